This is an optimization exercise on Yosys and OpenROAD, whose aim is small area and a short achievable clock period, not a production implementation. RTL that was checked went through simulation tests only; none was proved equivalent to the original. Runs are listed by start time; runs that overlapped did not see each other's results, and the first one shown may already differ from the original design. The series may have gaps, and a smaller design here may also do less where the tests do not look. Function not checked in runs 1 and 6 to 11: the RTL went through the layout flow alone. Power is estimated from default activity; no workload was simulated.

$ cat flow/config.mk
export PLATFORM = sky130hd
export DESIGN_NAME = out_layer_top
export DESIGN_NICKNAME = out_layer_top
export VERILOG_FILES = /design/flow/design.v
export SDC_FILE = /design/flow/constraint.sdc
export NUM_CORES = 4
export LEC_CHECK = 0
export CAP_MARGIN = 20
export CORE_MARGIN = 2
export CORE_UTILIZATION = 40
export SLEW_MARGIN = 20
$ cat flow/constraint.sdc
create_clock -name core_clock -period 10.0 [get_ports {clk}]
set_input_delay 2.0000 -clock core_clock [delete_from_list [all_inputs] [get_ports {clk}]]
set_output_delay 2.0000 -clock core_clock [all_outputs]
set_load 0.01 [all_outputs]
$ cat flow/design.v
package out_layer_pkg;
	localparam int FIX_WIDTH = 16;                         
	localparam int INT_BITS  = 5;                          
	localparam int FRAC_BITS = FIX_WIDTH - INT_BITS - 1;   
	localparam int DIFF_WIDTH = FIX_WIDTH + 1;   
	localparam int PROD_WIDTH = 2 * FIX_WIDTH;   
	typedef logic signed [FIX_WIDTH-1:0] fix_t;
	typedef logic signed [DIFF_WIDTH-1:0] diff_t;
	typedef logic signed [PROD_WIDTH-1:0] prod_t;
	localparam fix_t FIX_ONE = fix_t'(2 ** FRAC_BITS);
	localparam fix_t FIX_MAX = {1'b0, {(FIX_WIDTH-1){1'b1}}};   
	localparam fix_t FIX_MIN = {1'b1, {(FIX_WIDTH-1){1'b0}}};   
	localparam int NEURONS      = 16;  
	localparam int LANES        = 4;   
	localparam int LAYERS       = 3;   
	localparam int EXTRA_CLOCKS = 2;   
	localparam int CPC = NEURONS / LANES + EXTRA_CLOCKS;
	localparam int DEPTH = NEURONS / LANES;
	localparam int ANS_DELAY = CPC * (LAYERS - 1);
	localparam int COST_FN = 0;
	localparam int CYC_W  = (CPC > 1) ? $clog2(CPC) : 1;
	localparam int ADDR_W = (DEPTH > 1) ? $clog2(DEPTH) : 1;
	typedef logic [CYC_W-1:0]  cycle_idx_t;   
	typedef logic [ADDR_W-1:0] dmem_addr_t;   
	typedef fix_t [LANES-1:0] fix_lanes_t;
	typedef logic [LANES-1:0] ans_lanes_t;
	typedef struct packed {
		fix_lanes_t act;    
		fix_lanes_t adot;   
	} fwd_sample_t;
	typedef struct packed {
		logic       we;     
		logic       bank;   
		dmem_addr_t addr;
		fix_lanes_t data;
	} dmem_wr_t;
	typedef struct packed {
		logic       bank;
		dmem_addr_t addr;
	} dmem_rd_t;
	localparam int LANES_W = LANES * FIX_WIDTH;           
	localparam int FWD_W   = 2 * LANES_W;                 
	localparam int WR_W    = 2 + ADDR_W + LANES_W;        
	localparam int RD_W    = 1 + ADDR_W;                  
endpackage
`timescale 1ns/1ps
module ans_delay_line (
	input  logic                            clk,
	input  logic                            ok_i,    
	input  logic [out_layer_pkg::LANES-1:0] ans_i,
	output logic [out_layer_pkg::LANES-1:0] ans_o
);
	out_layer_pkg::ans_lanes_t stage_q [out_layer_pkg::ANS_DELAY];
	always_ff @(posedge clk) begin
		stage_q[0] <= ans_i;
		for (int i = 1; i < out_layer_pkg::ANS_DELAY - 1; i++) begin
			stage_q[i] <= stage_q[i-1];
		end
		stage_q[out_layer_pkg::ANS_DELAY-1] <= ok_i ? stage_q[out_layer_pkg::ANS_DELAY-2] : '0;
	end
	assign ans_o = stage_q[out_layer_pkg::ANS_DELAY-1];
endmodule
`timescale 1ns/1ps
module cost_unit (
	input  logic        clk,
	input  logic [15:0] act_i,    
	input  logic [15:0] adot_i,   
	input  logic        y_i,      
	output logic [15:0] del_o     
);
	logic [16:0] diff;
	logic [15:0] d_n;
	logic [16:0] a_ext;
	logic [7:0]  one_n, two_n, neg_n;
	assign diff = {act_i[15], act_i} - {6'd0, y_i, 10'd0};
	assign d_n  = (diff[16] != diff[15]) ? 16'h8000 : diff[15:0];
	assign a_ext = {adot_i, 1'b0};
	for (genvar i = 0; i < 8; i++) begin : g_enc
		logic b2, b1, b0;
		assign b2 = a_ext[2*i+2];
		assign b1 = a_ext[2*i+1];
		assign b0 = a_ext[2*i];
		assign one_n[i] = b1 ^ b0;
		assign two_n[i] = (b2 & ~b1 & ~b0) | (~b2 & b1 & b0);
		assign neg_n[i] = b2 & ~(b1 & b0);
	end
	logic [15:0] d_q;
	logic [7:0]  one_q, two_q, neg_q;
	always_ff @(posedge clk) begin
		d_q   <= d_n;
		one_q <= one_n;
		two_q <= two_n;
		neg_q <= neg_n;
	end
	logic fc10, fc100, fc102, fc104, fc106, fc108, fc110, fc112, fc118, fc124, fc126, fc128, fc130, fc132, fc134, fc136, fc138, fc14, fc140, fc142, fc144, fc146, fc148, fc150, fc152, fc154, fc156, fc158, fc16, fc160, fc162, fc164, fc170, fc172, fc174, fc176, fc178, fc180, fc182, fc184, fc186, fc188, fc190, fc192, fc194, fc196, fc198, fc20, fc200, fc202, fc204, fc206, fc208, fc210, fc212, fc214, fc216, fc218, fc22, fc26, fc28, fc32, fc34, fc38, fc40, fc46, fc48, fc54, fc58, fc6, fc62, fc64, fc66, fc68, fc70, fc72, fc74, fc76, fc78, fc80, fc82, fc84, fc86, fc88, fc90, fc92, fc94, fc96, fc98, fs101, fs103, fs105, fs107, fs109, fs111, fs117, fs123, fs125, fs127, fs129, fs13, fs131, fs133, fs135, fs137, fs139, fs141, fs143, fs145, fs147, fs149, fs15, fs151, fs153, fs155, fs157, fs159, fs161, fs163, fs169, fs171, fs173, fs175, fs177, fs179, fs181, fs183, fs185, fs187, fs189, fs19, fs191, fs193, fs195, fs197, fs199, fs201, fs203, fs205, fs207, fs209, fs21, fs211, fs213, fs215, fs217, fs25, fs27, fs31, fs33, fs37, fs39, fs45, fs47, fs5, fs53, fs57, fs61, fs63, fs65, fs67, fs69, fs71, fs73, fs75, fs77, fs79, fs81, fs83, fs85, fs87, fs89, fs9, fs91, fs93, fs95, fs97, fs99, hc116, hc12, hc120, hc122, hc166, hc168, hc18, hc2, hc24, hc30, hc36, hc4, hc42, hc50, hc52, hc56, hc60, hc8, hs1, hs11, hs115, hs119, hs121, hs165, hs167, hs17, hs23, hs29, hs3, hs35, hs41, hs49, hs51, hs55, hs59, hs7, oc114, oc44, os113, os43, pp0_0, pp0_1, pp0_10, pp0_11, pp0_12, pp0_13, pp0_14, pp0_15, pp0_16, pp0_2, pp0_3, pp0_4, pp0_5, pp0_6, pp0_7, pp0_8, pp0_9, pp1_0, pp1_1, pp1_10, pp1_11, pp1_12, pp1_13, pp1_14, pp1_15, pp1_16, pp1_2, pp1_3, pp1_4, pp1_5, pp1_6, pp1_7, pp1_8, pp1_9, pp2_0, pp2_1, pp2_10, pp2_11, pp2_12, pp2_13, pp2_14, pp2_15, pp2_16, pp2_2, pp2_3, pp2_4, pp2_5, pp2_6, pp2_7, pp2_8, pp2_9, pp3_0, pp3_1, pp3_10, pp3_11, pp3_12, pp3_13, pp3_14, pp3_15, pp3_16, pp3_2, pp3_3, pp3_4, pp3_5, pp3_6, pp3_7, pp3_8, pp3_9, pp4_0, pp4_1, pp4_10, pp4_11, pp4_12, pp4_13, pp4_14, pp4_15, pp4_16, pp4_2, pp4_3, pp4_4, pp4_5, pp4_6, pp4_7, pp4_8, pp4_9, pp5_0, pp5_1, pp5_10, pp5_11, pp5_12, pp5_13, pp5_14, pp5_15, pp5_16, pp5_2, pp5_3, pp5_4, pp5_5, pp5_6, pp5_7, pp5_8, pp5_9, pp6_0, pp6_1, pp6_10, pp6_11, pp6_12, pp6_13, pp6_14, pp6_15, pp6_16, pp6_2, pp6_3, pp6_4, pp6_5, pp6_6, pp6_7, pp6_8, pp6_9, pp7_0, pp7_1, pp7_10, pp7_11, pp7_12, pp7_13, pp7_14, pp7_15, pp7_16, pp7_2, pp7_3, pp7_4, pp7_5, pp7_6, pp7_7, pp7_8, pp7_9;
	assign pp0_0 = ((one_q[0] & d_q[0]) | (two_q[0] & 1'b0)) ^ neg_q[0];
	assign pp0_1 = ((one_q[0] & d_q[1]) | (two_q[0] & d_q[0])) ^ neg_q[0];
	assign pp0_2 = ((one_q[0] & d_q[2]) | (two_q[0] & d_q[1])) ^ neg_q[0];
	assign pp0_3 = ((one_q[0] & d_q[3]) | (two_q[0] & d_q[2])) ^ neg_q[0];
	assign pp0_4 = ((one_q[0] & d_q[4]) | (two_q[0] & d_q[3])) ^ neg_q[0];
	assign pp0_5 = ((one_q[0] & d_q[5]) | (two_q[0] & d_q[4])) ^ neg_q[0];
	assign pp0_6 = ((one_q[0] & d_q[6]) | (two_q[0] & d_q[5])) ^ neg_q[0];
	assign pp0_7 = ((one_q[0] & d_q[7]) | (two_q[0] & d_q[6])) ^ neg_q[0];
	assign pp0_8 = ((one_q[0] & d_q[8]) | (two_q[0] & d_q[7])) ^ neg_q[0];
	assign pp0_9 = ((one_q[0] & d_q[9]) | (two_q[0] & d_q[8])) ^ neg_q[0];
	assign pp0_10 = ((one_q[0] & d_q[10]) | (two_q[0] & d_q[9])) ^ neg_q[0];
	assign pp0_11 = ((one_q[0] & d_q[11]) | (two_q[0] & d_q[10])) ^ neg_q[0];
	assign pp0_12 = ((one_q[0] & d_q[12]) | (two_q[0] & d_q[11])) ^ neg_q[0];
	assign pp0_13 = ((one_q[0] & d_q[13]) | (two_q[0] & d_q[12])) ^ neg_q[0];
	assign pp0_14 = ((one_q[0] & d_q[14]) | (two_q[0] & d_q[13])) ^ neg_q[0];
	assign pp0_15 = ((one_q[0] & d_q[15]) | (two_q[0] & d_q[14])) ^ neg_q[0];
	assign pp0_16 = ((one_q[0] & d_q[15]) | (two_q[0] & d_q[15])) ^ neg_q[0];
	assign pp1_0 = ((one_q[1] & d_q[0]) | (two_q[1] & 1'b0)) ^ neg_q[1];
	assign pp1_1 = ((one_q[1] & d_q[1]) | (two_q[1] & d_q[0])) ^ neg_q[1];
	assign pp1_2 = ((one_q[1] & d_q[2]) | (two_q[1] & d_q[1])) ^ neg_q[1];
	assign pp1_3 = ((one_q[1] & d_q[3]) | (two_q[1] & d_q[2])) ^ neg_q[1];
	assign pp1_4 = ((one_q[1] & d_q[4]) | (two_q[1] & d_q[3])) ^ neg_q[1];
	assign pp1_5 = ((one_q[1] & d_q[5]) | (two_q[1] & d_q[4])) ^ neg_q[1];
	assign pp1_6 = ((one_q[1] & d_q[6]) | (two_q[1] & d_q[5])) ^ neg_q[1];
	assign pp1_7 = ((one_q[1] & d_q[7]) | (two_q[1] & d_q[6])) ^ neg_q[1];
	assign pp1_8 = ((one_q[1] & d_q[8]) | (two_q[1] & d_q[7])) ^ neg_q[1];
	assign pp1_9 = ((one_q[1] & d_q[9]) | (two_q[1] & d_q[8])) ^ neg_q[1];
	assign pp1_10 = ((one_q[1] & d_q[10]) | (two_q[1] & d_q[9])) ^ neg_q[1];
	assign pp1_11 = ((one_q[1] & d_q[11]) | (two_q[1] & d_q[10])) ^ neg_q[1];
	assign pp1_12 = ((one_q[1] & d_q[12]) | (two_q[1] & d_q[11])) ^ neg_q[1];
	assign pp1_13 = ((one_q[1] & d_q[13]) | (two_q[1] & d_q[12])) ^ neg_q[1];
	assign pp1_14 = ((one_q[1] & d_q[14]) | (two_q[1] & d_q[13])) ^ neg_q[1];
	assign pp1_15 = ((one_q[1] & d_q[15]) | (two_q[1] & d_q[14])) ^ neg_q[1];
	assign pp1_16 = ((one_q[1] & d_q[15]) | (two_q[1] & d_q[15])) ^ neg_q[1];
	assign pp2_0 = ((one_q[2] & d_q[0]) | (two_q[2] & 1'b0)) ^ neg_q[2];
	assign pp2_1 = ((one_q[2] & d_q[1]) | (two_q[2] & d_q[0])) ^ neg_q[2];
	assign pp2_2 = ((one_q[2] & d_q[2]) | (two_q[2] & d_q[1])) ^ neg_q[2];
	assign pp2_3 = ((one_q[2] & d_q[3]) | (two_q[2] & d_q[2])) ^ neg_q[2];
	assign pp2_4 = ((one_q[2] & d_q[4]) | (two_q[2] & d_q[3])) ^ neg_q[2];
	assign pp2_5 = ((one_q[2] & d_q[5]) | (two_q[2] & d_q[4])) ^ neg_q[2];
	assign pp2_6 = ((one_q[2] & d_q[6]) | (two_q[2] & d_q[5])) ^ neg_q[2];
	assign pp2_7 = ((one_q[2] & d_q[7]) | (two_q[2] & d_q[6])) ^ neg_q[2];
	assign pp2_8 = ((one_q[2] & d_q[8]) | (two_q[2] & d_q[7])) ^ neg_q[2];
	assign pp2_9 = ((one_q[2] & d_q[9]) | (two_q[2] & d_q[8])) ^ neg_q[2];
	assign pp2_10 = ((one_q[2] & d_q[10]) | (two_q[2] & d_q[9])) ^ neg_q[2];
	assign pp2_11 = ((one_q[2] & d_q[11]) | (two_q[2] & d_q[10])) ^ neg_q[2];
	assign pp2_12 = ((one_q[2] & d_q[12]) | (two_q[2] & d_q[11])) ^ neg_q[2];
	assign pp2_13 = ((one_q[2] & d_q[13]) | (two_q[2] & d_q[12])) ^ neg_q[2];
	assign pp2_14 = ((one_q[2] & d_q[14]) | (two_q[2] & d_q[13])) ^ neg_q[2];
	assign pp2_15 = ((one_q[2] & d_q[15]) | (two_q[2] & d_q[14])) ^ neg_q[2];
	assign pp2_16 = ((one_q[2] & d_q[15]) | (two_q[2] & d_q[15])) ^ neg_q[2];
	assign pp3_0 = ((one_q[3] & d_q[0]) | (two_q[3] & 1'b0)) ^ neg_q[3];
	assign pp3_1 = ((one_q[3] & d_q[1]) | (two_q[3] & d_q[0])) ^ neg_q[3];
	assign pp3_2 = ((one_q[3] & d_q[2]) | (two_q[3] & d_q[1])) ^ neg_q[3];
	assign pp3_3 = ((one_q[3] & d_q[3]) | (two_q[3] & d_q[2])) ^ neg_q[3];
	assign pp3_4 = ((one_q[3] & d_q[4]) | (two_q[3] & d_q[3])) ^ neg_q[3];
	assign pp3_5 = ((one_q[3] & d_q[5]) | (two_q[3] & d_q[4])) ^ neg_q[3];
	assign pp3_6 = ((one_q[3] & d_q[6]) | (two_q[3] & d_q[5])) ^ neg_q[3];
	assign pp3_7 = ((one_q[3] & d_q[7]) | (two_q[3] & d_q[6])) ^ neg_q[3];
	assign pp3_8 = ((one_q[3] & d_q[8]) | (two_q[3] & d_q[7])) ^ neg_q[3];
	assign pp3_9 = ((one_q[3] & d_q[9]) | (two_q[3] & d_q[8])) ^ neg_q[3];
	assign pp3_10 = ((one_q[3] & d_q[10]) | (two_q[3] & d_q[9])) ^ neg_q[3];
	assign pp3_11 = ((one_q[3] & d_q[11]) | (two_q[3] & d_q[10])) ^ neg_q[3];
	assign pp3_12 = ((one_q[3] & d_q[12]) | (two_q[3] & d_q[11])) ^ neg_q[3];
	assign pp3_13 = ((one_q[3] & d_q[13]) | (two_q[3] & d_q[12])) ^ neg_q[3];
	assign pp3_14 = ((one_q[3] & d_q[14]) | (two_q[3] & d_q[13])) ^ neg_q[3];
	assign pp3_15 = ((one_q[3] & d_q[15]) | (two_q[3] & d_q[14])) ^ neg_q[3];
	assign pp3_16 = ((one_q[3] & d_q[15]) | (two_q[3] & d_q[15])) ^ neg_q[3];
	assign pp4_0 = ((one_q[4] & d_q[0]) | (two_q[4] & 1'b0)) ^ neg_q[4];
	assign pp4_1 = ((one_q[4] & d_q[1]) | (two_q[4] & d_q[0])) ^ neg_q[4];
	assign pp4_2 = ((one_q[4] & d_q[2]) | (two_q[4] & d_q[1])) ^ neg_q[4];
	assign pp4_3 = ((one_q[4] & d_q[3]) | (two_q[4] & d_q[2])) ^ neg_q[4];
	assign pp4_4 = ((one_q[4] & d_q[4]) | (two_q[4] & d_q[3])) ^ neg_q[4];
	assign pp4_5 = ((one_q[4] & d_q[5]) | (two_q[4] & d_q[4])) ^ neg_q[4];
	assign pp4_6 = ((one_q[4] & d_q[6]) | (two_q[4] & d_q[5])) ^ neg_q[4];
	assign pp4_7 = ((one_q[4] & d_q[7]) | (two_q[4] & d_q[6])) ^ neg_q[4];
	assign pp4_8 = ((one_q[4] & d_q[8]) | (two_q[4] & d_q[7])) ^ neg_q[4];
	assign pp4_9 = ((one_q[4] & d_q[9]) | (two_q[4] & d_q[8])) ^ neg_q[4];
	assign pp4_10 = ((one_q[4] & d_q[10]) | (two_q[4] & d_q[9])) ^ neg_q[4];
	assign pp4_11 = ((one_q[4] & d_q[11]) | (two_q[4] & d_q[10])) ^ neg_q[4];
	assign pp4_12 = ((one_q[4] & d_q[12]) | (two_q[4] & d_q[11])) ^ neg_q[4];
	assign pp4_13 = ((one_q[4] & d_q[13]) | (two_q[4] & d_q[12])) ^ neg_q[4];
	assign pp4_14 = ((one_q[4] & d_q[14]) | (two_q[4] & d_q[13])) ^ neg_q[4];
	assign pp4_15 = ((one_q[4] & d_q[15]) | (two_q[4] & d_q[14])) ^ neg_q[4];
	assign pp4_16 = ((one_q[4] & d_q[15]) | (two_q[4] & d_q[15])) ^ neg_q[4];
	assign pp5_0 = ((one_q[5] & d_q[0]) | (two_q[5] & 1'b0)) ^ neg_q[5];
	assign pp5_1 = ((one_q[5] & d_q[1]) | (two_q[5] & d_q[0])) ^ neg_q[5];
	assign pp5_2 = ((one_q[5] & d_q[2]) | (two_q[5] & d_q[1])) ^ neg_q[5];
	assign pp5_3 = ((one_q[5] & d_q[3]) | (two_q[5] & d_q[2])) ^ neg_q[5];
	assign pp5_4 = ((one_q[5] & d_q[4]) | (two_q[5] & d_q[3])) ^ neg_q[5];
	assign pp5_5 = ((one_q[5] & d_q[5]) | (two_q[5] & d_q[4])) ^ neg_q[5];
	assign pp5_6 = ((one_q[5] & d_q[6]) | (two_q[5] & d_q[5])) ^ neg_q[5];
	assign pp5_7 = ((one_q[5] & d_q[7]) | (two_q[5] & d_q[6])) ^ neg_q[5];
	assign pp5_8 = ((one_q[5] & d_q[8]) | (two_q[5] & d_q[7])) ^ neg_q[5];
	assign pp5_9 = ((one_q[5] & d_q[9]) | (two_q[5] & d_q[8])) ^ neg_q[5];
	assign pp5_10 = ((one_q[5] & d_q[10]) | (two_q[5] & d_q[9])) ^ neg_q[5];
	assign pp5_11 = ((one_q[5] & d_q[11]) | (two_q[5] & d_q[10])) ^ neg_q[5];
	assign pp5_12 = ((one_q[5] & d_q[12]) | (two_q[5] & d_q[11])) ^ neg_q[5];
	assign pp5_13 = ((one_q[5] & d_q[13]) | (two_q[5] & d_q[12])) ^ neg_q[5];
	assign pp5_14 = ((one_q[5] & d_q[14]) | (two_q[5] & d_q[13])) ^ neg_q[5];
	assign pp5_15 = ((one_q[5] & d_q[15]) | (two_q[5] & d_q[14])) ^ neg_q[5];
	assign pp5_16 = ((one_q[5] & d_q[15]) | (two_q[5] & d_q[15])) ^ neg_q[5];
	assign pp6_0 = ((one_q[6] & d_q[0]) | (two_q[6] & 1'b0)) ^ neg_q[6];
	assign pp6_1 = ((one_q[6] & d_q[1]) | (two_q[6] & d_q[0])) ^ neg_q[6];
	assign pp6_2 = ((one_q[6] & d_q[2]) | (two_q[6] & d_q[1])) ^ neg_q[6];
	assign pp6_3 = ((one_q[6] & d_q[3]) | (two_q[6] & d_q[2])) ^ neg_q[6];
	assign pp6_4 = ((one_q[6] & d_q[4]) | (two_q[6] & d_q[3])) ^ neg_q[6];
	assign pp6_5 = ((one_q[6] & d_q[5]) | (two_q[6] & d_q[4])) ^ neg_q[6];
	assign pp6_6 = ((one_q[6] & d_q[6]) | (two_q[6] & d_q[5])) ^ neg_q[6];
	assign pp6_7 = ((one_q[6] & d_q[7]) | (two_q[6] & d_q[6])) ^ neg_q[6];
	assign pp6_8 = ((one_q[6] & d_q[8]) | (two_q[6] & d_q[7])) ^ neg_q[6];
	assign pp6_9 = ((one_q[6] & d_q[9]) | (two_q[6] & d_q[8])) ^ neg_q[6];
	assign pp6_10 = ((one_q[6] & d_q[10]) | (two_q[6] & d_q[9])) ^ neg_q[6];
	assign pp6_11 = ((one_q[6] & d_q[11]) | (two_q[6] & d_q[10])) ^ neg_q[6];
	assign pp6_12 = ((one_q[6] & d_q[12]) | (two_q[6] & d_q[11])) ^ neg_q[6];
	assign pp6_13 = ((one_q[6] & d_q[13]) | (two_q[6] & d_q[12])) ^ neg_q[6];
	assign pp6_14 = ((one_q[6] & d_q[14]) | (two_q[6] & d_q[13])) ^ neg_q[6];
	assign pp6_15 = ((one_q[6] & d_q[15]) | (two_q[6] & d_q[14])) ^ neg_q[6];
	assign pp6_16 = ((one_q[6] & d_q[15]) | (two_q[6] & d_q[15])) ^ neg_q[6];
	assign pp7_0 = ((one_q[7] & d_q[0]) | (two_q[7] & 1'b0)) ^ neg_q[7];
	assign pp7_1 = ((one_q[7] & d_q[1]) | (two_q[7] & d_q[0])) ^ neg_q[7];
	assign pp7_2 = ((one_q[7] & d_q[2]) | (two_q[7] & d_q[1])) ^ neg_q[7];
	assign pp7_3 = ((one_q[7] & d_q[3]) | (two_q[7] & d_q[2])) ^ neg_q[7];
	assign pp7_4 = ((one_q[7] & d_q[4]) | (two_q[7] & d_q[3])) ^ neg_q[7];
	assign pp7_5 = ((one_q[7] & d_q[5]) | (two_q[7] & d_q[4])) ^ neg_q[7];
	assign pp7_6 = ((one_q[7] & d_q[6]) | (two_q[7] & d_q[5])) ^ neg_q[7];
	assign pp7_7 = ((one_q[7] & d_q[7]) | (two_q[7] & d_q[6])) ^ neg_q[7];
	assign pp7_8 = ((one_q[7] & d_q[8]) | (two_q[7] & d_q[7])) ^ neg_q[7];
	assign pp7_9 = ((one_q[7] & d_q[9]) | (two_q[7] & d_q[8])) ^ neg_q[7];
	assign pp7_10 = ((one_q[7] & d_q[10]) | (two_q[7] & d_q[9])) ^ neg_q[7];
	assign pp7_11 = ((one_q[7] & d_q[11]) | (two_q[7] & d_q[10])) ^ neg_q[7];
	assign pp7_12 = ((one_q[7] & d_q[12]) | (two_q[7] & d_q[11])) ^ neg_q[7];
	assign pp7_13 = ((one_q[7] & d_q[13]) | (two_q[7] & d_q[12])) ^ neg_q[7];
	assign pp7_14 = ((one_q[7] & d_q[14]) | (two_q[7] & d_q[13])) ^ neg_q[7];
	assign pp7_15 = ((one_q[7] & d_q[15]) | (two_q[7] & d_q[14])) ^ neg_q[7];
	assign pp7_16 = ((one_q[7] & d_q[15]) | (two_q[7] & d_q[15])) ^ neg_q[7];
	assign hs1 = pp0_10 ^ pp1_8;
	assign hc2 = pp0_10 & pp1_8;
	assign hs3 = pp0_11 ^ pp1_9;
	assign hc4 = pp0_11 & pp1_9;
	assign fs5 = pp0_12 ^ pp1_10 ^ pp2_8;
	assign fc6 = (pp0_12 & pp1_10) | (pp0_12 & pp2_8) | (pp1_10 & pp2_8);
	assign hs7 = pp3_6 ^ pp4_4;
	assign hc8 = pp3_6 & pp4_4;
	assign fs9 = pp0_13 ^ pp1_11 ^ pp2_9;
	assign fc10 = (pp0_13 & pp1_11) | (pp0_13 & pp2_9) | (pp1_11 & pp2_9);
	assign hs11 = pp3_7 ^ pp4_5;
	assign hc12 = pp3_7 & pp4_5;
	assign fs13 = pp0_14 ^ pp1_12 ^ pp2_10;
	assign fc14 = (pp0_14 & pp1_12) | (pp0_14 & pp2_10) | (pp1_12 & pp2_10);
	assign fs15 = pp3_8 ^ pp4_6 ^ pp5_4;
	assign fc16 = (pp3_8 & pp4_6) | (pp3_8 & pp5_4) | (pp4_6 & pp5_4);
	assign hs17 = pp6_2 ^ pp7_0;
	assign hc18 = pp6_2 & pp7_0;
	assign fs19 = pp0_15 ^ pp1_13 ^ pp2_11;
	assign fc20 = (pp0_15 & pp1_13) | (pp0_15 & pp2_11) | (pp1_13 & pp2_11);
	assign fs21 = pp3_9 ^ pp4_7 ^ pp5_5;
	assign fc22 = (pp3_9 & pp4_7) | (pp3_9 & pp5_5) | (pp4_7 & pp5_5);
	assign hs23 = pp6_3 ^ pp7_1;
	assign hc24 = pp6_3 & pp7_1;
	assign fs25 = pp0_16 ^ pp1_14 ^ pp2_12;
	assign fc26 = (pp0_16 & pp1_14) | (pp0_16 & pp2_12) | (pp1_14 & pp2_12);
	assign fs27 = pp3_10 ^ pp4_8 ^ pp5_6;
	assign fc28 = (pp3_10 & pp4_8) | (pp3_10 & pp5_6) | (pp4_8 & pp5_6);
	assign hs29 = pp6_4 ^ pp7_2;
	assign hc30 = pp6_4 & pp7_2;
	assign fs31 = pp0_16 ^ pp1_15 ^ pp2_13;
	assign fc32 = (pp0_16 & pp1_15) | (pp0_16 & pp2_13) | (pp1_15 & pp2_13);
	assign fs33 = pp3_11 ^ pp4_9 ^ pp5_7;
	assign fc34 = (pp3_11 & pp4_9) | (pp3_11 & pp5_7) | (pp4_9 & pp5_7);
	assign hs35 = pp6_5 ^ pp7_3;
	assign hc36 = pp6_5 & pp7_3;
	assign fs37 = ~pp0_16 ^ ~pp1_16 ^ pp2_14;
	assign fc38 = (~pp0_16 & ~pp1_16) | (~pp0_16 & pp2_14) | (~pp1_16 & pp2_14);
	assign fs39 = pp3_12 ^ pp4_10 ^ pp5_8;
	assign fc40 = (pp3_12 & pp4_10) | (pp3_12 & pp5_8) | (pp4_10 & pp5_8);
	assign hs41 = pp6_6 ^ pp7_4;
	assign hc42 = pp6_6 & pp7_4;
	assign os43 = ~(pp2_15 ^ pp3_13);
	assign oc44 = pp2_15 | pp3_13;
	assign fs45 = pp4_11 ^ pp5_9 ^ pp6_7;
	assign fc46 = (pp4_11 & pp5_9) | (pp4_11 & pp6_7) | (pp5_9 & pp6_7);
	assign fs47 = ~pp2_16 ^ pp3_14 ^ pp4_12;
	assign fc48 = (~pp2_16 & pp3_14) | (~pp2_16 & pp4_12) | (pp3_14 & pp4_12);
	assign hs49 = pp0_6 ^ pp1_4;
	assign hc50 = pp0_6 & pp1_4;
	assign hs51 = pp0_7 ^ pp1_5;
	assign hc52 = pp0_7 & pp1_5;
	assign fs53 = pp0_8 ^ pp1_6 ^ pp2_4;
	assign fc54 = (pp0_8 & pp1_6) | (pp0_8 & pp2_4) | (pp1_6 & pp2_4);
	assign hs55 = pp3_2 ^ pp4_0;
	assign hc56 = pp3_2 & pp4_0;
	assign fs57 = pp0_9 ^ pp1_7 ^ pp2_5;
	assign fc58 = (pp0_9 & pp1_7) | (pp0_9 & pp2_5) | (pp1_7 & pp2_5);
	assign hs59 = pp3_3 ^ pp4_1;
	assign hc60 = pp3_3 & pp4_1;
	assign fs61 = hs1 ^ pp2_6 ^ pp3_4;
	assign fc62 = (hs1 & pp2_6) | (hs1 & pp3_4) | (pp2_6 & pp3_4);
	assign fs63 = pp4_2 ^ pp5_0 ^ neg_q[5];
	assign fc64 = (pp4_2 & pp5_0) | (pp4_2 & neg_q[5]) | (pp5_0 & neg_q[5]);
	assign fs65 = hs3 ^ pp2_7 ^ pp3_5;
	assign fc66 = (hs3 & pp2_7) | (hs3 & pp3_5) | (pp2_7 & pp3_5);
	assign fs67 = pp4_3 ^ pp5_1 ^ hc2;
	assign fc68 = (pp4_3 & pp5_1) | (pp4_3 & hc2) | (pp5_1 & hc2);
	assign fs69 = fs5 ^ hs7 ^ pp5_2;
	assign fc70 = (fs5 & hs7) | (fs5 & pp5_2) | (hs7 & pp5_2);
	assign fs71 = pp6_0 ^ neg_q[6] ^ hc4;
	assign fc72 = (pp6_0 & neg_q[6]) | (pp6_0 & hc4) | (neg_q[6] & hc4);
	assign fs73 = fs9 ^ hs11 ^ pp5_3;
	assign fc74 = (fs9 & hs11) | (fs9 & pp5_3) | (hs11 & pp5_3);
	assign fs75 = pp6_1 ^ fc6 ^ hc8;
	assign fc76 = (pp6_1 & fc6) | (pp6_1 & hc8) | (fc6 & hc8);
	assign fs77 = fs13 ^ fs15 ^ hs17;
	assign fc78 = (fs13 & fs15) | (fs13 & hs17) | (fs15 & hs17);
	assign fs79 = neg_q[7] ^ fc10 ^ hc12;
	assign fc80 = (neg_q[7] & fc10) | (neg_q[7] & hc12) | (fc10 & hc12);
	assign fs81 = fs19 ^ fs21 ^ hs23;
	assign fc82 = (fs19 & fs21) | (fs19 & hs23) | (fs21 & hs23);
	assign fs83 = fc14 ^ fc16 ^ hc18;
	assign fc84 = (fc14 & fc16) | (fc14 & hc18) | (fc16 & hc18);
	assign fs85 = fs25 ^ fs27 ^ hs29;
	assign fc86 = (fs25 & fs27) | (fs25 & hs29) | (fs27 & hs29);
	assign fs87 = fc20 ^ fc22 ^ hc24;
	assign fc88 = (fc20 & fc22) | (fc20 & hc24) | (fc22 & hc24);
	assign fs89 = fs31 ^ fs33 ^ hs35;
	assign fc90 = (fs31 & fs33) | (fs31 & hs35) | (fs33 & hs35);
	assign fs91 = fc26 ^ fc28 ^ hc30;
	assign fc92 = (fc26 & fc28) | (fc26 & hc30) | (fc28 & hc30);
	assign fs93 = fs37 ^ fs39 ^ hs41;
	assign fc94 = (fs37 & fs39) | (fs37 & hs41) | (fs39 & hs41);
	assign fs95 = fc32 ^ fc34 ^ hc36;
	assign fc96 = (fc32 & fc34) | (fc32 & hc36) | (fc34 & hc36);
	assign fs97 = os43 ^ fs45 ^ pp7_5;
	assign fc98 = (os43 & fs45) | (os43 & pp7_5) | (fs45 & pp7_5);
	assign fs99 = fc38 ^ fc40 ^ hc42;
	assign fc100 = (fc38 & fc40) | (fc38 & hc42) | (fc40 & hc42);
	assign fs101 = fs47 ^ pp5_10 ^ pp6_8;
	assign fc102 = (fs47 & pp5_10) | (fs47 & pp6_8) | (pp5_10 & pp6_8);
	assign fs103 = pp7_6 ^ oc44 ^ fc46;
	assign fc104 = (pp7_6 & oc44) | (pp7_6 & fc46) | (oc44 & fc46);
	assign fs105 = ~pp3_15 ^ pp4_13 ^ pp5_11;
	assign fc106 = (~pp3_15 & pp4_13) | (~pp3_15 & pp5_11) | (pp4_13 & pp5_11);
	assign fs107 = pp6_9 ^ pp7_7 ^ fc48;
	assign fc108 = (pp6_9 & pp7_7) | (pp6_9 & fc48) | (pp7_7 & fc48);
	assign fs109 = ~pp3_16 ^ pp4_14 ^ pp5_12;
	assign fc110 = (~pp3_16 & pp4_14) | (~pp3_16 & pp5_12) | (pp4_14 & pp5_12);
	assign fs111 = pp6_10 ^ pp7_8 ^ pp3_15;
	assign fc112 = (pp6_10 & pp7_8) | (pp6_10 & pp3_15) | (pp7_8 & pp3_15);
	assign os113 = ~(pp4_15 ^ pp5_13);
	assign oc114 = pp4_15 | pp5_13;
	assign hs115 = pp6_11 ^ pp7_9;
	assign hc116 = pp6_11 & pp7_9;
	assign fs117 = ~pp4_16 ^ pp5_14 ^ pp6_12;
	assign fc118 = (~pp4_16 & pp5_14) | (~pp4_16 & pp6_12) | (pp5_14 & pp6_12);
	assign hs119 = pp0_4 ^ pp1_2;
	assign hc120 = pp0_4 & pp1_2;
	assign hs121 = pp0_5 ^ pp1_3;
	assign hc122 = pp0_5 & pp1_3;
	assign fs123 = hs49 ^ pp2_2 ^ pp3_0;
	assign fc124 = (hs49 & pp2_2) | (hs49 & pp3_0) | (pp2_2 & pp3_0);
	assign fs125 = hs51 ^ pp2_3 ^ pp3_1;
	assign fc126 = (hs51 & pp2_3) | (hs51 & pp3_1) | (pp2_3 & pp3_1);
	assign fs127 = fs53 ^ hs55 ^ neg_q[4];
	assign fc128 = (fs53 & hs55) | (fs53 & neg_q[4]) | (hs55 & neg_q[4]);
	assign fs129 = fs57 ^ hs59 ^ fc54;
	assign fc130 = (fs57 & hs59) | (fs57 & fc54) | (hs59 & fc54);
	assign fs131 = fs61 ^ fs63 ^ fc58;
	assign fc132 = (fs61 & fs63) | (fs61 & fc58) | (fs63 & fc58);
	assign fs133 = fs65 ^ fs67 ^ fc62;
	assign fc134 = (fs65 & fs67) | (fs65 & fc62) | (fs67 & fc62);
	assign fs135 = fs69 ^ fs71 ^ fc66;
	assign fc136 = (fs69 & fs71) | (fs69 & fc66) | (fs71 & fc66);
	assign fs137 = fs73 ^ fs75 ^ fc70;
	assign fc138 = (fs73 & fs75) | (fs73 & fc70) | (fs75 & fc70);
	assign fs139 = fs77 ^ fs79 ^ fc74;
	assign fc140 = (fs77 & fs79) | (fs77 & fc74) | (fs79 & fc74);
	assign fs141 = fs81 ^ fs83 ^ fc78;
	assign fc142 = (fs81 & fs83) | (fs81 & fc78) | (fs83 & fc78);
	assign fs143 = fs85 ^ fs87 ^ fc82;
	assign fc144 = (fs85 & fs87) | (fs85 & fc82) | (fs87 & fc82);
	assign fs145 = fs89 ^ fs91 ^ fc86;
	assign fc146 = (fs89 & fs91) | (fs89 & fc86) | (fs91 & fc86);
	assign fs147 = fs93 ^ fs95 ^ fc90;
	assign fc148 = (fs93 & fs95) | (fs93 & fc90) | (fs95 & fc90);
	assign fs149 = fs97 ^ fs99 ^ fc94;
	assign fc150 = (fs97 & fs99) | (fs97 & fc94) | (fs99 & fc94);
	assign fs151 = fs101 ^ fs103 ^ fc98;
	assign fc152 = (fs101 & fs103) | (fs101 & fc98) | (fs103 & fc98);
	assign fs153 = fs105 ^ fs107 ^ fc102;
	assign fc154 = (fs105 & fs107) | (fs105 & fc102) | (fs107 & fc102);
	assign fs155 = fs109 ^ fs111 ^ fc106;
	assign fc156 = (fs109 & fs111) | (fs109 & fc106) | (fs111 & fc106);
	assign fs157 = os113 ^ hs115 ^ fc110;
	assign fc158 = (os113 & hs115) | (os113 & fc110) | (hs115 & fc110);
	assign fs159 = fs117 ^ pp7_10 ^ oc114;
	assign fc160 = (fs117 & pp7_10) | (fs117 & oc114) | (pp7_10 & oc114);
	assign fs161 = ~pp5_15 ^ pp6_13 ^ pp7_11;
	assign fc162 = (~pp5_15 & pp6_13) | (~pp5_15 & pp7_11) | (pp6_13 & pp7_11);
	assign fs163 = ~pp5_16 ^ pp6_14 ^ pp7_12;
	assign fc164 = (~pp5_16 & pp6_14) | (~pp5_16 & pp7_12) | (pp6_14 & pp7_12);
	assign hs165 = pp0_2 ^ pp1_0;
	assign hc166 = pp0_2 & pp1_0;
	assign hs167 = pp0_3 ^ pp1_1;
	assign hc168 = pp0_3 & pp1_1;
	assign fs169 = hs119 ^ pp2_0 ^ neg_q[2];
	assign fc170 = (hs119 & pp2_0) | (hs119 & neg_q[2]) | (pp2_0 & neg_q[2]);
	assign fs171 = hs121 ^ pp2_1 ^ hc120;
	assign fc172 = (hs121 & pp2_1) | (hs121 & hc120) | (pp2_1 & hc120);
	assign fs173 = fs123 ^ neg_q[3] ^ hc122;
	assign fc174 = (fs123 & neg_q[3]) | (fs123 & hc122) | (neg_q[3] & hc122);
	assign fs175 = fs125 ^ hc50 ^ fc124;
	assign fc176 = (fs125 & hc50) | (fs125 & fc124) | (hc50 & fc124);
	assign fs177 = fs127 ^ hc52 ^ fc126;
	assign fc178 = (fs127 & hc52) | (fs127 & fc126) | (hc52 & fc126);
	assign fs179 = fs129 ^ hc56 ^ fc128;
	assign fc180 = (fs129 & hc56) | (fs129 & fc128) | (hc56 & fc128);
	assign fs181 = fs131 ^ hc60 ^ fc130;
	assign fc182 = (fs131 & hc60) | (fs131 & fc130) | (hc60 & fc130);
	assign fs183 = fs133 ^ fc64 ^ fc132;
	assign fc184 = (fs133 & fc64) | (fs133 & fc132) | (fc64 & fc132);
	assign fs185 = fs135 ^ fc68 ^ fc134;
	assign fc186 = (fs135 & fc68) | (fs135 & fc134) | (fc68 & fc134);
	assign fs187 = fs137 ^ fc72 ^ fc136;
	assign fc188 = (fs137 & fc72) | (fs137 & fc136) | (fc72 & fc136);
	assign fs189 = fs139 ^ fc76 ^ fc138;
	assign fc190 = (fs139 & fc76) | (fs139 & fc138) | (fc76 & fc138);
	assign fs191 = fs141 ^ fc80 ^ fc140;
	assign fc192 = (fs141 & fc80) | (fs141 & fc140) | (fc80 & fc140);
	assign fs193 = fs143 ^ fc84 ^ fc142;
	assign fc194 = (fs143 & fc84) | (fs143 & fc142) | (fc84 & fc142);
	assign fs195 = fs145 ^ fc88 ^ fc144;
	assign fc196 = (fs145 & fc88) | (fs145 & fc144) | (fc88 & fc144);
	assign fs197 = fs147 ^ fc92 ^ fc146;
	assign fc198 = (fs147 & fc92) | (fs147 & fc146) | (fc92 & fc146);
	assign fs199 = fs149 ^ fc96 ^ fc148;
	assign fc200 = (fs149 & fc96) | (fs149 & fc148) | (fc96 & fc148);
	assign fs201 = fs151 ^ fc100 ^ fc150;
	assign fc202 = (fs151 & fc100) | (fs151 & fc150) | (fc100 & fc150);
	assign fs203 = fs153 ^ fc104 ^ fc152;
	assign fc204 = (fs153 & fc104) | (fs153 & fc152) | (fc104 & fc152);
	assign fs205 = fs155 ^ fc108 ^ fc154;
	assign fc206 = (fs155 & fc108) | (fs155 & fc154) | (fc108 & fc154);
	assign fs207 = fs157 ^ fc112 ^ fc156;
	assign fc208 = (fs157 & fc112) | (fs157 & fc156) | (fc112 & fc156);
	assign fs209 = fs159 ^ hc116 ^ fc158;
	assign fc210 = (fs159 & hc116) | (fs159 & fc158) | (hc116 & fc158);
	assign fs211 = fs161 ^ fc118 ^ fc160;
	assign fc212 = (fs161 & fc118) | (fs161 & fc160) | (fc118 & fc160);
	assign fs213 = fs163 ^ pp5_15 ^ fc162;
	assign fc214 = (fs163 & pp5_15) | (fs163 & fc162) | (pp5_15 & fc162);
	assign fs215 = ~pp6_15 ^ pp7_13 ^ fc164;
	assign fc216 = (~pp6_15 & pp7_13) | (~pp6_15 & fc164) | (pp7_13 & fc164);
	assign fs217 = ~pp6_16 ^ pp7_14 ^ pp6_15;
	assign fc218 = (~pp6_16 & pp7_14) | (~pp6_16 & pp6_15) | (pp7_14 & pp6_15);
	logic [31:0] row_a, row_b;
	assign row_a = {1'b1, ~pp7_16, ~pp7_15, fs217, fs215, fs213, fs211, fs209, fs207, fs205, fs203, fs201, fs199, fs197, fs195, fs193, fs191, fs189, fs187, fs185, fs183, fs181, fs179, fs177, fs175, fs173, fs171, fs169, hs167, hs165, pp0_1, pp0_0};
	assign row_b = {1'b0, pp7_15, fc218, fc216, fc214, fc212, fc210, fc208, fc206, fc204, fc202, fc200, fc198, fc196, fc194, fc192, fc190, fc188, fc186, fc184, fc182, fc180, fc178, fc176, fc174, fc172, fc170, hc168, hc166, neg_q[1], 1'b0, neg_q[0]};
	logic [10:0] lo_sum;
	assign lo_sum = {1'b0, row_a[9:0]} + {1'b0, row_b[9:0]};
	logic [21:0] hi_a_q, hi_b_q;
	logic        cin_q;
	always_ff @(posedge clk) begin
		hi_a_q <= row_a[31:10];
		hi_b_q <= row_b[31:10];
		cin_q  <= lo_sum[10];
	end
	logic [21:0] q;
	logic        ovf;
	assign q   = hi_a_q + hi_b_q + {21'd0, cin_q};
	assign ovf = ~((&q[21:15]) | ~(|q[21:15]));
	always_ff @(posedge clk) begin
		del_o <= ovf ? {q[21], {15{~q[21]}}} : q[15:0];
	end
endmodule
`timescale 1ns/1ps
module delta_bank_ctrl (
	input  logic                      clk,
	input  logic                      rst_n_i,
	input  out_layer_pkg::cycle_idx_t cycle_index_i,
	output logic                      blk_ok_o,   
	output logic                      ans_ok_o    
);
	logic blk1_q;   
	logic blk2_q;   
	logic last;     
	assign last = (cycle_index_i == out_layer_pkg::cycle_idx_t'(out_layer_pkg::CPC - 1));
	always_ff @(posedge clk) begin
		if (!rst_n_i) begin
			blk1_q <= 1'b0;
			blk2_q <= 1'b0;
		end else begin
			blk1_q <= blk1_q | last;
			blk2_q <= blk2_q | (blk1_q & last);
		end
	end
	assign blk_ok_o = blk1_q;
	assign ans_ok_o = rst_n_i & (blk2_q | (blk1_q & last));
endmodule
`timescale 1ns/1ps
module delta_mem_bank (
	input  logic                              clk,
	input  logic                              ok_i,    
	input  logic [out_layer_pkg::LANES_W-1:0] del_i,   
	output logic [out_layer_pkg::LANES_W-1:0] del_o    
);
	out_layer_pkg::fix_lanes_t stage_q [3];
	out_layer_pkg::fix_lanes_t out_q;
	always_ff @(posedge clk) begin
		stage_q[0] <= del_i;
		stage_q[1] <= stage_q[0];
		stage_q[2] <= stage_q[1];
		out_q      <= ok_i ? stage_q[2] : '0;
	end
	assign del_o = out_q;
endmodule
`timescale 1ns/1ps
module out_layer_top (
	input  logic                                  clk,
	input  logic                                  rst_n_i,
	input  logic [out_layer_pkg::CYC_W-1:0]       cycle_index_i,   
	input  logic                                  cycle_clk_i,     
	input  logic [2*out_layer_pkg::LANES*out_layer_pkg::FIX_WIDTH-1:0] fwd_i,  
	input  logic [out_layer_pkg::LANES-1:0]       ans_i,           
	output logic [out_layer_pkg::LANES*out_layer_pkg::FIX_WIDTH-1:0] del_o,  
	output logic [out_layer_pkg::LANES-1:0]       ans_o            
);
	localparam int FW = out_layer_pkg::FIX_WIDTH;
	localparam int LW = out_layer_pkg::LANES_W;
	logic                              blk_ok;     
	logic                              ans_ok;     
	logic [out_layer_pkg::LANES-1:0]   ans_dly;    
	logic [LW-1:0]                     del_calc;   
	delta_bank_ctrl i_delta_bank_ctrl (
		.clk           (clk),
		.rst_n_i       (rst_n_i),
		.cycle_index_i (cycle_index_i),
		.blk_ok_o      (blk_ok),
		.ans_ok_o      (ans_ok)
	);
	ans_delay_line i_ans_delay_line (
		.clk     (clk),
		.ok_i    (ans_ok),
		.ans_i   (ans_i),
		.ans_o   (ans_dly)
	);
	assign ans_o = ans_dly;
	for (genvar l = 0; l < out_layer_pkg::LANES; l++) begin : g_lane
		cost_unit i_cost_unit (
			.clk    (clk),
			.act_i  (fwd_i[LW + l*FW +: FW]),
			.adot_i (fwd_i[l*FW +: FW]),
			.y_i    (ans_dly[l]),
			.del_o  (del_calc[l*FW +: FW])
		);
	end
	delta_mem_bank i_delta_mem_bank (
		.clk     (clk),
		.ok_i    (blk_ok),
		.del_i   (del_calc),
		.del_o   (del_o)
	);
endmodule
$ cat flow/run.sh
#!/bin/bash
# synth_recipe.tcl (not shown) runs the flow's synth.tcl, then flattens the netlist and writes it again
# the make line also repeats each setting of config.mk as NAME=value (left out here)
make -C /OpenROAD-flow-scripts/flow DESIGN_CONFIG=/design/flow/config.mk WORK_HOME=/design/flow/orfs CLKGATE_MAP_FILE= SYNTH_SCRIPT=/design/flow/synth_recipe.tcl finish
==> results_dict.tcl, run 1 <==
set metrics [dict create \
    rrSetupSlack_ns 6.01 \
    leakage_nw 20.0 \
    layout_min_cycle_time_ns 3.99 \
    place_hpwl_mm 68.7 \
    arrival_ns 4.47 \
    grt_pass1_wl_mm 155 \
    wl_met2_mm 43.4 \
    timing.final.crit_share_pct 39.9 \
    tightest_slew_ns 1.12 \
    crit_path_start_kind "register" \
    dr.pass1.iters 6 \
    synth.yosys.seq_area_share_pct 33.7 \
    wirelength_mm 96.0 \
    final_cells 5535 \
    ys_ff_latch 702 \
    met3_length_mm 6.02 \
    skew_ns 0.0354 \
    cts_tree "done" \
    slowest_stage "nor2_1" \
    crit_chain "inv_1 > fa_1 > fa_1 > nand2b_1 > a21o_1 > a2111o_1 > nand3_1 > nand3_1 > nor2_1 > and4_1 > a311oi_1" \
    yosysWarningCount 6 \
    start_util_pct 40.3 \
    gr-total-overflow 0 \
    met1_length_mm 44.1 \
    die_area_mm2 0.107 \
    powerDensity_mw_per_mm2 311 \
    path_clk_slew_ns 0.06 \
    numPlacedInstances 5386 \
    max-slew-margin-rel_pct 24.8 \
    critPathBufInv 1 \
    antenna_found_initial 8 \
    gp_congestion 0.850 \
    grt_max_degree 67 \
    cp.depth 11 \
    reg2reg_from "g_lane[3].i_cost_unit.cin_q" \
    ios 206 \
    worstSkewPairLatency_ns 0.65 \
    cts-resized-gates 0 \
    yosys.area_share.simple_pct 6.81 \
    slowest_delay_ns 0.87 \
    grt_use_total_pct 18.0 \
    reg2reg_to "g_lane[3].i_cost_unit.del_o[0]" \
    hold_violations 0 \
    drive_gt1_share_pct 4.72 \
    ir_drop_uv 168 \
    clkSinkCount 702 \
    die_x_um 327 \
    nets 4805 \
    grt_pass1_vias 28200 \
    cp.required_ns 10.48 \
    multi_input_area_mm2 0.0247 \
    drv_cap 0 \
    core_mm2 0.103 \
    muxShareOfSynthArea_pct 0.390 \
    setup_viol 0 \
    critPathCaptureType "register" \
    worstSetupPathType "reg -> reg" \
    syn_nets 4816 \
    synth_fa_ha_area_share_pct 23.8 \
    drt_iter0_drc 1909 \
    die_h_um 327 \
    grt_setup_unrepaired "false" \
    hold_class "reg -> reg" \
    yosys.cell_count.top_type "dfxtp_1" \
    ant_nets 0 \
    via_per_inst 5.11 \
    synth_top_area_share_pct 33.7 \
    htreeDepth 3 \
    yosysUniqueCellTypes 79 \
    yosysTopAreaCell "dfxtp_1" \
    synthXorXnorAreaFrac_pct 12.7 \
    status "timing/DRC/antenna clean" \
    synthCells 4098 \
    post-place-ws_ns 5.93 \
    io_buffers 204 \
    tns_ns 0 \
    crit_fanout 16 \
    worstSetupEndpoint "g_lane[3].i_cost_unit.del_o[0]" \
    top_layer_used "met5" \
    area.growth.synth_to_final_pct 13.5 \
    drv_slew 0 \
    syn_area_per_cell_um2 10.2 \
    cts_inserted_buffers 79 \
    crit_family "simple AND/OR/NAND/NOR gates" \
    clk_path_buf_depth 3 \
    nFillCells 9670 \
    synthesis.area_mm2 0.0417 \
    wl_per_cell_um 17.3 \
    cts-root-buf "clkbuf_16" \
    synth_edf_count 0 \
    max_freq_mhz 251 \
    drc 0 \
    r2r_cells 11 \
    synth_commonest_cells "702 x dfxtp_1, 476 x a22oi_1, 452 x inv_1, 416 x xnor2_1, 352 x fa_1" \
    finalWorstSetupSlack_ns 6.01 \
    async_flop_share_pct 0 \
    vias 28300 \
    synth_comb_area_leader "adder cells" \
    rows 118 \
    crit_start "g_lane[3].i_cost_unit.cin_q" \
    worst_hold_slack_ns 0.314 \
    synth_flop_cell "dfxtp_1" \
    synth_compound_area_share_pct 15.5 \
    area.sequential_mm2 0.0141 \
    postCtsSetupRepairBufs 0 \
    cts_hold_buf 0 \
    synth_top_cells_by_area "dfxtp_1 34%, fa_1 17%, xnor2_1 8.7%" \
]
worst min-delay path by stage:
stage                                      endpoint                       startpoint  cells after the start  slack, ns
CTS                 i_delta_mem_bank.stage_q[1][20]  i_delta_mem_bank.stage_q[0][20]                      0       0.32
global route        i_delta_mem_bank.stage_q[2][32]  i_delta_mem_bank.stage_q[1][32]                      0       0.33
global placement     i_delta_mem_bank.stage_q[1][2]   i_delta_mem_bank.stage_q[0][2]                      0       0.31
detailed placement  i_delta_mem_bank.stage_q[0][29]  g_lane[1].i_cost_unit.del_o[13]                      0       0.31
finish               i_ans_delay_line.stage_q[6][3]   i_ans_delay_line.stage_q[5][3]                      0       0.31
floorplan           i_ans_delay_line.stage_q[10][0]   i_ans_delay_line.stage_q[9][0]                      0       0.31
through the flow:
| step | power [mW] | cell area [um2] | utilization [%] |
|---|---|---|---|
| 6_report | 14.7 | 47300 | 45.7 |
| 5_1_grt | 16.2 | 47300 | 45.7 |
| 4_1_cts | 14.9 | 47300 | 45.7 |
| 3_5_place_dp | 11.6 | 44300 | 42.8 |
| 3_3_place_gp | 11.5 | 44300 | 42.8 |
| 2_1_floorplan | 9.72 | 41700 | - |
where the power goes:
part	switching (mW)	internal (mW)
Clock	1.20	2.03
Combinational	4.16	3.07
Sequential	0.456	3.79
Total	5.81	8.89
per-layer routing:
| layer | vias to the layer above | global-route usage [%] |
|---|---|---|
| li1 | 13600 | - |
| met4 | 4 | 5.47 |
| met5 | - | 0 |
| met1 | 13700 | 24.6 |
| met2 | 797 | 28.6 |
| met3 | 170 | 3.69 |
registers in the layout, summed over array words and instances (netlist names):
signal / flops
g_lane.i_cost_unit.del_o: 64
g_lane.i_cost_unit.cin_q: 4
g_lane.i_cost_unit.one_q: 32
i_delta_bank_ctrl.blk2_q: 1
g_lane.i_cost_unit.neg_q: 32
i_delta_bank_ctrl.blk1_q: 1
i_delta_mem_bank.stage_q: 192
i_ans_delay_line.stage_q: 48
g_lane.i_cost_unit.hi_a_q: 84
i_delta_mem_bank.out_q: 64
g_lane.i_cost_unit.d_q: 64
g_lane.i_cost_unit.two_q: 32
g_lane.i_cost_unit.hi_b_q: 84
placed cells by master (no fill, tap or decap), drive strengths merged, types with 28 or more instances in the layout:
cell type        n
a21o            49
a21oi          111
a22oi          476
and2           116
clkbuf         101
clkdlybuf4s50  204
dfxtp          702
fa             352
ha             228
inv            461
nand2           99
nand2b          63
nand3b          28
nor2            78
nor2b           42
o21ai          118
xnor2          416
xor2           190
cell families after synthesis:
logic type | Yosys count
AOI/OAI and AO/OA | 910
xor gates and xnor gates | 606
adders and majority gates | 580
buffers and inverters | 766
DFF | 702
muxes | 15
and+or+nand+nor | 519
layout make-up:
type	instances	share of cell area, %
Antenna cell	3	0.0159
Tap cell	1380	3.65
Multi-Input combinational cell	2630	52.2
Inverter	456	3.62
Timing Repair Buffer	218	4.54
Clock inverter	45	1.61
Clock buffer	101	4.63
Sequential cell	702	29.7
==> inputs of run 2 (changes only) <==
--- a/flow/design.v
+++ b/flow/design.v
@@ -94,3 +94,3 @@
 	end
-	logic fc10, fc100, fc102, fc104, fc106, fc108, fc110, fc112, fc118, fc124, fc126, fc128, fc130, fc132, fc134, fc136, fc138, fc14, fc140, fc142, fc144, fc146, fc148, fc150, fc152, fc154, fc156, fc158, fc16, fc160, fc162, fc164, fc170, fc172, fc174, fc176, fc178, fc180, fc182, fc184, fc186, fc188, fc190, fc192, fc194, fc196, fc198, fc20, fc200, fc202, fc204, fc206, fc208, fc210, fc212, fc214, fc216, fc218, fc22, fc26, fc28, fc32, fc34, fc38, fc40, fc46, fc48, fc54, fc58, fc6, fc62, fc64, fc66, fc68, fc70, fc72, fc74, fc76, fc78, fc80, fc82, fc84, fc86, fc88, fc90, fc92, fc94, fc96, fc98, fs101, fs103, fs105, fs107, fs109, fs111, fs117, fs123, fs125, fs127, fs129, fs13, fs131, fs133, fs135, fs137, fs139, fs141, fs143, fs145, fs147, fs149, fs15, fs151, fs153, fs155, fs157, fs159, fs161, fs163, fs169, fs171, fs173, fs175, fs177, fs179, fs181, fs183, fs185, fs187, fs189, fs19, fs191, fs193, fs195, fs197, fs199, fs201, fs203, fs205, fs207, fs209, fs21, fs211, fs213, fs215, fs217, fs25, fs27, fs31, fs33, fs37, fs39, fs45, fs47, fs5, fs53, fs57, fs61, fs63, fs65, fs67, fs69, fs71, fs73, fs75, fs77, fs79, fs81, fs83, fs85, fs87, fs89, fs9, fs91, fs93, fs95, fs97, fs99, hc116, hc12, hc120, hc122, hc166, hc168, hc18, hc2, hc24, hc30, hc36, hc4, hc42, hc50, hc52, hc56, hc60, hc8, hs1, hs11, hs115, hs119, hs121, hs165, hs167, hs17, hs23, hs29, hs3, hs35, hs41, hs49, hs51, hs55, hs59, hs7, oc114, oc44, os113, os43, pp0_0, pp0_1, pp0_10, pp0_11, pp0_12, pp0_13, pp0_14, pp0_15, pp0_16, pp0_2, pp0_3, pp0_4, pp0_5, pp0_6, pp0_7, pp0_8, pp0_9, pp1_0, pp1_1, pp1_10, pp1_11, pp1_12, pp1_13, pp1_14, pp1_15, pp1_16, pp1_2, pp1_3, pp1_4, pp1_5, pp1_6, pp1_7, pp1_8, pp1_9, pp2_0, pp2_1, pp2_10, pp2_11, pp2_12, pp2_13, pp2_14, pp2_15, pp2_16, pp2_2, pp2_3, pp2_4, pp2_5, pp2_6, pp2_7, pp2_8, pp2_9, pp3_0, pp3_1, pp3_10, pp3_11, pp3_12, pp3_13, pp3_14, pp3_15, pp3_16, pp3_2, pp3_3, pp3_4, pp3_5, pp3_6, pp3_7, pp3_8, pp3_9, pp4_0, pp4_1, pp4_10, pp4_11, pp4_12, pp4_13, pp4_14, pp4_15, pp4_16, pp4_2, pp4_3, pp4_4, pp4_5, pp4_6, pp4_7, pp4_8, pp4_9, pp5_0, pp5_1, pp5_10, pp5_11, pp5_12, pp5_13, pp5_14, pp5_15, pp5_16, pp5_2, pp5_3, pp5_4, pp5_5, pp5_6, pp5_7, pp5_8, pp5_9, pp6_0, pp6_1, pp6_10, pp6_11, pp6_12, pp6_13, pp6_14, pp6_15, pp6_16, pp6_2, pp6_3, pp6_4, pp6_5, pp6_6, pp6_7, pp6_8, pp6_9, pp7_0, pp7_1, pp7_10, pp7_11, pp7_12, pp7_13, pp7_14, pp7_15, pp7_16, pp7_2, pp7_3, pp7_4, pp7_5, pp7_6, pp7_7, pp7_8, pp7_9;
+	logic fc100, fc102, fc104, fc106, fc108, fc110, fc112, fc114, fc116, fc118, fc120, fc122, fc124, fc126, fc132, fc136, fc138, fc14, fc140, fc142, fc144, fc146, fc148, fc150, fc152, fc154, fc156, fc158, fc160, fc162, fc164, fc166, fc168, fc170, fc172, fc174, fc178, fc18, fc180, fc182, fc184, fc186, fc188, fc190, fc192, fc194, fc196, fc198, fc2, fc200, fc202, fc204, fc206, fc208, fc210, fc212, fc214, fc216, fc218, fc22, fc220, fc24, fc28, fc30, fc34, fc36, fc40, fc42, fc46, fc48, fc54, fc56, fc58, fc6, fc62, fc66, fc68, fc72, fc76, fc78, fc8, fc80, fc82, fc84, fc86, fc88, fc90, fc92, fc94, fc96, fc98, fs1, fs101, fs103, fs105, fs107, fs109, fs111, fs113, fs115, fs117, fs119, fs121, fs123, fs125, fs13, fs131, fs135, fs137, fs139, fs141, fs143, fs145, fs147, fs149, fs151, fs153, fs155, fs157, fs159, fs161, fs163, fs165, fs167, fs169, fs17, fs171, fs173, fs177, fs179, fs181, fs183, fs185, fs187, fs189, fs191, fs193, fs195, fs197, fs199, fs201, fs203, fs205, fs207, fs209, fs21, fs211, fs213, fs215, fs217, fs219, fs23, fs27, fs29, fs33, fs35, fs39, fs41, fs45, fs47, fs5, fs53, fs55, fs57, fs61, fs65, fs67, fs7, fs71, fs75, fs77, fs79, fs81, fs83, fs85, fs87, fs89, fs91, fs93, fs95, fs97, fs99, hc10, hc12, hc130, hc134, hc16, hc176, hc20, hc26, hc32, hc38, hc4, hc44, hc50, hc60, hc64, hc70, hc74, hs11, hs129, hs133, hs15, hs175, hs19, hs25, hs3, hs31, hs37, hs43, hs49, hs59, hs63, hs69, hs73, hs9, oc128, oc52, os127, os51, pp0_0, pp0_1, pp0_10, pp0_11, pp0_12, pp0_13, pp0_14, pp0_15, pp0_16, pp0_2, pp0_3, pp0_4, pp0_5, pp0_6, pp0_7, pp0_8, pp0_9, pp1_0, pp1_1, pp1_10, pp1_11, pp1_12, pp1_13, pp1_14, pp1_15, pp1_16, pp1_2, pp1_3, pp1_4, pp1_5, pp1_6, pp1_7, pp1_8, pp1_9, pp2_0, pp2_1, pp2_10, pp2_11, pp2_12, pp2_13, pp2_14, pp2_15, pp2_16, pp2_2, pp2_3, pp2_4, pp2_5, pp2_6, pp2_7, pp2_8, pp2_9, pp3_0, pp3_1, pp3_10, pp3_11, pp3_12, pp3_13, pp3_14, pp3_15, pp3_16, pp3_2, pp3_3, pp3_4, pp3_5, pp3_6, pp3_7, pp3_8, pp3_9, pp4_0, pp4_1, pp4_10, pp4_11, pp4_12, pp4_13, pp4_14, pp4_15, pp4_16, pp4_2, pp4_3, pp4_4, pp4_5, pp4_6, pp4_7, pp4_8, pp4_9, pp5_0, pp5_1, pp5_10, pp5_11, pp5_12, pp5_13, pp5_14, pp5_15, pp5_16, pp5_2, pp5_3, pp5_4, pp5_5, pp5_6, pp5_7, pp5_8, pp5_9, pp6_0, pp6_1, pp6_10, pp6_11, pp6_12, pp6_13, pp6_14, pp6_15, pp6_16, pp6_2, pp6_3, pp6_4, pp6_5, pp6_6, pp6_7, pp6_8, pp6_9, pp7_0, pp7_1, pp7_10, pp7_11, pp7_12, pp7_13, pp7_14, pp7_15, pp7_16, pp7_2, pp7_3, pp7_4, pp7_5, pp7_6, pp7_7, pp7_8, pp7_9;
 	assign pp0_0 = ((one_q[0] & d_q[0]) | (two_q[0] & 1'b0)) ^ neg_q[0];
@@ -231,235 +231,239 @@
 	assign pp7_16 = ((one_q[7] & d_q[15]) | (two_q[7] & d_q[15])) ^ neg_q[7];
-	assign hs1 = pp0_10 ^ pp1_8;
-	assign hc2 = pp0_10 & pp1_8;
-	assign hs3 = pp0_11 ^ pp1_9;
-	assign hc4 = pp0_11 & pp1_9;
-	assign fs5 = pp0_12 ^ pp1_10 ^ pp2_8;
-	assign fc6 = (pp0_12 & pp1_10) | (pp0_12 & pp2_8) | (pp1_10 & pp2_8);
-	assign hs7 = pp3_6 ^ pp4_4;
-	assign hc8 = pp3_6 & pp4_4;
-	assign fs9 = pp0_13 ^ pp1_11 ^ pp2_9;
-	assign fc10 = (pp0_13 & pp1_11) | (pp0_13 & pp2_9) | (pp1_11 & pp2_9);
-	assign hs11 = pp3_7 ^ pp4_5;
-	assign hc12 = pp3_7 & pp4_5;
-	assign fs13 = pp0_14 ^ pp1_12 ^ pp2_10;
-	assign fc14 = (pp0_14 & pp1_12) | (pp0_14 & pp2_10) | (pp1_12 & pp2_10);
-	assign fs15 = pp3_8 ^ pp4_6 ^ pp5_4;
-	assign fc16 = (pp3_8 & pp4_6) | (pp3_8 & pp5_4) | (pp4_6 & pp5_4);
-	assign hs17 = pp6_2 ^ pp7_0;
-	assign hc18 = pp6_2 & pp7_0;
-	assign fs19 = pp0_15 ^ pp1_13 ^ pp2_11;
-	assign fc20 = (pp0_15 & pp1_13) | (pp0_15 & pp2_11) | (pp1_13 & pp2_11);
-	assign fs21 = pp3_9 ^ pp4_7 ^ pp5_5;
-	assign fc22 = (pp3_9 & pp4_7) | (pp3_9 & pp5_5) | (pp4_7 & pp5_5);
-	assign hs23 = pp6_3 ^ pp7_1;
-	assign hc24 = pp6_3 & pp7_1;
-	assign fs25 = pp0_16 ^ pp1_14 ^ pp2_12;
-	assign fc26 = (pp0_16 & pp1_14) | (pp0_16 & pp2_12) | (pp1_14 & pp2_12);
-	assign fs27 = pp3_10 ^ pp4_8 ^ pp5_6;
-	assign fc28 = (pp3_10 & pp4_8) | (pp3_10 & pp5_6) | (pp4_8 & pp5_6);
-	assign hs29 = pp6_4 ^ pp7_2;
-	assign hc30 = pp6_4 & pp7_2;
-	assign fs31 = pp0_16 ^ pp1_15 ^ pp2_13;
-	assign fc32 = (pp0_16 & pp1_15) | (pp0_16 & pp2_13) | (pp1_15 & pp2_13);
-	assign fs33 = pp3_11 ^ pp4_9 ^ pp5_7;
-	assign fc34 = (pp3_11 & pp4_9) | (pp3_11 & pp5_7) | (pp4_9 & pp5_7);
-	assign hs35 = pp6_5 ^ pp7_3;
-	assign hc36 = pp6_5 & pp7_3;
-	assign fs37 = ~pp0_16 ^ ~pp1_16 ^ pp2_14;
-	assign fc38 = (~pp0_16 & ~pp1_16) | (~pp0_16 & pp2_14) | (~pp1_16 & pp2_14);
-	assign fs39 = pp3_12 ^ pp4_10 ^ pp5_8;
-	assign fc40 = (pp3_12 & pp4_10) | (pp3_12 & pp5_8) | (pp4_10 & pp5_8);
-	assign hs41 = pp6_6 ^ pp7_4;
-	assign hc42 = pp6_6 & pp7_4;
-	assign os43 = ~(pp2_15 ^ pp3_13);
-	assign oc44 = pp2_15 | pp3_13;
-	assign fs45 = pp4_11 ^ pp5_9 ^ pp6_7;
-	assign fc46 = (pp4_11 & pp5_9) | (pp4_11 & pp6_7) | (pp5_9 & pp6_7);
-	assign fs47 = ~pp2_16 ^ pp3_14 ^ pp4_12;
-	assign fc48 = (~pp2_16 & pp3_14) | (~pp2_16 & pp4_12) | (pp3_14 & pp4_12);
-	assign hs49 = pp0_6 ^ pp1_4;
-	assign hc50 = pp0_6 & pp1_4;
-	assign hs51 = pp0_7 ^ pp1_5;
-	assign hc52 = pp0_7 & pp1_5;
-	assign fs53 = pp0_8 ^ pp1_6 ^ pp2_4;
-	assign fc54 = (pp0_8 & pp1_6) | (pp0_8 & pp2_4) | (pp1_6 & pp2_4);
-	assign hs55 = pp3_2 ^ pp4_0;
-	assign hc56 = pp3_2 & pp4_0;
-	assign fs57 = pp0_9 ^ pp1_7 ^ pp2_5;
-	assign fc58 = (pp0_9 & pp1_7) | (pp0_9 & pp2_5) | (pp1_7 & pp2_5);
-	assign hs59 = pp3_3 ^ pp4_1;
-	assign hc60 = pp3_3 & pp4_1;
-	assign fs61 = hs1 ^ pp2_6 ^ pp3_4;
-	assign fc62 = (hs1 & pp2_6) | (hs1 & pp3_4) | (pp2_6 & pp3_4);
-	assign fs63 = pp4_2 ^ pp5_0 ^ neg_q[5];
-	assign fc64 = (pp4_2 & pp5_0) | (pp4_2 & neg_q[5]) | (pp5_0 & neg_q[5]);
-	assign fs65 = hs3 ^ pp2_7 ^ pp3_5;
-	assign fc66 = (hs3 & pp2_7) | (hs3 & pp3_5) | (pp2_7 & pp3_5);
-	assign fs67 = pp4_3 ^ pp5_1 ^ hc2;
-	assign fc68 = (pp4_3 & pp5_1) | (pp4_3 & hc2) | (pp5_1 & hc2);
-	assign fs69 = fs5 ^ hs7 ^ pp5_2;
-	assign fc70 = (fs5 & hs7) | (fs5 & pp5_2) | (hs7 & pp5_2);
-	assign fs71 = pp6_0 ^ neg_q[6] ^ hc4;
-	assign fc72 = (pp6_0 & neg_q[6]) | (pp6_0 & hc4) | (neg_q[6] & hc4);
-	assign fs73 = fs9 ^ hs11 ^ pp5_3;
-	assign fc74 = (fs9 & hs11) | (fs9 & pp5_3) | (hs11 & pp5_3);
-	assign fs75 = pp6_1 ^ fc6 ^ hc8;
-	assign fc76 = (pp6_1 & fc6) | (pp6_1 & hc8) | (fc6 & hc8);
-	assign fs77 = fs13 ^ fs15 ^ hs17;
-	assign fc78 = (fs13 & fs15) | (fs13 & hs17) | (fs15 & hs17);
-	assign fs79 = neg_q[7] ^ fc10 ^ hc12;
-	assign fc80 = (neg_q[7] & fc10) | (neg_q[7] & hc12) | (fc10 & hc12);
-	assign fs81 = fs19 ^ fs21 ^ hs23;
-	assign fc82 = (fs19 & fs21) | (fs19 & hs23) | (fs21 & hs23);
-	assign fs83 = fc14 ^ fc16 ^ hc18;
-	assign fc84 = (fc14 & fc16) | (fc14 & hc18) | (fc16 & hc18);
-	assign fs85 = fs25 ^ fs27 ^ hs29;
-	assign fc86 = (fs25 & fs27) | (fs25 & hs29) | (fs27 & hs29);
-	assign fs87 = fc20 ^ fc22 ^ hc24;
-	assign fc88 = (fc20 & fc22) | (fc20 & hc24) | (fc22 & hc24);
-	assign fs89 = fs31 ^ fs33 ^ hs35;
-	assign fc90 = (fs31 & fs33) | (fs31 & hs35) | (fs33 & hs35);
-	assign fs91 = fc26 ^ fc28 ^ hc30;
-	assign fc92 = (fc26 & fc28) | (fc26 & hc30) | (fc28 & hc30);
-	assign fs93 = fs37 ^ fs39 ^ hs41;
-	assign fc94 = (fs37 & fs39) | (fs37 & hs41) | (fs39 & hs41);
-	assign fs95 = fc32 ^ fc34 ^ hc36;
-	assign fc96 = (fc32 & fc34) | (fc32 & hc36) | (fc34 & hc36);
-	assign fs97 = os43 ^ fs45 ^ pp7_5;
-	assign fc98 = (os43 & fs45) | (os43 & pp7_5) | (fs45 & pp7_5);
-	assign fs99 = fc38 ^ fc40 ^ hc42;
-	assign fc100 = (fc38 & fc40) | (fc38 & hc42) | (fc40 & hc42);
-	assign fs101 = fs47 ^ pp5_10 ^ pp6_8;
-	assign fc102 = (fs47 & pp5_10) | (fs47 & pp6_8) | (pp5_10 & pp6_8);
-	assign fs103 = pp7_6 ^ oc44 ^ fc46;
-	assign fc104 = (pp7_6 & oc44) | (pp7_6 & fc46) | (oc44 & fc46);
-	assign fs105 = ~pp3_15 ^ pp4_13 ^ pp5_11;
-	assign fc106 = (~pp3_15 & pp4_13) | (~pp3_15 & pp5_11) | (pp4_13 & pp5_11);
-	assign fs107 = pp6_9 ^ pp7_7 ^ fc48;
-	assign fc108 = (pp6_9 & pp7_7) | (pp6_9 & fc48) | (pp7_7 & fc48);
-	assign fs109 = ~pp3_16 ^ pp4_14 ^ pp5_12;
-	assign fc110 = (~pp3_16 & pp4_14) | (~pp3_16 & pp5_12) | (pp4_14 & pp5_12);
-	assign fs111 = pp6_10 ^ pp7_8 ^ pp3_15;
-	assign fc112 = (pp6_10 & pp7_8) | (pp6_10 & pp3_15) | (pp7_8 & pp3_15);
-	assign os113 = ~(pp4_15 ^ pp5_13);
-	assign oc114 = pp4_15 | pp5_13;
-	assign hs115 = pp6_11 ^ pp7_9;
-	assign hc116 = pp6_11 & pp7_9;
-	assign fs117 = ~pp4_16 ^ pp5_14 ^ pp6_12;
-	assign fc118 = (~pp4_16 & pp5_14) | (~pp4_16 & pp6_12) | (pp5_14 & pp6_12);
-	assign hs119 = pp0_4 ^ pp1_2;
-	assign hc120 = pp0_4 & pp1_2;
-	assign hs121 = pp0_5 ^ pp1_3;
-	assign hc122 = pp0_5 & pp1_3;
-	assign fs123 = hs49 ^ pp2_2 ^ pp3_0;
-	assign fc124 = (hs49 & pp2_2) | (hs49 & pp3_0) | (pp2_2 & pp3_0);
-	assign fs125 = hs51 ^ pp2_3 ^ pp3_1;
-	assign fc126 = (hs51 & pp2_3) | (hs51 & pp3_1) | (pp2_3 & pp3_1);
-	assign fs127 = fs53 ^ hs55 ^ neg_q[4];
-	assign fc128 = (fs53 & hs55) | (fs53 & neg_q[4]) | (hs55 & neg_q[4]);
-	assign fs129 = fs57 ^ hs59 ^ fc54;
-	assign fc130 = (fs57 & hs59) | (fs57 & fc54) | (hs59 & fc54);
-	assign fs131 = fs61 ^ fs63 ^ fc58;
-	assign fc132 = (fs61 & fs63) | (fs61 & fc58) | (fs63 & fc58);
-	assign fs133 = fs65 ^ fs67 ^ fc62;
-	assign fc134 = (fs65 & fs67) | (fs65 & fc62) | (fs67 & fc62);
-	assign fs135 = fs69 ^ fs71 ^ fc66;
-	assign fc136 = (fs69 & fs71) | (fs69 & fc66) | (fs71 & fc66);
-	assign fs137 = fs73 ^ fs75 ^ fc70;
-	assign fc138 = (fs73 & fs75) | (fs73 & fc70) | (fs75 & fc70);
-	assign fs139 = fs77 ^ fs79 ^ fc74;
-	assign fc140 = (fs77 & fs79) | (fs77 & fc74) | (fs79 & fc74);
-	assign fs141 = fs81 ^ fs83 ^ fc78;
-	assign fc142 = (fs81 & fs83) | (fs81 & fc78) | (fs83 & fc78);
-	assign fs143 = fs85 ^ fs87 ^ fc82;
-	assign fc144 = (fs85 & fs87) | (fs85 & fc82) | (fs87 & fc82);
-	assign fs145 = fs89 ^ fs91 ^ fc86;
-	assign fc146 = (fs89 & fs91) | (fs89 & fc86) | (fs91 & fc86);
-	assign fs147 = fs93 ^ fs95 ^ fc90;
-	assign fc148 = (fs93 & fs95) | (fs93 & fc90) | (fs95 & fc90);
-	assign fs149 = fs97 ^ fs99 ^ fc94;
-	assign fc150 = (fs97 & fs99) | (fs97 & fc94) | (fs99 & fc94);
-	assign fs151 = fs101 ^ fs103 ^ fc98;
-	assign fc152 = (fs101 & fs103) | (fs101 & fc98) | (fs103 & fc98);
-	assign fs153 = fs105 ^ fs107 ^ fc102;
-	assign fc154 = (fs105 & fs107) | (fs105 & fc102) | (fs107 & fc102);
-	assign fs155 = fs109 ^ fs111 ^ fc106;
-	assign fc156 = (fs109 & fs111) | (fs109 & fc106) | (fs111 & fc106);
-	assign fs157 = os113 ^ hs115 ^ fc110;
-	assign fc158 = (os113 & hs115) | (os113 & fc110) | (hs115 & fc110);
-	assign fs159 = fs117 ^ pp7_10 ^ oc114;
-	assign fc160 = (fs117 & pp7_10) | (fs117 & oc114) | (pp7_10 & oc114);
-	assign fs161 = ~pp5_15 ^ pp6_13 ^ pp7_11;
-	assign fc162 = (~pp5_15 & pp6_13) | (~pp5_15 & pp7_11) | (pp6_13 & pp7_11);
-	assign fs163 = ~pp5_16 ^ pp6_14 ^ pp7_12;
-	assign fc164 = (~pp5_16 & pp6_14) | (~pp5_16 & pp7_12) | (pp6_14 & pp7_12);
-	assign hs165 = pp0_2 ^ pp1_0;
-	assign hc166 = pp0_2 & pp1_0;
-	assign hs167 = pp0_3 ^ pp1_1;
-	assign hc168 = pp0_3 & pp1_1;
-	assign fs169 = hs119 ^ pp2_0 ^ neg_q[2];
-	assign fc170 = (hs119 & pp2_0) | (hs119 & neg_q[2]) | (pp2_0 & neg_q[2]);
-	assign fs171 = hs121 ^ pp2_1 ^ hc120;
-	assign fc172 = (hs121 & pp2_1) | (hs121 & hc120) | (pp2_1 & hc120);
-	assign fs173 = fs123 ^ neg_q[3] ^ hc122;
-	assign fc174 = (fs123 & neg_q[3]) | (fs123 & hc122) | (neg_q[3] & hc122);
-	assign fs175 = fs125 ^ hc50 ^ fc124;
-	assign fc176 = (fs125 & hc50) | (fs125 & fc124) | (hc50 & fc124);
-	assign fs177 = fs127 ^ hc52 ^ fc126;
-	assign fc178 = (fs127 & hc52) | (fs127 & fc126) | (hc52 & fc126);
-	assign fs179 = fs129 ^ hc56 ^ fc128;
-	assign fc180 = (fs129 & hc56) | (fs129 & fc128) | (hc56 & fc128);
-	assign fs181 = fs131 ^ hc60 ^ fc130;
-	assign fc182 = (fs131 & hc60) | (fs131 & fc130) | (hc60 & fc130);
-	assign fs183 = fs133 ^ fc64 ^ fc132;
-	assign fc184 = (fs133 & fc64) | (fs133 & fc132) | (fc64 & fc132);
-	assign fs185 = fs135 ^ fc68 ^ fc134;
-	assign fc186 = (fs135 & fc68) | (fs135 & fc134) | (fc68 & fc134);
-	assign fs187 = fs137 ^ fc72 ^ fc136;
-	assign fc188 = (fs137 & fc72) | (fs137 & fc136) | (fc72 & fc136);
-	assign fs189 = fs139 ^ fc76 ^ fc138;
-	assign fc190 = (fs139 & fc76) | (fs139 & fc138) | (fc76 & fc138);
-	assign fs191 = fs141 ^ fc80 ^ fc140;
-	assign fc192 = (fs141 & fc80) | (fs141 & fc140) | (fc80 & fc140);
-	assign fs193 = fs143 ^ fc84 ^ fc142;
-	assign fc194 = (fs143 & fc84) | (fs143 & fc142) | (fc84 & fc142);
-	assign fs195 = fs145 ^ fc88 ^ fc144;
-	assign fc196 = (fs145 & fc88) | (fs145 & fc144) | (fc88 & fc144);
-	assign fs197 = fs147 ^ fc92 ^ fc146;
-	assign fc198 = (fs147 & fc92) | (fs147 & fc146) | (fc92 & fc146);
-	assign fs199 = fs149 ^ fc96 ^ fc148;
-	assign fc200 = (fs149 & fc96) | (fs149 & fc148) | (fc96 & fc148);
-	assign fs201 = fs151 ^ fc100 ^ fc150;
-	assign fc202 = (fs151 & fc100) | (fs151 & fc150) | (fc100 & fc150);
-	assign fs203 = fs153 ^ fc104 ^ fc152;
-	assign fc204 = (fs153 & fc104) | (fs153 & fc152) | (fc104 & fc152);
-	assign fs205 = fs155 ^ fc108 ^ fc154;
-	assign fc206 = (fs155 & fc108) | (fs155 & fc154) | (fc108 & fc154);
-	assign fs207 = fs157 ^ fc112 ^ fc156;
-	assign fc208 = (fs157 & fc112) | (fs157 & fc156) | (fc112 & fc156);
-	assign fs209 = fs159 ^ hc116 ^ fc158;
-	assign fc210 = (fs159 & hc116) | (fs159 & fc158) | (hc116 & fc158);
-	assign fs211 = fs161 ^ fc118 ^ fc160;
-	assign fc212 = (fs161 & fc118) | (fs161 & fc160) | (fc118 & fc160);
-	assign fs213 = fs163 ^ pp5_15 ^ fc162;
-	assign fc214 = (fs163 & pp5_15) | (fs163 & fc162) | (pp5_15 & fc162);
-	assign fs215 = ~pp6_15 ^ pp7_13 ^ fc164;
-	assign fc216 = (~pp6_15 & pp7_13) | (~pp6_15 & fc164) | (pp7_13 & fc164);
-	assign fs217 = ~pp6_16 ^ pp7_14 ^ pp6_15;
-	assign fc218 = (~pp6_16 & pp7_14) | (~pp6_16 & pp6_15) | (pp7_14 & pp6_15);
+	assign fs1 = pp0_2 ^ pp1_0 ^ neg_q[1];
+	assign fc2 = (pp0_2 & pp1_0) | (pp0_2 & neg_q[1]) | (pp1_0 & neg_q[1]);
+	assign hs3 = pp0_3 ^ pp1_1;
+	assign hc4 = pp0_3 & pp1_1;
+	assign fs5 = pp0_4 ^ pp1_2 ^ pp2_0;
+	assign fc6 = (pp0_4 & pp1_2) | (pp0_4 & pp2_0) | (pp1_2 & pp2_0);
+	assign fs7 = pp0_5 ^ pp1_3 ^ pp2_1;
+	assign fc8 = (pp0_5 & pp1_3) | (pp0_5 & pp2_1) | (pp1_3 & pp2_1);
+	assign hs9 = pp0_10 ^ pp1_8;
+	assign hc10 = pp0_10 & pp1_8;
+	assign hs11 = pp0_11 ^ pp1_9;
+	assign hc12 = pp0_11 & pp1_9;
+	assign fs13 = pp0_12 ^ pp1_10 ^ pp2_8;
+	assign fc14 = (pp0_12 & pp1_10) | (pp0_12 & pp2_8) | (pp1_10 & pp2_8);
+	assign hs15 = pp3_6 ^ pp4_4;
+	assign hc16 = pp3_6 & pp4_4;
+	assign fs17 = pp0_13 ^ pp1_11 ^ pp2_9;
+	assign fc18 = (pp0_13 & pp1_11) | (pp0_13 & pp2_9) | (pp1_11 & pp2_9);
+	assign hs19 = pp3_7 ^ pp4_5;
+	assign hc20 = pp3_7 & pp4_5;
+	assign fs21 = pp0_14 ^ pp1_12 ^ pp2_10;
+	assign fc22 = (pp0_14 & pp1_12) | (pp0_14 & pp2_10) | (pp1_12 & pp2_10);
+	assign fs23 = pp3_8 ^ pp4_6 ^ pp5_4;
+	assign fc24 = (pp3_8 & pp4_6) | (pp3_8 & pp5_4) | (pp4_6 & pp5_4);
+	assign hs25 = pp6_2 ^ pp7_0;
+	assign hc26 = pp6_2 & pp7_0;
+	assign fs27 = pp0_15 ^ pp1_13 ^ pp2_11;
+	assign fc28 = (pp0_15 & pp1_13) | (pp0_15 & pp2_11) | (pp1_13 & pp2_11);
+	assign fs29 = pp3_9 ^ pp4_7 ^ pp5_5;
+	assign fc30 = (pp3_9 & pp4_7) | (pp3_9 & pp5_5) | (pp4_7 & pp5_5);
+	assign hs31 = pp6_3 ^ pp7_1;
+	assign hc32 = pp6_3 & pp7_1;
+	assign fs33 = pp0_16 ^ pp1_14 ^ pp2_12;
+	assign fc34 = (pp0_16 & pp1_14) | (pp0_16 & pp2_12) | (pp1_14 & pp2_12);
+	assign fs35 = pp3_10 ^ pp4_8 ^ pp5_6;
+	assign fc36 = (pp3_10 & pp4_8) | (pp3_10 & pp5_6) | (pp4_8 & pp5_6);
+	assign hs37 = pp6_4 ^ pp7_2;
+	assign hc38 = pp6_4 & pp7_2;
+	assign fs39 = pp0_16 ^ pp1_15 ^ pp2_13;
+	assign fc40 = (pp0_16 & pp1_15) | (pp0_16 & pp2_13) | (pp1_15 & pp2_13);
+	assign fs41 = pp3_11 ^ pp4_9 ^ pp5_7;
+	assign fc42 = (pp3_11 & pp4_9) | (pp3_11 & pp5_7) | (pp4_9 & pp5_7);
+	assign hs43 = pp6_5 ^ pp7_3;
+	assign hc44 = pp6_5 & pp7_3;
+	assign fs45 = ~pp0_16 ^ ~pp1_16 ^ pp2_14;
+	assign fc46 = (~pp0_16 & ~pp1_16) | (~pp0_16 & pp2_14) | (~pp1_16 & pp2_14);
+	assign fs47 = pp3_12 ^ pp4_10 ^ pp5_8;
+	assign fc48 = (pp3_12 & pp4_10) | (pp3_12 & pp5_8) | (pp4_10 & pp5_8);
+	assign hs49 = pp6_6 ^ pp7_4;
+	assign hc50 = pp6_6 & pp7_4;
+	assign os51 = ~(pp2_15 ^ pp3_13);
+	assign oc52 = pp2_15 | pp3_13;
+	assign fs53 = pp4_11 ^ pp5_9 ^ pp6_7;
+	assign fc54 = (pp4_11 & pp5_9) | (pp4_11 & pp6_7) | (pp5_9 & pp6_7);
+	assign fs55 = ~pp2_16 ^ pp3_14 ^ pp4_12;
+	assign fc56 = (~pp2_16 & pp3_14) | (~pp2_16 & pp4_12) | (pp3_14 & pp4_12);
+	assign fs57 = fs5 ^ neg_q[2] ^ hc4;
+	assign fc58 = (fs5 & neg_q[2]) | (fs5 & hc4) | (neg_q[2] & hc4);
+	assign hs59 = fs7 ^ fc6;
+	assign hc60 = fs7 & fc6;
+	assign fs61 = pp0_6 ^ pp1_4 ^ pp2_2;
+	assign fc62 = (pp0_6 & pp1_4) | (pp0_6 & pp2_2) | (pp1_4 & pp2_2);
+	assign hs63 = pp3_0 ^ neg_q[3];
+	assign hc64 = pp3_0 & neg_q[3];
+	assign fs65 = pp0_7 ^ pp1_5 ^ pp2_3;
+	assign fc66 = (pp0_7 & pp1_5) | (pp0_7 & pp2_3) | (pp1_5 & pp2_3);
+	assign fs67 = pp0_8 ^ pp1_6 ^ pp2_4;
+	assign fc68 = (pp0_8 & pp1_6) | (pp0_8 & pp2_4) | (pp1_6 & pp2_4);
+	assign hs69 = pp3_2 ^ pp4_0;
+	assign hc70 = pp3_2 & pp4_0;
+	assign fs71 = pp0_9 ^ pp1_7 ^ pp2_5;
+	assign fc72 = (pp0_9 & pp1_7) | (pp0_9 & pp2_5) | (pp1_7 & pp2_5);
+	assign hs73 = pp3_3 ^ pp4_1;
+	assign hc74 = pp3_3 & pp4_1;
+	assign fs75 = hs9 ^ pp2_6 ^ pp3_4;
+	assign fc76 = (hs9 & pp2_6) | (hs9 & pp3_4) | (pp2_6 & pp3_4);
+	assign fs77 = pp4_2 ^ pp5_0 ^ neg_q[5];
+	assign fc78 = (pp4_2 & pp5_0) | (pp4_2 & neg_q[5]) | (pp5_0 & neg_q[5]);
+	assign fs79 = hs11 ^ pp2_7 ^ pp3_5;
+	assign fc80 = (hs11 & pp2_7) | (hs11 & pp3_5) | (pp2_7 & pp3_5);
+	assign fs81 = pp4_3 ^ pp5_1 ^ hc10;
+	assign fc82 = (pp4_3 & pp5_1) | (pp4_3 & hc10) | (pp5_1 & hc10);
+	assign fs83 = fs13 ^ hs15 ^ pp5_2;
+	assign fc84 = (fs13 & hs15) | (fs13 & pp5_2) | (hs15 & pp5_2);
+	assign fs85 = pp6_0 ^ neg_q[6] ^ hc12;
+	assign fc86 = (pp6_0 & neg_q[6]) | (pp6_0 & hc12) | (neg_q[6] & hc12);
+	assign fs87 = fs17 ^ hs19 ^ pp5_3;
+	assign fc88 = (fs17 & hs19) | (fs17 & pp5_3) | (hs19 & pp5_3);
+	assign fs89 = pp6_1 ^ fc14 ^ hc16;
+	assign fc90 = (pp6_1 & fc14) | (pp6_1 & hc16) | (fc14 & hc16);
+	assign fs91 = fs21 ^ fs23 ^ hs25;
+	assign fc92 = (fs21 & fs23) | (fs21 & hs25) | (fs23 & hs25);
+	assign fs93 = neg_q[7] ^ fc18 ^ hc20;
+	assign fc94 = (neg_q[7] & fc18) | (neg_q[7] & hc20) | (fc18 & hc20);
+	assign fs95 = fs27 ^ fs29 ^ hs31;
+	assign fc96 = (fs27 & fs29) | (fs27 & hs31) | (fs29 & hs31);
+	assign fs97 = fc22 ^ fc24 ^ hc26;
+	assign fc98 = (fc22 & fc24) | (fc22 & hc26) | (fc24 & hc26);
+	assign fs99 = fs33 ^ fs35 ^ hs37;
+	assign fc100 = (fs33 & fs35) | (fs33 & hs37) | (fs35 & hs37);
+	assign fs101 = fc28 ^ fc30 ^ hc32;
+	assign fc102 = (fc28 & fc30) | (fc28 & hc32) | (fc30 & hc32);
+	assign fs103 = fs39 ^ fs41 ^ hs43;
+	assign fc104 = (fs39 & fs41) | (fs39 & hs43) | (fs41 & hs43);
+	assign fs105 = fc34 ^ fc36 ^ hc38;
+	assign fc106 = (fc34 & fc36) | (fc34 & hc38) | (fc36 & hc38);
+	assign fs107 = fs45 ^ fs47 ^ hs49;
+	assign fc108 = (fs45 & fs47) | (fs45 & hs49) | (fs47 & hs49);
+	assign fs109 = fc40 ^ fc42 ^ hc44;
+	assign fc110 = (fc40 & fc42) | (fc40 & hc44) | (fc42 & hc44);
+	assign fs111 = os51 ^ fs53 ^ pp7_5;
+	assign fc112 = (os51 & fs53) | (os51 & pp7_5) | (fs53 & pp7_5);
+	assign fs113 = fc46 ^ fc48 ^ hc50;
+	assign fc114 = (fc46 & fc48) | (fc46 & hc50) | (fc48 & hc50);
+	assign fs115 = fs55 ^ pp5_10 ^ pp6_8;
+	assign fc116 = (fs55 & pp5_10) | (fs55 & pp6_8) | (pp5_10 & pp6_8);
+	assign fs117 = pp7_6 ^ oc52 ^ fc54;
+	assign fc118 = (pp7_6 & oc52) | (pp7_6 & fc54) | (oc52 & fc54);
+	assign fs119 = ~pp3_15 ^ pp4_13 ^ pp5_11;
+	assign fc120 = (~pp3_15 & pp4_13) | (~pp3_15 & pp5_11) | (pp4_13 & pp5_11);
+	assign fs121 = pp6_9 ^ pp7_7 ^ fc56;
+	assign fc122 = (pp6_9 & pp7_7) | (pp6_9 & fc56) | (pp7_7 & fc56);
+	assign fs123 = ~pp3_16 ^ pp4_14 ^ pp5_12;
+	assign fc124 = (~pp3_16 & pp4_14) | (~pp3_16 & pp5_12) | (pp4_14 & pp5_12);
+	assign fs125 = pp6_10 ^ pp7_8 ^ pp3_15;
+	assign fc126 = (pp6_10 & pp7_8) | (pp6_10 & pp3_15) | (pp7_8 & pp3_15);
+	assign os127 = ~(pp4_15 ^ pp5_13);
+	assign oc128 = pp4_15 | pp5_13;
+	assign hs129 = pp6_11 ^ pp7_9;
+	assign hc130 = pp6_11 & pp7_9;
+	assign fs131 = ~pp4_16 ^ pp5_14 ^ pp6_12;
+	assign fc132 = (~pp4_16 & pp5_14) | (~pp4_16 & pp6_12) | (pp5_14 & pp6_12);
+	assign hs133 = fs61 ^ hs63;
+	assign hc134 = fs61 & hs63;
+	assign fs135 = fs65 ^ pp3_1 ^ fc62;
+	assign fc136 = (fs65 & pp3_1) | (fs65 & fc62) | (pp3_1 & fc62);
+	assign fs137 = fs67 ^ hs69 ^ neg_q[4];
+	assign fc138 = (fs67 & hs69) | (fs67 & neg_q[4]) | (hs69 & neg_q[4]);
+	assign fs139 = fs71 ^ hs73 ^ fc68;
+	assign fc140 = (fs71 & hs73) | (fs71 & fc68) | (hs73 & fc68);
+	assign fs141 = fs75 ^ fs77 ^ fc72;
+	assign fc142 = (fs75 & fs77) | (fs75 & fc72) | (fs77 & fc72);
+	assign fs143 = fs79 ^ fs81 ^ fc76;
+	assign fc144 = (fs79 & fs81) | (fs79 & fc76) | (fs81 & fc76);
+	assign fs145 = fs83 ^ fs85 ^ fc80;
+	assign fc146 = (fs83 & fs85) | (fs83 & fc80) | (fs85 & fc80);
+	assign fs147 = fs87 ^ fs89 ^ fc84;
+	assign fc148 = (fs87 & fs89) | (fs87 & fc84) | (fs89 & fc84);
+	assign fs149 = fs91 ^ fs93 ^ fc88;
+	assign fc150 = (fs91 & fs93) | (fs91 & fc88) | (fs93 & fc88);
+	assign fs151 = fs95 ^ fs97 ^ fc92;
+	assign fc152 = (fs95 & fs97) | (fs95 & fc92) | (fs97 & fc92);
+	assign fs153 = fs99 ^ fs101 ^ fc96;
+	assign fc154 = (fs99 & fs101) | (fs99 & fc96) | (fs101 & fc96);
+	assign fs155 = fs103 ^ fs105 ^ fc100;
+	assign fc156 = (fs103 & fs105) | (fs103 & fc100) | (fs105 & fc100);
+	assign fs157 = fs107 ^ fs109 ^ fc104;
+	assign fc158 = (fs107 & fs109) | (fs107 & fc104) | (fs109 & fc104);
+	assign fs159 = fs111 ^ fs113 ^ fc108;
+	assign fc160 = (fs111 & fs113) | (fs111 & fc108) | (fs113 & fc108);
+	assign fs161 = fs115 ^ fs117 ^ fc112;
+	assign fc162 = (fs115 & fs117) | (fs115 & fc112) | (fs117 & fc112);
+	assign fs163 = fs119 ^ fs121 ^ fc116;
+	assign fc164 = (fs119 & fs121) | (fs119 & fc116) | (fs121 & fc116);
+	assign fs165 = fs123 ^ fs125 ^ fc120;
+	assign fc166 = (fs123 & fs125) | (fs123 & fc120) | (fs125 & fc120);
+	assign fs167 = os127 ^ hs129 ^ fc124;
+	assign fc168 = (os127 & hs129) | (os127 & fc124) | (hs129 & fc124);
+	assign fs169 = fs131 ^ pp7_10 ^ oc128;
+	assign fc170 = (fs131 & pp7_10) | (fs131 & oc128) | (pp7_10 & oc128);
+	assign fs171 = ~pp5_15 ^ pp6_13 ^ pp7_11;
+	assign fc172 = (~pp5_15 & pp6_13) | (~pp5_15 & pp7_11) | (pp6_13 & pp7_11);
+	assign fs173 = ~pp5_16 ^ pp6_14 ^ pp7_12;
+	assign fc174 = (~pp5_16 & pp6_14) | (~pp5_16 & pp7_12) | (pp6_14 & pp7_12);
+	assign hs175 = hs133 ^ fc8;
+	assign hc176 = hs133 & fc8;
+	assign fs177 = fs135 ^ hc64 ^ hc134;
+	assign fc178 = (fs135 & hc64) | (fs135 & hc134) | (hc64 & hc134);
+	assign fs179 = fs137 ^ fc66 ^ fc136;
+	assign fc180 = (fs137 & fc66) | (fs137 & fc136) | (fc66 & fc136);
+	assign fs181 = fs139 ^ hc70 ^ fc138;
+	assign fc182 = (fs139 & hc70) | (fs139 & fc138) | (hc70 & fc138);
+	assign fs183 = fs141 ^ hc74 ^ fc140;
+	assign fc184 = (fs141 & hc74) | (fs141 & fc140) | (hc74 & fc140);
+	assign fs185 = fs143 ^ fc78 ^ fc142;
+	assign fc186 = (fs143 & fc78) | (fs143 & fc142) | (fc78 & fc142);
+	assign fs187 = fs145 ^ fc82 ^ fc144;
+	assign fc188 = (fs145 & fc82) | (fs145 & fc144) | (fc82 & fc144);
+	assign fs189 = fs147 ^ fc86 ^ fc146;
+	assign fc190 = (fs147 & fc86) | (fs147 & fc146) | (fc86 & fc146);
+	assign fs191 = fs149 ^ fc90 ^ fc148;
+	assign fc192 = (fs149 & fc90) | (fs149 & fc148) | (fc90 & fc148);
+	assign fs193 = fs151 ^ fc94 ^ fc150;
+	assign fc194 = (fs151 & fc94) | (fs151 & fc150) | (fc94 & fc150);
+	assign fs195 = fs153 ^ fc98 ^ fc152;
+	assign fc196 = (fs153 & fc98) | (fs153 & fc152) | (fc98 & fc152);
+	assign fs197 = fs155 ^ fc102 ^ fc154;
+	assign fc198 = (fs155 & fc102) | (fs155 & fc154) | (fc102 & fc154);
+	assign fs199 = fs157 ^ fc106 ^ fc156;
+	assign fc200 = (fs157 & fc106) | (fs157 & fc156) | (fc106 & fc156);
+	assign fs201 = fs159 ^ fc110 ^ fc158;
+	assign fc202 = (fs159 & fc110) | (fs159 & fc158) | (fc110 & fc158);
+	assign fs203 = fs161 ^ fc114 ^ fc160;
+	assign fc204 = (fs161 & fc114) | (fs161 & fc160) | (fc114 & fc160);
+	assign fs205 = fs163 ^ fc118 ^ fc162;
+	assign fc206 = (fs163 & fc118) | (fs163 & fc162) | (fc118 & fc162);
+	assign fs207 = fs165 ^ fc122 ^ fc164;
+	assign fc208 = (fs165 & fc122) | (fs165 & fc164) | (fc122 & fc164);
+	assign fs209 = fs167 ^ fc126 ^ fc166;
+	assign fc210 = (fs167 & fc126) | (fs167 & fc166) | (fc126 & fc166);
+	assign fs211 = fs169 ^ hc130 ^ fc168;
+	assign fc212 = (fs169 & hc130) | (fs169 & fc168) | (hc130 & fc168);
+	assign fs213 = fs171 ^ fc132 ^ fc170;
+	assign fc214 = (fs171 & fc132) | (fs171 & fc170) | (fc132 & fc170);
+	assign fs215 = fs173 ^ pp5_15 ^ fc172;
+	assign fc216 = (fs173 & pp5_15) | (fs173 & fc172) | (pp5_15 & fc172);
+	assign fs217 = ~pp6_15 ^ pp7_13 ^ fc174;
+	assign fc218 = (~pp6_15 & pp7_13) | (~pp6_15 & fc174) | (pp7_13 & fc174);
+	assign fs219 = ~pp6_16 ^ pp7_14 ^ pp6_15;
+	assign fc220 = (~pp6_16 & pp7_14) | (~pp6_16 & pp6_15) | (pp7_14 & pp6_15);
 	logic [31:0] row_a, row_b;
-	assign row_a = {1'b1, ~pp7_16, ~pp7_15, fs217, fs215, fs213, fs211, fs209, fs207, fs205, fs203, fs201, fs199, fs197, fs195, fs193, fs191, fs189, fs187, fs185, fs183, fs181, fs179, fs177, fs175, fs173, fs171, fs169, hs167, hs165, pp0_1, pp0_0};
-	assign row_b = {1'b0, pp7_15, fc218, fc216, fc214, fc212, fc210, fc208, fc206, fc204, fc202, fc200, fc198, fc196, fc194, fc192, fc190, fc188, fc186, fc184, fc182, fc180, fc178, fc176, fc174, fc172, fc170, hc168, hc166, neg_q[1], 1'b0, neg_q[0]};
-	logic [10:0] lo_sum;
-	assign lo_sum = {1'b0, row_a[9:0]} + {1'b0, row_b[9:0]};
-	logic [21:0] hi_a_q, hi_b_q;
+	assign row_a = {1'b1, ~pp7_16, ~pp7_15, fs219, fs217, fs215, fs213, fs211, fs209, fs207, fs205, fs203, fs201, fs199, fs197, fs195, fs193, fs191, fs189, fs187, fs185, fs183, fs181, fs179, fs177, hs175, hs59, fs57, hs3, fs1, pp0_1, pp0_0};
+	assign row_b = {1'b0, pp7_15, fc220, fc218, fc216, fc214, fc212, fc210, fc208, fc206, fc204, fc202, fc200, fc198, fc196, fc194, fc192, fc190, fc188, fc186, fc184, fc182, fc180, fc178, hc176, hc60, fc58, 1'b0, fc2, 1'b0, 1'b0, neg_q[0]};
+	logic [6:0] lo_sum;
+	assign lo_sum = {1'b0, row_a[5:0]} + {1'b0, row_b[5:0]};
+	logic [25:0] hi_a_q, hi_b_q;
 	logic        cin_q;
 	always_ff @(posedge clk) begin
-		hi_a_q <= row_a[31:10];
-		hi_b_q <= row_b[31:10];
-		cin_q  <= lo_sum[10];
+		hi_a_q <= row_a[31:6];
+		hi_b_q <= row_b[31:6];
+		cin_q  <= lo_sum[6];
 	end
+	logic [25:0] sum;
 	logic [21:0] q;
 	logic        ovf;
-	assign q   = hi_a_q + hi_b_q + {21'd0, cin_q};
+	assign sum = hi_a_q + hi_b_q + {25'd0, cin_q};
+	assign q   = sum[25:4];
 	assign ovf = ~((&q[21:15]) | ~(|q[21:15]));
==> flow/flow/run.sh (new file) <==
#!/bin/bash
# Standard ORFS layout with two changes to how it is made:
#  - port buffers are buf_2 cells instead of the resizer's default pick (a delay cell);
#  - repair_timing aims for more setup slack than the 10 ns clock needs, so the layout is
#    pushed towards the shortest period it can reach. Constraints and period are unchanged.
set -euo pipefail
bash standard.sh \
  'BUFFER_PORTS_ARGS=-buffer_cell sky130_fd_sc_hd__buf_2' \
  SETUP_SLACK_MARGIN=7 \
  finish > orfs_make.log 2>&1
==> flow/standard.sh (new file) <==
#!/bin/bash
# synth_recipe.tcl (not shown) runs the flow's synth.tcl, then flattens the netlist and writes it again
# the make line also repeats each setting of config.mk as NAME=value (left out here)
make -C /OpenROAD-flow-scripts/flow DESIGN_CONFIG=/design/flow/config.mk WORK_HOME=/design/flow/orfs CLKGATE_MAP_FILE= SYNTH_SCRIPT=/design/flow/synth_recipe.tcl "${@:-finish}"
--- a/flow/config.mk
+++ b/flow/config.mk
@@ -9,3 +9,4 @@
 export CORE_MARGIN = 2
-export CORE_UTILIZATION = 40
+export CORE_UTILIZATION = 65
+export PLACE_DENSITY = 0.75
 export SLEW_MARGIN = 20
removed: flow/run.sh
==> results_dict.tcl, run 2 <==
set metrics [dict create \
    status "timing/DRC/antenna clean" \
    drv_cap 0 \
    crit_fanout 7 \
    reg2reg_from "g_lane[3].i_cost_unit.d_q[11]" \
    worst_hold_slack_ns 0.315 \
    syn_nets 4770 \
    cts_hold_buf 0 \
    async_flop_share_pct 0 \
    post-route-util_pct 80.1 \
    io_buffers 204 \
    ys_ff_latch 734 \
    max-slew-margin-rel_pct 54.1 \
    synth_flop_cell "dfxtp_1" \
    ios 206 \
    drive_gt1_share_pct 29.9 \
    wl_per_cell_um 18.9 \
    nets 5119 \
    path_clk_slew_ns 0.06 \
    yosysWarningCount 6 \
    yosysUniqueCellTypes 77 \
    grt_pass1_vias 30000 \
    core_mm2 0.0641 \
    max_freq_mhz 309 \
    tightest_slew_ns 0.672 \
    clk_path_buf_depth 3 \
    hold_class "reg -> reg" \
    setup_viol 0 \
    gp_congestion 0.890 \
    grt_setup_unrepaired "true" \
    cts_inserted_buffers 75 \
    grt_use_total_pct 28.1 \
    dr.pass1.iters 6 \
    crit_start "g_lane[3].i_cost_unit.d_q[11]" \
    die_h_um 258 \
    wirelength_mm 101 \
    drc 0 \
    arrival_ns 3.72 \
    rows 93 \
    vias 30800 \
    critPathCaptureType "register" \
    worstHoldStart "i_delta_mem_bank.stage_q[1][34]" \
    synthCells 4064 \
    cts-root-buf "clkbuf_16" \
    largest_reg_flops 192 \
    clkSinkCount 734 \
    grt_max_degree 66 \
    antenna_found_initial 9 \
    cts_tree "done" \
    syn_area_per_cell_um2 10.3 \
    leakage_nw 22.2 \
    hold_violations 0 \
    final_common_cell "dfxtp_1" \
    synth.yosys.seq_area_share_pct 35.1 \
    skew_ns 0.0289 \
    ir_drop_uv 170 \
    finalWorstSetupSlack_ns 6.76 \
    ant_nets 0 \
    place_hpwl_mm 61.2 \
    crit_path_start_kind "register" \
    cp.required_ns 10.48 \
    synth_top_area_share_pct 35.1 \
    drv_slew 0 \
    tns_ns 0 \
    die_area_mm2 0.0665 \
    synth_commonest_cells "734 x dfxtp_1, 476 x a22oi_1, 445 x inv_1, 416 x xnor2_1, 352 x fa_1" \
    area.growth.synth_to_final_pct 22.7 \
    timing.final.crit_share_pct 32.4 \
    drt_iter0_drc 2585 \
    die_x_um 258 \
    powerDensity_mw_per_mm2 299 \
    rrSetupSlack_ns 6.76 \
    synth_edf_count 0 \
    grt_pass1_wl_mm 152 \
    synthesis.area_mm2 0.0419 \
    synth_top_cells_by_area "dfxtp_1 35%, fa_1 17%, xnor2_1 8.7%" \
    gr-total-overflow 0 \
    top_register "i_delta_mem_bank.stage_q" \
    via_per_inst 5.79 \
    layout_min_cycle_time_ns 3.24 \
    mostFrequentLayoutCells "537 x dfxtp_1, 405 x inv_1, 386 x xnor2_1" \
    nFillCells 3838 \
    worstSetupPathType "reg -> reg" \
    yosysTopAreaCell "dfxtp_1" \
    start_util_pct 65.3 \
    worstSkewPairLatency_ns 0.62 \
    htreeDepth 3 \
    reg.largest.list "i_delta_mem_bank.stage_q: 192 flops, g_lane.i_cost_unit.hi_a_q: 100 flops, g_lane.i_cost_unit.hi_b_q: 100 flops" \
    post-place-ws_ns 6.36 \
    yosys.cell_count.top_type "dfxtp_1" \
]
==> run 2: where the power goes <==
group / internal [mW] / switching, mW / total (mW)
Sequential: 3.98 / 0.438 / 4.42
Combinational: 3.63 / 4.50 / 8.13
Clock: 1.67 / 1.15 / 2.81
Total: 9.28 / 6.09 / 15.4
==> run 2: what timing repair did <==
action,4_1_cts,5_1_grt
setup buffers,199,170
pin swaps,54,175
hold endpoints to repair,0,0
gates cloned,0,2
gates resized for setup,422,319
setup endpoints to repair,242,211
==> run 2: final timing paths <==
kind | endpoint | cells past startpoint
min | i_delta_mem_bank.stage_q[2][34] | 0
max | g_lane[3].i_cost_unit.hi_a_q[6] | 10
min reg2reg | i_delta_mem_bank.stage_q[2][34] | 0
max reg2reg | g_lane[3].i_cost_unit.hi_a_q[6] | 10
==> run 2: worst max-delay path, cell delays in order, from the launching register on <==
cell     delay (ns)
dfxtp_4        0.38
buf_6          0.13
a22oi_2        0.16
xor2_1         0.39
fa_1           0.56
inv_2          0.10
fa_1           0.41
inv_1          0.08
fa_2           0.43
inv_1          0.08
fa_1           0.39
==> run 2: cell type report <==
| class | count | area, um2 | share of cell area [%] |
|---|---|---|---|
| antenna | 4 | 10.0 | 0.0195 |
| sequential | 734 | 15300 | 29.8 |
| clock buffer | 96 | 2050 | 3.98 |
| inverter | 457 | 1790 | 3.47 |
| clock inverter | 35 | 448 | 0.872 |
| timing repair buffer | 582 | 4470 | 8.71 |
| multi-input combinational | 2563 | 26300 | 51.1 |
| tap | 855 | 1070 | 2.08 |
==> run 2: routing by layer <==
metal | vias up | wire (um) | global-route usage, %
li1 | 14100 | - | -
met1 | 14800 | 40000 | 36.5
met2 | 1483 | 47500 | 46.0
met3 | 369 | 8390 | 5.29
met4 | 10 | 4780 | 12.1
met5 | - | 61 | 0
==> run 2: stage by stage <==
stage | power [mW] | std cells | cell area, um2
floorplan | 9.80 | 4064 | 44100
global placement | 11.1 | 4820 | 43500
detailed placement | 11.3 | 4820 | 43500
CTS | 14.5 | 5150 | 48700
global route | 16.7 | 5324 | 51400
finish | 15.4 | 5326 | 51400
==> run 2: cells by family after synthesis <==
kind of cell / Yosys count / share of synthesized area (%)
AO/OA/AOI/OAI: 893 / 15.2
buffers and inverters: 767 / 7.01
flip-flops: 734 / 35.1
XOR/XNOR: 612 / 12.8
adder cells (fa/ha/maj): 568 / 23.3
AND/OR/NAND/NOR: 479 / 6.36
multiplexers: 11 / 0.275
==> inputs of run 3 (changes only) <==
--- a/flow/flow/run.sh
+++ b/flow/flow/run.sh
@@ -1,3 +1,6 @@
 #!/bin/bash
-# Standard ORFS layout with two changes to how it is made:
+# Standard ORFS layout (standard.sh) with these changes to how it is made:
+#  - synthesis skips the generic "abc -fast" pass inside yosys synth (SYNTH_ARGS=-noabc), so the
+#    full adders written in the RTL reach extract_fa as written; the registers (names, count
+#    and cell types) are the same as the standard synthesis gives;
 #  - port buffers are buf_2 cells instead of the resizer's default pick (a delay cell);
@@ -7,2 +10,3 @@
 bash standard.sh \
+  SYNTH_ARGS=-noabc \
   'BUFFER_PORTS_ARGS=-buffer_cell sky130_fd_sc_hd__buf_2' \
==> results_dict.tcl, run 3 <==
set metrics [dict create \
    drv_cap 0 \
    gp_congestion 0.906 \
    ios 206 \
    reg.largest.list "i_delta_mem_bank.stage_q: 192 flops, g_lane.i_cost_unit.hi_a_q: 100 flops, g_lane.i_cost_unit.hi_b_q: 100 flops" \
    grt_pass1_vias 29700 \
    drive_gt1_share_pct 29.1 \
    die_area_mm2 0.0653 \
    core_mm2 0.0629 \
    synth_top_area_share_pct 35.7 \
    grt_pass1_wl_mm 151 \
    async_flop_share_pct 0 \
    tns_ns 0 \
    post-place-ws_ns 6.03 \
    syn_nets 4531 \
    crit_fanout 7 \
    numPlacedInstances 4521 \
    die_h_um 255 \
    synthesis.area_mm2 0.0411 \
    cts_inserted_buffers 73 \
    vias 30000 \
    yosys.cell_count.top_type "dfxtp_1" \
    gr-total-overflow 0 \
    via_per_inst 5.98 \
    grt_max_degree 67 \
    skew_ns 0.0243 \
    synth_compound_area_share_pct 14.7 \
    nFillCells 3638 \
    synth_comb_area_leader "adder cells" \
    nets 4855 \
    synth.yosys.seq_area_share_pct 35.7 \
    multi_input_area_mm2 0.0263 \
    tightest_slew_ns 0.633 \
    worstSetupPathType "reg -> reg" \
    yosysTopAreaCell "dfxtp_1" \
    wirelength_mm 101 \
    hold_class "reg -> reg" \
    io_buffers 204 \
    drc 0 \
    path_clk_slew_ns 0.06 \
    area.growth.synth_to_final_pct 22.0 \
    place_hpwl_mm 62.3 \
    critPathCaptureType "register" \
    setup_viol 0 \
    worstSkewPairLatency_ns 0.62 \
    synth_flop_cell "dfxtp_1" \
    rows 92 \
    drt_iter0_drc 2928 \
    arrival_ns 3.81 \
    worst_hold_slack_ns 0.310 \
    finalWorstSetupSlack_ns 6.73 \
    clk_path_buf_depth 3 \
    layout_min_cycle_time_ns 3.27 \
    htreeDepth 3 \
    hold_violations 0 \
    timing.final.crit_share_pct 32.7 \
    yosys.area_share.simple_pct 6.61 \
    status "timing/DRC/antenna clean" \
    final_cells 5016 \
    wl_per_cell_um 20.2 \
    max_freq_mhz 306 \
    dr.pass1.iters 7 \
    cp.required_ns 10.54 \
    ys_ff_latch 734 \
    grt_setup_unrepaired "true" \
    cts_tree "done" \
    die_x_um 255 \
    drv_slew 0 \
    mostFrequentLayoutCells "519 x dfxtp_1, 449 x xnor2_1, 398 x a22oi_1" \
    leakage_nw 20.8 \
    synthXorXnorAreaFrac_pct 13.0 \
    synth_fa_ha_area_share_pct 25.0 \
    max-slew-margin-rel_pct 57.8 \
    top_register "i_delta_mem_bank.stage_q" \
    largest_reg_flops 192 \
    syn_area_per_cell_um2 10.9 \
    powerDensity_mw_per_mm2 308 \
    grt_use_total_pct 28.3 \
    area.sequential_mm2 0.0153 \
    cts-root-buf "clkbuf_16" \
    crit_path_start_kind "register" \
    synthCells 3789 \
    muxShareOfSynthArea_pct 0.444 \
    yosysWarningCount 6 \
    start_util_pct 65.4 \
    synth_commonest_cells "734 x dfxtp_1, 481 x a22oi_1, 481 x xnor2_1, 364 x fa_1, 282 x clkbuf_1" \
    antenna_found_initial 1 \
    synth_top_cells_by_area "dfxtp_1 36%, fa_1 18%, xnor2_1 10%" \
    yosysUniqueCellTypes 78 \
    synth_edf_count 0 \
    ir_drop_uv 177 \
    clkSinkCount 734 \
    ant_nets 0 \
    final_common_cell "dfxtp_1" \
]
## run 3: cell types whose count changed after synthesis, sizes merged, moves of 13 or more
cell	before	now
nor2	58	71
inv	457	147
a21oi	139	111
o21ai	113	132
xor2	195	131
xnor2	417	481
ha	216	240
## run 3: final timing paths
check	start	endpoint	slack [ns]	cells past startpoint
max	g_lane[3].i_cost_unit.hi_b_q[7]	g_lane[3].i_cost_unit.del_o[7]	6.73	15
min	g_lane[3].i_cost_unit.del_o[13]	i_delta_mem_bank.stage_q[0][61]	0.31	0
max reg2reg	g_lane[3].i_cost_unit.hi_b_q[7]	g_lane[3].i_cost_unit.del_o[7]	6.73	15
min reg2reg	g_lane[3].i_cost_unit.del_o[13]	i_delta_mem_bank.stage_q[0][61]	0.31	0
## run 3: cells by family after synthesis
group           after synthesis
fa+ha+maj                   604
mux                          18
xor+xnor                    612
buf+inv                     472
simple gates                489
compound gates              860
flops                       734
## run 3: final cells by class
class / instances / share of cell area (%)
clock inverters: 24 / 0.639
flip-flops and latches: 734 / 30.6
inverters: 147 / 1.20
multi-input cells: 2585 / 52.4
diodes: 1 / 0.00499
well taps: 846 / 2.11
repair buffers: 572 / 8.85
clock buffers: 107 / 4.20
## run 3: where the power goes
part / total [mW] / leakage [nW] / internal [mW] / switching (mW)
clock: 2.72 / 1.18 / 1.60 / 1.12
sequential: 4.52 / 6.24 / 4.03 / 0.486
combinational: 8.19 / 13.4 / 3.82 / 4.37
## run 3: worst max-delay path, cell delays in order, from the launching register on
cell	delay, ns
dfxtp_2	0.32
ha_4	0.30
nand4_1	0.19
a211oi_2	0.24
o21a_1	0.25
buf_6	0.13
nor3_4	0.04
a311oi_4	0.32
a22oi_1	0.14
nand4_1	0.14
buf_4	0.13
nor3_2	0.04
nor4_4	0.44
buf_4	0.20
buf_12	0.12
mux2i_1	0.19
## run 3: repair_timing
item	CTS	global route
pin swaps	44	233
setup buffers	98	260
hold buffers	0	0
setup endpoints to repair	233	197
gates cloned	4	1
gates resized for setup	455	283
## run 3: per-layer routing
metal | track usage, % | wire (um) | vias to the layer above
met5 | 0 | 12 | -
met4 | 11.8 | 4710 | 2
met3 | 5.48 | 8220 | 405
met2 | 47.7 | 49300 | 1573
met1 | 35.8 | 39200 | 14500
li1 | - | - | 13500
## run 3: through the flow
stage	util, %	area (um2)	power [mW]
global placement	67.2	42200	11.0
global route	79.8	50100	16.6
finish	79.8	50100	15.4
floorplan	-	42000	9.67
CTS	74.6	46900	14.8
detailed placement	67.2	42200	11.3
==> inputs of run 4 (changes only) <==
--- a/flow/design.v
+++ b/flow/design.v
@@ -463,10 +463,216 @@
 	end
-	logic [25:0] sum;
-	logic [21:0] q;
-	logic        ovf;
-	assign sum = hi_a_q + hi_b_q + {25'd0, cin_q};
-	assign q   = sum[25:4];
-	assign ovf = ~((&q[21:15]) | ~(|q[21:15]));
+	logic [25:0] g, p;
+	assign g = hi_a_q & hi_b_q;
+	assign p = hi_a_q ^ hi_b_q;
+	logic [26:0] c;
+	logic sg0_1, sp0_1;
+	assign sg0_1 = g[1] | (p[1] & g[0]);
+	assign sp0_1 = p[1] & p[0];
+	logic sg0_3, sp0_3;
+	assign sg0_3 = g[3] | (p[3] & g[2]);
+	assign sp0_3 = p[3] & p[2];
+	logic sg0_5, sp0_5;
+	assign sg0_5 = g[5] | (p[5] & g[4]);
+	assign sp0_5 = p[5] & p[4];
+	logic sg0_7, sp0_7;
+	assign sg0_7 = g[7] | (p[7] & g[6]);
+	assign sp0_7 = p[7] & p[6];
+	logic sg0_9, sp0_9;
+	assign sg0_9 = g[9] | (p[9] & g[8]);
+	assign sp0_9 = p[9] & p[8];
+	logic sg0_11, sp0_11;
+	assign sg0_11 = g[11] | (p[11] & g[10]);
+	assign sp0_11 = p[11] & p[10];
+	logic sg0_13, sp0_13;
+	assign sg0_13 = g[13] | (p[13] & g[12]);
+	assign sp0_13 = p[13] & p[12];
+	logic sg0_15, sp0_15;
+	assign sg0_15 = g[15] | (p[15] & g[14]);
+	assign sp0_15 = p[15] & p[14];
+	logic sg0_17, sp0_17;
+	assign sg0_17 = g[17] | (p[17] & g[16]);
+	assign sp0_17 = p[17] & p[16];
+	logic sg0_19, sp0_19;
+	assign sg0_19 = g[19] | (p[19] & g[18]);
+	assign sp0_19 = p[19] & p[18];
+	logic sg0_21, sp0_21;
+	assign sg0_21 = g[21] | (p[21] & g[20]);
+	assign sp0_21 = p[21] & p[20];
+	logic sg0_23, sp0_23;
+	assign sg0_23 = g[23] | (p[23] & g[22]);
+	assign sp0_23 = p[23] & p[22];
+	logic sg0_25, sp0_25;
+	assign sg0_25 = g[25] | (p[25] & g[24]);
+	assign sp0_25 = p[25] & p[24];
+	logic sg1_2, sp1_2;
+	assign sg1_2 = g[2] | (p[2] & sg0_1);
+	assign sp1_2 = p[2] & sp0_1;
+	logic sg1_3, sp1_3;
+	assign sg1_3 = sg0_3 | (sp0_3 & sg0_1);
+	assign sp1_3 = sp0_3 & sp0_1;
+	logic sg1_6, sp1_6;
+	assign sg1_6 = g[6] | (p[6] & sg0_5);
+	assign sp1_6 = p[6] & sp0_5;
+	logic sg1_7, sp1_7;
+	assign sg1_7 = sg0_7 | (sp0_7 & sg0_5);
+	assign sp1_7 = sp0_7 & sp0_5;
+	logic sg1_10, sp1_10;
+	assign sg1_10 = g[10] | (p[10] & sg0_9);
+	assign sp1_10 = p[10] & sp0_9;
+	logic sg1_11, sp1_11;
+	assign sg1_11 = sg0_11 | (sp0_11 & sg0_9);
+	assign sp1_11 = sp0_11 & sp0_9;
+	logic sg1_14, sp1_14;
+	assign sg1_14 = g[14] | (p[14] & sg0_13);
+	assign sp1_14 = p[14] & sp0_13;
+	logic sg1_15, sp1_15;
+	assign sg1_15 = sg0_15 | (sp0_15 & sg0_13);
+	assign sp1_15 = sp0_15 & sp0_13;
+	logic sg1_18, sp1_18;
+	assign sg1_18 = g[18] | (p[18] & sg0_17);
+	assign sp1_18 = p[18] & sp0_17;
+	logic sg1_19, sp1_19;
+	assign sg1_19 = sg0_19 | (sp0_19 & sg0_17);
+	assign sp1_19 = sp0_19 & sp0_17;
+	logic sg1_22, sp1_22;
+	assign sg1_22 = g[22] | (p[22] & sg0_21);
+	assign sp1_22 = p[22] & sp0_21;
+	logic sg1_23, sp1_23;
+	assign sg1_23 = sg0_23 | (sp0_23 & sg0_21);
+	assign sp1_23 = sp0_23 & sp0_21;
+	logic sg2_4, sp2_4;
+	assign sg2_4 = g[4] | (p[4] & sg1_3);
+	assign sp2_4 = p[4] & sp1_3;
+	logic sg2_5, sp2_5;
+	assign sg2_5 = sg0_5 | (sp0_5 & sg1_3);
+	assign sp2_5 = sp0_5 & sp1_3;
+	logic sg2_6, sp2_6;
+	assign sg2_6 = sg1_6 | (sp1_6 & sg1_3);
+	assign sp2_6 = sp1_6 & sp1_3;
+	logic sg2_7, sp2_7;
+	assign sg2_7 = sg1_7 | (sp1_7 & sg1_3);
+	assign sp2_7 = sp1_7 & sp1_3;
+	logic sg2_12, sp2_12;
+	assign sg2_12 = g[12] | (p[12] & sg1_11);
+	assign sp2_12 = p[12] & sp1_11;
+	logic sg2_13, sp2_13;
+	assign sg2_13 = sg0_13 | (sp0_13 & sg1_11);
+	assign sp2_13 = sp0_13 & sp1_11;
+	logic sg2_14, sp2_14;
+	assign sg2_14 = sg1_14 | (sp1_14 & sg1_11);
+	assign sp2_14 = sp1_14 & sp1_11;
+	logic sg2_15, sp2_15;
+	assign sg2_15 = sg1_15 | (sp1_15 & sg1_11);
+	assign sp2_15 = sp1_15 & sp1_11;
+	logic sg2_20, sp2_20;
+	assign sg2_20 = g[20] | (p[20] & sg1_19);
+	assign sp2_20 = p[20] & sp1_19;
+	logic sg2_21, sp2_21;
+	assign sg2_21 = sg0_21 | (sp0_21 & sg1_19);
+	assign sp2_21 = sp0_21 & sp1_19;
+	logic sg2_22, sp2_22;
+	assign sg2_22 = sg1_22 | (sp1_22 & sg1_19);
+	assign sp2_22 = sp1_22 & sp1_19;
+	logic sg2_23, sp2_23;
+	assign sg2_23 = sg1_23 | (sp1_23 & sg1_19);
+	assign sp2_23 = sp1_23 & sp1_19;
+	logic sg3_8, sp3_8;
+	assign sg3_8 = g[8] | (p[8] & sg2_7);
+	assign sp3_8 = p[8] & sp2_7;
+	logic sg3_9, sp3_9;
+	assign sg3_9 = sg0_9 | (sp0_9 & sg2_7);
+	assign sp3_9 = sp0_9 & sp2_7;
+	logic sg3_10, sp3_10;
+	assign sg3_10 = sg1_10 | (sp1_10 & sg2_7);
+	assign sp3_10 = sp1_10 & sp2_7;
+	logic sg3_11, sp3_11;
+	assign sg3_11 = sg1_11 | (sp1_11 & sg2_7);
+	assign sp3_11 = sp1_11 & sp2_7;
+	logic sg3_12, sp3_12;
+	assign sg3_12 = sg2_12 | (sp2_12 & sg2_7);
+	assign sp3_12 = sp2_12 & sp2_7;
+	logic sg3_13, sp3_13;
+	assign sg3_13 = sg2_13 | (sp2_13 & sg2_7);
+	assign sp3_13 = sp2_13 & sp2_7;
+	logic sg3_14, sp3_14;
+	assign sg3_14 = sg2_14 | (sp2_14 & sg2_7);
+	assign sp3_14 = sp2_14 & sp2_7;
+	logic sg3_15, sp3_15;
+	assign sg3_15 = sg2_15 | (sp2_15 & sg2_7);
+	assign sp3_15 = sp2_15 & sp2_7;
+	logic sg3_24, sp3_24;
+	assign sg3_24 = g[24] | (p[24] & sg2_23);
+	assign sp3_24 = p[24] & sp2_23;
+	logic sg3_25, sp3_25;
+	assign sg3_25 = sg0_25 | (sp0_25 & sg2_23);
+	assign sp3_25 = sp0_25 & sp2_23;
+	logic sg4_16, sp4_16;
+	assign sg4_16 = g[16] | (p[16] & sg3_15);
+	assign sp4_16 = p[16] & sp3_15;
+	logic sg4_17, sp4_17;
+	assign sg4_17 = sg0_17 | (sp0_17 & sg3_15);
+	assign sp4_17 = sp0_17 & sp3_15;
+	logic sg4_18, sp4_18;
+	assign sg4_18 = sg1_18 | (sp1_18 & sg3_15);
+	assign sp4_18 = sp1_18 & sp3_15;
+	logic sg4_19, sp4_19;
+	assign sg4_19 = sg1_19 | (sp1_19 & sg3_15);
+	assign sp4_19 = sp1_19 & sp3_15;
+	logic sg4_20, sp4_20;
+	assign sg4_20 = sg2_20 | (sp2_20 & sg3_15);
+	assign sp4_20 = sp2_20 & sp3_15;
+	logic sg4_21, sp4_21;
+	assign sg4_21 = sg2_21 | (sp2_21 & sg3_15);
+	assign sp4_21 = sp2_21 & sp3_15;
+	logic sg4_22, sp4_22;
+	assign sg4_22 = sg2_22 | (sp2_22 & sg3_15);
+	assign sp4_22 = sp2_22 & sp3_15;
+	logic sg4_23, sp4_23;
+	assign sg4_23 = sg2_23 | (sp2_23 & sg3_15);
+	assign sp4_23 = sp2_23 & sp3_15;
+	logic sg4_24, sp4_24;
+	assign sg4_24 = sg3_24 | (sp3_24 & sg3_15);
+	assign sp4_24 = sp3_24 & sp3_15;
+	logic sg4_25, sp4_25;
+	assign sg4_25 = sg3_25 | (sp3_25 & sg3_15);
+	assign sp4_25 = sp3_25 & sp3_15;
+	assign c[0] = cin_q;
+	assign c[1] = g[0] | (p[0] & cin_q);
+	assign c[2] = sg0_1 | (sp0_1 & cin_q);
+	assign c[3] = sg1_2 | (sp1_2 & cin_q);
+	assign c[4] = sg1_3 | (sp1_3 & cin_q);
+	assign c[5] = sg2_4 | (sp2_4 & cin_q);
+	assign c[6] = sg2_5 | (sp2_5 & cin_q);
+	assign c[7] = sg2_6 | (sp2_6 & cin_q);
+	assign c[8] = sg2_7 | (sp2_7 & cin_q);
+	assign c[9] = sg3_8 | (sp3_8 & cin_q);
+	assign c[10] = sg3_9 | (sp3_9 & cin_q);
+	assign c[11] = sg3_10 | (sp3_10 & cin_q);
+	assign c[12] = sg3_11 | (sp3_11 & cin_q);
+	assign c[13] = sg3_12 | (sp3_12 & cin_q);
+	assign c[14] = sg3_13 | (sp3_13 & cin_q);
+	assign c[15] = sg3_14 | (sp3_14 & cin_q);
+	assign c[16] = sg3_15 | (sp3_15 & cin_q);
+	assign c[17] = sg4_16 | (sp4_16 & cin_q);
+	assign c[18] = sg4_17 | (sp4_17 & cin_q);
+	assign c[19] = sg4_18 | (sp4_18 & cin_q);
+	assign c[20] = sg4_19 | (sp4_19 & cin_q);
+	assign c[21] = sg4_20 | (sp4_20 & cin_q);
+	assign c[22] = sg4_21 | (sp4_21 & cin_q);
+	assign c[23] = sg4_22 | (sp4_22 & cin_q);
+	assign c[24] = sg4_23 | (sp4_23 & cin_q);
+	assign c[25] = sg4_24 | (sp4_24 & cin_q);
+	assign c[26] = sg4_25 | (sp4_25 & cin_q);
+	logic [6:0] t0, t1;
+	logic       e0, e1, ovf, sgn;
+	assign t0  = hi_a_q[25:19] + hi_b_q[25:19];
+	assign t1  = t0 + 7'd1;
+	assign e0  = (&t0) | ~(|t0);
+	assign e1  = (&t1) | ~(|t1);
+	assign ovf = c[19] ? ~e1 : ~e0;
+	assign sgn = c[19] ? t1[6] : t0[6];
+	logic [15:0] q;
+	assign q = p[19:4] ^ c[19:4];
 	always_ff @(posedge clk) begin
-		del_o <= ovf ? {q[21], {15{~q[21]}}} : q[15:0];
+		del_o <= ovf ? {sgn, {15{~sgn}}} : q;
 	end
--- a/flow/flow/run.sh
+++ b/flow/flow/run.sh
@@ -12,3 +12,3 @@
   'BUFFER_PORTS_ARGS=-buffer_cell sky130_fd_sc_hd__buf_2' \
-  SETUP_SLACK_MARGIN=7 \
+  SETUP_SLACK_MARGIN=6.85 \
   finish > orfs_make.log 2>&1
--- a/flow/config.mk
+++ b/flow/config.mk
@@ -9,4 +9,6 @@
 export CORE_MARGIN = 2
-export CORE_UTILIZATION = 65
-export PLACE_DENSITY = 0.75
+export CORE_UTILIZATION = 75
+export CTS_CLUSTER_DIAMETER = 80
+export CTS_CLUSTER_SIZE = 30
+export PLACE_DENSITY = 0.85
 export SLEW_MARGIN = 20
==> results_dict.tcl, run 4 <==
set metrics [dict create \
    max-slew-margin-rel_pct 38.1 \
    cts_hold_buf 0 \
    slowest_delay_ns 0.41 \
    io_buffers 204 \
    powerDensity_mw_per_mm2 296 \
    wl_per_cell_um 19.9 \
    setup_viol 0 \
    grt.met2_usage_pct 52.9 \
    drv_slew 0 \
    top_register "i_delta_mem_bank.stage_q" \
    critPathBufInv 1 \
    ir_drop_uv 210 \
    dr.pass1.iters 7 \
    vias 27600 \
    drive_gt1_share_pct 13.0 \
    grt_pass1_vias 28700 \
    grt_busiest_layer "met2" \
    crit_family "flip-flops" \
    synth_edf_count 0 \
    leakage_nw 18.1 \
    synthesis.area_mm2 0.0409 \
    gr-usage-met3_pct 4.51 \
    ant_nets 0 \
    async_flop_share_pct 0 \
    largest_reg_flops 192 \
    rows 85 \
    ios 206 \
    start_util_pct 75.9 \
    post-place-ws_ns 6.28 \
    via_per_inst 6.27 \
    synthCells 3736 \
    tns_ns 0 \
    yosysTopAreaCell "dfxtp_1" \
    gr-total-overflow 0 \
    cts-root-buf "clkbuf_16" \
    critPathCaptureType "output port" \
    grt_pass1_wl_mm 142 \
    htreeDepth 1 \
    cts_inserted_buffers 31 \
    r2r_cells 9 \
    arrival_ns 1.15 \
    gp_congestion 0.920 \
    worst_hold_slack_ns 0.328 \
    synth_top_area_share_pct 36.0 \
    synth_top_cells_by_area "dfxtp_1 36%, fa_1 18%, xnor2_1 10%" \
    crit_chain "buf_6" \
    yosysUniqueCellTypes 73 \
    status "timing/DRC/antenna clean" \
    final_common_cell "dfxtp_1" \
    synth.yosys.seq_area_share_pct 36.0 \
    syn_nets 4498 \
    grt_max_degree 67 \
    clk_path_buf_depth 3 \
    rrSetupSlack_ns 6.90 \
    drv_cap 0 \
    totalPowerFinal_mw 12.9 \
    wirelength_mm 87.6 \
    hold_class "reg -> reg" \
    path_clk_slew_ns 0.11 \
    clkSinkCount 734 \
    nets 4453 \
    antennaDiodeCount 0 \
    skew_ns 0.0179 \
    max_freq_mhz 318 \
    yosysWarningCount 6 \
    crit_fanout 2 \
    die_x_um 237 \
    grt_setup_unrepaired "true" \
    worstSkewPairLatency_ns 0.63 \
    tightest_slew_ns 0.915 \
    worstSetupPathType "reg -> out" \
    area.growth.synth_to_final_pct 6.32 \
    grt_use_total_pct 30.7 \
    cp.depth 1 \
    cp.required_ns 8.00 \
    finalWorstSetupSlack_ns 6.85 \
    synth_commonest_cells "734 x dfxtp_1, 480 x a22oi_1, 480 x xnor2_1, 368 x fa_1, 278 x clkbuf_1" \
    drc 0 \
    min_path_cells 0 \
    layout_min_cycle_time_ns 3.15 \
    slowest_stage "dfxtp_4" \
    cts_tree "done" \
    numPlacedInstances 4342 \
    use_met1_pct 39.8 \
    place_hpwl_mm 61.9 \
    yosys.cell_count.top_type "dfxtp_1" \
    crit_path_start_kind "register" \
    core_mm2 0.0538 \
    reg.largest.list "i_delta_mem_bank.stage_q: 192 flops, g_lane.i_cost_unit.hi_a_q: 100 flops, g_lane.i_cost_unit.hi_b_q: 100 flops" \
    hold_violations 0 \
    synth_flop_cell "dfxtp_1" \
    final_cells 4397 \
    ys_ff_latch 734 \
    nFillCells 3234 \
    mostFrequentLayoutCells "570 x dfxtp_1, 479 x a22oi_1, 479 x xnor2_1" \
    antenna_found_initial 0 \
    drt_iter0_drc 2850 \
    timing.final.crit_share_pct 31.5 \
    die_h_um 237 \
    syn_area_per_cell_um2 10.9 \
    die_area_mm2 0.0564 \
]
-- run 4: changes by cell type after synthesis, moves of 7 or more --
cell,previous run,this run
a21o_1,39,62
a21oi_1,105,68
buf_1,27,20
ha_1,240,256
inv_1,147,165
mux2i_1,16,9
nand4_1,13,3
nor3_1,19,11
o21ai_1,24,2
o21ai_2,12,0
o221ai_1,0,7
o22ai_1,1,17
xor2_1,131,119
-- run 4: cell type report --
type	instances	area (um2)	share of cell area, %
clock buffers	32	779	1.79
inverters	165	619	1.43
flip-flops and latches	734	15200	35.0
clock inverters	11	130	0.300
well taps	696	871	2.00
repair buffers	230	1320	3.03
multi-input cells	2529	24500	56.4
-- run 4: cells by family after synthesis --
group	after synthesis	synth area share (%)
simple gates	468	6.26
flops	734	36.0
mux	10	0.248
xor+xnor	600	12.9
compound gates	826	14.3
buf+inv	474	4.43
fa+ha+maj	624	25.9
-- run 4: final timing paths --
kind,end,start
setup / recovery,ans_o[1],i_ans_delay_line.stage_q[11][1]
hold / removal,i_ans_delay_line.stage_q[8][0],i_ans_delay_line.stage_q[7][0]
setup reg to reg,g_lane[2].i_cost_unit.del_o[15],g_lane[2].i_cost_unit.hi_b_q[19]
hold reg to reg,i_ans_delay_line.stage_q[8][0],i_ans_delay_line.stage_q[7][0]
-- run 4: metrics by stage --
step                cell area, um2  util [%]
floorplan                    41000         -
global placement             41700      77.5
detailed placement           41700      77.5
CTS                          43000      79.9
global route                 43400      80.7
finish                       43400      80.7
-- run 4: what timing repair did --
action                                  4_1_cts  5_1_grt
endpoints found under the setup margin      171      145
pin swaps                                     4        6
setup buffers                                 6        5
resized for setup                           194      138
endpoints found under the hold margin         0        0
cloned                                        0        1
-- run 4: routing by layer --
layer / vias up / wire (um)
met3: 212 / 6980
met2: 1300 / 43200
li1: 12500 / -
met5: - / 0
met1: 13600 / 34700
met4: 0 / 2710
-- run 4: report_power, final --
group | switching [mW] | total (mW) | leakage, nW | internal [mW]
clock | 0.895 | 1.48 | 0.449 | 0.588
combinational | 3.65 | 6.80 | 11.4 | 3.15
sequential | 0.529 | 4.58 | 6.22 | 4.06
total | 5.08 | 12.9 | 18.1 | 7.79
==> inputs of run 5 (changes only) <==
--- a/flow/flow/run.sh
+++ b/flow/flow/run.sh
@@ -12,3 +12,3 @@
   'BUFFER_PORTS_ARGS=-buffer_cell sky130_fd_sc_hd__buf_2' \
-  SETUP_SLACK_MARGIN=6.85 \
+  SETUP_SLACK_MARGIN=7 \
   finish > orfs_make.log 2>&1
--- a/flow/config.mk
+++ b/flow/config.mk
@@ -14 +14,2 @@
 export SLEW_MARGIN = 20
+export TNS_END_PERCENT = 0
==> results_dict.tcl, run 5 <==
set metrics [dict create \
    synth_edf_count 0 \
    async_flop_share_pct 0 \
    timing.final.crit_share_pct 31.1 \
    ir_drop_uv 293 \
    crit_path_start_kind "register" \
    vias 27700 \
    ys_ff_latch 734 \
    io_buffers 204 \
    core_mm2 0.0538 \
    antennaDiodeCount 0 \
    area.growth.synth_to_final_pct 7.29 \
    crit_family "flip-flops" \
    arrival_ns 1.11 \
    synth_commonest_cells "734 x dfxtp_1, 480 x a22oi_1, 480 x xnor2_1, 368 x fa_1, 278 x clkbuf_1" \
    gr-total-overflow 0 \
    die_h_um 237 \
    ios 206 \
    grt_use_total_pct 30.8 \
    slowest_delay_ns 0.37 \
    ant_nets 0 \
    grt_setup_unrepaired "true" \
    dr.pass1.iters 7 \
    yosysUniqueCellTypes 73 \
    synth_flop_cell "dfxtp_1" \
    synth_top_cells_by_area "dfxtp_1 36%, fa_1 18%, xnor2_1 10%" \
    grt_pass1_vias 28900 \
    powerDensity_mw_per_mm2 299 \
    leakage_nw 18.2 \
    path_clk_slew_ns 0.10 \
    drive_gt1_share_pct 14.2 \
    hold_class "reg -> reg" \
    mostFrequentLayoutCells "564 x dfxtp_1, 476 x xnor2_1, 475 x a22oi_1" \
    synthXorXnorAreaFrac_pct 12.9 \
    largest_reg_flops 192 \
    worstSetupPathType "reg -> out" \
    status "timing/DRC/antenna clean" \
    critPathBufInv 1 \
    yosys.cell_count.top_type "dfxtp_1" \
    cp.required_ns 8.00 \
    clk_path_buf_depth 3 \
    crit_fanout 1 \
    setup_viol 0 \
    r2r_cells 7 \
    rows 85 \
    worstSkewPairLatency_ns 0.60 \
    synth_comb_area_leader "adder cells" \
    start_util_pct 75.9 \
    cts_hold_buf 0 \
    htreeDepth 2 \
    numPlacedInstances 4335 \
    gr-usage-met3_pct 5.32 \
    drv_cap 0 \
    cts_inserted_buffers 34 \
    yosys.area_share.simple_pct 6.26 \
    muxShareOfSynthArea_pct 0.248 \
    drc 0 \
    layout_min_cycle_time_ns 3.11 \
    yosysTopAreaCell "dfxtp_1" \
    synthCells 3736 \
    synthesis.area_mm2 0.0409 \
    synth_fa_ha_area_share_pct 25.9 \
    tns_ns 0 \
    skew_ns 0.0220 \
    wirelength_mm 87.5 \
    crit_chain "buf_2" \
    antenna_found_initial 2 \
    yosysWarningCount 6 \
    drt_iter0_drc 2936 \
    cp.depth 1 \
    place_hpwl_mm 61.5 \
    top_register "i_delta_mem_bank.stage_q" \
    grt_pass1_wl_mm 142 \
    cts-root-buf "clkbuf_16" \
    final_common_cell "dfxtp_1" \
    via_per_inst 6.30 \
    cts_tree "done" \
    slowest_stage "dfxtp_1" \
    die_x_um 237 \
    critPathCaptureType "output port" \
    reg.largest.list "i_delta_mem_bank.stage_q: 192 flops, g_lane.i_cost_unit.hi_a_q: 100 flops, g_lane.i_cost_unit.hi_b_q: 100 flops" \
    die_area_mm2 0.0564 \
    max_freq_mhz 322 \
    nets 4450 \
    min_path_cells 0 \
    grt_busiest_layer "met2" \
    synth_compound_area_share_pct 14.3 \
    syn_nets 4498 \
    grt_max_degree 67 \
    tightest_slew_ns 0.807 \
    hold_violations 0 \
    syn_area_per_cell_um2 10.9 \
    gp_congestion 0.919 \
    use_met1_pct 40.0 \
    clkSinkCount 734 \
    drv_slew 0 \
    synth_top_area_share_pct 36.0 \
    synth.yosys.seq_area_share_pct 36.0 \
    max-slew-margin-rel_pct 45.4 \
    final_cells 4399 \
    grt.met2_usage_pct 52.3 \
    wl_per_cell_um 19.9 \
]
run 5: final cells by class:
type                            count  area, um2
Multi-Input combinational cell   2530      24800
Sequential cell                   734      15200
Fill cell                        3175       9970
Timing Repair Buffer              223       1230
Clock buffer                       38        940
Tap cell                          696        871
Inverter                          165        629
Clock inverter                     13        195
run 5: worst paths after layout:
path              slack (ns)                          endpoint                            from
setup / recovery        6.89                         del_o[38]      i_delta_mem_bank.out_q[38]
hold / removal          0.33   i_delta_mem_bank.stage_q[0][50]  g_lane[3].i_cost_unit.del_o[2]
setup reg to reg        6.90  g_lane[2].i_cost_unit.hi_a_q[14]  g_lane[2].i_cost_unit.one_q[3]
hold reg to reg         0.33   i_delta_mem_bank.stage_q[0][50]  g_lane[3].i_cost_unit.del_o[2]
run 5: through the flow:
step	instance area (um2)	hold slack, ns	setup WS (ns)	utilization, %	total power [mW]
3_5_place_dp	41900	0.312	6.43	77.8	11.2
3_3_place_gp	41900	0.310	6.49	77.8	10.8
2_1_floorplan	41700	0.310	6.97	-	9.60
6_report	43800	0.326	6.89	81.5	13.1
5_1_grt	43800	0.339	6.84	81.5	14.3
4_1_cts	43400	0.331	6.87	80.6	13.0
run 5: power by group:
group	internal, mW	leakage, nW	switching, mW
Sequential	4.06	6.22	0.551
Clock	0.738	0.554	0.943
Combinational	3.15	11.4	3.66
Total	7.94	18.2	5.15
run 5: layer usage:
layer	vias to the layer above	wire length, um	part of all wire, %
li1	12500	-	-
met1	13600	34600	40
met2	1356	43000	49
met3	225	7380	8.4
met4	2	2490	2.8
met5	-	11	0.013
run 5: kinds of logic after synthesis:
family | after synthesis
adder cells (fa/ha/maj) | 624
AO/OA/AOI/OAI | 826
buffers and inverters | 474
multiplexers | 10
AND/OR/NAND/NOR | 468
XOR/XNOR | 600
flip-flops | 734
run 5: timing repair:
item                                   4_1_cts  5_1_grt
gates resized for setup                    202      129
cloned                                       0        2
setup endpoints to repair                  236      218
pin swaps                                    4        8
setup buffers                                3        8
endpoints found under the hold margin        0        0
==> inputs of run 6 (changes only) <==
--- a/flow/design.v
+++ b/flow/design.v
@@ -94,3 +94,3 @@
 	end
-	logic fc100, fc102, fc104, fc106, fc108, fc110, fc112, fc114, fc116, fc118, fc120, fc122, fc124, fc126, fc132, fc136, fc138, fc14, fc140, fc142, fc144, fc146, fc148, fc150, fc152, fc154, fc156, fc158, fc160, fc162, fc164, fc166, fc168, fc170, fc172, fc174, fc178, fc18, fc180, fc182, fc184, fc186, fc188, fc190, fc192, fc194, fc196, fc198, fc2, fc200, fc202, fc204, fc206, fc208, fc210, fc212, fc214, fc216, fc218, fc22, fc220, fc24, fc28, fc30, fc34, fc36, fc40, fc42, fc46, fc48, fc54, fc56, fc58, fc6, fc62, fc66, fc68, fc72, fc76, fc78, fc8, fc80, fc82, fc84, fc86, fc88, fc90, fc92, fc94, fc96, fc98, fs1, fs101, fs103, fs105, fs107, fs109, fs111, fs113, fs115, fs117, fs119, fs121, fs123, fs125, fs13, fs131, fs135, fs137, fs139, fs141, fs143, fs145, fs147, fs149, fs151, fs153, fs155, fs157, fs159, fs161, fs163, fs165, fs167, fs169, fs17, fs171, fs173, fs177, fs179, fs181, fs183, fs185, fs187, fs189, fs191, fs193, fs195, fs197, fs199, fs201, fs203, fs205, fs207, fs209, fs21, fs211, fs213, fs215, fs217, fs219, fs23, fs27, fs29, fs33, fs35, fs39, fs41, fs45, fs47, fs5, fs53, fs55, fs57, fs61, fs65, fs67, fs7, fs71, fs75, fs77, fs79, fs81, fs83, fs85, fs87, fs89, fs91, fs93, fs95, fs97, fs99, hc10, hc12, hc130, hc134, hc16, hc176, hc20, hc26, hc32, hc38, hc4, hc44, hc50, hc60, hc64, hc70, hc74, hs11, hs129, hs133, hs15, hs175, hs19, hs25, hs3, hs31, hs37, hs43, hs49, hs59, hs63, hs69, hs73, hs9, oc128, oc52, os127, os51, pp0_0, pp0_1, pp0_10, pp0_11, pp0_12, pp0_13, pp0_14, pp0_15, pp0_16, pp0_2, pp0_3, pp0_4, pp0_5, pp0_6, pp0_7, pp0_8, pp0_9, pp1_0, pp1_1, pp1_10, pp1_11, pp1_12, pp1_13, pp1_14, pp1_15, pp1_16, pp1_2, pp1_3, pp1_4, pp1_5, pp1_6, pp1_7, pp1_8, pp1_9, pp2_0, pp2_1, pp2_10, pp2_11, pp2_12, pp2_13, pp2_14, pp2_15, pp2_16, pp2_2, pp2_3, pp2_4, pp2_5, pp2_6, pp2_7, pp2_8, pp2_9, pp3_0, pp3_1, pp3_10, pp3_11, pp3_12, pp3_13, pp3_14, pp3_15, pp3_16, pp3_2, pp3_3, pp3_4, pp3_5, pp3_6, pp3_7, pp3_8, pp3_9, pp4_0, pp4_1, pp4_10, pp4_11, pp4_12, pp4_13, pp4_14, pp4_15, pp4_16, pp4_2, pp4_3, pp4_4, pp4_5, pp4_6, pp4_7, pp4_8, pp4_9, pp5_0, pp5_1, pp5_10, pp5_11, pp5_12, pp5_13, pp5_14, pp5_15, pp5_16, pp5_2, pp5_3, pp5_4, pp5_5, pp5_6, pp5_7, pp5_8, pp5_9, pp6_0, pp6_1, pp6_10, pp6_11, pp6_12, pp6_13, pp6_14, pp6_15, pp6_16, pp6_2, pp6_3, pp6_4, pp6_5, pp6_6, pp6_7, pp6_8, pp6_9, pp7_0, pp7_1, pp7_10, pp7_11, pp7_12, pp7_13, pp7_14, pp7_15, pp7_16, pp7_2, pp7_3, pp7_4, pp7_5, pp7_6, pp7_7, pp7_8, pp7_9;
+	logic fc10, fc100, fc102, fc104, fc106, fc108, fc110, fc112, fc114, fc116, fc118, fc120, fc122, fc124, fc126, fc128, fc130, fc132, fc134, fc136, fc14, fc142, fc144, fc148, fc150, fc152, fc154, fc156, fc158, fc16, fc160, fc162, fc164, fc166, fc168, fc170, fc172, fc174, fc176, fc178, fc18, fc180, fc182, fc186, fc188, fc190, fc192, fc194, fc196, fc198, fc2, fc20, fc200, fc202, fc204, fc206, fc208, fc210, fc212, fc214, fc216, fc218, fc220, fc24, fc28, fc30, fc34, fc38, fc40, fc44, fc46, fc50, fc52, fc56, fc58, fc6, fc62, fc64, fc70, fc72, fc74, fc78, fc8, fc80, fc82, fc84, fc86, fc90, fc92, fc94, fc96, fc98, fs1, fs101, fs103, fs105, fs107, fs109, fs111, fs113, fs115, fs117, fs119, fs121, fs123, fs125, fs127, fs129, fs13, fs131, fs133, fs135, fs141, fs143, fs147, fs149, fs15, fs151, fs153, fs155, fs157, fs159, fs161, fs163, fs165, fs167, fs169, fs17, fs171, fs173, fs175, fs177, fs179, fs181, fs185, fs187, fs189, fs19, fs191, fs193, fs195, fs197, fs199, fs201, fs203, fs205, fs207, fs209, fs211, fs213, fs215, fs217, fs219, fs23, fs27, fs29, fs33, fs37, fs39, fs43, fs45, fs49, fs5, fs51, fs55, fs57, fs61, fs63, fs69, fs7, fs71, fs73, fs77, fs79, fs81, fs83, fs85, fs89, fs9, fs91, fs93, fs95, fs97, fs99, hc12, hc140, hc146, hc184, hc22, hc26, hc32, hc36, hc4, hc42, hc48, hc54, hc60, hc66, hc76, hc88, hs11, hs139, hs145, hs183, hs21, hs25, hs3, hs31, hs35, hs41, hs47, hs53, hs59, hs65, hs75, hs87, oc138, oc68, os137, os67, pp0_0, pp0_1, pp0_10, pp0_11, pp0_12, pp0_13, pp0_14, pp0_15, pp0_16, pp0_2, pp0_3, pp0_4, pp0_5, pp0_6, pp0_7, pp0_8, pp0_9, pp1_0, pp1_1, pp1_10, pp1_11, pp1_12, pp1_13, pp1_14, pp1_15, pp1_16, pp1_2, pp1_3, pp1_4, pp1_5, pp1_6, pp1_7, pp1_8, pp1_9, pp2_0, pp2_1, pp2_10, pp2_11, pp2_12, pp2_13, pp2_14, pp2_15, pp2_16, pp2_2, pp2_3, pp2_4, pp2_5, pp2_6, pp2_7, pp2_8, pp2_9, pp3_0, pp3_1, pp3_10, pp3_11, pp3_12, pp3_13, pp3_14, pp3_15, pp3_16, pp3_2, pp3_3, pp3_4, pp3_5, pp3_6, pp3_7, pp3_8, pp3_9, pp4_0, pp4_1, pp4_10, pp4_11, pp4_12, pp4_13, pp4_14, pp4_15, pp4_16, pp4_2, pp4_3, pp4_4, pp4_5, pp4_6, pp4_7, pp4_8, pp4_9, pp5_0, pp5_1, pp5_10, pp5_11, pp5_12, pp5_13, pp5_14, pp5_15, pp5_16, pp5_2, pp5_3, pp5_4, pp5_5, pp5_6, pp5_7, pp5_8, pp5_9, pp6_0, pp6_1, pp6_10, pp6_11, pp6_12, pp6_13, pp6_14, pp6_15, pp6_16, pp6_2, pp6_3, pp6_4, pp6_5, pp6_6, pp6_7, pp6_8, pp6_9, pp7_0, pp7_1, pp7_10, pp7_11, pp7_12, pp7_13, pp7_14, pp7_15, pp7_16, pp7_2, pp7_3, pp7_4, pp7_5, pp7_6, pp7_7, pp7_8, pp7_9;
 	assign pp0_0 = ((one_q[0] & d_q[0]) | (two_q[0] & 1'b0)) ^ neg_q[0];
@@ -239,212 +239,212 @@
 	assign fc8 = (pp0_5 & pp1_3) | (pp0_5 & pp2_1) | (pp1_3 & pp2_1);
-	assign hs9 = pp0_10 ^ pp1_8;
-	assign hc10 = pp0_10 & pp1_8;
-	assign hs11 = pp0_11 ^ pp1_9;
-	assign hc12 = pp0_11 & pp1_9;
-	assign fs13 = pp0_12 ^ pp1_10 ^ pp2_8;
-	assign fc14 = (pp0_12 & pp1_10) | (pp0_12 & pp2_8) | (pp1_10 & pp2_8);
-	assign hs15 = pp3_6 ^ pp4_4;
-	assign hc16 = pp3_6 & pp4_4;
-	assign fs17 = pp0_13 ^ pp1_11 ^ pp2_9;
-	assign fc18 = (pp0_13 & pp1_11) | (pp0_13 & pp2_9) | (pp1_11 & pp2_9);
-	assign hs19 = pp3_7 ^ pp4_5;
-	assign hc20 = pp3_7 & pp4_5;
-	assign fs21 = pp0_14 ^ pp1_12 ^ pp2_10;
-	assign fc22 = (pp0_14 & pp1_12) | (pp0_14 & pp2_10) | (pp1_12 & pp2_10);
-	assign fs23 = pp3_8 ^ pp4_6 ^ pp5_4;
-	assign fc24 = (pp3_8 & pp4_6) | (pp3_8 & pp5_4) | (pp4_6 & pp5_4);
-	assign hs25 = pp6_2 ^ pp7_0;
-	assign hc26 = pp6_2 & pp7_0;
-	assign fs27 = pp0_15 ^ pp1_13 ^ pp2_11;
-	assign fc28 = (pp0_15 & pp1_13) | (pp0_15 & pp2_11) | (pp1_13 & pp2_11);
-	assign fs29 = pp3_9 ^ pp4_7 ^ pp5_5;
-	assign fc30 = (pp3_9 & pp4_7) | (pp3_9 & pp5_5) | (pp4_7 & pp5_5);
-	assign hs31 = pp6_3 ^ pp7_1;
-	assign hc32 = pp6_3 & pp7_1;
-	assign fs33 = pp0_16 ^ pp1_14 ^ pp2_12;
-	assign fc34 = (pp0_16 & pp1_14) | (pp0_16 & pp2_12) | (pp1_14 & pp2_12);
-	assign fs35 = pp3_10 ^ pp4_8 ^ pp5_6;
-	assign fc36 = (pp3_10 & pp4_8) | (pp3_10 & pp5_6) | (pp4_8 & pp5_6);
-	assign hs37 = pp6_4 ^ pp7_2;
-	assign hc38 = pp6_4 & pp7_2;
-	assign fs39 = pp0_16 ^ pp1_15 ^ pp2_13;
-	assign fc40 = (pp0_16 & pp1_15) | (pp0_16 & pp2_13) | (pp1_15 & pp2_13);
-	assign fs41 = pp3_11 ^ pp4_9 ^ pp5_7;
-	assign fc42 = (pp3_11 & pp4_9) | (pp3_11 & pp5_7) | (pp4_9 & pp5_7);
-	assign hs43 = pp6_5 ^ pp7_3;
-	assign hc44 = pp6_5 & pp7_3;
-	assign fs45 = ~pp0_16 ^ ~pp1_16 ^ pp2_14;
-	assign fc46 = (~pp0_16 & ~pp1_16) | (~pp0_16 & pp2_14) | (~pp1_16 & pp2_14);
-	assign fs47 = pp3_12 ^ pp4_10 ^ pp5_8;
-	assign fc48 = (pp3_12 & pp4_10) | (pp3_12 & pp5_8) | (pp4_10 & pp5_8);
-	assign hs49 = pp6_6 ^ pp7_4;
-	assign hc50 = pp6_6 & pp7_4;
-	assign os51 = ~(pp2_15 ^ pp3_13);
-	assign oc52 = pp2_15 | pp3_13;
-	assign fs53 = pp4_11 ^ pp5_9 ^ pp6_7;
-	assign fc54 = (pp4_11 & pp5_9) | (pp4_11 & pp6_7) | (pp5_9 & pp6_7);
-	assign fs55 = ~pp2_16 ^ pp3_14 ^ pp4_12;
-	assign fc56 = (~pp2_16 & pp3_14) | (~pp2_16 & pp4_12) | (pp3_14 & pp4_12);
-	assign fs57 = fs5 ^ neg_q[2] ^ hc4;
-	assign fc58 = (fs5 & neg_q[2]) | (fs5 & hc4) | (neg_q[2] & hc4);
-	assign hs59 = fs7 ^ fc6;
-	assign hc60 = fs7 & fc6;
-	assign fs61 = pp0_6 ^ pp1_4 ^ pp2_2;
-	assign fc62 = (pp0_6 & pp1_4) | (pp0_6 & pp2_2) | (pp1_4 & pp2_2);
-	assign hs63 = pp3_0 ^ neg_q[3];
-	assign hc64 = pp3_0 & neg_q[3];
-	assign fs65 = pp0_7 ^ pp1_5 ^ pp2_3;
-	assign fc66 = (pp0_7 & pp1_5) | (pp0_7 & pp2_3) | (pp1_5 & pp2_3);
-	assign fs67 = pp0_8 ^ pp1_6 ^ pp2_4;
-	assign fc68 = (pp0_8 & pp1_6) | (pp0_8 & pp2_4) | (pp1_6 & pp2_4);
-	assign hs69 = pp3_2 ^ pp4_0;
-	assign hc70 = pp3_2 & pp4_0;
-	assign fs71 = pp0_9 ^ pp1_7 ^ pp2_5;
-	assign fc72 = (pp0_9 & pp1_7) | (pp0_9 & pp2_5) | (pp1_7 & pp2_5);
-	assign hs73 = pp3_3 ^ pp4_1;
-	assign hc74 = pp3_3 & pp4_1;
-	assign fs75 = hs9 ^ pp2_6 ^ pp3_4;
-	assign fc76 = (hs9 & pp2_6) | (hs9 & pp3_4) | (pp2_6 & pp3_4);
-	assign fs77 = pp4_2 ^ pp5_0 ^ neg_q[5];
-	assign fc78 = (pp4_2 & pp5_0) | (pp4_2 & neg_q[5]) | (pp5_0 & neg_q[5]);
-	assign fs79 = hs11 ^ pp2_7 ^ pp3_5;
-	assign fc80 = (hs11 & pp2_7) | (hs11 & pp3_5) | (pp2_7 & pp3_5);
-	assign fs81 = pp4_3 ^ pp5_1 ^ hc10;
-	assign fc82 = (pp4_3 & pp5_1) | (pp4_3 & hc10) | (pp5_1 & hc10);
-	assign fs83 = fs13 ^ hs15 ^ pp5_2;
-	assign fc84 = (fs13 & hs15) | (fs13 & pp5_2) | (hs15 & pp5_2);
-	assign fs85 = pp6_0 ^ neg_q[6] ^ hc12;
-	assign fc86 = (pp6_0 & neg_q[6]) | (pp6_0 & hc12) | (neg_q[6] & hc12);
-	assign fs87 = fs17 ^ hs19 ^ pp5_3;
-	assign fc88 = (fs17 & hs19) | (fs17 & pp5_3) | (hs19 & pp5_3);
-	assign fs89 = pp6_1 ^ fc14 ^ hc16;
-	assign fc90 = (pp6_1 & fc14) | (pp6_1 & hc16) | (fc14 & hc16);
-	assign fs91 = fs21 ^ fs23 ^ hs25;
-	assign fc92 = (fs21 & fs23) | (fs21 & hs25) | (fs23 & hs25);
-	assign fs93 = neg_q[7] ^ fc18 ^ hc20;
-	assign fc94 = (neg_q[7] & fc18) | (neg_q[7] & hc20) | (fc18 & hc20);
-	assign fs95 = fs27 ^ fs29 ^ hs31;
-	assign fc96 = (fs27 & fs29) | (fs27 & hs31) | (fs29 & hs31);
-	assign fs97 = fc22 ^ fc24 ^ hc26;
-	assign fc98 = (fc22 & fc24) | (fc22 & hc26) | (fc24 & hc26);
-	assign fs99 = fs33 ^ fs35 ^ hs37;
-	assign fc100 = (fs33 & fs35) | (fs33 & hs37) | (fs35 & hs37);
-	assign fs101 = fc28 ^ fc30 ^ hc32;
-	assign fc102 = (fc28 & fc30) | (fc28 & hc32) | (fc30 & hc32);
-	assign fs103 = fs39 ^ fs41 ^ hs43;
-	assign fc104 = (fs39 & fs41) | (fs39 & hs43) | (fs41 & hs43);
-	assign fs105 = fc34 ^ fc36 ^ hc38;
-	assign fc106 = (fc34 & fc36) | (fc34 & hc38) | (fc36 & hc38);
-	assign fs107 = fs45 ^ fs47 ^ hs49;
-	assign fc108 = (fs45 & fs47) | (fs45 & hs49) | (fs47 & hs49);
-	assign fs109 = fc40 ^ fc42 ^ hc44;
-	assign fc110 = (fc40 & fc42) | (fc40 & hc44) | (fc42 & hc44);
-	assign fs111 = os51 ^ fs53 ^ pp7_5;
-	assign fc112 = (os51 & fs53) | (os51 & pp7_5) | (fs53 & pp7_5);
-	assign fs113 = fc46 ^ fc48 ^ hc50;
-	assign fc114 = (fc46 & fc48) | (fc46 & hc50) | (fc48 & hc50);
-	assign fs115 = fs55 ^ pp5_10 ^ pp6_8;
-	assign fc116 = (fs55 & pp5_10) | (fs55 & pp6_8) | (pp5_10 & pp6_8);
-	assign fs117 = pp7_6 ^ oc52 ^ fc54;
-	assign fc118 = (pp7_6 & oc52) | (pp7_6 & fc54) | (oc52 & fc54);
-	assign fs119 = ~pp3_15 ^ pp4_13 ^ pp5_11;
-	assign fc120 = (~pp3_15 & pp4_13) | (~pp3_15 & pp5_11) | (pp4_13 & pp5_11);
-	assign fs121 = pp6_9 ^ pp7_7 ^ fc56;
-	assign fc122 = (pp6_9 & pp7_7) | (pp6_9 & fc56) | (pp7_7 & fc56);
-	assign fs123 = ~pp3_16 ^ pp4_14 ^ pp5_12;
-	assign fc124 = (~pp3_16 & pp4_14) | (~pp3_16 & pp5_12) | (pp4_14 & pp5_12);
-	assign fs125 = pp6_10 ^ pp7_8 ^ pp3_15;
-	assign fc126 = (pp6_10 & pp7_8) | (pp6_10 & pp3_15) | (pp7_8 & pp3_15);
-	assign os127 = ~(pp4_15 ^ pp5_13);
-	assign oc128 = pp4_15 | pp5_13;
-	assign hs129 = pp6_11 ^ pp7_9;
-	assign hc130 = pp6_11 & pp7_9;
-	assign fs131 = ~pp4_16 ^ pp5_14 ^ pp6_12;
-	assign fc132 = (~pp4_16 & pp5_14) | (~pp4_16 & pp6_12) | (pp5_14 & pp6_12);
-	assign hs133 = fs61 ^ hs63;
-	assign hc134 = fs61 & hs63;
-	assign fs135 = fs65 ^ pp3_1 ^ fc62;
-	assign fc136 = (fs65 & pp3_1) | (fs65 & fc62) | (pp3_1 & fc62);
-	assign fs137 = fs67 ^ hs69 ^ neg_q[4];
-	assign fc138 = (fs67 & hs69) | (fs67 & neg_q[4]) | (hs69 & neg_q[4]);
-	assign fs139 = fs71 ^ hs73 ^ fc68;
-	assign fc140 = (fs71 & hs73) | (fs71 & fc68) | (hs73 & fc68);
-	assign fs141 = fs75 ^ fs77 ^ fc72;
-	assign fc142 = (fs75 & fs77) | (fs75 & fc72) | (fs77 & fc72);
-	assign fs143 = fs79 ^ fs81 ^ fc76;
-	assign fc144 = (fs79 & fs81) | (fs79 & fc76) | (fs81 & fc76);
-	assign fs145 = fs83 ^ fs85 ^ fc80;
-	assign fc146 = (fs83 & fs85) | (fs83 & fc80) | (fs85 & fc80);
-	assign fs147 = fs87 ^ fs89 ^ fc84;
-	assign fc148 = (fs87 & fs89) | (fs87 & fc84) | (fs89 & fc84);
-	assign fs149 = fs91 ^ fs93 ^ fc88;
-	assign fc150 = (fs91 & fs93) | (fs91 & fc88) | (fs93 & fc88);
-	assign fs151 = fs95 ^ fs97 ^ fc92;
-	assign fc152 = (fs95 & fs97) | (fs95 & fc92) | (fs97 & fc92);
-	assign fs153 = fs99 ^ fs101 ^ fc96;
-	assign fc154 = (fs99 & fs101) | (fs99 & fc96) | (fs101 & fc96);
-	assign fs155 = fs103 ^ fs105 ^ fc100;
-	assign fc156 = (fs103 & fs105) | (fs103 & fc100) | (fs105 & fc100);
-	assign fs157 = fs107 ^ fs109 ^ fc104;
-	assign fc158 = (fs107 & fs109) | (fs107 & fc104) | (fs109 & fc104);
-	assign fs159 = fs111 ^ fs113 ^ fc108;
-	assign fc160 = (fs111 & fs113) | (fs111 & fc108) | (fs113 & fc108);
-	assign fs161 = fs115 ^ fs117 ^ fc112;
-	assign fc162 = (fs115 & fs117) | (fs115 & fc112) | (fs117 & fc112);
-	assign fs163 = fs119 ^ fs121 ^ fc116;
-	assign fc164 = (fs119 & fs121) | (fs119 & fc116) | (fs121 & fc116);
-	assign fs165 = fs123 ^ fs125 ^ fc120;
-	assign fc166 = (fs123 & fs125) | (fs123 & fc120) | (fs125 & fc120);
-	assign fs167 = os127 ^ hs129 ^ fc124;
-	assign fc168 = (os127 & hs129) | (os127 & fc124) | (hs129 & fc124);
-	assign fs169 = fs131 ^ pp7_10 ^ oc128;
-	assign fc170 = (fs131 & pp7_10) | (fs131 & oc128) | (pp7_10 & oc128);
-	assign fs171 = ~pp5_15 ^ pp6_13 ^ pp7_11;
-	assign fc172 = (~pp5_15 & pp6_13) | (~pp5_15 & pp7_11) | (pp6_13 & pp7_11);
-	assign fs173 = ~pp5_16 ^ pp6_14 ^ pp7_12;
-	assign fc174 = (~pp5_16 & pp6_14) | (~pp5_16 & pp7_12) | (pp6_14 & pp7_12);
-	assign hs175 = hs133 ^ fc8;
-	assign hc176 = hs133 & fc8;
-	assign fs177 = fs135 ^ hc64 ^ hc134;
-	assign fc178 = (fs135 & hc64) | (fs135 & hc134) | (hc64 & hc134);
-	assign fs179 = fs137 ^ fc66 ^ fc136;
-	assign fc180 = (fs137 & fc66) | (fs137 & fc136) | (fc66 & fc136);
-	assign fs181 = fs139 ^ hc70 ^ fc138;
-	assign fc182 = (fs139 & hc70) | (fs139 & fc138) | (hc70 & fc138);
-	assign fs183 = fs141 ^ hc74 ^ fc140;
-	assign fc184 = (fs141 & hc74) | (fs141 & fc140) | (hc74 & fc140);
-	assign fs185 = fs143 ^ fc78 ^ fc142;
-	assign fc186 = (fs143 & fc78) | (fs143 & fc142) | (fc78 & fc142);
-	assign fs187 = fs145 ^ fc82 ^ fc144;
-	assign fc188 = (fs145 & fc82) | (fs145 & fc144) | (fc82 & fc144);
-	assign fs189 = fs147 ^ fc86 ^ fc146;
-	assign fc190 = (fs147 & fc86) | (fs147 & fc146) | (fc86 & fc146);
-	assign fs191 = fs149 ^ fc90 ^ fc148;
-	assign fc192 = (fs149 & fc90) | (fs149 & fc148) | (fc90 & fc148);
-	assign fs193 = fs151 ^ fc94 ^ fc150;
-	assign fc194 = (fs151 & fc94) | (fs151 & fc150) | (fc94 & fc150);
-	assign fs195 = fs153 ^ fc98 ^ fc152;
-	assign fc196 = (fs153 & fc98) | (fs153 & fc152) | (fc98 & fc152);
-	assign fs197 = fs155 ^ fc102 ^ fc154;
-	assign fc198 = (fs155 & fc102) | (fs155 & fc154) | (fc102 & fc154);
-	assign fs199 = fs157 ^ fc106 ^ fc156;
-	assign fc200 = (fs157 & fc106) | (fs157 & fc156) | (fc106 & fc156);
-	assign fs201 = fs159 ^ fc110 ^ fc158;
-	assign fc202 = (fs159 & fc110) | (fs159 & fc158) | (fc110 & fc158);
-	assign fs203 = fs161 ^ fc114 ^ fc160;
-	assign fc204 = (fs161 & fc114) | (fs161 & fc160) | (fc114 & fc160);
-	assign fs205 = fs163 ^ fc118 ^ fc162;
-	assign fc206 = (fs163 & fc118) | (fs163 & fc162) | (fc118 & fc162);
-	assign fs207 = fs165 ^ fc122 ^ fc164;
-	assign fc208 = (fs165 & fc122) | (fs165 & fc164) | (fc122 & fc164);
-	assign fs209 = fs167 ^ fc126 ^ fc166;
-	assign fc210 = (fs167 & fc126) | (fs167 & fc166) | (fc126 & fc166);
-	assign fs211 = fs169 ^ hc130 ^ fc168;
-	assign fc212 = (fs169 & hc130) | (fs169 & fc168) | (hc130 & fc168);
-	assign fs213 = fs171 ^ fc132 ^ fc170;
-	assign fc214 = (fs171 & fc132) | (fs171 & fc170) | (fc132 & fc170);
-	assign fs215 = fs173 ^ pp5_15 ^ fc172;
-	assign fc216 = (fs173 & pp5_15) | (fs173 & fc172) | (pp5_15 & fc172);
-	assign fs217 = ~pp6_15 ^ pp7_13 ^ fc174;
-	assign fc218 = (~pp6_15 & pp7_13) | (~pp6_15 & fc174) | (pp7_13 & fc174);
+	assign fs9 = pp0_6 ^ pp1_4 ^ pp2_2;
+	assign fc10 = (pp0_6 & pp1_4) | (pp0_6 & pp2_2) | (pp1_4 & pp2_2);
+	assign hs11 = pp3_0 ^ neg_q[3];
+	assign hc12 = pp3_0 & neg_q[3];
+	assign fs13 = pp0_7 ^ pp1_5 ^ pp2_3;
+	assign fc14 = (pp0_7 & pp1_5) | (pp0_7 & pp2_3) | (pp1_5 & pp2_3);
+	assign fs15 = pp0_8 ^ pp1_6 ^ pp2_4;
+	assign fc16 = (pp0_8 & pp1_6) | (pp0_8 & pp2_4) | (pp1_6 & pp2_4);
+	assign fs17 = pp3_2 ^ pp4_0 ^ neg_q[4];
+	assign fc18 = (pp3_2 & pp4_0) | (pp3_2 & neg_q[4]) | (pp4_0 & neg_q[4]);
+	assign fs19 = pp0_9 ^ pp1_7 ^ pp2_5;
+	assign fc20 = (pp0_9 & pp1_7) | (pp0_9 & pp2_5) | (pp1_7 & pp2_5);
+	assign hs21 = pp3_3 ^ pp4_1;
+	assign hc22 = pp3_3 & pp4_1;
+	assign fs23 = pp0_10 ^ pp1_8 ^ pp2_6;
+	assign fc24 = (pp0_10 & pp1_8) | (pp0_10 & pp2_6) | (pp1_8 & pp2_6);
+	assign hs25 = pp3_4 ^ pp4_2;
+	assign hc26 = pp3_4 & pp4_2;
+	assign fs27 = pp0_11 ^ pp1_9 ^ pp2_7;
+	assign fc28 = (pp0_11 & pp1_9) | (pp0_11 & pp2_7) | (pp1_9 & pp2_7);
+	assign fs29 = pp0_12 ^ pp1_10 ^ pp2_8;
+	assign fc30 = (pp0_12 & pp1_10) | (pp0_12 & pp2_8) | (pp1_10 & pp2_8);
+	assign hs31 = pp3_6 ^ pp4_4;
+	assign hc32 = pp3_6 & pp4_4;
+	assign fs33 = pp0_13 ^ pp1_11 ^ pp2_9;
+	assign fc34 = (pp0_13 & pp1_11) | (pp0_13 & pp2_9) | (pp1_11 & pp2_9);
+	assign hs35 = pp3_7 ^ pp4_5;
+	assign hc36 = pp3_7 & pp4_5;
+	assign fs37 = pp0_14 ^ pp1_12 ^ pp2_10;
+	assign fc38 = (pp0_14 & pp1_12) | (pp0_14 & pp2_10) | (pp1_12 & pp2_10);
+	assign fs39 = pp3_8 ^ pp4_6 ^ pp5_4;
+	assign fc40 = (pp3_8 & pp4_6) | (pp3_8 & pp5_4) | (pp4_6 & pp5_4);
+	assign hs41 = pp6_2 ^ pp7_0;
+	assign hc42 = pp6_2 & pp7_0;
+	assign fs43 = pp0_15 ^ pp1_13 ^ pp2_11;
+	assign fc44 = (pp0_15 & pp1_13) | (pp0_15 & pp2_11) | (pp1_13 & pp2_11);
+	assign fs45 = pp3_9 ^ pp4_7 ^ pp5_5;
+	assign fc46 = (pp3_9 & pp4_7) | (pp3_9 & pp5_5) | (pp4_7 & pp5_5);
+	assign hs47 = pp6_3 ^ pp7_1;
+	assign hc48 = pp6_3 & pp7_1;
+	assign fs49 = pp0_16 ^ pp1_14 ^ pp2_12;
+	assign fc50 = (pp0_16 & pp1_14) | (pp0_16 & pp2_12) | (pp1_14 & pp2_12);
+	assign fs51 = pp3_10 ^ pp4_8 ^ pp5_6;
+	assign fc52 = (pp3_10 & pp4_8) | (pp3_10 & pp5_6) | (pp4_8 & pp5_6);
+	assign hs53 = pp6_4 ^ pp7_2;
+	assign hc54 = pp6_4 & pp7_2;
+	assign fs55 = pp0_16 ^ pp1_15 ^ pp2_13;
+	assign fc56 = (pp0_16 & pp1_15) | (pp0_16 & pp2_13) | (pp1_15 & pp2_13);
+	assign fs57 = pp3_11 ^ pp4_9 ^ pp5_7;
+	assign fc58 = (pp3_11 & pp4_9) | (pp3_11 & pp5_7) | (pp4_9 & pp5_7);
+	assign hs59 = pp6_5 ^ pp7_3;
+	assign hc60 = pp6_5 & pp7_3;
+	assign fs61 = ~pp0_16 ^ ~pp1_16 ^ pp2_14;
+	assign fc62 = (~pp0_16 & ~pp1_16) | (~pp0_16 & pp2_14) | (~pp1_16 & pp2_14);
+	assign fs63 = pp3_12 ^ pp4_10 ^ pp5_8;
+	assign fc64 = (pp3_12 & pp4_10) | (pp3_12 & pp5_8) | (pp4_10 & pp5_8);
+	assign hs65 = pp6_6 ^ pp7_4;
+	assign hc66 = pp6_6 & pp7_4;
+	assign os67 = ~(pp2_15 ^ pp3_13);
+	assign oc68 = pp2_15 | pp3_13;
+	assign fs69 = pp4_11 ^ pp5_9 ^ pp6_7;
+	assign fc70 = (pp4_11 & pp5_9) | (pp4_11 & pp6_7) | (pp5_9 & pp6_7);
+	assign fs71 = ~pp2_16 ^ pp3_14 ^ pp4_12;
+	assign fc72 = (~pp2_16 & pp3_14) | (~pp2_16 & pp4_12) | (pp3_14 & pp4_12);
+	assign fs73 = fs5 ^ neg_q[2] ^ hc4;
+	assign fc74 = (fs5 & neg_q[2]) | (fs5 & hc4) | (neg_q[2] & hc4);
+	assign hs75 = fs7 ^ fc6;
+	assign hc76 = fs7 & fc6;
+	assign fs77 = fs9 ^ hs11 ^ fc8;
+	assign fc78 = (fs9 & hs11) | (fs9 & fc8) | (hs11 & fc8);
+	assign fs79 = fs13 ^ pp3_1 ^ fc10;
+	assign fc80 = (fs13 & pp3_1) | (fs13 & fc10) | (pp3_1 & fc10);
+	assign fs81 = fs15 ^ fs17 ^ fc14;
+	assign fc82 = (fs15 & fs17) | (fs15 & fc14) | (fs17 & fc14);
+	assign fs83 = fs19 ^ hs21 ^ fc16;
+	assign fc84 = (fs19 & hs21) | (fs19 & fc16) | (hs21 & fc16);
+	assign fs85 = fs23 ^ hs25 ^ pp5_0;
+	assign fc86 = (fs23 & hs25) | (fs23 & pp5_0) | (hs25 & pp5_0);
+	assign hs87 = neg_q[5] ^ fc20;
+	assign hc88 = neg_q[5] & fc20;
+	assign fs89 = fs27 ^ pp3_5 ^ pp4_3;
+	assign fc90 = (fs27 & pp3_5) | (fs27 & pp4_3) | (pp3_5 & pp4_3);
+	assign fs91 = pp5_1 ^ fc24 ^ hc26;
+	assign fc92 = (pp5_1 & fc24) | (pp5_1 & hc26) | (fc24 & hc26);
+	assign fs93 = fs29 ^ hs31 ^ pp5_2;
+	assign fc94 = (fs29 & hs31) | (fs29 & pp5_2) | (hs31 & pp5_2);
+	assign fs95 = pp6_0 ^ neg_q[6] ^ fc28;
+	assign fc96 = (pp6_0 & neg_q[6]) | (pp6_0 & fc28) | (neg_q[6] & fc28);
+	assign fs97 = fs33 ^ hs35 ^ pp5_3;
+	assign fc98 = (fs33 & hs35) | (fs33 & pp5_3) | (hs35 & pp5_3);
+	assign fs99 = pp6_1 ^ fc30 ^ hc32;
+	assign fc100 = (pp6_1 & fc30) | (pp6_1 & hc32) | (fc30 & hc32);
+	assign fs101 = fs37 ^ fs39 ^ hs41;
+	assign fc102 = (fs37 & fs39) | (fs37 & hs41) | (fs39 & hs41);
+	assign fs103 = neg_q[7] ^ fc34 ^ hc36;
+	assign fc104 = (neg_q[7] & fc34) | (neg_q[7] & hc36) | (fc34 & hc36);
+	assign fs105 = fs43 ^ fs45 ^ hs47;
+	assign fc106 = (fs43 & fs45) | (fs43 & hs47) | (fs45 & hs47);
+	assign fs107 = fc38 ^ fc40 ^ hc42;
+	assign fc108 = (fc38 & fc40) | (fc38 & hc42) | (fc40 & hc42);
+	assign fs109 = fs49 ^ fs51 ^ hs53;
+	assign fc110 = (fs49 & fs51) | (fs49 & hs53) | (fs51 & hs53);
+	assign fs111 = fc44 ^ fc46 ^ hc48;
+	assign fc112 = (fc44 & fc46) | (fc44 & hc48) | (fc46 & hc48);
+	assign fs113 = fs55 ^ fs57 ^ hs59;
+	assign fc114 = (fs55 & fs57) | (fs55 & hs59) | (fs57 & hs59);
+	assign fs115 = fc50 ^ fc52 ^ hc54;
+	assign fc116 = (fc50 & fc52) | (fc50 & hc54) | (fc52 & hc54);
+	assign fs117 = fs61 ^ fs63 ^ hs65;
+	assign fc118 = (fs61 & fs63) | (fs61 & hs65) | (fs63 & hs65);
+	assign fs119 = fc56 ^ fc58 ^ hc60;
+	assign fc120 = (fc56 & fc58) | (fc56 & hc60) | (fc58 & hc60);
+	assign fs121 = os67 ^ fs69 ^ pp7_5;
+	assign fc122 = (os67 & fs69) | (os67 & pp7_5) | (fs69 & pp7_5);
+	assign fs123 = fc62 ^ fc64 ^ hc66;
+	assign fc124 = (fc62 & fc64) | (fc62 & hc66) | (fc64 & hc66);
+	assign fs125 = fs71 ^ pp5_10 ^ pp6_8;
+	assign fc126 = (fs71 & pp5_10) | (fs71 & pp6_8) | (pp5_10 & pp6_8);
+	assign fs127 = pp7_6 ^ oc68 ^ fc70;
+	assign fc128 = (pp7_6 & oc68) | (pp7_6 & fc70) | (oc68 & fc70);
+	assign fs129 = ~pp3_15 ^ pp4_13 ^ pp5_11;
+	assign fc130 = (~pp3_15 & pp4_13) | (~pp3_15 & pp5_11) | (pp4_13 & pp5_11);
+	assign fs131 = pp6_9 ^ pp7_7 ^ fc72;
+	assign fc132 = (pp6_9 & pp7_7) | (pp6_9 & fc72) | (pp7_7 & fc72);
+	assign fs133 = ~pp3_16 ^ pp4_14 ^ pp5_12;
+	assign fc134 = (~pp3_16 & pp4_14) | (~pp3_16 & pp5_12) | (pp4_14 & pp5_12);
+	assign fs135 = pp6_10 ^ pp7_8 ^ pp3_15;
+	assign fc136 = (pp6_10 & pp7_8) | (pp6_10 & pp3_15) | (pp7_8 & pp3_15);
+	assign os137 = ~(pp4_15 ^ pp5_13);
+	assign oc138 = pp4_15 | pp5_13;
+	assign hs139 = pp6_11 ^ pp7_9;
+	assign hc140 = pp6_11 & pp7_9;
+	assign fs141 = ~pp4_16 ^ pp5_14 ^ pp6_12;
+	assign fc142 = (~pp4_16 & pp5_14) | (~pp4_16 & pp6_12) | (pp5_14 & pp6_12);
+	assign fs143 = fs79 ^ hc12 ^ fc78;
+	assign fc144 = (fs79 & hc12) | (fs79 & fc78) | (hc12 & fc78);
+	assign hs145 = fs81 ^ fc80;
+	assign hc146 = fs81 & fc80;
+	assign fs147 = fs83 ^ fc18 ^ fc82;
+	assign fc148 = (fs83 & fc18) | (fs83 & fc82) | (fc18 & fc82);
+	assign fs149 = fs85 ^ hs87 ^ hc22;
+	assign fc150 = (fs85 & hs87) | (fs85 & hc22) | (hs87 & hc22);
+	assign fs151 = fs89 ^ fs91 ^ fc86;
+	assign fc152 = (fs89 & fs91) | (fs89 & fc86) | (fs91 & fc86);
+	assign fs153 = fs93 ^ fs95 ^ fc90;
+	assign fc154 = (fs93 & fs95) | (fs93 & fc90) | (fs95 & fc90);
+	assign fs155 = fs97 ^ fs99 ^ fc94;
+	assign fc156 = (fs97 & fs99) | (fs97 & fc94) | (fs99 & fc94);
+	assign fs157 = fs101 ^ fs103 ^ fc98;
+	assign fc158 = (fs101 & fs103) | (fs101 & fc98) | (fs103 & fc98);
+	assign fs159 = fs105 ^ fs107 ^ fc102;
+	assign fc160 = (fs105 & fs107) | (fs105 & fc102) | (fs107 & fc102);
+	assign fs161 = fs109 ^ fs111 ^ fc106;
+	assign fc162 = (fs109 & fs111) | (fs109 & fc106) | (fs111 & fc106);
+	assign fs163 = fs113 ^ fs115 ^ fc110;
+	assign fc164 = (fs113 & fs115) | (fs113 & fc110) | (fs115 & fc110);
+	assign fs165 = fs117 ^ fs119 ^ fc114;
+	assign fc166 = (fs117 & fs119) | (fs117 & fc114) | (fs119 & fc114);
+	assign fs167 = fs121 ^ fs123 ^ fc118;
+	assign fc168 = (fs121 & fs123) | (fs121 & fc118) | (fs123 & fc118);
+	assign fs169 = fs125 ^ fs127 ^ fc122;
+	assign fc170 = (fs125 & fs127) | (fs125 & fc122) | (fs127 & fc122);
+	assign fs171 = fs129 ^ fs131 ^ fc126;
+	assign fc172 = (fs129 & fs131) | (fs129 & fc126) | (fs131 & fc126);
+	assign fs173 = fs133 ^ fs135 ^ fc130;
+	assign fc174 = (fs133 & fs135) | (fs133 & fc130) | (fs135 & fc130);
+	assign fs175 = os137 ^ hs139 ^ fc134;
+	assign fc176 = (os137 & hs139) | (os137 & fc134) | (hs139 & fc134);
+	assign fs177 = fs141 ^ pp7_10 ^ oc138;
+	assign fc178 = (fs141 & pp7_10) | (fs141 & oc138) | (pp7_10 & oc138);
+	assign fs179 = ~pp5_15 ^ pp6_13 ^ pp7_11;
+	assign fc180 = (~pp5_15 & pp6_13) | (~pp5_15 & pp7_11) | (pp6_13 & pp7_11);
+	assign fs181 = ~pp5_16 ^ pp6_14 ^ pp7_12;
+	assign fc182 = (~pp5_16 & pp6_14) | (~pp5_16 & pp7_12) | (pp6_14 & pp7_12);
+	assign hs183 = fs149 ^ fc84;
+	assign hc184 = fs149 & fc84;
+	assign fs185 = fs151 ^ hc88 ^ fc150;
+	assign fc186 = (fs151 & hc88) | (fs151 & fc150) | (hc88 & fc150);
+	assign fs187 = fs153 ^ fc92 ^ fc152;
+	assign fc188 = (fs153 & fc92) | (fs153 & fc152) | (fc92 & fc152);
+	assign fs189 = fs155 ^ fc96 ^ fc154;
+	assign fc190 = (fs155 & fc96) | (fs155 & fc154) | (fc96 & fc154);
+	assign fs191 = fs157 ^ fc100 ^ fc156;
+	assign fc192 = (fs157 & fc100) | (fs157 & fc156) | (fc100 & fc156);
+	assign fs193 = fs159 ^ fc104 ^ fc158;
+	assign fc194 = (fs159 & fc104) | (fs159 & fc158) | (fc104 & fc158);
+	assign fs195 = fs161 ^ fc108 ^ fc160;
+	assign fc196 = (fs161 & fc108) | (fs161 & fc160) | (fc108 & fc160);
+	assign fs197 = fs163 ^ fc112 ^ fc162;
+	assign fc198 = (fs163 & fc112) | (fs163 & fc162) | (fc112 & fc162);
+	assign fs199 = fs165 ^ fc116 ^ fc164;
+	assign fc200 = (fs165 & fc116) | (fs165 & fc164) | (fc116 & fc164);
+	assign fs201 = fs167 ^ fc120 ^ fc166;
+	assign fc202 = (fs167 & fc120) | (fs167 & fc166) | (fc120 & fc166);
+	assign fs203 = fs169 ^ fc124 ^ fc168;
+	assign fc204 = (fs169 & fc124) | (fs169 & fc168) | (fc124 & fc168);
+	assign fs205 = fs171 ^ fc128 ^ fc170;
+	assign fc206 = (fs171 & fc128) | (fs171 & fc170) | (fc128 & fc170);
+	assign fs207 = fs173 ^ fc132 ^ fc172;
+	assign fc208 = (fs173 & fc132) | (fs173 & fc172) | (fc132 & fc172);
+	assign fs209 = fs175 ^ fc136 ^ fc174;
+	assign fc210 = (fs175 & fc136) | (fs175 & fc174) | (fc136 & fc174);
+	assign fs211 = fs177 ^ hc140 ^ fc176;
+	assign fc212 = (fs177 & hc140) | (fs177 & fc176) | (hc140 & fc176);
+	assign fs213 = fs179 ^ fc142 ^ fc178;
+	assign fc214 = (fs179 & fc142) | (fs179 & fc178) | (fc142 & fc178);
+	assign fs215 = fs181 ^ pp5_15 ^ fc180;
+	assign fc216 = (fs181 & pp5_15) | (fs181 & fc180) | (pp5_15 & fc180);
+	assign fs217 = ~pp6_15 ^ pp7_13 ^ fc182;
+	assign fc218 = (~pp6_15 & pp7_13) | (~pp6_15 & fc182) | (pp7_13 & fc182);
 	assign fs219 = ~pp6_16 ^ pp7_14 ^ pp6_15;
@@ -452,17 +452,17 @@
 	logic [31:0] row_a, row_b;
-	assign row_a = {1'b1, ~pp7_16, ~pp7_15, fs219, fs217, fs215, fs213, fs211, fs209, fs207, fs205, fs203, fs201, fs199, fs197, fs195, fs193, fs191, fs189, fs187, fs185, fs183, fs181, fs179, fs177, hs175, hs59, fs57, hs3, fs1, pp0_1, pp0_0};
-	assign row_b = {1'b0, pp7_15, fc220, fc218, fc216, fc214, fc212, fc210, fc208, fc206, fc204, fc202, fc200, fc198, fc196, fc194, fc192, fc190, fc188, fc186, fc184, fc182, fc180, fc178, hc176, hc60, fc58, 1'b0, fc2, 1'b0, 1'b0, neg_q[0]};
-	logic [6:0] lo_sum;
-	assign lo_sum = {1'b0, row_a[5:0]} + {1'b0, row_b[5:0]};
-	logic [25:0] hi_a_q, hi_b_q;
+	assign row_a = {1'b1, ~pp7_16, ~pp7_15, fs219, fs217, fs215, fs213, fs211, fs209, fs207, fs205, fs203, fs201, fs199, fs197, fs195, fs193, fs191, fs189, fs187, fs185, hs183, fs147, hs145, fs143, fs77, hs75, fs73, hs3, fs1, pp0_1, pp0_0};
+	assign row_b = {1'b0, pp7_15, fc220, fc218, fc216, fc214, fc212, fc210, fc208, fc206, fc204, fc202, fc200, fc198, fc196, fc194, fc192, fc190, fc188, fc186, hc184, fc148, hc146, fc144, 1'b0, hc76, fc74, 1'b0, fc2, 1'b0, 1'b0, neg_q[0]};
+	logic [10:0] lo_sum;
+	assign lo_sum = {1'b0, row_a[9:0]} + {1'b0, row_b[9:0]};
+	logic [21:0] hi_a_q, hi_b_q;
 	logic        cin_q;
 	always_ff @(posedge clk) begin
-		hi_a_q <= row_a[31:6];
-		hi_b_q <= row_b[31:6];
-		cin_q  <= lo_sum[6];
+		hi_a_q <= row_a[31:10];
+		hi_b_q <= row_b[31:10];
+		cin_q  <= lo_sum[10];
 	end
-	logic [25:0] g, p;
+	logic [21:0] g, p;
 	assign g = hi_a_q & hi_b_q;
 	assign p = hi_a_q ^ hi_b_q;
-	logic [26:0] c;
+	logic [15:0] c;
 	logic sg0_1, sp0_1;
@@ -488,20 +488,2 @@
 	assign sp0_13 = p[13] & p[12];
-	logic sg0_15, sp0_15;
-	assign sg0_15 = g[15] | (p[15] & g[14]);
-	assign sp0_15 = p[15] & p[14];
-	logic sg0_17, sp0_17;
-	assign sg0_17 = g[17] | (p[17] & g[16]);
-	assign sp0_17 = p[17] & p[16];
-	logic sg0_19, sp0_19;
-	assign sg0_19 = g[19] | (p[19] & g[18]);
-	assign sp0_19 = p[19] & p[18];
-	logic sg0_21, sp0_21;
-	assign sg0_21 = g[21] | (p[21] & g[20]);
-	assign sp0_21 = p[21] & p[20];
-	logic sg0_23, sp0_23;
-	assign sg0_23 = g[23] | (p[23] & g[22]);
-	assign sp0_23 = p[23] & p[22];
-	logic sg0_25, sp0_25;
-	assign sg0_25 = g[25] | (p[25] & g[24]);
-	assign sp0_25 = p[25] & p[24];
 	logic sg1_2, sp1_2;
@@ -527,17 +509,2 @@
 	assign sp1_14 = p[14] & sp0_13;
-	logic sg1_15, sp1_15;
-	assign sg1_15 = sg0_15 | (sp0_15 & sg0_13);
-	assign sp1_15 = sp0_15 & sp0_13;
-	logic sg1_18, sp1_18;
-	assign sg1_18 = g[18] | (p[18] & sg0_17);
-	assign sp1_18 = p[18] & sp0_17;
-	logic sg1_19, sp1_19;
-	assign sg1_19 = sg0_19 | (sp0_19 & sg0_17);
-	assign sp1_19 = sp0_19 & sp0_17;
-	logic sg1_22, sp1_22;
-	assign sg1_22 = g[22] | (p[22] & sg0_21);
-	assign sp1_22 = p[22] & sp0_21;
-	logic sg1_23, sp1_23;
-	assign sg1_23 = sg0_23 | (sp0_23 & sg0_21);
-	assign sp1_23 = sp0_23 & sp0_21;
 	logic sg2_4, sp2_4;
@@ -563,17 +530,2 @@
 	assign sp2_14 = sp1_14 & sp1_11;
-	logic sg2_15, sp2_15;
-	assign sg2_15 = sg1_15 | (sp1_15 & sg1_11);
-	assign sp2_15 = sp1_15 & sp1_11;
-	logic sg2_20, sp2_20;
-	assign sg2_20 = g[20] | (p[20] & sg1_19);
-	assign sp2_20 = p[20] & sp1_19;
-	logic sg2_21, sp2_21;
-	assign sg2_21 = sg0_21 | (sp0_21 & sg1_19);
-	assign sp2_21 = sp0_21 & sp1_19;
-	logic sg2_22, sp2_22;
-	assign sg2_22 = sg1_22 | (sp1_22 & sg1_19);
-	assign sp2_22 = sp1_22 & sp1_19;
-	logic sg2_23, sp2_23;
-	assign sg2_23 = sg1_23 | (sp1_23 & sg1_19);
-	assign sp2_23 = sp1_23 & sp1_19;
 	logic sg3_8, sp3_8;
@@ -599,41 +551,2 @@
 	assign sp3_14 = sp2_14 & sp2_7;
-	logic sg3_15, sp3_15;
-	assign sg3_15 = sg2_15 | (sp2_15 & sg2_7);
-	assign sp3_15 = sp2_15 & sp2_7;
-	logic sg3_24, sp3_24;
-	assign sg3_24 = g[24] | (p[24] & sg2_23);
-	assign sp3_24 = p[24] & sp2_23;
-	logic sg3_25, sp3_25;
-	assign sg3_25 = sg0_25 | (sp0_25 & sg2_23);
-	assign sp3_25 = sp0_25 & sp2_23;
-	logic sg4_16, sp4_16;
-	assign sg4_16 = g[16] | (p[16] & sg3_15);
-	assign sp4_16 = p[16] & sp3_15;
-	logic sg4_17, sp4_17;
-	assign sg4_17 = sg0_17 | (sp0_17 & sg3_15);
-	assign sp4_17 = sp0_17 & sp3_15;
-	logic sg4_18, sp4_18;
-	assign sg4_18 = sg1_18 | (sp1_18 & sg3_15);
-	assign sp4_18 = sp1_18 & sp3_15;
-	logic sg4_19, sp4_19;
-	assign sg4_19 = sg1_19 | (sp1_19 & sg3_15);
-	assign sp4_19 = sp1_19 & sp3_15;
-	logic sg4_20, sp4_20;
-	assign sg4_20 = sg2_20 | (sp2_20 & sg3_15);
-	assign sp4_20 = sp2_20 & sp3_15;
-	logic sg4_21, sp4_21;
-	assign sg4_21 = sg2_21 | (sp2_21 & sg3_15);
-	assign sp4_21 = sp2_21 & sp3_15;
-	logic sg4_22, sp4_22;
-	assign sg4_22 = sg2_22 | (sp2_22 & sg3_15);
-	assign sp4_22 = sp2_22 & sp3_15;
-	logic sg4_23, sp4_23;
-	assign sg4_23 = sg2_23 | (sp2_23 & sg3_15);
-	assign sp4_23 = sp2_23 & sp3_15;
-	logic sg4_24, sp4_24;
-	assign sg4_24 = sg3_24 | (sp3_24 & sg3_15);
-	assign sp4_24 = sp3_24 & sp3_15;
-	logic sg4_25, sp4_25;
-	assign sg4_25 = sg3_25 | (sp3_25 & sg3_15);
-	assign sp4_25 = sp3_25 & sp3_15;
 	assign c[0] = cin_q;
@@ -654,16 +567,5 @@
 	assign c[15] = sg3_14 | (sp3_14 & cin_q);
-	assign c[16] = sg3_15 | (sp3_15 & cin_q);
-	assign c[17] = sg4_16 | (sp4_16 & cin_q);
-	assign c[18] = sg4_17 | (sp4_17 & cin_q);
-	assign c[19] = sg4_18 | (sp4_18 & cin_q);
-	assign c[20] = sg4_19 | (sp4_19 & cin_q);
-	assign c[21] = sg4_20 | (sp4_20 & cin_q);
-	assign c[22] = sg4_21 | (sp4_21 & cin_q);
-	assign c[23] = sg4_22 | (sp4_22 & cin_q);
-	assign c[24] = sg4_23 | (sp4_23 & cin_q);
-	assign c[25] = sg4_24 | (sp4_24 & cin_q);
-	assign c[26] = sg4_25 | (sp4_25 & cin_q);
 	logic [6:0] t0, t1;
 	logic       e0, e1, ovf, sgn;
-	assign t0  = hi_a_q[25:19] + hi_b_q[25:19];
+	assign t0  = hi_a_q[21:15] + hi_b_q[21:15];
 	assign t1  = t0 + 7'd1;
@@ -671,6 +573,6 @@
 	assign e1  = (&t1) | ~(|t1);
-	assign ovf = c[19] ? ~e1 : ~e0;
-	assign sgn = c[19] ? t1[6] : t0[6];
+	assign ovf = c[15] ? ~e1 : ~e0;
+	assign sgn = c[15] ? t1[6] : t0[6];
 	logic [15:0] q;
-	assign q = p[19:4] ^ c[19:4];
+	assign q = p[15:0] ^ c[15:0];
 	always_ff @(posedge clk) begin
==> results_dict.tcl, run 6 <==
set metrics [dict create \
    path_clk_slew_ns 0.10 \
    max-slew-margin-rel_pct 36.1 \
    critPathBufInv 0 \
    placed_area_mm2 0.0411 \
    crit_fanout 16 \
    synthesis.area_mm2 0.0402 \
    grt_pass1_wl_mm 139 \
    timing.final.crit_share_pct 32.6 \
    wirelength_mm 84.2 \
    place_hpwl_mm 59.9 \
    gr-usage-met3_pct 4.87 \
    critPathCaptureType "register" \
    switchingPower_mw 5.10 \
    hold_class "reg -> reg" \
    status "timing/DRC/antenna clean" \
    yosysUniqueCellTypes 69 \
    reg2reg_to "g_lane[3].i_cost_unit.del_o[4]" \
    largest_reg_flops 192 \
    arrival_ns 3.75 \
    rrSetupSlack_ns 6.74 \
    use_met1_pct 36.5 \
    syn_area_per_cell_um2 10.9 \
    slowest_delay_ns 0.52 \
    gp_congestion 0.901 \
    stdcell_area_mm2 0.0426 \
    htreeDepth 2 \
    area.growth.synth_to_final_pct 6.07 \
    worstSetupPathType "reg -> reg" \
    netSwitchingFraction_pct 39.7 \
    comb_power_share_pct 53.0 \
    cp.required_ns 10.49 \
    layout_min_cycle_time_ns 3.26 \
    drv_slew 0 \
    grt_pass1_vias 28300 \
    holdPathEnd "i_ans_delay_line.stage_q[7][3]" \
    die_area_mm2 0.0554 \
    drc 0 \
    final_cells 4316 \
    yosysWarningCount 6 \
    numPlacedInstances 4261 \
    core_mm2 0.0528 \
    synthCells 3673 \
    internal_power_mw 7.76 \
    reg2reg_from "g_lane[3].i_cost_unit.hi_a_q[15]" \
    crit_chain "ha_2 > fa_2 > a211oi_4 > nor3b_2 > or4_4 > or4_4 > nand4_1 > o31ai_2 > a211o_4 > a21o_1" \
    synth_top_area_share_pct 35.0 \
    clk_path_buf_depth 3 \
    synth_commonest_cells "702 x dfxtp_1, 482 x a22oi_1, 479 x xnor2_1, 376 x fa_1, 284 x clkbuf_1" \
    syn_nets 4435 \
    wl_per_cell_um 19.5 \
    grt.met2_usage_pct 54.5 \
    grt_busiest_layer "met2" \
    drv_cap 0 \
    tightest_slew_ns 0.958 \
    leakage_nw 17.9 \
    crit_path_start_kind "register" \
    slowest_stage "or4_4" \
    drt_iter0_drc 2206 \
    top_register "i_delta_mem_bank.stage_q" \
    mostFrequentLayoutCells "545 x dfxtp_1, 482 x a22oi_1, 474 x xnor2_1" \
    powerDensity_mw_per_mm2 302 \
    worstSkewPairLatency_ns 0.59 \
    grt_max_degree 67 \
    skew_ns 0.0331 \
    die_h_um 235 \
    rows 84 \
    drive_gt1_share_pct 13.3 \
    die_x_um 235 \
    tns_ns 0 \
    r2r_cells 10 \
    gr-total-overflow 0 \
    antenna_found_initial 4 \
    pwr-share-seq_pct 34.0 \
    cts_inserted_buffers 34 \
    p_clk_share_pct 13.0 \
    ys_ff_latch 702 \
    crit_start "g_lane[3].i_cost_unit.hi_a_q[15]" \
    cts_tree "done" \
    timing.critical_path.mode_cell "or4_4" \
    synth_edf_count 0 \
    start_util_pct 76.1 \
    synth.yosys.seq_area_share_pct 35.0 \
    dr.pass1.iters 7 \
    reg.largest.list "i_delta_mem_bank.stage_q: 192 flops, g_lane.i_cost_unit.hi_a_q: 84 flops, g_lane.i_cost_unit.hi_b_q: 84 flops" \
    ant_nets 0 \
    clkSinkCount 702 \
    worstHoldStart "i_ans_delay_line.stage_q[6][3]" \
    min_path_cells 0 \
    async_flop_share_pct 0 \
    hold_violations 0 \
    ir_drop_uv 209 \
    cts_hold_buf 0 \
    grt_use_total_pct 30.4 \
    synth_flop_cell "dfxtp_1" \
    final_common_cell "dfxtp_1" \
    synth_top_cells_by_area "dfxtp_1 35%, fa_1 19%, xnor2_1 10%" \
    cts-root-buf "clkbuf_16" \
    yosysTopAreaCell "dfxtp_1" \
    setup_viol 0 \
    grt_setup_unrepaired "true" \
    vias 27000 \
    nets 4373 \
    max_freq_mhz 307 \
    via_per_inst 6.24 \
    ios 206 \
    yosys.cell_count.top_type "dfxtp_1" \
    crit_family "simple AND/OR/NAND/NOR gates" \
    io_buffers 204 \
    nFillCells 3172 \
]
[run 6: worst max-delay path by stage]
stage                                     endpoint  slack [ns]  cells after the start
floorplan           g_lane[3].i_cost_unit.del_o[3]        6.92                     11
global placement    g_lane[3].i_cost_unit.del_o[5]        6.46                      9
detailed placement  g_lane[3].i_cost_unit.del_o[4]        6.31                      9
CTS                 g_lane[3].i_cost_unit.del_o[4]        6.77                     10
global route        g_lane[3].i_cost_unit.del_o[4]        6.66                     10
finish              g_lane[3].i_cost_unit.del_o[4]        6.74                     10
[run 6: worst reg2reg max path, cell delays in order, from the launching register on]
cell      delay [ns]
dfxtp_1         0.32
ha_2            0.19
fa_2            0.38
a211oi_4        0.25
nor3b_2         0.12
or4_4           0.53
or4_4           0.52
nand4_1         0.12
o31ai_2         0.07
a211o_4         0.44
a21o_1          0.22
[run 6: layer usage]
layer  part of all wire, %  routed length, um
met5                 0.026                 22
met3                   7.4               6230
met4                   3.3               2740
met2                    51              42700
met1                    39              32500
[run 6: layout make-up]
class / instances / area, um2 / area share [%]
clock inverters: 15 / 256 / 0.602
inverters: 153 / 574 / 1.35
multi-input cells: 2510 / 24700 / 57.9
well taps: 688 / 861 / 2.02
clock buffers: 36 / 890 / 2.09
diodes: 2 / 5.00 / 0.0117
repair buffers: 210 / 1080 / 2.53
flip-flops and latches: 702 / 14300 / 33.5
[run 6: power by group through the flow]
stage | clock network [mW] | registers [mW] | logic [mW]
final | 1.67 | 4.38 | 6.82
after detailed placement | 0 | 4.43 | 6.65
after floorplan | 0 | 4.11 | 5.25
after global placement | 0 | 4.38 | 6.22
after CTS | 1.71 | 4.38 | 6.79
after global routing | 1.80 | 4.47 | 7.75
[run 6: stage by stage]
| stage | worst slack (ns) | utilization, % | power (mW) | hold slack, ns |
|---|---|---|---|---|
| finish | 6.74 | 80.8 | 12.9 | 0.319 |
| global route | 6.66 | 80.8 | 14.0 | 0.323 |
| CTS | 6.77 | 80.6 | 12.9 | 0.329 |
| detailed placement | 6.31 | 77.9 | 11.1 | 0.312 |
| global placement | 6.46 | 77.9 | 10.6 | 0.310 |
| floorplan | 6.92 | - | 9.36 | 0.310 |
[run 6: what timing repair did]
item                                    4_1_cts  5_1_grt
setup buffers                                 1        0
endpoints found under the hold margin         0        0
resized for setup                           160       24
pin swaps                                     5        1
gates cloned                                  1        0
endpoints found under the setup margin      240      232
[run 6: cell families (layout without fill, tap and decap cells)]
kind of cell	Yosys count	count (layout)	share of synthesized area [%]
compound gates	804	805	14.4
xor+xnor	600	600	13.1
buf+inv	462	414	4.39
other cells	0	2	0
mux	4	4	0.0997
simple gates	477	477	6.53
fa+ha+maj	624	624	26.5
flops	702	702	35.0
==> inputs of run 7 (changes only) <==
--- a/flow/design.v
+++ b/flow/design.v
@@ -456,10 +456,21 @@
 	assign lo_sum = {1'b0, row_a[9:0]} + {1'b0, row_b[9:0]};
-	logic [21:0] hi_a_q, hi_b_q;
+	logic [14:0] hi_a_q, hi_b_q;
 	logic        cin_q;
 	always_ff @(posedge clk) begin
-		hi_a_q <= row_a[31:10];
-		hi_b_q <= row_b[31:10];
+		hi_a_q <= row_a[24:10];
+		hi_b_q <= row_b[24:10];
 		cin_q  <= lo_sum[10];
 	end
-	logic [21:0] g, p;
+	logic [6:0] t0, t1;
+	assign t0 = row_a[31:25] + row_b[31:25];
+	assign t1 = t0 + 7'd1;
+	logic x25_q, e0_q, e1_q, s0_q, s1_q;
+	always_ff @(posedge clk) begin
+		x25_q <= row_a[25] ^ row_b[25];
+		e0_q  <= (&t0) | ~(|t0);
+		e1_q  <= (&t1) | ~(|t1);
+		s0_q  <= t0[6];
+		s1_q  <= t1[6];
+	end
+	logic [14:0] g, p;
 	assign g = hi_a_q & hi_b_q;
@@ -567,12 +578,7 @@
 	assign c[15] = sg3_14 | (sp3_14 & cin_q);
-	logic [6:0] t0, t1;
-	logic       e0, e1, ovf, sgn;
-	assign t0  = hi_a_q[21:15] + hi_b_q[21:15];
-	assign t1  = t0 + 7'd1;
-	assign e0  = (&t0) | ~(|t0);
-	assign e1  = (&t1) | ~(|t1);
-	assign ovf = c[15] ? ~e1 : ~e0;
-	assign sgn = c[15] ? t1[6] : t0[6];
+	logic ovf, sgn;
+	assign ovf = c[15] ? ~e1_q : ~e0_q;
+	assign sgn = c[15] ? s1_q : s0_q;
 	logic [15:0] q;
-	assign q = p[15:0] ^ c[15:0];
+	assign q = {x25_q ^ c[15], p[14:0] ^ c[14:0]};
 	always_ff @(posedge clk) begin
==> results_dict.tcl, run 7 <==
set metrics [dict create \
    arrival_ns 4.86 \
    synth_top_cells_by_area "dfxtp_1 34%, fa_1 19%, xnor2_1 11%" \
    ios 206 \
    nFillCells 3080 \
    critPathBufInv 1 \
    powerDensity_mw_per_mm2 310 \
    grt_max_degree 67 \
    worstHoldStart "i_delta_mem_bank.stage_q[0][47]" \
    synth.yosys.seq_area_share_pct 34.0 \
    yosysWarningCount 6 \
    synthCells 3695 \
    yosysUniqueCellTypes 67 \
    slowest_stage "or4_1" \
    post-place-ws_ns 5.01 \
    async_flop_share_pct 0 \
    ys_ff_latch 674 \
    drt_iter0_drc 3033 \
    cts_inserted_buffers 30 \
    timing.final.crit_share_pct 43.1 \
    setup_viol 0 \
    wirelength_mm 88.6 \
    final_common_cell "dfxtp_1" \
    cp.depth 16 \
    wl_per_cell_um 20.1 \
    cts_hold_buf 0 \
    skew_ns 0.0190 \
    ant_nets 0 \
    syn_nets 4457 \
    dr.pass1.iters 8 \
    nets 4466 \
    slowest_delay_ns 0.49 \
    core_mm2 0.0524 \
    tns_ns 0 \
    leakage_nw 17.7 \
    die_area_mm2 0.0548 \
    ir_drop_uv 223 \
    timing.critical_path.mode_cell "fa_2" \
    io_buffers 204 \
    crit_fanout 4 \
    synth_edf_count 0 \
    clkSinkCount 674 \
    cts_tree "done" \
    r2r_cells 16 \
    grt_pass1_wl_mm 143 \
    grt_pass1_vias 28600 \
    hold_violations 0 \
    status "timing/DRC/antenna clean" \
    crit_path_start_kind "register" \
    reg2reg_from "g_lane[3].i_cost_unit.one_q[6]" \
    gp_congestion 0.960 \
    die_h_um 234 \
    totalPowerFinal_mw 13.2 \
    drv_slew 0 \
    grt_use_total_pct 32.1 \
    critPathCaptureType "register" \
    synthesis.area_mm2 0.0397 \
    synth_commonest_cells "674 x dfxtp_1, 497 x xnor2_1, 480 x a22oi_1, 376 x fa_1, 288 x clkbuf_1" \
    hold_class "reg -> reg" \
    clk_path_buf_depth 3 \
    max_freq_mhz 232 \
    worstSetupEndpoint "g_lane[3].i_cost_unit.e1_q" \
    die_x_um 234 \
    cp.required_ns 10.55 \
    tightest_slew_ns 1.08 \
    place_hpwl_mm 61.5 \
    rows 84 \
    cts-root-buf "clkbuf_16" \
    drive_gt1_share_pct 13.2 \
    worstSetupPathType "reg -> reg" \
    grt_setup_unrepaired "true" \
    worstSkewPairLatency_ns 0.63 \
    largest_reg_flops 192 \
    mostFrequentLayoutCells "593 x dfxtp_1, 491 x xnor2_1, 472 x a22oi_1" \
    drc 0 \
    path_clk_slew_ns 0.10 \
    top_register "i_delta_mem_bank.stage_q" \
    area.growth.synth_to_final_pct 6.98 \
    start_util_pct 75.8 \
    antenna_found_initial 0 \
    reg2reg_to "g_lane[3].i_cost_unit.e1_q" \
    rrSetupSlack_ns 5.69 \
    crit_family "adder cells" \
    synth_flop_cell "dfxtp_1" \
    max-slew-margin-rel_pct 27.7 \
    yosys.cell_count.top_type "dfxtp_1" \
    via_per_inst 6.30 \
    vias 27800 \
    syn_area_per_cell_um2 10.8 \
    yosysTopAreaCell "dfxtp_1" \
    htreeDepth 1 \
    finalWorstSetupSlack_ns 5.69 \
    drv_cap 0 \
    layout_min_cycle_time_ns 4.31 \
    crit_chain "a22oi_2 > xor2_1 > fa_1 > inv_1 > fa_2 > fa_2 > ha_4 > fa_2 > a21o_1 > a21oi_2 > xnor2_2 > nor2_2 > nand4_1 > xor2_1 > or4_1 > mux2i_1" \
    crit_start "g_lane[3].i_cost_unit.one_q[6]" \
    synth_top_area_share_pct 34.0 \
    gr-total-overflow 0 \
]
[run 7: layout make-up]
| type | instances | area, um2 | share of cell area [%] |
|---|---|---|---|
| tap | 688 | 861 | 2.02 |
| sequential | 674 | 13700 | 32.3 |
| timing repair buffer | 295 | 1730 | 4.06 |
| clock inverter | 14 | 158 | 0.371 |
| clock buffer | 33 | 793 | 1.87 |
| multi-input combinational | 2537 | 24600 | 57.9 |
| inverter | 166 | 623 | 1.47 |
| antenna | 1 | 2.50 | 0.00589 |
[run 7: power by group]
group / leakage (nW) / total (mW) / switching (mW) / internal, mW
sequential: 5.68 / 4.18 / 0.463 / 3.72
combinational: 11.6 / 7.57 / 4.16 / 3.41
clock: 0.467 / 1.45 / 0.852 / 0.600
[run 7: per-stage QoR]
step                      instances  area (um2)  utilization, %  hold WS [ns]
final                          4408       42500            81.1         0.321
after global routing           4407       42500            81.1         0.331
after CTS                      4405       42500            81.0         0.322
after detailed placement       4276       40600            77.4         0.312
after global placement         4276       40600            77.4         0.310
after floorplan                3695       40100               -         0.310
[run 7: kinds of logic after synthesis]
logic type      share of synthesized area (%)
mux                                     0.491
buf+inv                                  4.64
fa+ha+maj                                26.8
xor+xnor                                 13.6
compound gates                           14.3
flops                                    34.0
simple gates                             6.21
[run 7: routing by layer]
| layer | up-vias | part of all wire (%) | track usage (%) |
|---|---|---|---|
| met5 | - | 0 | 0 |
| met4 | 0 | 4.1 | 12.7 |
| met3 | 301 | 7.4 | 3.92 |
| met2 | 1488 | 50 | 56.3 |
| met1 | 13600 | 39 | 40.6 |
| li1 | 12400 | - | - |
[run 7: worst min path at each step]
stage | end | slack, ns | cells after the start
2_1_floorplan | i_ans_delay_line.stage_q[10][0] | 0.31 | 0
3_3_place_gp | i_delta_mem_bank.stage_q[0][50] | 0.31 | 0
3_5_place_dp | i_ans_delay_line.stage_q[10][1] | 0.31 | 0
4_1_cts | i_delta_mem_bank.stage_q[1][47] | 0.32 | 0
5_1_grt | i_delta_mem_bank.stage_q[2][40] | 0.33 | 0
6_report | i_delta_mem_bank.stage_q[1][47] | 0.32 | 0
[run 7: repair_timing]
| item | in CTS | in global routing |
|---|---|---|
| endpoints found under the hold margin | 0 | 0 |
| setup endpoints to repair | 223 | 270 |
| setup buffers | 82 | 2 |
| pin swaps | 34 | 17 |
| gates resized for setup | 149 | 6 |
==> inputs of run 8 (changes only) <==
--- a/flow/design.v
+++ b/flow/design.v
@@ -88,4 +88,6 @@
 	logic [7:0]  one_q, two_q, neg_q;
+	logic        sgn1_q;   
 	always_ff @(posedge clk) begin
 		d_q   <= d_n;
+		sgn1_q <= d_n[15] ^ adot_i[15];
 		one_q <= one_n;
@@ -463,12 +465,16 @@
 	end
-	logic [6:0] t0, t1;
-	assign t0 = row_a[31:25] + row_b[31:25];
-	assign t1 = t0 + 7'd1;
-	logic x25_q, e0_q, e1_q, s0_q, s1_q;
+	logic [6:0] tt_p, tt_g, tt_k;
+	assign tt_p = row_a[31:25] ^ row_b[31:25];
+	assign tt_g = row_a[31:25] & row_b[31:25];
+	assign tt_k = row_a[31:25] | row_b[31:25];
+	logic tt_z, tt_m1, tt_m2;
+	assign tt_z  = ~tt_p[0] & (tt_p[6:1] == tt_k[5:0]);
+	assign tt_m1 = &tt_p;
+	assign tt_m2 = ~tt_p[0] & (tt_p[6:1] == ~tt_g[5:0]);
+	logic x25_q, e0_q, e1_q, sgn2_q;
 	always_ff @(posedge clk) begin
-		x25_q <= row_a[25] ^ row_b[25];
-		e0_q  <= (&t0) | ~(|t0);
-		e1_q  <= (&t1) | ~(|t1);
-		s0_q  <= t0[6];
-		s1_q  <= t1[6];
+		x25_q  <= row_a[25] ^ row_b[25];
+		e0_q   <= tt_z | tt_m1;
+		e1_q   <= tt_m1 | tt_m2;
+		sgn2_q <= sgn1_q;
 	end
@@ -578,5 +584,4 @@
 	assign c[15] = sg3_14 | (sp3_14 & cin_q);
-	logic ovf, sgn;
+	logic ovf;
 	assign ovf = c[15] ? ~e1_q : ~e0_q;
-	assign sgn = c[15] ? s1_q : s0_q;
 	logic [15:0] q;
@@ -584,3 +589,3 @@
 	always_ff @(posedge clk) begin
-		del_o <= ovf ? {sgn, {15{~sgn}}} : q;
+		del_o <= ovf ? {sgn2_q, {15{~sgn2_q}}} : q;
 	end
==> results_dict.tcl, run 8 <==
set metrics [dict create \
    antenna_found_initial 0 \
    async_flop_share_pct 0 \
    leakage_nw 17.6 \
    start_util_pct 76.0 \
    status "timing/DRC/antenna clean" \
    synth.yosys.seq_area_share_pct 34.6 \
    ys_ff_latch 674 \
    final_common_cell "dfxtp_1" \
    placed_area_mm2 0.0398 \
    mostFrequentLayoutCells "503 x dfxtp_1, 484 x xnor2_1, 475 x a22oi_1" \
    place_hpwl_mm 58.8 \
    holdPathEnd "i_ans_delay_line.stage_q[3][3]" \
    netSwitchingFraction_pct 39.0 \
    drt_iter0_drc 2312 \
    hold_class "reg -> reg" \
    r2r_cells 14 \
    yosysUniqueCellTypes 71 \
    comb_power_share_pct 51.9 \
    timing.final.crit_share_pct 32.5 \
    crit_fanout 16 \
    synth_top_area_share_pct 34.6 \
    cts-root-buf "clkbuf_16" \
    min_path_cells 0 \
    largest_reg_flops 192 \
    hold_violations 0 \
    synthesis.area_mm2 0.0390 \
    ios 206 \
    critPathCaptureType "register" \
    synth_edf_count 0 \
    clk_path_buf_depth 3 \
    cts_inserted_buffers 31 \
    vias 26400 \
    grt_pass1_vias 28200 \
    syn_nets 4316 \
    synth_top_cells_by_area "dfxtp_1 35%, fa_1 19%, xnor2_1 11%" \
    wl_per_cell_um 19.8 \
    worst_hold_slack_ns 0.320 \
    yosysWarningCount 6 \
    grt_setup_unrepaired "true" \
    ant_nets 0 \
    tightest_slew_ns 0.622 \
    finalWorstSetupSlack_ns 6.75 \
    internal_power_mw 7.04 \
    io_buffers 204 \
    die_h_um 232 \
    nets 4316 \
    syn_area_per_cell_um2 11.0 \
    crit_path_start_kind "register" \
    skew_ns 0.0271 \
    worstSkewPairLatency_ns 0.63 \
    die_x_um 232 \
    clkSinkCount 674 \
    drv_cap 0 \
    dr.pass1.iters 7 \
    synth_flop_cell "dfxtp_1" \
    max-slew-margin-rel_pct 58.5 \
    stdcell_area_mm2 0.0418 \
    grt_max_degree 66 \
    powerDensity_mw_per_mm2 276 \
    rrSetupSlack_ns 6.75 \
    max_freq_mhz 308 \
    area.growth.synth_to_final_pct 6.95 \
    die_area_mm2 0.0539 \
    worstHoldStart "i_ans_delay_line.stage_q[2][3]" \
    layout_min_cycle_time_ns 3.25 \
    gr-total-overflow 0 \
    synth_commonest_cells "674 x dfxtp_1, 487 x xnor2_1, 480 x a22oi_1, 372 x fa_1, 274 x clkbuf_1" \
    yosys.cell_count.top_type "dfxtp_1" \
    reg2reg_to "g_lane[2].i_cost_unit.e0_q" \
    crit_start "g_lane[2].i_cost_unit.one_q[5]" \
    htreeDepth 1 \
    antennaDiodeCount 0 \
    drv_slew 0 \
    top_register "i_delta_mem_bank.stage_q" \
    drc 0 \
    yosysTopAreaCell "dfxtp_1" \
    tns_ns 0 \
    pwr-share-seq_pct 35.3 \
    cp.required_ns 10.57 \
    cts_tree "done" \
    path_clk_slew_ns 0.10 \
    via_per_inst 6.22 \
    switchingPower_mw 4.50 \
    core_mm2 0.0514 \
    rows 83 \
    p_clk_share_pct 12.8 \
    reg2reg_from "g_lane[2].i_cost_unit.one_q[5]" \
    grt_pass1_wl_mm 138 \
    grt_use_total_pct 31.5 \
    wirelength_mm 83.9 \
    synthCells 3550 \
    worstSetupPathType "reg -> reg" \
    gp_congestion 0.917 \
    post-place-ws_ns 6.10 \
    setup_viol 0 \
    drive_gt1_share_pct 15.0 \
    ir_drop_uv 214 \
    arrival_ns 3.82 \
    post-route-util_pct 81.2 \
]
## run 8: logic make-up after synthesis
family | after synthesis | share of synthesized area [%]
xor gates and xnor gates | 618 | 13.9
DFF | 674 | 34.6
muxes | 20 | 0.558
buffers and inverters | 477 | 4.66
AOI/OAI and AO/OA | 735 | 13.5
adders and majority gates | 628 | 27.3
and+or+nand+nor | 398 | 5.55
## run 8: worst max path at each step
stage | end | cells after the start
2_1_floorplan | g_lane[2].i_cost_unit.e0_q | 15
3_3_place_gp | g_lane[3].i_cost_unit.e1_q | 10
3_5_place_dp | g_lane[3].i_cost_unit.e1_q | 10
4_1_cts | g_lane[2].i_cost_unit.e0_q | 13
5_1_grt | g_lane[2].i_cost_unit.e0_q | 14
6_report | g_lane[2].i_cost_unit.e0_q | 14
## run 8: timing repair
item	4_1_cts	5_1_grt
pin swaps	11	3
setup buffers	63	0
endpoints found under the setup margin	231	246
gates resized for setup	248	2
hold buffers	0	0
## run 8: metal layers
| metal | global-route usage, % | routed length (um) | up-vias |
|---|---|---|---|
| met5 | 0 | 0 | - |
| met4 | 14.9 | 3780 | 0 |
| met3 | 4.17 | 6040 | 304 |
| met2 | 54.3 | 41900 | 1270 |
| met1 | 39.2 | 32200 | 13000 |
| li1 | - | - | 11800 |
## run 8: critical path: stages (launching register included)
cell     delay, ns
dfxtp_4       0.36
buf_4         0.20
a22oi_1       0.24
xor2_1        0.12
fa_1          0.46
fa_1          0.38
inv_1         0.12
fa_2          0.25
inv_2         0.06
ha_4          0.24
nor2_1        0.09
o21ai_1       0.07
a221o_1       0.27
nor4_2        0.14
o22a_1        0.18
## run 8: stage by stage
step | cells | total power, mW
after floorplan | 3550 | 8.53
after global placement | 4134 | 9.62
after detailed placement | 4134 | 10.0
after CTS | 4244 | 11.6
after global routing | 4244 | 12.6
final | 4244 | 11.5
## run 8: power groups by stage
stage | sequential [mW] | combinational [mW] | clock (mW)
finish | 4.07 | 5.99 | 1.48
global placement | 4.12 | 5.50 | 0
CTS | 4.07 | 6.05 | 1.51
global route | 4.15 | 6.85 | 1.61
floorplan | 3.86 | 4.67 | 0
detailed placement | 4.17 | 5.85 | 0
## run 8: cell type report
cell class,instances,area [um2]
sequential,674,13800
multi-input combinational,2399,23900
clock buffer,33,783
fill,3070,9640
clock inverter,14,204
tap,680,851
timing repair buffer,274,1580
inverter,170,638
==> inputs of run 9 (changes only) <==
--- a/flow/design.v
+++ b/flow/design.v
@@ -465,16 +465,19 @@
 	end
-	logic [6:0] tt_p, tt_g, tt_k;
-	assign tt_p = row_a[31:25] ^ row_b[31:25];
-	assign tt_g = row_a[31:25] & row_b[31:25];
-	assign tt_k = row_a[31:25] | row_b[31:25];
+	logic [4:0] tt_p, tt_g, tt_k;
+	assign tt_p = row_a[31:27] ^ row_b[31:27];
+	assign tt_g = row_a[31:27] & row_b[31:27];
+	assign tt_k = row_a[31:27] | row_b[31:27];
 	logic tt_z, tt_m1, tt_m2;
-	assign tt_z  = ~tt_p[0] & (tt_p[6:1] == tt_k[5:0]);
+	assign tt_z  = ~tt_p[0] & (tt_p[4:1] == tt_k[3:0]);
 	assign tt_m1 = &tt_p;
-	assign tt_m2 = ~tt_p[0] & (tt_p[6:1] == ~tt_g[5:0]);
-	logic x25_q, e0_q, e1_q, sgn2_q;
+	assign tt_m2 = ~tt_p[0] & (tt_p[4:1] == ~tt_g[3:0]);
+	logic [1:0] xt_q, gt_q;   
+	logic z_q, m1_q, m2_q, sgn2_q;
 	always_ff @(posedge clk) begin
-		x25_q  <= row_a[25] ^ row_b[25];
-		e0_q   <= tt_z | tt_m1;
-		e1_q   <= tt_m1 | tt_m2;
+		z_q    <= tt_z;
+		m1_q   <= tt_m1;
+		m2_q   <= tt_m2;
 		sgn2_q <= sgn1_q;
+		xt_q   <= row_a[26:25] ^ row_b[26:25];
+		gt_q   <= row_a[26:25] & row_b[26:25];
 	end
@@ -584,6 +587,13 @@
 	assign c[15] = sg3_14 | (sp3_14 & cin_q);
+	logic [2:0] ct;    
+	assign ct[0] = c[15];
+	assign ct[1] = gt_q[0] | (xt_q[0] & ct[0]);
+	assign ct[2] = gt_q[1] | (xt_q[1] & ct[1]);
+	logic eqt, vt;   
+	assign eqt = ct[2] ? (m1_q | m2_q) : (z_q | m1_q);
+	assign vt  = ct[2] ? m2_q : m1_q;
 	logic ovf;
-	assign ovf = c[15] ? ~e1_q : ~e0_q;
+	assign ovf = ~(eqt & ((xt_q ^ ct[1:0]) == {2{vt}}));
 	logic [15:0] q;
-	assign q = {x25_q ^ c[15], p[14:0] ^ c[14:0]};
+	assign q = {xt_q[0] ^ ct[0], p[14:0] ^ c[14:0]};
 	always_ff @(posedge clk) begin
==> results_dict.tcl, run 9 <==
set metrics [dict create \
    status "timing/DRC/antenna clean" \
    slowest_stage "dfxtp_2" \
    tightest_slew_ns 1.17 \
    critPathBufInv 1 \
    yosysTopAreaCell "dfxtp_1" \
    area.sequential_mm2 0.0138 \
    holdPathEnd "i_delta_mem_bank.stage_q[2][56]" \
    clk_path_buf_depth 3 \
    grt_setup_unrepaired "true" \
    max_freq_mhz 274 \
    synth.yosys.seq_area_share_pct 35.4 \
    crit_start "g_lane[1].i_cost_unit.hi_a_q[5]" \
    post-route-util_pct 81.5 \
    start_util_pct 75.9 \
    worstHoldStart "i_delta_mem_bank.stage_q[1][56]" \
    nets 4287 \
    layout_min_cycle_time_ns 3.65 \
    tns_ns 0 \
    ant_nets 0 \
    synthesis.area_mm2 0.0390 \
    leakage_nw 17.4 \
    wirelength_mm 85.1 \
    via_per_inst 6.23 \
    reg2reg_from "g_lane[1].i_cost_unit.hi_a_q[5]" \
    clkSinkCount 690 \
    gr-total-overflow 0 \
    cts_hold_buf 0 \
    crit_family "compound AO/OA/AOI/OAI gates" \
    syn_nets 4299 \
    syn_area_per_cell_um2 11.0 \
    yosysWarningCount 6 \
    max-slew-margin-rel_pct 21.6 \
    drt_iter0_drc 2556 \
    arrival_ns 4.20 \
    rrSetupSlack_ns 6.35 \
    gp_congestion 0.950 \
    async_flop_share_pct 0 \
    drv_cap 0 \
    drv_slew 0 \
    setup_viol 0 \
    timing.final.crit_share_pct 36.5 \
    yosys.cell_count.top_type "dfxtp_1" \
    min_path_cells 0 \
    synth_top_area_share_pct 35.4 \
    crit_fanout 6 \
    path_clk_slew_ns 0.11 \
    largest_reg_flops 192 \
    die_h_um 232 \
    area.growth.synth_to_final_pct 7.38 \
    core_mm2 0.0514 \
    reg2reg_to "g_lane[1].i_cost_unit.del_o[0]" \
    worstSetupPathType "reg -> reg" \
    grt_pass1_wl_mm 136 \
    io_buffers 204 \
    die_x_um 232 \
    ys_ff_latch 690 \
    r2r_cells 17 \
    nFillCells 3004 \
    cp.required_ns 10.55 \
    crit_chain "ha_4 > a21o_1 > a221oi_4 > o21ai_2 > o21ba_4 > o21ai_4 > o21a_1 > or2_4 > ha_2 > or2_4 > ha_4 > nor2_4 > mux2i_2 > o21a_4 > buf_6 > nor2_1 > a21oi_1" \
    grt_max_degree 67 \
    slowest_delay_ns 0.35 \
    cts-root-buf "clkbuf_16" \
    grt_pass1_vias 27300 \
    synthCells 3533 \
    crit_path_start_kind "register" \
    yosysUniqueCellTypes 58 \
    dr.pass1.iters 7 \
    ios 206 \
    synth_flop_cell "dfxtp_1" \
    wl_per_cell_um 20.2 \
    htreeDepth 1 \
    synth_edf_count 0 \
    skew_ns 0.0187 \
    synth_top_cells_by_area "dfxtp_1 35%, fa_1 19%, xnor2_1 11%" \
    synth_commonest_cells "690 x dfxtp_1, 480 x a22oi_1, 470 x xnor2_1, 372 x fa_1, 279 x clkbuf_1" \
    drive_gt1_share_pct 12.3 \
    rows 83 \
    antenna_found_initial 0 \
    top_register "i_delta_mem_bank.stage_q" \
    hold_class "reg -> reg" \
    cts_tree "done" \
    hold_violations 0 \
    multi_input_area_mm2 0.0242 \
    die_area_mm2 0.0539 \
    mostFrequentLayoutCells "665 x dfxtp_1, 480 x a22oi_1, 470 x xnor2_1" \
    ir_drop_uv 205 \
    powerDensity_mw_per_mm2 289 \
    final_common_cell "dfxtp_1" \
    vias 26300 \
    drc 0 \
    critPathCaptureType "register" \
    cts_inserted_buffers 30 \
    place_hpwl_mm 58.8 \
    worstSkewPairLatency_ns 0.62 \
    grt_use_total_pct 31.3 \
]
-- run 9: logic make-up after synthesis --
logic type	share of synthesized area (%)
xor+xnor	13.7
mux	0.138
compound gates	13.3
buf+inv	4.45
flops	35.4
fa+ha+maj	27.3
simple gates	5.72
-- run 9: worst max-delay path by stage --
stage | to | slack [ns] | depth (start not counted)
2_1_floorplan | g_lane[2].i_cost_unit.del_o[13] | 6.53 | 17
3_5_place_dp | g_lane[2].i_cost_unit.del_o[8] | 5.70 | 16
5_1_grt | g_lane[1].i_cost_unit.del_o[8] | 6.25 | 17
3_3_place_gp | g_lane[2].i_cost_unit.del_o[11] | 5.82 | 16
4_1_cts | g_lane[2].i_cost_unit.del_o[4] | 6.42 | 17
6_report | g_lane[1].i_cost_unit.del_o[0] | 6.35 | 17
-- run 9: where the power goes --
part	switching [mW]	internal, mW
clock	0.857	0.617
sequential	0.534	3.66
combinational	3.33	3.12
total	4.72	7.40
-- run 9: cell type report --
type | instances | share of cell area (%)
multi-input cells | 2388 | 57.8
flip-flops and latches | 690 | 33.0
repair buffers | 260 | 3.53
well taps | 680 | 2.03
clock buffers | 33 | 1.87
inverters | 151 | 1.35
clock inverters | 10 | 0.382
diodes | 1 | 0.00597
-- run 9: layer usage --
metal  GRT usage [%]  part of all wire [%]
met1            40.1                    40
met2            54.4                    50
met3            3.71                   6.7
met4            12.2                   3.3
met5               0                     0
-- run 9: timing repair --
action / CTS / global route
endpoints found under the setup margin: 259 / 299
resized for setup: 59 / 54
setup buffers: 37 / 14
gates cloned: 4 / 0
pin swaps: 32 / 24
-- run 9: per-stage QoR --
| step | hold WS [ns] | power, mW | setup slack [ns] | instances | instance area, um2 |
|---|---|---|---|---|---|
| final | 0.321 | 12.1 | 6.35 | 4213 | 41900 |
| after global routing | 0.336 | 13.1 | 6.25 | 4212 | 41900 |
| after CTS | 0.326 | 11.8 | 6.42 | 4198 | 41600 |
| after global placement | 0.310 | 9.43 | 5.82 | 4114 | 40000 |
| after floorplan | 0.310 | 8.37 | 6.53 | 3533 | 39300 |
| after detailed placement | 0.312 | 9.89 | 5.70 | 4114 | 40000 |
==> inputs of run 10 (changes only) <==
--- a/flow/design.v
+++ b/flow/design.v
@@ -465,11 +465,11 @@
 	end
-	logic [4:0] tt_p, tt_g, tt_k;
-	assign tt_p = row_a[31:27] ^ row_b[31:27];
-	assign tt_g = row_a[31:27] & row_b[31:27];
-	assign tt_k = row_a[31:27] | row_b[31:27];
+	logic [5:0] tt_p, tt_g, tt_k;
+	assign tt_p = row_a[31:26] ^ row_b[31:26];
+	assign tt_g = row_a[31:26] & row_b[31:26];
+	assign tt_k = row_a[31:26] | row_b[31:26];
 	logic tt_z, tt_m1, tt_m2;
-	assign tt_z  = ~tt_p[0] & (tt_p[4:1] == tt_k[3:0]);
+	assign tt_z  = ~tt_p[0] & (tt_p[5:1] == tt_k[4:0]);
 	assign tt_m1 = &tt_p;
-	assign tt_m2 = ~tt_p[0] & (tt_p[4:1] == ~tt_g[3:0]);
-	logic [1:0] xt_q, gt_q;   
+	assign tt_m2 = ~tt_p[0] & (tt_p[5:1] == ~tt_g[4:0]);
+	logic [0:0] xt_q, gt_q;   
 	logic z_q, m1_q, m2_q, sgn2_q;
@@ -480,4 +480,4 @@
 		sgn2_q <= sgn1_q;
-		xt_q   <= row_a[26:25] ^ row_b[26:25];
-		gt_q   <= row_a[26:25] & row_b[26:25];
+		xt_q   <= row_a[25:25] ^ row_b[25:25];
+		gt_q   <= row_a[25:25] & row_b[25:25];
 	end
@@ -587,11 +587,10 @@
 	assign c[15] = sg3_14 | (sp3_14 & cin_q);
-	logic [2:0] ct;    
+	logic [1:0] ct;    
 	assign ct[0] = c[15];
 	assign ct[1] = gt_q[0] | (xt_q[0] & ct[0]);
-	assign ct[2] = gt_q[1] | (xt_q[1] & ct[1]);
 	logic eqt, vt;   
-	assign eqt = ct[2] ? (m1_q | m2_q) : (z_q | m1_q);
-	assign vt  = ct[2] ? m2_q : m1_q;
+	assign eqt = ct[1] ? (m1_q | m2_q) : (z_q | m1_q);
+	assign vt  = ct[1] ? m2_q : m1_q;
 	logic ovf;
-	assign ovf = ~(eqt & ((xt_q ^ ct[1:0]) == {2{vt}}));
+	assign ovf = ~(eqt & ((xt_q ^ ct[0:0]) == {1{vt}}));
 	logic [15:0] q;
==> results_dict.tcl, run 10 <==
set metrics [dict create \
    ir_drop_uv 184 \
    top_register "i_delta_mem_bank.stage_q" \
    die_x_um 232 \
    grt_use_total_pct 31.4 \
    syn_nets 4330 \
    hold_violations 0 \
    worstSetupPathType "reg -> reg" \
    drive_gt1_share_pct 11.8 \
    layout_min_cycle_time_ns 3.55 \
    drv_slew 0 \
    rows 83 \
    hold_class "reg -> reg" \
    switchingPower_mw 4.62 \
    yosys.cell_count.top_type "dfxtp_1" \
    ys_ff_latch 682 \
    worstSkewPairLatency_ns 0.63 \
    clkSinkCount 682 \
    gr-total-overflow 0 \
    worst_hold_slack_ns 0.316 \
    cts-root-buf "clkbuf_16" \
    powerDensity_mw_per_mm2 286 \
    tightest_slew_ns 1.08 \
    synth_top_area_share_pct 35.0 \
    comb_power_share_pct 52.3 \
    async_flop_share_pct 0 \
    grt_setup_unrepaired "true" \
    netSwitchingFraction_pct 39.0 \
    setup_viol 0 \
    gp_congestion 0.931 \
    skew_ns 0.0226 \
    antenna_found_initial 1 \
    core_mm2 0.0514 \
    max_freq_mhz 282 \
    grt_max_degree 67 \
    yosysTopAreaCell "dfxtp_1" \
    p_clk_share_pct 12.5 \
    min_path_cells 0 \
    largest_reg_flops 192 \
    path_clk_slew_ns 0.10 \
    start_util_pct 76.0 \
    via_per_inst 6.24 \
    critPathCaptureType "register" \
    ant_nets 0 \
    io_buffers 204 \
    grt_pass1_vias 27300 \
    mostFrequentLayoutCells "606 x dfxtp_1, 482 x a22oi_1, 466 x xnor2_1" \
    max-slew-margin-rel_pct 27.6 \
    drt_iter0_drc 2753 \
    synthesis.area_mm2 0.0391 \
    timing.final.crit_share_pct 35.5 \
    yosysUniqueCellTypes 60 \
    tns_ns 0 \
    ios 206 \
    crit_path_start_kind "register" \
    pwr-share-seq_pct 35.2 \
    syn_area_per_cell_um2 11.0 \
    clk_path_buf_depth 3 \
    cts_tree "done" \
    htreeDepth 1 \
    place_hpwl_mm 59.7 \
    leakage_nw 17.2 \
    internal_power_mw 7.22 \
    cts_hold_buf 0 \
    arrival_ns 4.07 \
    vias 26300 \
    synth.yosys.seq_area_share_pct 35.0 \
    yosysWarningCount 6 \
    die_h_um 232 \
    dr.pass1.iters 6 \
    crit_fanout 7 \
    drc 0 \
    status "timing/DRC/antenna clean" \
    die_area_mm2 0.0539 \
    synth_commonest_cells "682 x dfxtp_1, 483 x a22oi_1, 466 x xnor2_1, 372 x fa_1, 278 x clkbuf_1" \
    synthCells 3564 \
    synth_top_cells_by_area "dfxtp_1 35%, fa_1 19%, xnor2_1 10%" \
    final_common_cell "dfxtp_1" \
    area.growth.synth_to_final_pct 6.09 \
    synth_flop_cell "dfxtp_1" \
    synth_edf_count 0 \
    wirelength_mm 85.1 \
    grt_pass1_wl_mm 137 \
    drv_cap 0 \
    cts_inserted_buffers 29 \
    r2r_cells 13 \
    nets 4292 \
    cp.required_ns 10.52 \
    wl_per_cell_um 20.2 \
]
## run 10: cell count changes after synthesis, moves of 6 or more
cell	delta
dfxtp_1	-8
nand2_1	+6
and4_1	-6
o21a_1	-9
or3_1	+6
inv_1	+10
o21ai_0	+7
nor2_1	+10
## run 10: area by class of cell
cell class | instances | area, um2
flip-flops and latches | 682 | 13800
clock inverters | 13 | 230
repair buffers | 234 | 1250
clock buffers | 29 | 726
multi-input cells | 2418 | 24000
diodes | 1 | 2.50
inverters | 161 | 609
well taps | 680 | 851
fillers | 3128 | 9980
## run 10: worst max-delay path: stages, from the launching register on
cell and delay, ns:
dfxtp_1 0.32, ha_1 0.37, a21o_1 0.22, a21oi_2 0.21, a2bb2oi_2 0.26, o41ai_4 0.14
o41a_1 0.36, a21o_1 0.20, ha_1 0.22, or3_4 0.39, o221ai_4 0.31, buf_6 0.19
nor2_1 0.05, a31o_2 0.20
## run 10: path summary, 6_finish.rpt
check / start / end / slack, ns
max reg2reg: g_lane[1].i_cost_unit.hi_b_q[9] / g_lane[1].i_cost_unit.del_o[12] / 6.45
min: i_delta_mem_bank.stage_q[1][16] / i_delta_mem_bank.stage_q[2][16] / 0.32
min reg2reg: i_delta_mem_bank.stage_q[1][16] / i_delta_mem_bank.stage_q[2][16] / 0.32
max: g_lane[1].i_cost_unit.hi_b_q[9] / g_lane[1].i_cost_unit.del_o[12] / 6.45
## run 10: per-layer routing
| metal | part of all wire, % | vias to the layer above | track usage, % | wire, um |
|---|---|---|---|---|
| li1 | - | 11900 | - | - |
| met3 | 7.6 | 212 | 4.84 | 6500 |
| met1 | 39 | 13000 | 39.9 | 33300 |
| met5 | 0 | - | 0 | 0 |
| met4 | 3.4 | 0 | 12.6 | 2900 |
| met2 | 50 | 1281 | 53.9 | 42400 |
## run 10: metrics by stage
step | power [mW] | setup WS, ns | cell area (um2) | cells | util, %
2_1_floorplan | 8.49 | 6.69 | 39200 | 3564 | -
6_report | 11.8 | 6.45 | 41400 | 4218 | 80.6
4_1_cts | 11.7 | 6.51 | 41200 | 4208 | 80.1
3_3_place_gp | 9.58 | 6.18 | 39900 | 4148 | 77.6
5_1_grt | 12.9 | 6.35 | 41400 | 4218 | 80.6
3_5_place_dp | 10.0 | 5.96 | 39900 | 4148 | 77.6
## run 10: power groups by stage
stage | Clock, mW | Combinational [mW] | Sequential [mW]
finish | 1.48 | 6.19 | 4.17
global route | 1.60 | 7.01 | 4.26
CTS | 1.50 | 6.04 | 4.15
detailed placement | 0 | 5.81 | 4.20
global placement | 0 | 5.42 | 4.16
floorplan | 0 | 4.60 | 3.89
## run 10: timing repair
action / 4_1_cts / 5_1_grt
setup buffers: 16 / 7
setup endpoints to repair: 270 / 302
cloned: 2 / 2
pin swaps: 24 / 20
resized for setup: 69 / 67
## run 10: kinds of logic after synthesis
logic type               count (synthesis)  share of synthesized area [%]
multiplexers                             2                         0.0513
buffers and inverters                  466                           4.52
XOR/XNOR                               603                           13.5
AND/OR/NAND/NOR                        428                           5.92
adder cells (fa/ha/maj)                628                           27.3
flip-flops                             682                           35.0
AO/OA/AOI/OAI                          755                           13.7
==> inputs of run 11 (changes only) <==
--- a/flow/design.v
+++ b/flow/design.v
@@ -458,28 +458,12 @@
 	assign lo_sum = {1'b0, row_a[9:0]} + {1'b0, row_b[9:0]};
-	logic [14:0] hi_a_q, hi_b_q;
+	logic [21:0] hi_a_q, hi_b_q;
 	logic        cin_q;
 	always_ff @(posedge clk) begin
-		hi_a_q <= row_a[24:10];
-		hi_b_q <= row_b[24:10];
+		hi_a_q <= row_a[31:10];
+		hi_b_q <= row_b[31:10];
 		cin_q  <= lo_sum[10];
 	end
-	logic [5:0] tt_p, tt_g, tt_k;
-	assign tt_p = row_a[31:26] ^ row_b[31:26];
-	assign tt_g = row_a[31:26] & row_b[31:26];
-	assign tt_k = row_a[31:26] | row_b[31:26];
-	logic tt_z, tt_m1, tt_m2;
-	assign tt_z  = ~tt_p[0] & (tt_p[5:1] == tt_k[4:0]);
-	assign tt_m1 = &tt_p;
-	assign tt_m2 = ~tt_p[0] & (tt_p[5:1] == ~tt_g[4:0]);
-	logic [0:0] xt_q, gt_q;   
-	logic z_q, m1_q, m2_q, sgn2_q;
-	always_ff @(posedge clk) begin
-		z_q    <= tt_z;
-		m1_q   <= tt_m1;
-		m2_q   <= tt_m2;
-		sgn2_q <= sgn1_q;
-		xt_q   <= row_a[25:25] ^ row_b[25:25];
-		gt_q   <= row_a[25:25] & row_b[25:25];
-	end
-	logic [14:0] g, p;
+	logic sgn2_q;
+	always_ff @(posedge clk) sgn2_q <= sgn1_q;
+	logic [21:0] g, p;
 	assign g = hi_a_q & hi_b_q;
@@ -587,12 +571,14 @@
 	assign c[15] = sg3_14 | (sp3_14 & cin_q);
-	logic [1:0] ct;    
-	assign ct[0] = c[15];
-	assign ct[1] = gt_q[0] | (xt_q[0] & ct[0]);
-	logic eqt, vt;   
-	assign eqt = ct[1] ? (m1_q | m2_q) : (z_q | m1_q);
-	assign vt  = ct[1] ? m2_q : m1_q;
+	logic [6:0] tt_p, tt_g, tt_k;
+	assign tt_p = hi_a_q[21:15] ^ hi_b_q[21:15];
+	assign tt_g = hi_a_q[21:15] & hi_b_q[21:15];
+	assign tt_k = hi_a_q[21:15] | hi_b_q[21:15];
+	logic tt_z, tt_m1, tt_m2;
+	assign tt_z  = ~tt_p[0] & (tt_p[6:1] == tt_k[5:0]);
+	assign tt_m1 = &tt_p;
+	assign tt_m2 = ~tt_p[0] & (tt_p[6:1] == ~tt_g[5:0]);
 	logic ovf;
-	assign ovf = ~(eqt & ((xt_q ^ ct[0:0]) == {1{vt}}));
+	assign ovf = c[15] ? ~(tt_m1 | tt_m2) : ~(tt_z | tt_m1);
 	logic [15:0] q;
-	assign q = {xt_q[0] ^ ct[0], p[14:0] ^ c[14:0]};
+	assign q = p[15:0] ^ c[15:0];
 	always_ff @(posedge clk) begin
==> results_dict.tcl, run 11 <==
set metrics [dict create \
    status "timing/DRC/antenna clean" \
    mostFrequentLayoutCells "547 x dfxtp_1, 480 x xnor2_1, 475 x a22oi_1" \
    max-slew-margin-rel_pct 49.9 \
    hold_class "reg -> reg" \
    nFillCells 3119 \
    powerDensity_mw_per_mm2 267 \
    yosysTopAreaCell "dfxtp_1" \
    gr-total-overflow 0 \
    cts_hold_buf 0 \
    final_common_cell "dfxtp_1" \
    tns_ns 0 \
    ant_nets 0 \
    worstSkewPairLatency_ns 0.63 \
    htreeDepth 1 \
    leakage_nw 17.7 \
    crit_chain "buf_6" \
    wirelength_mm 85.7 \
    wl_per_cell_um 20.1 \
    io_buffers 204 \
    drv_slew 0 \
    yosys.cell_count.top_type "dfxtp_1" \
    cp.required_ns 8.00 \
    drt_iter0_drc 2374 \
    grt_pass1_wl_mm 139 \
    grt_pass1_vias 28000 \
    vias 26500 \
    syn_nets 4382 \
    area.growth.synth_to_final_pct 6.19 \
    place_hpwl_mm 59.9 \
    critPathCaptureType "output port" \
    grt.met2_usage_pct 52.1 \
    yosysWarningCount 6 \
    largest_reg_flops 192 \
    grt_use_total_pct 30.6 \
    cts-root-buf "clkbuf_16" \
    grt_max_degree 66 \
    grt_busiest_layer "met2" \
    via_per_inst 6.22 \
    critPathBufInv 1 \
    gr-usage-met3_pct 4.82 \
    die_area_mm2 0.0553 \
    path_clk_slew_ns 0.10 \
    clk_path_buf_depth 3 \
    top_register "i_delta_mem_bank.stage_q" \
    synth_top_cells_by_area "dfxtp_1 35%, fa_1 19%, xnor2_1 11%" \
    timing.final.crit_share_pct 31.4 \
    syn_area_per_cell_um2 11.1 \
    synth_edf_count 0 \
    ios 206 \
    async_flop_share_pct 0 \
    synth_commonest_cells "710 x dfxtp_1, 484 x xnor2_1, 480 x a22oi_1, 372 x fa_1, 270 x clkbuf_1" \
    tightest_slew_ns 0.750 \
    yosysUniqueCellTypes 67 \
    core_mm2 0.0527 \
    skew_ns 0.0241 \
    worstSetupPathType "reg -> out" \
    crit_fanout 2 \
    crit_path_start_kind "register" \
    antenna_found_initial 1 \
    ir_drop_uv 196 \
    post-route-util_pct 80.8 \
    ys_ff_latch 710 \
    synthesis.area_mm2 0.0401 \
    slowest_stage "dfxtp_4" \
    rows 84 \
    max_freq_mhz 319 \
    crit_family "flip-flops" \
    die_x_um 235 \
    arrival_ns 1.14 \
    synth_top_area_share_pct 35.5 \
    die_h_um 235 \
    synth.yosys.seq_area_share_pct 35.5 \
    gp_congestion 0.912 \
    slowest_delay_ns 0.40 \
    clkSinkCount 710 \
    use_met1_pct 39.2 \
    dr.pass1.iters 7 \
    grt_setup_unrepaired "true" \
    drc 0 \
    hold_violations 0 \
    synthCells 3616 \
    synth_flop_cell "dfxtp_1" \
    layout_min_cycle_time_ns 3.14 \
    drive_gt1_share_pct 13.6 \
    cts_inserted_buffers 31 \
    nets 4325 \
    start_util_pct 76.1 \
    cts_tree "done" \
    setup_viol 0 \
    reg.largest.list "i_delta_mem_bank.stage_q: 192 flops, g_lane.i_cost_unit.hi_a_q: 84 flops, g_lane.i_cost_unit.hi_b_q: 84 flops" \
    drv_cap 0 \
]
[run 11: cell families (layout without fill, tap and decap cells)]
kind of cell,count (synthesis),after routing,synth area share [%]
XOR/XNOR,629,629,13.7
AND/OR/NAND/NOR,395,395,5.45
adder cells (fa/ha/maj),628,628,26.6
other,0,1,0
buffers and inverters,503,456,4.90
multiplexers,61,61,1.53
flip-flops,710,710,35.5
AO/OA/AOI/OAI,690,690,12.3
[run 11: report_power, final]
part / leakage [nW] / switching, mW / internal [mW] / total [mW]
registers: 6.02 / 0.494 / 3.65 / 4.14
logic: 11.2 / 3.04 / 2.70 / 5.74
clock network: 0.452 / 0.885 / 0.589 / 1.47
[run 11: worst paths after layout]
check                                       start                               end  slack (ns)  depth (start not counted)
setup / recovery  i_ans_delay_line.stage_q[11][3]                          ans_o[3]        6.86                          1
hold / removal     i_ans_delay_line.stage_q[6][0]    i_ans_delay_line.stage_q[7][0]        0.32                          0
setup reg to reg    g_lane[3].i_cost_unit.d_q[13]  g_lane[3].i_cost_unit.hi_a_q[10]        6.89                          7
hold reg to reg    i_ans_delay_line.stage_q[6][0]    i_ans_delay_line.stage_q[7][0]        0.32                          0
[run 11: per-stage QoR]
stage	instance area [um2]	setup slack [ns]	power (mW)	cells	hold WS (ns)
after global placement	41000	6.43	9.45	4205	0.310
after CTS	42200	6.82	11.4	4252	0.327
after detailed placement	41000	6.44	9.90	4205	0.312
after global routing	42600	6.78	12.4	4257	0.330
final	42600	6.86	11.4	4258	0.324
after floorplan	40900	6.98	8.46	3616	0.310
[run 11: layer usage]
metal | up-vias | share of wire, %
met3 | 255 | 8.2
met4 | 0 | 3.4
li1 | 11900 | -
met1 | 13000 | 39
met5 | - | 0
met2 | 1340 | 49
[run 11: final cells by class]
| cell class | count | area, um2 | share of cell area (%) |
|---|---|---|---|
| antenna | 1 | 2.50 | 0.00588 |
| clock inverter | 12 | 161 | 0.379 |
| multi-input combinational | 2403 | 24100 | 56.7 |
| timing repair buffer | 221 | 1170 | 2.75 |
| clock buffer | 31 | 776 | 1.82 |
| sequential | 710 | 14700 | 34.6 |
| inverter | 192 | 731 | 1.72 |
| tap | 688 | 861 | 2.02 |
[run 11: what timing repair did]
action / 4_1_cts / 5_1_grt
pin swaps: 0 / 1
hold endpoints to repair: 0 / 0
setup endpoints to repair: 207 / 214
setup buffers: 4 / 5
gates resized for setup: 168 / 124
==> inputs of run 12 (changes only) <==
--- a/flow/design.v
+++ b/flow/design.v
@@ -458,15 +458,28 @@
 	assign lo_sum = {1'b0, row_a[9:0]} + {1'b0, row_b[9:0]};
-	logic [21:0] hi_a_q, hi_b_q;
+	logic [15:0] hi_a_q, hi_b_q;
 	logic        cin_q;
 	always_ff @(posedge clk) begin
-		hi_a_q <= row_a[31:10];
-		hi_b_q <= row_b[31:10];
+		hi_a_q <= row_a[25:10];
+		hi_b_q <= row_b[25:10];
 		cin_q  <= lo_sum[10];
 	end
-	logic sgn2_q;
-	always_ff @(posedge clk) sgn2_q <= sgn1_q;
-	logic [21:0] g, p;
+	logic [5:0] tt_p, tt_g, tt_k;
+	assign tt_p = row_a[31:26] ^ row_b[31:26];
+	assign tt_g = row_a[31:26] & row_b[31:26];
+	assign tt_k = row_a[31:26] | row_b[31:26];
+	logic tt_z, tt_m1, tt_m2;
+	assign tt_z  = ~tt_p[0] & (tt_p[5:1] == tt_k[4:0]);
+	assign tt_m1 = &tt_p;
+	assign tt_m2 = ~tt_p[0] & (tt_p[5:1] == ~tt_g[4:0]);
+	logic z_q, m1_q, m2_q, sgn2_q;
+	always_ff @(posedge clk) begin
+		z_q    <= tt_z;
+		m1_q   <= tt_m1;
+		m2_q   <= tt_m2;
+		sgn2_q <= sgn1_q;
+	end
+	logic [15:0] g, p;
 	assign g = hi_a_q & hi_b_q;
 	assign p = hi_a_q ^ hi_b_q;
-	logic [15:0] c;
+	logic [16:0] c;
 	logic sg0_1, sp0_1;
@@ -492,2 +505,5 @@
 	assign sp0_13 = p[13] & p[12];
+	logic sg0_15, sp0_15;
+	assign sg0_15 = g[15] | (p[15] & g[14]);
+	assign sp0_15 = p[15] & p[14];
 	logic sg1_2, sp1_2;
@@ -513,2 +529,5 @@
 	assign sp1_14 = p[14] & sp0_13;
+	logic sg1_15, sp1_15;
+	assign sg1_15 = sg0_15 | (sp0_15 & sg0_13);
+	assign sp1_15 = sp0_15 & sp0_13;
 	logic sg2_4, sp2_4;
@@ -534,2 +553,5 @@
 	assign sp2_14 = sp1_14 & sp1_11;
+	logic sg2_15, sp2_15;
+	assign sg2_15 = sg1_15 | (sp1_15 & sg1_11);
+	assign sp2_15 = sp1_15 & sp1_11;
 	logic sg3_8, sp3_8;
@@ -555,2 +577,5 @@
 	assign sp3_14 = sp2_14 & sp2_7;
+	logic sg3_15, sp3_15;
+	assign sg3_15 = sg2_15 | (sp2_15 & sg2_7);
+	assign sp3_15 = sp2_15 & sp2_7;
 	assign c[0] = cin_q;
@@ -571,12 +596,8 @@
 	assign c[15] = sg3_14 | (sp3_14 & cin_q);
-	logic [6:0] tt_p, tt_g, tt_k;
-	assign tt_p = hi_a_q[21:15] ^ hi_b_q[21:15];
-	assign tt_g = hi_a_q[21:15] & hi_b_q[21:15];
-	assign tt_k = hi_a_q[21:15] | hi_b_q[21:15];
-	logic tt_z, tt_m1, tt_m2;
-	assign tt_z  = ~tt_p[0] & (tt_p[6:1] == tt_k[5:0]);
-	assign tt_m1 = &tt_p;
-	assign tt_m2 = ~tt_p[0] & (tt_p[6:1] == ~tt_g[5:0]);
+	assign c[16] = sg3_15 | (sp3_15 & cin_q);
+	logic eqt, vt;   
+	assign eqt = c[16] ? (m1_q | m2_q) : (z_q | m1_q);
+	assign vt  = c[16] ? m2_q : m1_q;
 	logic ovf;
-	assign ovf = c[15] ? ~(tt_m1 | tt_m2) : ~(tt_z | tt_m1);
+	assign ovf = ~(eqt & ((p[15:15] ^ c[15:15]) == {1{vt}}));
 	logic [15:0] q;
==> results_dict.tcl, run 12 <==
set metrics [dict create \
    status "timing/DRC/antenna clean" \
    slowest_stage "dfxtp_4" \
    synthCells 3599 \
    die_h_um 233 \
    final_common_cell "dfxtp_1" \
    mostFrequentLayoutCells "515 x dfxtp_1, 474 x a22oi_1, 469 x xnor2_1" \
    antenna_found_initial 0 \
    timing.final.crit_share_pct 31.3 \
    async_flop_share_pct 0 \
    drive_gt1_share_pct 14.9 \
    gr-total-overflow 0 \
    worstSkewPairLatency_ns 0.62 \
    hold_violations 0 \
    drt_iter0_drc 2484 \
    cts_tree "done" \
    leakage_nw 17.6 \
    switchingPower_mw 4.49 \
    drv_slew 0 \
    cts-root-buf "clkbuf_16" \
    clkSinkCount 682 \
    rows 84 \
    stdcell_area_mm2 0.0424 \
    crit_path_start_kind "register" \
    ant_nets 0 \
    via_per_inst 6.23 \
    reg2reg_to "g_lane[1].i_cost_unit.hi_a_q[5]" \
    netSwitchingFraction_pct 38.9 \
    drv_cap 0 \
    crit_start "i_ans_delay_line.stage_q[11][1]" \
    critPathCaptureType "output port" \
    crit_chain "buf_6" \
    dr.pass1.iters 8 \
    rrSetupSlack_ns 6.90 \
    crit_fanout 2 \
    synth_edf_count 0 \
    htreeDepth 1 \
    worstSetupPathType "reg -> out" \
    cts_inserted_buffers 30 \
    crit_family "flip-flops" \
    place_hpwl_mm 59.0 \
    max_freq_mhz 319 \
    setup_viol 0 \
    tightest_slew_ns 0.675 \
    synth_top_area_share_pct 34.7 \
    p_clk_share_pct 12.4 \
    die_area_mm2 0.0544 \
    reg2reg_from "g_lane[1].i_cost_unit.two_q[3]" \
    slowest_delay_ns 0.40 \
    wirelength_mm 84.0 \
    tns_ns 0 \
    clk_path_buf_depth 3 \
    cp.required_ns 8.00 \
    comb_power_share_pct 51.5 \
    grt_pass1_vias 27400 \
    drc 0 \
    post-route-util_pct 81.1 \
    worstSetupEndpoint "ans_o[1]" \
    max-slew-margin-rel_pct 55.0 \
    syn_area_per_cell_um2 10.9 \
    yosysUniqueCellTypes 64 \
    syn_nets 4361 \
    internal_power_mw 7.06 \
    path_clk_slew_ns 0.10 \
    core_mm2 0.0522 \
    synthesis.area_mm2 0.0394 \
    grt_max_degree 67 \
    powerDensity_mw_per_mm2 273 \
    yosys.cell_count.top_type "dfxtp_1" \
    hold_class "reg -> reg" \
    nets 4346 \
    r2r_cells 6 \
    skew_ns 0.0186 \
    io_buffers 204 \
    synth.yosys.seq_area_share_pct 34.7 \
    grt_pass1_wl_mm 134 \
    top_register "i_delta_mem_bank.stage_q" \
    area.growth.synth_to_final_pct 7.54 \
    synth_top_cells_by_area "dfxtp_1 35%, fa_1 19%, xnor2_1 11%" \
    yosysWarningCount 6 \
    gp_congestion 0.939 \
    pwr-share-seq_pct 36.0 \
    grt_setup_unrepaired "true" \
    arrival_ns 1.13 \
    placed_area_mm2 0.0403 \
    grt_use_total_pct 30.4 \
    synth_flop_cell "dfxtp_1" \
    yosysTopAreaCell "dfxtp_1" \
    start_util_pct 75.4 \
    ios 206 \
    largest_reg_flops 192 \
    numPlacedInstances 4186 \
    final_cells 4287 \
    ir_drop_uv 189 \
    cp.depth 1 \
    vias 26700 \
    synth_commonest_cells "682 x dfxtp_1, 482 x a22oi_1, 473 x xnor2_1, 372 x fa_1, 271 x clkbuf_1" \
    critPathBufInv 1 \
    wl_per_cell_um 19.6 \
    totalPowerFinal_mw 11.5 \
    layout_min_cycle_time_ns 3.13 \
    die_x_um 233 \
    ys_ff_latch 682 \
]
## run 12: worst min path at each step
stage | from | end | slack [ns] | depth (start not counted)
detailed placement | i_ans_delay_line.stage_q[0][1] | i_ans_delay_line.stage_q[1][1] | 0.31 | 0
finish | i_delta_mem_bank.stage_q[0][58] | i_delta_mem_bank.stage_q[1][58] | 0.32 | 0
floorplan | g_lane[0].i_cost_unit.sgn1_q | g_lane[0].i_cost_unit.sgn2_q | 0.31 | 0
CTS | i_delta_mem_bank.stage_q[0][26] | i_delta_mem_bank.stage_q[1][26] | 0.33 | 0
global placement | g_lane[0].i_cost_unit.del_o[0] | i_delta_mem_bank.stage_q[0][0] | 0.31 | 0
global route | i_delta_mem_bank.stage_q[0][53] | i_delta_mem_bank.stage_q[1][53] | 0.33 | 0
## run 12: layout make-up
| type | count | area, um2 |
|---|---|---|
| Timing Repair Buffer | 263 | 1570 |
| Sequential cell | 682 | 14200 |
| Clock inverter | 12 | 156 |
| Clock buffer | 32 | 779 |
| Fill cell | 3052 | 9870 |
| Multi-Input combinational cell | 2448 | 24200 |
| Inverter | 159 | 597 |
| Antenna cell | 3 | 7.51 |
| Tap cell | 688 | 861 |
## run 12: kinds of logic (layout without fill, tap and decap cells)
family                   after synthesis  in the layout  share of synthesized area (%)
buffers and inverters                469            466                           4.62
AND/OR/NAND/NOR                      446            446                           6.13
other                                  0              3                              0
AO/OA/AOI/OAI                        745            745                           13.5
multiplexers                          20             20                          0.514
adder cells (fa/ha/maj)              624            624                           26.9
flip-flops                           682            682                           34.7
XOR/XNOR                             613            613                           13.6
## run 12: power by group through the flow
| stage | clock network [mW] | logic (mW) | registers (mW) |
|---|---|---|---|
| 5_1_grt | 1.56 | 6.82 | 4.25 |
| 2_1_floorplan | 0 | 4.69 | 3.92 |
| 4_1_cts | 1.47 | 5.88 | 4.18 |
| 6_report | 1.43 | 5.95 | 4.16 |
| 3_3_place_gp | 0 | 5.44 | 4.20 |
| 3_5_place_dp | 0 | 5.83 | 4.24 |
## run 12: per-layer routing
layer | part of all wire (%) | routed length, um | vias to the layer above | track usage, %
li1 | - | - | 12000 | -
met1 | 39 | 32700 | 13100 | 38.1
met2 | 50 | 42100 | 1291 | 52.5
met3 | 7.2 | 6020 | 255 | 4.16
met4 | 3.8 | 3190 | 0 | 13.1
met5 | 0 | 0 | - | 0
## run 12: stage by stage
stage	setup slack, ns	hold WS [ns]
final	6.87	0.316
after global placement	6.49	0.310
after CTS	6.82	0.329
after floorplan	6.96	0.310
after detailed placement	6.36	0.312
after global routing	6.81	0.327
## run 12: repair_timing
action	4_1_cts	5_1_grt
pin swaps	1	4
resized for setup	175	145
endpoints found under the setup margin	241	235
hold buffers	0	0
setup buffers	3	51
==> inputs of run 13 (changes only) <==
--- a/flow/flow/run.sh
+++ b/flow/flow/run.sh
@@ -5,3 +5,3 @@
 #    and cell types) are the same as the standard synthesis gives;
-#  - port buffers are buf_2 cells instead of the resizer's default pick (a delay cell);
+#  - port buffers are buf_1 cells instead of the resizer's default pick (a delay cell);
 #  - repair_timing aims for more setup slack than the 10 ns clock needs, so the layout is
@@ -11,3 +11,3 @@
   SYNTH_ARGS=-noabc \
-  'BUFFER_PORTS_ARGS=-buffer_cell sky130_fd_sc_hd__buf_2' \
+  'BUFFER_PORTS_ARGS=-buffer_cell sky130_fd_sc_hd__buf_1' \
   SETUP_SLACK_MARGIN=7 \
--- a/flow/config.mk
+++ b/flow/config.mk
@@ -9,6 +9,6 @@
 export CORE_MARGIN = 2
-export CORE_UTILIZATION = 75
+export CORE_UTILIZATION = 80
 export CTS_CLUSTER_DIAMETER = 80
 export CTS_CLUSTER_SIZE = 30
-export PLACE_DENSITY = 0.85
+export PLACE_DENSITY = 0.9
 export SLEW_MARGIN = 20
==> results_dict.tcl, run 13 <==
set metrics [dict create \
    finalWorstSetupSlack_ns 6.78 \
    worstSkewPairLatency_ns 0.63 \
    place_hpwl_mm 60.0 \
    gr-total-overflow 0 \
    skew_ns 0.0290 \
    ys_ff_latch 682 \
    async_flop_share_pct 0 \
    synth_top_area_share_pct 34.7 \
    synth_edf_count 0 \
    ir_drop_uv 192 \
    grt_setup_unrepaired "true" \
    nFillCells 2483 \
    synth.yosys.seq_area_share_pct 34.7 \
    critPathCaptureType "register" \
    max_freq_mhz 311 \
    hold_class "reg -> reg" \
    grt_use_total_pct 33.6 \
    yosysTopAreaCell "dfxtp_1" \
    gp_congestion 0.941 \
    io_buffers 204 \
    grt_pass1_vias 28300 \
    ios 206 \
    slowest_stage "fa_1" \
    top_register "i_delta_mem_bank.stage_q" \
    antennaDiodeCount 0 \
    tightest_slew_ns 1.06 \
    cp.required_ns 10.50 \
    die_h_um 226 \
    timing.critical_path.mode_cell "fa_1" \
    core_mm2 0.0487 \
    cts-root-buf "clkbuf_16" \
    post-place-ws_ns 6.35 \
    cts_inserted_buffers 30 \
    largest_reg_flops 192 \
    dr.pass1.iters 6 \
    powerDensity_mw_per_mm2 280 \
    synth_flop_cell "dfxtp_1" \
    arrival_ns 3.72 \
    drc 0 \
    die_area_mm2 0.0510 \
    wirelength_mm 87.9 \
    htreeDepth 1 \
    ant_nets 0 \
    drive_gt1_share_pct 9.19 \
    yosysWarningCount 6 \
    critPathBufInv 1 \
    max-slew-margin-rel_pct 29.4 \
    setup_viol 0 \
    post-route-util_pct 86.0 \
    drv_slew 0 \
    synth_commonest_cells "682 x dfxtp_1, 482 x a22oi_1, 473 x xnor2_1, 372 x fa_1, 271 x clkbuf_1" \
    clkSinkCount 682 \
    die_x_um 226 \
    via_per_inst 6.37 \
    vias 27100 \
    wl_per_cell_um 20.7 \
    worstSetupPathType "reg -> reg" \
    hold_violations 0 \
    drv_cap 0 \
    antenna_found_initial 2 \
    multi_input_area_mm2 0.0242 \
    rows 81 \
    syn_area_per_cell_um2 10.9 \
    crit_fanout 17 \
    area.sequential_mm2 0.0141 \
    area.growth.synth_to_final_pct 6.44 \
    syn_nets 4361 \
    layout_min_cycle_time_ns 3.22 \
    path_clk_slew_ns 0.11 \
    timing.final.crit_share_pct 32.2 \
    nets 4341 \
    tns_ns 0 \
    yosysUniqueCellTypes 64 \
    clk_path_buf_depth 3 \
    mostFrequentLayoutCells "519 x dfxtp_1, 478 x a22oi_1, 469 x xnor2_1" \
    yosys.cell_count.top_type "dfxtp_1" \
    start_util_pct 80.8 \
    cts_tree "done" \
    grt_max_degree 67 \
    synthCells 3599 \
    final_cells 4253 \
    crit_path_start_kind "register" \
    synth_top_cells_by_area "dfxtp_1 35%, fa_1 19%, xnor2_1 11%" \
    drt_iter0_drc 3249 \
    grt_pass1_wl_mm 138 \
    slowest_delay_ns 0.58 \
    crit_chain "o21ai_0 > xnor2_1 > fa_1 > inv_1 > fa_1 > fa_1 > fa_1" \
    synthesis.area_mm2 0.0394 \
    status "timing/DRC/antenna clean" \
    leakage_nw 16.9 \
    final_common_cell "dfxtp_1" \
    numPlacedInstances 4161 \
    crit_family "adder cells" \
]
==> run 13: cell types whose count changed in the layout (fill, tap and decap cells not counted), sizes merged <==
| cell | change |
|---|---|
| buf | -5 |
| clkbuf | -1 |
| clkinvlp | -1 |
| diode | -3 |
==> run 13: logic make-up (layout without fill, tap and decap cells) <==
logic type,count (synthesis),in the layout,share of synthesized area [%]
AO/OA/AOI/OAI,745,745,13.5
XOR/XNOR,613,613,13.6
adder cells (fa/ha/maj),624,624,26.9
buffers and inverters,469,459,4.62
flip-flops,682,682,34.7
multiplexers,20,20,0.514
AND/OR/NAND/NOR,446,446,6.13
==> run 13: layer usage <==
layer | GRT usage (%) | vias up | part of all wire (%)
li1 | - | 12000 | -
met1 | 41.3 | 13100 | 37
met2 | 58.9 | 1557 | 50
met3 | 4.68 | 386 | 8.3
met4 | 15.1 | 0 | 4.4
met5 | 0 | - | 0
==> run 13: repair_timing <==
action                                  in CTS  in global routing
pin swaps                                    2                  6
hold buffers                                 0                  0
gates cloned                                 0                  0
resized for setup                          193                108
endpoints found under the setup margin     237                230
setup buffers                                5                 45
==> run 13: power by group <==
group,switching (mW),internal [mW],leakage [nW]
logic,3.30,2.83,10.7
registers,0.493,3.68,5.78
clock network,0.866,0.590,0.459
==> run 13: worst register-to-register path, cell delays in order, from the launching register on <==
cell     delay [ns]
dfxtp_2        0.56
o21ai_0        0.21
xnor2_1        0.20
fa_1           0.58
inv_1          0.08
fa_1           0.50
fa_1           0.44
fa_1           0.53
==> run 13: final timing paths <==
check | start | to | slack (ns) | depth (start not counted)
max | g_lane[1].i_cost_unit.one_q[1] | g_lane[1].i_cost_unit.hi_a_q[8] | 6.78 | 7
min | i_ans_delay_line.stage_q[1][0] | i_ans_delay_line.stage_q[2][0] | 0.32 | 0
min reg2reg | i_ans_delay_line.stage_q[1][0] | i_ans_delay_line.stage_q[2][0] | 0.32 | 0
max reg2reg | g_lane[1].i_cost_unit.one_q[1] | g_lane[1].i_cost_unit.hi_a_q[8] | 6.78 | 7
==> run 13: final cells by class <==
cell class	count	share of cell area (%)
clock buffer	31	1.85
clock inverter	11	0.376
inverter	159	1.42
multi-input combinational	2448	57.6
sequential	682	33.7
tap	664	1.98
timing repair buffer	258	2.99
==> run 13: metrics by stage <==
stage,hold WS (ns),area (um2),power [mW]
2_1_floorplan,0.310,40100,8.61
3_3_place_gp,0.310,40000,9.64
3_5_place_dp,0.312,40000,10.2
4_1_cts,0.330,41300,11.7
6_report,0.321,41900,11.8
5_1_grt,0.335,41900,12.8
==> inputs of run 14 (changes only) <==
--- a/flow/flow/run.sh
+++ b/flow/flow/run.sh
@@ -5,3 +5,3 @@
 #    and cell types) are the same as the standard synthesis gives;
-#  - port buffers are buf_1 cells instead of the resizer's default pick (a delay cell);
+#  - port buffers are buf_2 cells instead of the resizer's default pick (a delay cell);
 #  - repair_timing aims for more setup slack than the 10 ns clock needs, so the layout is
@@ -11,4 +11,4 @@
   SYNTH_ARGS=-noabc \
-  'BUFFER_PORTS_ARGS=-buffer_cell sky130_fd_sc_hd__buf_1' \
-  SETUP_SLACK_MARGIN=7 \
+  'BUFFER_PORTS_ARGS=-buffer_cell sky130_fd_sc_hd__buf_2' \
+  SETUP_SLACK_MARGIN=7.3 \
   finish > orfs_make.log 2>&1
--- a/flow/config.mk
+++ b/flow/config.mk
@@ -9,6 +9,6 @@
 export CORE_MARGIN = 2
-export CORE_UTILIZATION = 80
+export CORE_UTILIZATION = 75
 export CTS_CLUSTER_DIAMETER = 80
 export CTS_CLUSTER_SIZE = 30
-export PLACE_DENSITY = 0.9
+export PLACE_DENSITY = 0.85
 export SLEW_MARGIN = 20
==> results_dict.tcl, run 14 <==
set metrics [dict create \
    clkSinkCount 682 \
    totalPowerFinal_mw 11.7 \
    grt_pass1_vias 28300 \
    yosys.cell_count.top_type "dfxtp_1" \
    ant_nets 0 \
    crit_family "flip-flops" \
    drv_cap 0 \
    timing.final.crit_share_pct 31.6 \
    syn_area_per_cell_um2 10.9 \
    rows 84 \
    mostFrequentLayoutCells "506 x dfxtp_1, 469 x xnor2_1, 467 x a22oi_1" \
    start_util_pct 75.4 \
    crit_fanout 2 \
    via_per_inst 6.28 \
    tns_ns 0 \
    max_freq_mhz 317 \
    slowest_delay_ns 0.41 \
    nets 4388 \
    path_clk_slew_ns 0.11 \
    leakage_nw 17.8 \
    cts_inserted_buffers 31 \
    cts-root-buf "clkbuf_16" \
    final_cells 4325 \
    worst_hold_slack_ns 0.315 \
    clk_path_buf_depth 3 \
    die_area_mm2 0.0544 \
    worstHoldStart "i_delta_mem_bank.stage_q[1][37]" \
    gr-total-overflow 0 \
    critPathBufInv 1 \
    ys_ff_latch 682 \
    drt_iter0_drc 2904 \
    crit_path_start_kind "register" \
    gp_congestion 0.937 \
    wirelength_mm 87.5 \
    yosysWarningCount 6 \
    drv_slew 0 \
    dr.pass1.iters 7 \
    core_mm2 0.0522 \
    slowest_stage "dfxtp_4" \
    die_h_um 233 \
    arrival_ns 1.16 \
    skew_ns 0.0257 \
    setup_viol 0 \
    die_x_um 233 \
    grt_pass1_wl_mm 139 \
    syn_nets 4361 \
    nFillCells 2970 \
    antennaDiodeCount 0 \
    synth_flop_cell "dfxtp_1" \
    top_register "i_delta_mem_bank.stage_q" \
    synth_commonest_cells "682 x dfxtp_1, 482 x a22oi_1, 473 x xnor2_1, 372 x fa_1, 271 x clkbuf_1" \
    async_flop_share_pct 0 \
    drc 0 \
    final_common_cell "dfxtp_1" \
    place_hpwl_mm 60.0 \
    crit_chain "buf_6" \
    reg2reg_from "g_lane[1].i_cost_unit.two_q[0]" \
    layout_min_cycle_time_ns 3.16 \
    synthCells 3599 \
    synth_top_cells_by_area "dfxtp_1 35%, fa_1 19%, xnor2_1 11%" \
    synth_top_area_share_pct 34.7 \
    wl_per_cell_um 20.2 \
    grt_setup_unrepaired "true" \
    crit_start "i_ans_delay_line.stage_q[11][1]" \
    drive_gt1_share_pct 16.4 \
    area.growth.synth_to_final_pct 8.80 \
    cts_hold_buf 0 \
    cp.required_ns 8.00 \
    critPathCaptureType "output port" \
    worstSkewPairLatency_ns 0.65 \
    synth.yosys.seq_area_share_pct 34.7 \
    status "timing/DRC/antenna clean" \
    powerDensity_mw_per_mm2 273 \
    grt_use_total_pct 31.3 \
    numPlacedInstances 4184 \
    htreeDepth 1 \
    worstSetupPathType "reg -> out" \
    max-slew-margin-rel_pct 58.8 \
    synth_edf_count 0 \
    vias 27200 \
    largest_reg_flops 192 \
    io_buffers 204 \
    cts_tree "done" \
    yosysTopAreaCell "dfxtp_1" \
    ios 206 \
    hold_class "reg -> reg" \
    tightest_slew_ns 0.617 \
    grt_max_degree 67 \
    synthesis.area_mm2 0.0394 \
    ir_drop_uv 190 \
    hold_violations 0 \
    antenna_found_initial 1 \
    yosysUniqueCellTypes 64 \
]
==> run 14: cell counts after synthesis <==
No cell type changed its count.
==> run 14: routing by layer <==
layer  GRT usage [%]  vias to the layer above  share of wire [%]
li1                -                    12100                  -
met1            38.5                    13300                 38
met2            54.7                     1448                 50
met3            4.60                      331                7.6
met4            14.2                        0                4.2
met5               0                        -                  0
==> run 14: metrics by stage <==
stage	instance area [um2]	worst slack (ns)	util (%)
after floorplan	40400	6.99	-
after global routing	42900	6.74	82.1
final	42900	6.84	82.1
after CTS	41800	6.82	80.0
after detailed placement	40300	6.35	77.2
after global placement	40300	6.44	77.2
==> run 14: cells by family after synthesis <==
family,count (synthesis),share of synthesized area (%)
flip-flops,682,34.7
XOR/XNOR,613,13.6
buffers and inverters,469,4.62
AO/OA/AOI/OAI,745,13.5
adder cells (fa/ha/maj),624,26.9
multiplexers,20,0.514
AND/OR/NAND/NOR,446,6.13
==> run 14: power by group <==
part / switching, mW / internal, mW / leakage [nW]
clock: 0.882 / 0.622 / 0.471
combinational: 3.21 / 2.85 / 11.6
sequential: 0.476 / 3.68 / 5.79
total: 4.57 / 7.15 / 17.8
==> run 14: path summary, 6_finish.rpt <==
check	slack, ns	cells after the start	end
max	6.84	1	ans_o[1]
min	0.32	0	i_delta_mem_bank.stage_q[2][37]
max reg2reg	6.87	8	g_lane[1].i_cost_unit.hi_a_q[8]
min reg2reg	0.32	0	i_delta_mem_bank.stage_q[2][37]
==> run 14: layout make-up <==
cell class	count	area (um2)	area share, %
multi-input combinational	2448	24200	56.5
sequential	682	14200	33.2
timing repair buffer	304	1910	4.47
tap	688	861	2.01
clock buffer	31	776	1.81
inverter	159	647	1.51
clock inverter	13	221	0.517
==> run 14: timing repair <==
action,CTS,global route
pin swaps,0,5
endpoints found under the hold margin,0,0
cloned,0,0
gates resized for setup,212,131
endpoints found under the setup margin,312,313
setup buffers,11,86
==> inputs of run 15 (changes only) <==
--- a/flow/flow/run.sh
+++ b/flow/flow/run.sh
@@ -12,3 +12,3 @@
   'BUFFER_PORTS_ARGS=-buffer_cell sky130_fd_sc_hd__buf_2' \
-  SETUP_SLACK_MARGIN=7.3 \
+  SETUP_SLACK_MARGIN=6.9 \
   finish > orfs_make.log 2>&1
==> results_dict.tcl, run 15 <==
set metrics [dict create \
    syn_nets 4361 \
    top_register "i_delta_mem_bank.stage_q" \
    synthesis.area_mm2 0.0394 \
    leakage_nw 17.3 \
    final_cells 4243 \
    htreeDepth 1 \
    skew_ns 0.0190 \
    gr-total-overflow 0 \
    clk_path_buf_depth 3 \
    grt_pass1_vias 27500 \
    hold_class "reg -> reg" \
    die_area_mm2 0.0544 \
    max-slew-margin-rel_pct 58.1 \
    yosysUniqueCellTypes 64 \
    mostFrequentLayoutCells "521 x dfxtp_1, 482 x a22oi_1, 469 x xnor2_1" \
    cts-root-buf "clkbuf_16" \
    post-place-ws_ns 6.39 \
    wirelength_mm 83.0 \
    synthCells 3599 \
    holdPathEnd "i_delta_mem_bank.stage_q[1][46]" \
    worst_hold_slack_ns 0.324 \
    synth_edf_count 0 \
    tns_ns 0 \
    finalWorstSetupSlack_ns 6.77 \
    start_util_pct 75.4 \
    core_mm2 0.0522 \
    layout_min_cycle_time_ns 3.23 \
    gp_congestion 0.927 \
    final_common_cell "dfxtp_1" \
    slowest_stage "dfxtp_2" \
    drc 0 \
    arrival_ns 1.23 \
    nets 4305 \
    grt_pass1_wl_mm 134 \
    antennaDiodeCount 0 \
    ant_nets 0 \
    clkSinkCount 682 \
    synth.yosys.seq_area_share_pct 34.7 \
    cp.required_ns 8.00 \
    area.growth.synth_to_final_pct 5.54 \
    dr.pass1.iters 6 \
    min_path_cells 0 \
    hold_violations 0 \
    grt_use_total_pct 30.5 \
    ir_drop_uv 208 \
    ios 206 \
    async_flop_share_pct 0 \
    syn_area_per_cell_um2 10.9 \
    slowest_delay_ns 0.43 \
    die_x_um 233 \
    crit_family "flip-flops" \
    powerDensity_mw_per_mm2 279 \
    reg2reg_to "g_lane[0].i_cost_unit.hi_a_q[9]" \
    ys_ff_latch 682 \
    yosys.cell_count.top_type "dfxtp_1" \
    reg2reg_from "g_lane[0].i_cost_unit.d_q[8]" \
    numPlacedInstances 4185 \
    critPathBufInv 1 \
    antenna_found_initial 0 \
    drv_cap 0 \
    largest_reg_flops 192 \
    drt_iter0_drc 2561 \
    vias 26300 \
    wl_per_cell_um 19.6 \
    worstSkewPairLatency_ns 0.64 \
    synth_top_cells_by_area "dfxtp_1 35%, fa_1 19%, xnor2_1 11%" \
    place_hpwl_mm 58.9 \
    setup_viol 0 \
    die_h_um 233 \
    rrSetupSlack_ns 6.78 \
    rows 84 \
    io_buffers 204 \
    cts_inserted_buffers 31 \
    critPathCaptureType "output port" \
    path_clk_slew_ns 0.10 \
    crit_chain "buf_2" \
    synth_commonest_cells "682 x dfxtp_1, 482 x a22oi_1, 473 x xnor2_1, 372 x fa_1, 271 x clkbuf_1" \
    status "timing/DRC/antenna clean" \
    cts_tree "done" \
    tightest_slew_ns 0.629 \
    crit_fanout 2 \
    grt_setup_unrepaired "true" \
    via_per_inst 6.20 \
    synth_top_area_share_pct 34.7 \
    worstHoldStart "i_delta_mem_bank.stage_q[0][46]" \
    drive_gt1_share_pct 12.9 \
    yosysWarningCount 6 \
    crit_path_start_kind "register" \
    grt_max_degree 66 \
    timing.final.crit_share_pct 32.3 \
    max_freq_mhz 310 \
    synth_flop_cell "dfxtp_1" \
    worstSetupPathType "reg -> out" \
    drv_slew 0 \
    yosysTopAreaCell "dfxtp_1" \
    r2r_cells 8 \
]
-- run 15: layer usage --
metal / wire length (um) / track usage [%] / vias up
li1: - / - / 11900
met1: 32200 / 38.3 / 12800
met2: 41400 / 52.5 / 1280
met3: 6260 / 4.35 / 269
met4: 3160 / 13.4 / 0
met5: 0 / 0 / -
-- run 15: timing repair --
| action | CTS | global route |
|---|---|---|
| endpoints found under the setup margin | 206 | 219 |
| gates resized for setup | 153 | 80 |
| setup buffers | 0 | 13 |
| pin swaps | 1 | 5 |
| hold buffers | 0 | 0 |
-- run 15: worst max-delay path by stage --
stage	from	end	cells past startpoint
2_1_floorplan	g_lane[2].i_cost_unit.d_q[9]	g_lane[2].i_cost_unit.hi_a_q[3]	8
3_3_place_gp	g_lane[3].i_cost_unit.neg_q[2]	g_lane[3].i_cost_unit.cin_q	9
3_5_place_dp	g_lane[3].i_cost_unit.neg_q[5]	g_lane[3].i_cost_unit.z_q	10
4_1_cts	g_lane[3].i_cost_unit.one_q[6]	g_lane[3].i_cost_unit.z_q	11
5_1_grt	g_lane[1].i_cost_unit.one_q[1]	g_lane[1].i_cost_unit.hi_a_q[8]	7
6_report	i_ans_delay_line.stage_q[11][3]	ans_o[3]	1
-- run 15: cells by family (layout without fill, tap and decap cells) --
group / count (synthesis) / after routing / synth area share (%)
flip-flops: 682 / 682 / 34.7
multiplexers: 20 / 20 / 0.514
AO/OA/AOI/OAI: 745 / 745 / 13.5
adder cells (fa/ha/maj): 624 / 624 / 26.9
AND/OR/NAND/NOR: 446 / 446 / 6.13
buffers and inverters: 469 / 425 / 4.62
XOR/XNOR: 613 / 613 / 13.6
-- run 15: through the flow --
stage / utilization [%] / instance area, um2 / power (mW)
after floorplan: - / 39500 / 8.59
after global placement: 76.7 / 40100 / 9.72
after detailed placement: 76.7 / 40100 / 10.1
after CTS: 79.0 / 41300 / 11.6
after global routing: 79.6 / 41600 / 12.7
final: 79.6 / 41600 / 11.6
-- run 15: report_power, final --
group | internal [mW] | switching (mW)
registers | 3.69 | 0.497
logic | 2.77 | 3.16
clock network | 0.601 | 0.875
-- run 15: layout make-up --
| type | count | area [um2] |
|---|---|---|
| Clock buffer | 31 | 776 |
| Clock inverter | 14 | 205 |
| Sequential cell | 682 | 14000 |
| Inverter | 159 | 597 |
| Fill cell | 3220 | 10700 |
| Tap cell | 688 | 861 |
| Timing Repair Buffer | 221 | 1150 |
| Multi-Input combinational cell | 2448 | 24000 |
==> inputs of run 16 (changes only) <==
--- a/flow/flow/run.sh
+++ b/flow/flow/run.sh
@@ -5,3 +5,3 @@
 #    and cell types) are the same as the standard synthesis gives;
-#  - port buffers are buf_2 cells instead of the resizer's default pick (a delay cell);
+#  - port buffers are buf_1 cells instead of the resizer's default pick (a delay cell);
 #  - repair_timing aims for more setup slack than the 10 ns clock needs, so the layout is
@@ -11,4 +11,4 @@
   SYNTH_ARGS=-noabc \
-  'BUFFER_PORTS_ARGS=-buffer_cell sky130_fd_sc_hd__buf_2' \
-  SETUP_SLACK_MARGIN=6.9 \
+  'BUFFER_PORTS_ARGS=-buffer_cell sky130_fd_sc_hd__buf_1' \
+  SETUP_SLACK_MARGIN=7 \
   finish > orfs_make.log 2>&1
==> results_dict.tcl, run 16 <==
set metrics [dict create \
    internal_power_mw 7.08 \
    yosysTopAreaCell "dfxtp_1" \
    syn_nets 4361 \
    worstSkewPairLatency_ns 0.63 \
    crit_path_start_kind "register" \
    r2r_cells 9 \
    cp.required_ns 10.50 \
    worstSetupEndpoint "g_lane[2].i_cost_unit.hi_a_q[9]" \
    drive_gt1_share_pct 11.9 \
    core_mm2 0.0522 \
    leakage_nw 17.4 \
    cts_inserted_buffers 31 \
    ys_ff_latch 682 \
    nets 4409 \
    dr.pass1.iters 6 \
    slowest_stage "fa_1" \
    via_per_inst 6.20 \
    synth_top_cells_by_area "dfxtp_1 35%, fa_1 19%, xnor2_1 11%" \
    drc 0 \
    drt_iter0_drc 2905 \
    grt_setup_unrepaired "true" \
    max-slew-margin-rel_pct 58.1 \
    path_clk_slew_ns 0.11 \
    synth_commonest_cells "682 x dfxtp_1, 482 x a22oi_1, 473 x xnor2_1, 372 x fa_1, 271 x clkbuf_1" \
    clkSinkCount 682 \
    cts_tree "done" \
    finalWorstSetupSlack_ns 6.80 \
    synthesis.area_mm2 0.0394 \
    synth.yosys.seq_area_share_pct 34.7 \
    status "timing/DRC/antenna clean" \
    slowest_delay_ns 0.52 \
    yosys.cell_count.top_type "dfxtp_1" \
    hold_class "reg -> reg" \
    skew_ns 0.0212 \
    antenna_found_initial 0 \
    yosysWarningCount 6 \
    die_x_um 233 \
    worstSetupPathType "reg -> reg" \
    tns_ns 0 \
    worst_hold_slack_ns 0.314 \
    rows 84 \
    largest_reg_flops 192 \
    grt_max_degree 67 \
    mostFrequentLayoutCells "513 x dfxtp_1, 469 x xnor2_1, 469 x a22oi_1" \
    netSwitchingFraction_pct 39.3 \
    comb_power_share_pct 51.8 \
    syn_area_per_cell_um2 10.9 \
    ir_drop_uv 191 \
    crit_start "g_lane[2].i_cost_unit.d_q[11]" \
    synth_top_area_share_pct 34.7 \
    hold_violations 0 \
    powerDensity_mw_per_mm2 273 \
    grt_pass1_vias 27300 \
    ant_nets 0 \
    synthCells 3599 \
    async_flop_share_pct 0 \
    gp_congestion 0.929 \
    post-place-ws_ns 6.36 \
    post-route-util_pct 81.8 \
    clk_path_buf_depth 3 \
    cts-root-buf "clkbuf_16" \
    reg2reg_to "g_lane[2].i_cost_unit.hi_a_q[9]" \
    wl_per_cell_um 20.0 \
    pwr-share-seq_pct 35.5 \
    drv_slew 0 \
    place_hpwl_mm 59.2 \
    cts_hold_buf 0 \
    start_util_pct 75.4 \
    max_freq_mhz 313 \
    synth_edf_count 0 \
    htreeDepth 1 \
    crit_fanout 13 \
    final_common_cell "dfxtp_1" \
    antennaDiodeCount 0 \
    timing.critical_path.mode_cell "fa_1" \
    top_register "i_delta_mem_bank.stage_q" \
    gr-total-overflow 0 \
    ios 206 \
    p_clk_share_pct 12.7 \
    synth_flop_cell "dfxtp_1" \
    switchingPower_mw 4.58 \
    nFillCells 2987 \
    vias 26900 \
    grt_use_total_pct 30.4 \
    grt_pass1_wl_mm 134 \
    tightest_slew_ns 0.627 \
    wirelength_mm 86.9 \
    critPathCaptureType "register" \
    crit_chain "buf_12 > a22oi_1 > xnor2_1 > fa_1 > inv_1 > fa_1 > inv_1 > fa_1 > fa_1" \
    yosysUniqueCellTypes 64 \
    io_buffers 204 \
    die_area_mm2 0.0544 \
    arrival_ns 3.70 \
    area.growth.synth_to_final_pct 8.50 \
    reg2reg_from "g_lane[2].i_cost_unit.d_q[11]" \
    die_h_um 233 \
    drv_cap 0 \
    timing.final.crit_share_pct 32.0 \
    layout_min_cycle_time_ns 3.20 \
    setup_viol 0 \
    rrSetupSlack_ns 6.80 \
]
-- run 16: kinds of logic (layout without fill, tap and decap cells) --
logic type	after synthesis	count (layout)	share of synthesized area, %
DFF	682	682	34.7
AOI/OAI and AO/OA	745	745	13.5
muxes	20	20	0.514
adders and majority gates	624	624	26.9
xor gates and xnor gates	613	613	13.6
and+or+nand+nor	446	446	6.13
buffers and inverters	469	529	4.62
-- run 16: final cells by class --
| cell class | instances | area (um2) | area share (%) |
|---|---|---|---|
| clock inverters | 14 | 210 | 0.492 |
| inverters | 159 | 597 | 1.40 |
| flip-flops and latches | 682 | 14200 | 33.2 |
| well taps | 688 | 861 | 2.01 |
| multi-input cells | 2448 | 24200 | 56.7 |
| repair buffers | 325 | 1870 | 4.38 |
| clock buffers | 31 | 776 | 1.81 |
-- run 16: repair_timing --
| item | in CTS | in global routing |
|---|---|---|
| pin swaps | 2 | 3 |
| setup buffers | 13 | 104 |
| resized for setup | 229 | 140 |
| endpoints found under the hold margin | 0 | 0 |
| endpoints found under the setup margin | 236 | 233 |
-- run 16: how the worst min path moves through the flow --
stage                                          startpoint                               to  slack [ns]  cells past startpoint
final                     i_delta_mem_bank.stage_q[1][41]  i_delta_mem_bank.stage_q[2][41]        0.31                      0
after global routing      i_delta_mem_bank.stage_q[1][41]  i_delta_mem_bank.stage_q[2][41]        0.32                      0
after CTS                  i_ans_delay_line.stage_q[7][2]   i_ans_delay_line.stage_q[8][2]        0.33                      0
after detailed placement   i_ans_delay_line.stage_q[9][0]  i_ans_delay_line.stage_q[10][0]        0.31                      0
after global placement    i_delta_mem_bank.stage_q[1][26]  i_delta_mem_bank.stage_q[2][26]        0.31                      0
after floorplan              g_lane[0].i_cost_unit.sgn1_q     g_lane[0].i_cost_unit.sgn2_q        0.31                      0
-- run 16: per-layer routing --
| layer | up-vias | global-route usage, % | share of wire [%] |
|---|---|---|---|
| li1 | 12100 | - | - |
| met1 | 13200 | 37.9 | 39 |
| met2 | 1326 | 53.5 | 50 |
| met3 | 278 | 4.14 | 7.2 |
| met4 | 0 | 11.9 | 3.9 |
| met5 | - | 0 | 0 |
-- run 16: critical path, delay by kind of cell (launching register included) --
kind | cells | cell delay, ns
xor+xnor | 1 | 0.17
compound gates | 1 | 0.27
buf+inv | 3 | 0.26
flops | 1 | 0.38
fa+ha+maj | 4 | 2.00
-- run 16: power by group through the flow --
stage	logic (mW)	registers, mW	clock network, mW
finish	6.04	4.14	1.48
global route	6.89	4.22	1.61
CTS	5.92	4.18	1.52
detailed placement	5.83	4.24	0
global placement	5.42	4.20	0
floorplan	4.69	3.92	0
-- run 16: stage by stage --
| stage | instances | cell area (um2) | power, mW |
|---|---|---|---|
| 2_1_floorplan | 3599 | 40100 | 8.61 |
| 3_3_place_gp | 4185 | 40000 | 9.62 |
| 3_5_place_dp | 4185 | 40000 | 10.1 |
| 4_1_cts | 4243 | 41500 | 11.6 |
| 5_1_grt | 4347 | 42700 | 12.7 |
| 6_report | 4347 | 42700 | 11.7 |

-- port drivers added, routing unchanged --
The results above use ideal ports. As a check the final layouts listed here were re-extracted and re-timed, cells and wires unchanged.
Step 1 sets driving cells, clkbuf_16 on the clock port and buf_2 on the other inputs (assumed; they add their load-dependent delay and slew).
Step 2 adds t to the input delays and takes it off the output delays; t is the mean of the earliest and latest rising clock arrival at the registers after step 1. Input paths then give back, and output paths get back, about the clock's delay inside the block.
Three values: no drivers, after step 1, after step 2; two values: the first two.
run | t (ns) | slack for setup (ns) | latest minus earliest clock arrival (ns) | worst data-port slew with drivers (ns) | pins driven straight from the clock port
run 1 | 0.702 | 6.010 / 6.010 / 5.960 | 0.040 / 0.040 | 0.23 | 1
run 2 | 0.673 | 6.761 / 6.761 / 6.584 | 0.029 / 0.029 | 0.13 | 1
run 3 | 0.671 | 6.727 / 6.727 / 6.547 | 0.032 / 0.032 | 0.19 | 1
run 4 | 0.685 | 6.853 / 6.792 / 6.407 | 0.019 / 0.019 | 0.06 | 1
run 5 | 0.647 | 6.891 / 6.828 / 6.568 | 0.022 / 0.023 | 0.06 | 1
run 6 | 0.642 | 6.743 / 6.743 / 6.432 | 0.044 / 0.044 | 0.19 | 1
run 7 | 0.679 | 5.689 / 5.689 / 5.689 | 0.028 / 0.028 | 0.08 | 1
run 8 | 0.678 | 6.755 / 6.755 / 6.410 | 0.028 / 0.028 | 0.05 | 1
run 9 | 0.669 | 6.354 / 6.354 / 6.354 | 0.026 / 0.026 | 0.06 | 1
run 10 | 0.676 | 6.454 / 6.454 / 6.294 | 0.028 / 0.029 | 0.08 | 1
run 11 | 0.681 | 6.862 / 6.801 / 6.440 | 0.038 / 0.039 | 0.06 | 1
run 12 | 0.678 | 6.866 / 6.802 / 6.478 | 0.024 / 0.024 | 0.10 | 1
run 13 | 0.681 | 6.780 / 6.771 / 6.406 | 0.029 / 0.030 | 0.07 | 1
run 14 | 0.693 | 6.843 / 6.780 / 6.367 | 0.037 / 0.038 | 0.06 | 1
run 15 | 0.688 | 6.774 / 6.713 / 6.428 | 0.020 / 0.021 | 0.07 | 1
run 16 | 0.677 | 6.805 / 6.805 / 6.447 | 0.026 / 0.026 | 0.06 | 1
After both steps setup and hold are still met in every run listed. For run 14, which loses most, drivers alone change the setup slack by -0.063 ns; drivers and shift together by -0.476 ns.
